What follows belongs to an exercise in optimizing a design on an open flow for small area, a short achievable clock period and few clock cycles per item; a production flow would make more cautious choices. At most, simulation tests tie the RTL to the original design; equivalence was not proved. The runs stand in the order in which they began. Some may have run side by side, so a run need not build on the results above it, and the first need not be the original design. The series may have gaps, and a smaller design here may also do less where the tests do not look. No functional check of the RTL was part of runs 2 and 6 to 8. No activity file was given, so power comes from the tool's default toggle rates.

==> design/flow/design.v <==
package fft_mask_pkg;
    localparam int DEF_DATA_WIDTH = 16;
    localparam int DEF_MASK_WIDTH = 16;
    localparam int DEF_NUM_BINS   = 257;
    localparam int DEF_BIN_W      = $clog2(DEF_NUM_BINS);
    typedef struct packed {
        logic signed [DEF_DATA_WIDTH-1:0] re;
        logic signed [DEF_DATA_WIDTH-1:0] im;
    } cplx_t;
    typedef logic [DEF_BIN_W-1:0] bin_idx_t;
    function automatic logic signed [63:0] sat_round(
        input logic signed [63:0] prod,
        input int                 frac,
        input int                 dw
    );
        logic signed [63:0] r;
        logic signed [63:0] max_v;
        logic signed [63:0] min_v;
        r     = (prod + (64'sd1 <<< (frac - 1))) >>> frac;
        max_v = (64'sd1 <<< (dw - 1)) - 64'sd1;
        min_v = -(64'sd1 <<< (dw - 1));
        if (r > max_v) begin
            sat_round = max_v;
        end else if (r < min_v) begin
            sat_round = min_v;
        end else begin
            sat_round = r;
        end
    endfunction
endpackage
module fft_round_sat #(
    parameter int PROD_W = 32,
    parameter int FRAC   = 15,
    parameter int DATA_W = 16
) (
    input  logic signed [PROD_W-1:0] prod_i,
    output logic signed [DATA_W-1:0] res_o,
    output logic                     ovf_o
);
    logic signed [63:0] prod_ext;
    logic signed [63:0] rounded;
    logic signed [63:0] clipped;
    always_comb begin
        prod_ext = {{(64 - PROD_W){prod_i[PROD_W-1]}}, prod_i};
        rounded  = (prod_ext + (64'sd1 <<< (FRAC - 1))) >>> FRAC;
        clipped  = fft_mask_pkg::sat_round(prod_ext, FRAC, DATA_W);
        res_o    = clipped[DATA_W-1:0];
        ovf_o    = (clipped != rounded);
    end
endmodule
module fft_mask_mult_pipe #(
    parameter int DATA_WIDTH = fft_mask_pkg::DEF_DATA_WIDTH,
    parameter int MASK_WIDTH = fft_mask_pkg::DEF_MASK_WIDTH,
    parameter int NUM_BINS   = fft_mask_pkg::DEF_NUM_BINS,
    localparam int BIN_W     = $clog2(NUM_BINS)
) (
    input  logic                         clk_i,
    input  logic                         rst_i,
    input  logic                         clr_i,
    input  logic                         in_valid_i,
    output logic                         in_ready_o,
    input  logic signed [DATA_WIDTH-1:0] in_re_i,
    input  logic signed [DATA_WIDTH-1:0] in_im_i,
    input  logic signed [MASK_WIDTH-1:0] mask_i,
    input  logic                         in_last_i,
    output logic                         out_valid_o,
    input  logic                         out_ready_i,
    output logic signed [DATA_WIDTH-1:0] out_re_o,
    output logic signed [DATA_WIDTH-1:0] out_im_o,
    output logic [BIN_W-1:0]             out_bin_o,
    output logic                         out_last_o,
    output logic                         sat_o,
    output logic                         frame_err_o
);
    localparam int FRAC   = MASK_WIDTH - 1;
    localparam int PROD_W = DATA_WIDTH + MASK_WIDTH;
    localparam logic [BIN_W-1:0] LAST_BIN = BIN_W'(NUM_BINS - 1);
    logic                         en;
    logic                         accept;
    logic                         v1_q, v1_d, v2_q, v2_d, v3_q, v3_d;
    logic signed [DATA_WIDTH-1:0] s1_re_q, s1_re_d, s1_im_q, s1_im_d;
    logic signed [MASK_WIDTH-1:0] s1_mask_q, s1_mask_d;
    logic [BIN_W-1:0]             s1_bin_q, s1_bin_d;
    logic signed [PROD_W-1:0]     s2_pre_q, s2_pre_d, s2_pim_q, s2_pim_d;
    logic [BIN_W-1:0]             s2_bin_q, s2_bin_d;
    logic signed [DATA_WIDTH-1:0] s3_re_q, s3_re_d, s3_im_q, s3_im_d;
    logic [BIN_W-1:0]             s3_bin_q, s3_bin_d;
    logic [BIN_W-1:0]             cnt_q, cnt_d, cnt_inc;
    logic                         sat_q, sat_d;
    logic                         ferr_q, ferr_d;
    logic signed [PROD_W-1:0]     prod_re, prod_im;
    logic signed [DATA_WIDTH-1:0] rnd_re, rnd_im;
    logic                         ovf_re, ovf_im;
    assign en         = !v3_q || out_ready_i;
    assign accept     = in_valid_i && en;
    assign in_ready_o = en;
    assign prod_re = s1_re_q * s1_mask_q;
    assign prod_im = s1_im_q * s1_mask_q;
    fft_round_sat #(
        .PROD_W (PROD_W),
        .FRAC   (FRAC),
        .DATA_W (DATA_WIDTH)
    ) u_round_sat_re (
        .prod_i (s2_pre_q),
        .res_o  (rnd_re),
        .ovf_o  (ovf_re)
    );
    fft_round_sat #(
        .PROD_W (PROD_W),
        .FRAC   (FRAC),
        .DATA_W (DATA_WIDTH)
    ) u_round_sat_im (
        .prod_i (s2_pim_q),
        .res_o  (rnd_im),
        .ovf_o  (ovf_im)
    );
    always_comb begin
        v1_d      = v1_q;
        v2_d      = v2_q;
        v3_d      = v3_q;
        s1_re_d   = s1_re_q;
        s1_im_d   = s1_im_q;
        s1_mask_d = s1_mask_q;
        s1_bin_d  = s1_bin_q;
        s2_pre_d  = s2_pre_q;
        s2_pim_d  = s2_pim_q;
        s2_bin_d  = s2_bin_q;
        s3_re_d   = s3_re_q;
        s3_im_d   = s3_im_q;
        s3_bin_d  = s3_bin_q;
        cnt_d     = cnt_q;
        sat_d     = sat_q;
        ferr_d    = ferr_q;
        cnt_inc   = (cnt_q == LAST_BIN) ? '0 : cnt_q + BIN_W'(1);
        if (en) begin
            v1_d = accept;
            v2_d = v1_q;
            v3_d = v2_q;
            if (accept) begin
                s1_re_d   = in_re_i;
                s1_im_d   = in_im_i;
                s1_mask_d = mask_i;
                s1_bin_d  = clr_i ? '0 : cnt_q;
            end
            if (v1_q) begin
                s2_pre_d = prod_re;
                s2_pim_d = prod_im;
                s2_bin_d = s1_bin_q;
            end
            if (v2_q) begin
                s3_re_d  = rnd_re;
                s3_im_d  = rnd_im;
                s3_bin_d = s2_bin_q;
                if (ovf_re || ovf_im) begin
                    sat_d = 1'b1;
                end
            end
        end
        if (accept) begin
            if (clr_i) begin
                cnt_d = BIN_W'(1);
            end else if (in_last_i && (cnt_q != LAST_BIN)) begin
                ferr_d = 1'b1;
                cnt_d  = '0;
            end else begin
                if (!in_last_i && (cnt_q == LAST_BIN)) begin
                    ferr_d = 1'b1;
                end
                cnt_d = cnt_inc;
            end
        end else if (clr_i) begin
            cnt_d = '0;
        end
        if (clr_i) begin
            sat_d  = 1'b0;
            ferr_d = 1'b0;
        end
    end
    always_ff @(posedge clk_i or posedge rst_i) begin
        if (rst_i) begin
            v1_q      <= 1'b0;
            v2_q      <= 1'b0;
            v3_q      <= 1'b0;
            s1_re_q   <= '0;
            s1_im_q   <= '0;
            s1_mask_q <= '0;
            s1_bin_q  <= '0;
            s2_pre_q  <= '0;
            s2_pim_q  <= '0;
            s2_bin_q  <= '0;
            s3_re_q   <= '0;
            s3_im_q   <= '0;
            s3_bin_q  <= '0;
            cnt_q     <= '0;
            sat_q     <= 1'b0;
            ferr_q    <= 1'b0;
        end else begin
            v1_q      <= v1_d;
            v2_q      <= v2_d;
            v3_q      <= v3_d;
            s1_re_q   <= s1_re_d;
            s1_im_q   <= s1_im_d;
            s1_mask_q <= s1_mask_d;
            s1_bin_q  <= s1_bin_d;
            s2_pre_q  <= s2_pre_d;
            s2_pim_q  <= s2_pim_d;
            s2_bin_q  <= s2_bin_d;
            s3_re_q   <= s3_re_d;
            s3_im_q   <= s3_im_d;
            s3_bin_q  <= s3_bin_d;
            cnt_q     <= cnt_d;
            sat_q     <= sat_d;
            ferr_q    <= ferr_d;
        end
    end
    assign out_valid_o = v3_q;
    assign out_re_o    = s3_re_q;
    assign out_im_o    = s3_im_q;
    assign out_bin_o   = s3_bin_q;
    assign out_last_o  = (s3_bin_q == LAST_BIN);
    assign sat_o       = sat_q;
    assign frame_err_o = ferr_q;
endmodule
==> design/flow/run.sh <==
#!/bin/bash
# synth_recipe.tcl (not shown) runs the flow's synth.tcl, then flattens the netlist and writes it again
# the make line also repeats each setting of config.mk as NAME=value (left out here)
make -C /OpenROAD-flow-scripts/flow DESIGN_CONFIG=/design/flow/config.mk WORK_HOME=/design/flow/orfs CLKGATE_MAP_FILE= SYNTH_SCRIPT=/design/flow/synth_recipe.tcl finish
==> design/flow/config.mk <==
export PLATFORM = sky130hd
export DESIGN_NAME = fft_mask_mult_pipe
export DESIGN_NICKNAME = fft_mask_mult_pipe
export VERILOG_FILES = /design/flow/design.v
export SDC_FILE = /design/flow/constraint.sdc
export NUM_CORES = 4
export LEC_CHECK = 0
export CAP_MARGIN = 20
export CORE_MARGIN = 2
export CORE_UTILIZATION = 40
export SLEW_MARGIN = 20
==> design/flow/constraint.sdc <==
create_clock -name core_clock -period 7.0 [get_ports {clk_i}]
set_input_delay 1.4000 -clock core_clock [delete_from_list [all_inputs] [get_ports {clk_i}]]
set_output_delay 1.4000 -clock core_clock [all_outputs]
set_load 0.01 [all_outputs]
==> metrics.cfg, run 1 <==
[setup_path]
worstPathRequired_ns=7.35
reg2reg_depth=20
startpoint=s1_mask_q[10]
r2r-start=s1_mask_q[10]
path_depth=20
cp-endpoint=s2_pre_q[28]
cp.arrival_ns=7.01
end_kind=flip-flop
critPathTopFamily=adder cells
path_cells=buf_4, buf_4, nand2_1, fa_1, inv_1, fa_1, fa_1, fa_1, fa_1, inv_1, fa_1, inv_1, ha_1, a21o_1, a21oi_1, inv_1, o41a_2, a31oi_2, xor2_1, o21ai_0
path_common_cell=fa_1
crit_buf_inv=6
max_stage_delay_ns=0.70
cpMaxStageDelayCell=dfrtp_1
startpoint_type=flip-flop
r2r_end=s2_pre_q[28]
criticalPathCategory=reg2reg
reg2reg_slack_ns=0.35
critPathMaxFanout=12

[floorplan]
design.core.area_mm2=0.06412
initial_utilization=0.4026
die_h_um=258.0
die_w_um=258.0
num_rows=93
io_pins=100
fp.dieArea_mm2=0.06657

[finish]
area_growth_pct=10.58
n_antenna_cell=0
finalInstanceArea_mm2=0.02854
drive_above_1_share=0.06655
layout.nets=3492

[synthesis]
synthCells=2689
synth_edf_count=0
synth_nets=3429
async_flop_share=1.000
synth.ff_latch_count=157
synth.distinct_cells=62
synth-warning-count=2
synthMuxAreaShare=0.02574
avgSynthCellArea_um2=9.599
syn_area_mm2=0.02581
synth_ff_type=dfrtp_1
yosysSeqAreaShare=0.1522
yosys.area_share.adder=0.4844
synthXorXnorAreaFrac=0.02952
synthSimpleGateAreaFrac=0.1499
synth_comb_area_leader=adder cells
synth_compound_area_frac=0.05710

[timing]
slew_headroom=0.3754
hold_violations=0
worst_pin_slew_ns=0.9369
period_share=0.9506
fin_crit_ns=6.654
max_freq_ghz=0.1503
fin_setup_tns_ns=0
setup_viol=0
rsz0062_at_grt=no
fin_worst_skew_ns=0.02124
slew_viol_final=0

[cts]
clk_latency_ns=0.49
numCtsBuffers=17
ctsHtreeMaxLevel=4
cts.clk_slew.worst_paths_ns=0.08
postCtsSetupBuffers=0
cts-hold-fix-buffers=0
cts.path.max_buffers=2
clock_sinks=157
cts_tree=built
cts_root_buffer=clkbuf_16

[routing]
vias_per_cell=4.928
num_vias=17840
postRouteAntennaNets=0
drt_wl_total_um=61860
wire_per_inst_um=17.09
drc=0
firstDrtPassIters=5
drtIter0Drc=1096

[grt]
grt_max_degree=112
grt_pass1_vias=19830
overflow=0
antenna_found_initial=0
grt.total_usage=0.1995
grt_first_pass_wirelength_um=104900

[worst_hold_path]
hold_depth=2
hold_path.class=reg2reg

[outcome]
outcome=complete, no violations

[placement]
dp_hpwl_um=51340
port_buffers=99
place_congestion=0.8705
postPlaceCellArea_mm2=0.02792

[job]
drv_cap=0

[layout make-up]
class,instances,area (um^2)
fillers,6057,35570
multi-input cells,1839,19280
flip-flops and latches,157,3934
inverters,572,2155
repair buffers,165,1486
well taps,855,1070
clock buffers,17,425.4
clock inverters,15,190.2
[synthesized netlist by cell type (16+ instances only)]
master	number	share of area
inv_1	570	0.083
fa_1	522	0.40
nand2_1	342	0.050
and2_1	248	0.060
ha_1	164	0.079
dfrtp_1	157	0.15
clkbuf_1	105	0.015
nor2_1	78	0.011
o21ai_0	70	0.014
mux2_2	59	0.026
xnor2_1	49	0.017
xor2_1	38	0.013
nand3_1	29	0.0056
a21oi_1	25	0.0048
a21o_1	20	0.0058
nand2b_1	16	0.0039
o21a_1	16	0.0047
[metal layers]
metal | GRT usage | vias up | part of all wire
met4 | 0.06037 | 0 | 0.022
li1 | - | 8201 | -
met5 | 0 | - | 0
met1 | 0.2573 | 9143 | 0.43
met2 | 0.3463 | 416 | 0.51
met3 | 0.03033 | 80 | 0.046
[repair_timing]
item / CTS / global route
resized for setup: 0 / 5
setup endpoints to repair: 0 / 7
hold endpoints to repair: 0 / 0
[cells in the final DEF, fill, tap and decap left out, drive strengths merged, types with 3 or more instances in the layout]
cell	n
nand2b	16
xnor2	49
o21bai	4
nand4	15
clkdlybuf4s50	99
and4	4
clkbuf	17
fa	522
and3	11
and2	248
inv	579
o21ai	79
a21oi	29
clkinv	6
dfrtp	157
nor4b	3
a21o	20
o22a	15
a211oi	6
buf	66
ha	164
nor3	8
nor4	6
nor2	81
o21a	16
nor3b	4
mux2	59
nand3	29
or2	4
nand2	342
xor2	38
nor2b	10
a31oi	13
o31ai	7
o211ai	12
[through the flow]
step | util | setup slack (ns) | hold slack (ns) | cells
6_report | 0.4452 | 0.3456 | 0.4738 | 3620
5_1_grt | 0.4452 | 0.01797 | 0.4967 | 3620
4_1_cts | 0.4450 | 0.1689 | 0.4767 | 3620
3_5_place_dp | 0.4354 | 0.1819 | 0.4556 | 3588
3_3_place_gp | 0.4354 | 0.3391 | 0.4587 | 3588
2_1_floorplan | - | 0.8643 | 0.4331 | 2689
[logic make-up (layout without fill, tap and decap cells)]
group,count (synthesis),count (layout)
xor gates and xnor gates,87,87
muxes,59,59
adders and majority gates,686,686
and+or+nand+nor,788,788
DFF,157,157
buffers and inverters,693,769
AOI/OAI and AO/OA,219,219
[flip-flops by register name, summed over array words and instances (netlist names)]
register and flops:
s2_pim_q 18, s2_pre_q 18, s1_im_q 16, s1_mask_q 16, s1_re_q 16, s3_im_q 16, s3_re_q 16, cnt_q 9
s1_bin_q 9, s2_bin_q 9, s3_bin_q 9, ferr_q 1, sat_q 1, v1_q 1, v2_q 1, v3_q 1
[worst min-delay path by stage]
stage | start | end | slack [ns]
after floorplan | s2_bin_q[0] | s3_bin_q[0] | 0.43
after global placement | s2_bin_q[6] | s3_bin_q[6] | 0.46
after detailed placement | s2_bin_q[0] | s3_bin_q[0] | 0.46
after CTS | s2_bin_q[0] | s3_bin_q[0] | 0.48
after global routing | s2_bin_q[4] | s3_bin_q[4] | 0.50
final | s2_bin_q[0] | s3_bin_q[0] | 0.47
[worst register-to-register path: stages (launching register included)]
cell and delay, ns:
dfrtp_1 0.70, buf_4 0.30, buf_4 0.22, nand2_1 0.10, fa_1 0.54, inv_1 0.06
fa_1 0.56, fa_1 0.44, fa_1 0.48, fa_1 0.57, inv_1 0.08, fa_1 0.49
inv_1 0.04, ha_1 0.34, a21o_1 0.20, a21oi_1 0.24, inv_1 0.08, o41a_2 0.54
a31oi_2 0.27, xor2_1 0.16, o21ai_0 0.08
Testbench counts, summed over its fixed seeds: cycles 32,920, items 32,896.
Power of run 1 is not shown: default switching activity piles up to over one toggle a cycle in this logic, so the estimate is an artifact.
==> run 2: changes to the inputs <==
==> design/flow/design.v (replaced) <==
module fft_mm_tree (
    input  logic [15:0] x,
    input  logic [7:0]  one,
    input  logic [7:0]  two,
    input  logic [7:0]  neg,
    output logic [15:0] hi_a,
    output logic [15:0] hi_b,
    output logic        lo_c
);
    logic [16:0] xe;
    assign xe = {x[15], x};
    logic pp1;
    logic pp2;
    logic pp3;
    logic pp4;
    logic pp5;
    logic pp6;
    logic pp7;
    logic pp8;
    logic pp9;
    logic pp10;
    logic pp11;
    logic pp12;
    logic pp13;
    logic pp14;
    logic pp15;
    logic pp16;
    logic pp17;
    logic pp18;
    logic pp19;
    logic pp20;
    logic pp21;
    logic pp22;
    logic pp23;
    logic pp24;
    logic pp25;
    logic pp26;
    logic pp27;
    logic pp28;
    logic pp29;
    logic pp30;
    logic pp31;
    logic pp32;
    logic pp33;
    logic pp34;
    logic pp35;
    logic pp36;
    logic pp37;
    logic pp38;
    logic pp39;
    logic pp40;
    logic pp41;
    logic pp42;
    logic pp43;
    logic pp44;
    logic pp45;
    logic pp46;
    logic pp47;
    logic pp48;
    logic pp49;
    logic pp50;
    logic pp51;
    logic pp52;
    logic pp53;
    logic pp54;
    logic pp55;
    logic pp56;
    logic pp57;
    logic pp58;
    logic pp59;
    logic pp60;
    logic pp61;
    logic pp62;
    logic pp63;
    logic pp64;
    logic pp65;
    logic pp66;
    logic pp67;
    logic pp68;
    logic pp69;
    logic pp70;
    logic pp71;
    logic pp72;
    logic pp73;
    logic pp74;
    logic pp75;
    logic pp76;
    logic pp77;
    logic pp78;
    logic pp79;
    logic pp80;
    logic pp81;
    logic pp82;
    logic pp83;
    logic pp84;
    logic pp85;
    logic pp86;
    logic pp87;
    logic pp88;
    logic pp89;
    logic pp90;
    logic pp91;
    logic pp92;
    logic pp93;
    logic pp94;
    logic pp95;
    logic pp96;
    logic pp97;
    logic pp98;
    logic pp99;
    logic pp100;
    logic pp101;
    logic pp102;
    logic pp103;
    logic pp104;
    logic pp105;
    logic pp106;
    logic pp107;
    logic pp108;
    logic pp109;
    logic pp110;
    logic pp111;
    logic pp112;
    logic pp113;
    logic pp114;
    logic pp115;
    logic pp116;
    logic pp117;
    logic pp118;
    logic pp119;
    logic pp120;
    logic pp121;
    logic pp122;
    logic pp123;
    logic pp124;
    logic pp125;
    logic pp126;
    logic pp127;
    logic pp128;
    logic pp129;
    logic pp130;
    logic pp131;
    logic pp132;
    logic pp133;
    logic pp134;
    logic pp135;
    logic pp136;
    logic s137;
    logic c138;
    logic s139;
    logic c140;
    logic s141;
    logic c142;
    logic s143;
    logic c144;
    logic s145;
    logic c146;
    logic s147;
    logic c148;
    logic s149;
    logic c150;
    logic s151;
    logic c152;
    logic s153;
    logic c154;
    logic s155;
    logic c156;
    logic s157;
    logic c158;
    logic s159;
    logic c160;
    logic s161;
    logic c162;
    logic s163;
    logic c164;
    logic s165;
    logic c166;
    logic s167;
    logic c168;
    logic s169;
    logic c170;
    logic s171;
    logic c172;
    logic s173;
    logic c174;
    logic s175;
    logic c176;
    logic s177;
    logic c178;
    logic s179;
    logic c180;
    logic s181;
    logic c182;
    logic s183;
    logic c184;
    logic s185;
    logic c186;
    logic s187;
    logic c188;
    logic s189;
    logic c190;
    logic s191;
    logic c192;
    logic s193;
    logic c194;
    logic s195;
    logic c196;
    logic s197;
    logic c198;
    logic s199;
    logic c200;
    logic s201;
    logic c202;
    logic s203;
    logic c204;
    logic s205;
    logic c206;
    logic s207;
    logic c208;
    logic s209;
    logic c210;
    logic s211;
    logic c212;
    logic s213;
    logic c214;
    logic s215;
    logic c216;
    logic s217;
    logic c218;
    logic s219;
    logic c220;
    logic s221;
    logic c222;
    logic s223;
    logic c224;
    logic s225;
    logic c226;
    logic s227;
    logic c228;
    logic s229;
    logic c230;
    logic s231;
    logic c232;
    logic s233;
    logic c234;
    logic s235;
    logic c236;
    logic s237;
    logic c238;
    logic s239;
    logic c240;
    logic s241;
    logic c242;
    logic s243;
    logic c244;
    logic s245;
    logic c246;
    logic s247;
    logic c248;
    logic s249;
    logic c250;
    logic s251;
    logic c252;
    logic s253;
    logic c254;
    logic s255;
    logic c256;
    logic s257;
    logic c258;
    logic s259;
    logic c260;
    logic s261;
    logic c262;
    logic s263;
    logic c264;
    logic s265;
    logic c266;
    logic s267;
    logic c268;
    logic s269;
    logic c270;
    logic s271;
    logic c272;
    logic s273;
    logic c274;
    logic s275;
    logic c276;
    logic s277;
    logic c278;
    logic s279;
    logic c280;
    logic s281;
    logic c282;
    logic s283;
    logic c284;
    logic s285;
    logic c286;
    logic s287;
    logic c288;
    logic s289;
    logic c290;
    logic s291;
    logic c292;
    logic s293;
    logic c294;
    logic s295;
    logic c296;
    logic s297;
    logic c298;
    logic s299;
    logic c300;
    logic s301;
    logic c302;
    logic s303;
    logic c304;
    logic s305;
    logic c306;
    logic s307;
    logic c308;
    logic s309;
    logic c310;
    logic s311;
    logic c312;
    logic s313;
    logic c314;
    logic s315;
    logic c316;
    logic s317;
    logic c318;
    logic s319;
    logic c320;
    logic s321;
    logic c322;
    logic s323;
    logic c324;
    logic s325;
    logic c326;
    logic s327;
    logic c328;
    logic s329;
    logic c330;
    logic s331;
    logic c332;
    logic s333;
    logic c334;
    logic s335;
    logic c336;
    logic s337;
    logic c338;
    logic s339;
    logic c340;
    logic s341;
    logic c342;
    logic s343;
    logic c344;
    logic s345;
    logic c346;
    logic s347;
    logic c348;
    logic s349;
    logic c350;
    logic s351;
    logic c352;
    logic s353;
    logic c354;
    logic s355;
    logic c356;
    logic s357;
    logic c358;
    logic s359;
    logic c360;
    assign pp1 = (one[0] & xe[0]) ^ neg[0];
    assign pp2 = ((one[0] & xe[1]) | (two[0] & xe[0])) ^ neg[0];
    assign pp3 = ((one[0] & xe[2]) | (two[0] & xe[1])) ^ neg[0];
    assign pp4 = ((one[0] & xe[3]) | (two[0] & xe[2])) ^ neg[0];
    assign pp5 = ((one[0] & xe[4]) | (two[0] & xe[3])) ^ neg[0];
    assign pp6 = ((one[0] & xe[5]) | (two[0] & xe[4])) ^ neg[0];
    assign pp7 = ((one[0] & xe[6]) | (two[0] & xe[5])) ^ neg[0];
    assign pp8 = ((one[0] & xe[7]) | (two[0] & xe[6])) ^ neg[0];
    assign pp9 = ((one[0] & xe[8]) | (two[0] & xe[7])) ^ neg[0];
    assign pp10 = ((one[0] & xe[9]) | (two[0] & xe[8])) ^ neg[0];
    assign pp11 = ((one[0] & xe[10]) | (two[0] & xe[9])) ^ neg[0];
    assign pp12 = ((one[0] & xe[11]) | (two[0] & xe[10])) ^ neg[0];
    assign pp13 = ((one[0] & xe[12]) | (two[0] & xe[11])) ^ neg[0];
    assign pp14 = ((one[0] & xe[13]) | (two[0] & xe[12])) ^ neg[0];
    assign pp15 = ((one[0] & xe[14]) | (two[0] & xe[13])) ^ neg[0];
    assign pp16 = ((one[0] & xe[15]) | (two[0] & xe[14])) ^ neg[0];
    assign pp17 = ~(((one[0] & xe[16]) | (two[0] & xe[15])) ^ neg[0]);
    assign pp18 = (one[1] & xe[0]) ^ neg[1];
    assign pp19 = ((one[1] & xe[1]) | (two[1] & xe[0])) ^ neg[1];
    assign pp20 = ((one[1] & xe[2]) | (two[1] & xe[1])) ^ neg[1];
    assign pp21 = ((one[1] & xe[3]) | (two[1] & xe[2])) ^ neg[1];
    assign pp22 = ((one[1] & xe[4]) | (two[1] & xe[3])) ^ neg[1];
    assign pp23 = ((one[1] & xe[5]) | (two[1] & xe[4])) ^ neg[1];
    assign pp24 = ((one[1] & xe[6]) | (two[1] & xe[5])) ^ neg[1];
    assign pp25 = ((one[1] & xe[7]) | (two[1] & xe[6])) ^ neg[1];
    assign pp26 = ((one[1] & xe[8]) | (two[1] & xe[7])) ^ neg[1];
    assign pp27 = ((one[1] & xe[9]) | (two[1] & xe[8])) ^ neg[1];
    assign pp28 = ((one[1] & xe[10]) | (two[1] & xe[9])) ^ neg[1];
    assign pp29 = ((one[1] & xe[11]) | (two[1] & xe[10])) ^ neg[1];
    assign pp30 = ((one[1] & xe[12]) | (two[1] & xe[11])) ^ neg[1];
    assign pp31 = ((one[1] & xe[13]) | (two[1] & xe[12])) ^ neg[1];
    assign pp32 = ((one[1] & xe[14]) | (two[1] & xe[13])) ^ neg[1];
    assign pp33 = ((one[1] & xe[15]) | (two[1] & xe[14])) ^ neg[1];
    assign pp34 = ~(((one[1] & xe[16]) | (two[1] & xe[15])) ^ neg[1]);
    assign pp35 = (one[2] & xe[0]) ^ neg[2];
    assign pp36 = ((one[2] & xe[1]) | (two[2] & xe[0])) ^ neg[2];
    assign pp37 = ((one[2] & xe[2]) | (two[2] & xe[1])) ^ neg[2];
    assign pp38 = ((one[2] & xe[3]) | (two[2] & xe[2])) ^ neg[2];
    assign pp39 = ((one[2] & xe[4]) | (two[2] & xe[3])) ^ neg[2];
    assign pp40 = ((one[2] & xe[5]) | (two[2] & xe[4])) ^ neg[2];
    assign pp41 = ((one[2] & xe[6]) | (two[2] & xe[5])) ^ neg[2];
    assign pp42 = ((one[2] & xe[7]) | (two[2] & xe[6])) ^ neg[2];
    assign pp43 = ((one[2] & xe[8]) | (two[2] & xe[7])) ^ neg[2];
    assign pp44 = ((one[2] & xe[9]) | (two[2] & xe[8])) ^ neg[2];
    assign pp45 = ((one[2] & xe[10]) | (two[2] & xe[9])) ^ neg[2];
    assign pp46 = ((one[2] & xe[11]) | (two[2] & xe[10])) ^ neg[2];
    assign pp47 = ((one[2] & xe[12]) | (two[2] & xe[11])) ^ neg[2];
    assign pp48 = ((one[2] & xe[13]) | (two[2] & xe[12])) ^ neg[2];
    assign pp49 = ((one[2] & xe[14]) | (two[2] & xe[13])) ^ neg[2];
    assign pp50 = ((one[2] & xe[15]) | (two[2] & xe[14])) ^ neg[2];
    assign pp51 = ~(((one[2] & xe[16]) | (two[2] & xe[15])) ^ neg[2]);
    assign pp52 = (one[3] & xe[0]) ^ neg[3];
    assign pp53 = ((one[3] & xe[1]) | (two[3] & xe[0])) ^ neg[3];
    assign pp54 = ((one[3] & xe[2]) | (two[3] & xe[1])) ^ neg[3];
    assign pp55 = ((one[3] & xe[3]) | (two[3] & xe[2])) ^ neg[3];
    assign pp56 = ((one[3] & xe[4]) | (two[3] & xe[3])) ^ neg[3];
    assign pp57 = ((one[3] & xe[5]) | (two[3] & xe[4])) ^ neg[3];
    assign pp58 = ((one[3] & xe[6]) | (two[3] & xe[5])) ^ neg[3];
    assign pp59 = ((one[3] & xe[7]) | (two[3] & xe[6])) ^ neg[3];
    assign pp60 = ((one[3] & xe[8]) | (two[3] & xe[7])) ^ neg[3];
    assign pp61 = ((one[3] & xe[9]) | (two[3] & xe[8])) ^ neg[3];
    assign pp62 = ((one[3] & xe[10]) | (two[3] & xe[9])) ^ neg[3];
    assign pp63 = ((one[3] & xe[11]) | (two[3] & xe[10])) ^ neg[3];
    assign pp64 = ((one[3] & xe[12]) | (two[3] & xe[11])) ^ neg[3];
    assign pp65 = ((one[3] & xe[13]) | (two[3] & xe[12])) ^ neg[3];
    assign pp66 = ((one[3] & xe[14]) | (two[3] & xe[13])) ^ neg[3];
    assign pp67 = ((one[3] & xe[15]) | (two[3] & xe[14])) ^ neg[3];
    assign pp68 = ~(((one[3] & xe[16]) | (two[3] & xe[15])) ^ neg[3]);
    assign pp69 = (one[4] & xe[0]) ^ neg[4];
    assign pp70 = ((one[4] & xe[1]) | (two[4] & xe[0])) ^ neg[4];
    assign pp71 = ((one[4] & xe[2]) | (two[4] & xe[1])) ^ neg[4];
    assign pp72 = ((one[4] & xe[3]) | (two[4] & xe[2])) ^ neg[4];
    assign pp73 = ((one[4] & xe[4]) | (two[4] & xe[3])) ^ neg[4];
    assign pp74 = ((one[4] & xe[5]) | (two[4] & xe[4])) ^ neg[4];
    assign pp75 = ((one[4] & xe[6]) | (two[4] & xe[5])) ^ neg[4];
    assign pp76 = ((one[4] & xe[7]) | (two[4] & xe[6])) ^ neg[4];
    assign pp77 = ((one[4] & xe[8]) | (two[4] & xe[7])) ^ neg[4];
    assign pp78 = ((one[4] & xe[9]) | (two[4] & xe[8])) ^ neg[4];
    assign pp79 = ((one[4] & xe[10]) | (two[4] & xe[9])) ^ neg[4];
    assign pp80 = ((one[4] & xe[11]) | (two[4] & xe[10])) ^ neg[4];
    assign pp81 = ((one[4] & xe[12]) | (two[4] & xe[11])) ^ neg[4];
    assign pp82 = ((one[4] & xe[13]) | (two[4] & xe[12])) ^ neg[4];
    assign pp83 = ((one[4] & xe[14]) | (two[4] & xe[13])) ^ neg[4];
    assign pp84 = ((one[4] & xe[15]) | (two[4] & xe[14])) ^ neg[4];
    assign pp85 = ~(((one[4] & xe[16]) | (two[4] & xe[15])) ^ neg[4]);
    assign pp86 = (one[5] & xe[0]) ^ neg[5];
    assign pp87 = ((one[5] & xe[1]) | (two[5] & xe[0])) ^ neg[5];
    assign pp88 = ((one[5] & xe[2]) | (two[5] & xe[1])) ^ neg[5];
    assign pp89 = ((one[5] & xe[3]) | (two[5] & xe[2])) ^ neg[5];
    assign pp90 = ((one[5] & xe[4]) | (two[5] & xe[3])) ^ neg[5];
    assign pp91 = ((one[5] & xe[5]) | (two[5] & xe[4])) ^ neg[5];
    assign pp92 = ((one[5] & xe[6]) | (two[5] & xe[5])) ^ neg[5];
    assign pp93 = ((one[5] & xe[7]) | (two[5] & xe[6])) ^ neg[5];
    assign pp94 = ((one[5] & xe[8]) | (two[5] & xe[7])) ^ neg[5];
    assign pp95 = ((one[5] & xe[9]) | (two[5] & xe[8])) ^ neg[5];
    assign pp96 = ((one[5] & xe[10]) | (two[5] & xe[9])) ^ neg[5];
    assign pp97 = ((one[5] & xe[11]) | (two[5] & xe[10])) ^ neg[5];
    assign pp98 = ((one[5] & xe[12]) | (two[5] & xe[11])) ^ neg[5];
    assign pp99 = ((one[5] & xe[13]) | (two[5] & xe[12])) ^ neg[5];
    assign pp100 = ((one[5] & xe[14]) | (two[5] & xe[13])) ^ neg[5];
    assign pp101 = ((one[5] & xe[15]) | (two[5] & xe[14])) ^ neg[5];
    assign pp102 = ~(((one[5] & xe[16]) | (two[5] & xe[15])) ^ neg[5]);
    assign pp103 = (one[6] & xe[0]) ^ neg[6];
    assign pp104 = ((one[6] & xe[1]) | (two[6] & xe[0])) ^ neg[6];
    assign pp105 = ((one[6] & xe[2]) | (two[6] & xe[1])) ^ neg[6];
    assign pp106 = ((one[6] & xe[3]) | (two[6] & xe[2])) ^ neg[6];
    assign pp107 = ((one[6] & xe[4]) | (two[6] & xe[3])) ^ neg[6];
    assign pp108 = ((one[6] & xe[5]) | (two[6] & xe[4])) ^ neg[6];
    assign pp109 = ((one[6] & xe[6]) | (two[6] & xe[5])) ^ neg[6];
    assign pp110 = ((one[6] & xe[7]) | (two[6] & xe[6])) ^ neg[6];
    assign pp111 = ((one[6] & xe[8]) | (two[6] & xe[7])) ^ neg[6];
    assign pp112 = ((one[6] & xe[9]) | (two[6] & xe[8])) ^ neg[6];
    assign pp113 = ((one[6] & xe[10]) | (two[6] & xe[9])) ^ neg[6];
    assign pp114 = ((one[6] & xe[11]) | (two[6] & xe[10])) ^ neg[6];
    assign pp115 = ((one[6] & xe[12]) | (two[6] & xe[11])) ^ neg[6];
    assign pp116 = ((one[6] & xe[13]) | (two[6] & xe[12])) ^ neg[6];
    assign pp117 = ((one[6] & xe[14]) | (two[6] & xe[13])) ^ neg[6];
    assign pp118 = ((one[6] & xe[15]) | (two[6] & xe[14])) ^ neg[6];
    assign pp119 = ~(((one[6] & xe[16]) | (two[6] & xe[15])) ^ neg[6]);
    assign pp120 = (one[7] & xe[0]) ^ neg[7];
    assign pp121 = ((one[7] & xe[1]) | (two[7] & xe[0])) ^ neg[7];
    assign pp122 = ((one[7] & xe[2]) | (two[7] & xe[1])) ^ neg[7];
    assign pp123 = ((one[7] & xe[3]) | (two[7] & xe[2])) ^ neg[7];
    assign pp124 = ((one[7] & xe[4]) | (two[7] & xe[3])) ^ neg[7];
    assign pp125 = ((one[7] & xe[5]) | (two[7] & xe[4])) ^ neg[7];
    assign pp126 = ((one[7] & xe[6]) | (two[7] & xe[5])) ^ neg[7];
    assign pp127 = ((one[7] & xe[7]) | (two[7] & xe[6])) ^ neg[7];
    assign pp128 = ((one[7] & xe[8]) | (two[7] & xe[7])) ^ neg[7];
    assign pp129 = ((one[7] & xe[9]) | (two[7] & xe[8])) ^ neg[7];
    assign pp130 = ((one[7] & xe[10]) | (two[7] & xe[9])) ^ neg[7];
    assign pp131 = ((one[7] & xe[11]) | (two[7] & xe[10])) ^ neg[7];
    assign pp132 = ((one[7] & xe[12]) | (two[7] & xe[11])) ^ neg[7];
    assign pp133 = ((one[7] & xe[13]) | (two[7] & xe[12])) ^ neg[7];
    assign pp134 = ((one[7] & xe[14]) | (two[7] & xe[13])) ^ neg[7];
    assign pp135 = ((one[7] & xe[15]) | (two[7] & xe[14])) ^ neg[7];
    assign pp136 = ~(((one[7] & xe[16]) | (two[7] & xe[15])) ^ neg[7]);
    assign s137 = neg[5] ^ pp11;
    assign c138 = neg[5] & pp11;
    assign s139 = pp12 ^ pp27;
    assign c140 = pp12 & pp27;
    assign s141 = neg[6] ^ pp103 ^ pp13;
    assign c142 = (neg[6] & pp103) | (neg[6] & pp13) | (pp103 & pp13);
    assign s143 = pp28 ^ pp43;
    assign c144 = pp28 & pp43;
    assign s145 = pp104 ^ pp14 ^ pp29;
    assign c146 = (pp104 & pp14) | (pp104 & pp29) | (pp14 & pp29);
    assign s147 = pp44 ^ pp59;
    assign c148 = pp44 & pp59;
    assign s149 = ~neg[7] ^ pp105 ^ pp120;
    assign c150 = (~neg[7] & pp105) | (~neg[7] & pp120) | (pp105 & pp120);
    assign s151 = pp15 ^ pp30 ^ pp45;
    assign c152 = (pp15 & pp30) | (pp15 & pp45) | (pp30 & pp45);
    assign s153 = pp60 ^ pp75;
    assign c154 = pp60 & pp75;
    assign s155 = neg[7] ^ pp106 ^ pp121;
    assign c156 = (neg[7] & pp106) | (neg[7] & pp121) | (pp106 & pp121);
    assign s157 = pp16 ^ pp31 ^ pp46;
    assign c158 = (pp16 & pp31) | (pp16 & pp46) | (pp31 & pp46);
    assign s159 = pp61 ^ pp76 ^ pp91;
    assign c160 = (pp61 & pp76) | (pp61 & pp91) | (pp76 & pp91);
    assign s161 = 1'b1 ^ pp107 ^ pp122;
    assign c162 = (1'b1 & pp107) | (1'b1 & pp122) | (pp107 & pp122);
    assign s163 = pp17 ^ pp32 ^ pp47;
    assign c164 = (pp17 & pp32) | (pp17 & pp47) | (pp32 & pp47);
    assign s165 = pp62 ^ pp77 ^ pp92;
    assign c166 = (pp62 & pp77) | (pp62 & pp92) | (pp77 & pp92);
    assign s167 = 1'b1 ^ pp108 ^ pp123;
    assign c168 = (1'b1 & pp108) | (1'b1 & pp123) | (pp108 & pp123);
    assign s169 = pp33 ^ pp48 ^ pp63;
    assign c170 = (pp33 & pp48) | (pp33 & pp63) | (pp48 & pp63);
    assign s171 = pp78 ^ pp93;
    assign c172 = pp78 & pp93;
    assign s173 = pp109 ^ pp124 ^ pp34;
    assign c174 = (pp109 & pp124) | (pp109 & pp34) | (pp124 & pp34);
    assign s175 = pp49 ^ pp64 ^ pp79;
    assign c176 = (pp49 & pp64) | (pp49 & pp79) | (pp64 & pp79);
    assign s177 = 1'b1 ^ pp110 ^ pp125;
    assign c178 = (1'b1 & pp110) | (1'b1 & pp125) | (pp110 & pp125);
    assign s179 = pp50 ^ pp65;
    assign c180 = pp50 & pp65;
    assign s181 = pp111 ^ pp126 ^ pp51;
    assign c182 = (pp111 & pp126) | (pp111 & pp51) | (pp126 & pp51);
    assign s183 = 1'b1 ^ pp112;
    assign c184 = 1'b1 & pp112;
    assign s185 = neg[3] ^ pp22;
    assign c186 = neg[3] & pp22;
    assign s187 = pp23 ^ pp38;
    assign c188 = pp23 & pp38;
    assign s189 = neg[4] ^ pp24 ^ pp39;
    assign c190 = (neg[4] & pp24) | (neg[4] & pp39) | (pp24 & pp39);
    assign s191 = pp54 ^ pp69;
    assign c192 = pp54 & pp69;
    assign s193 = pp10 ^ pp25 ^ pp40;
    assign c194 = (pp10 & pp25) | (pp10 & pp40) | (pp25 & pp40);
    assign s195 = pp55 ^ pp70;
    assign c196 = pp55 & pp70;
    assign s197 = pp26 ^ pp41 ^ pp56;
    assign c198 = (pp26 & pp41) | (pp26 & pp56) | (pp41 & pp56);
    assign s199 = pp71 ^ pp86 ^ s137;
    assign c200 = (pp71 & pp86) | (pp71 & s137) | (pp86 & s137);
    assign s201 = pp42 ^ pp57 ^ pp72;
    assign c202 = (pp42 & pp57) | (pp42 & pp72) | (pp57 & pp72);
    assign s203 = pp87 ^ c138 ^ s139;
    assign c204 = (pp87 & c138) | (pp87 & s139) | (c138 & s139);
    assign s205 = pp58 ^ pp73 ^ pp88;
    assign c206 = (pp58 & pp73) | (pp58 & pp88) | (pp73 & pp88);
    assign s207 = c140 ^ s143 ^ s141;
    assign c208 = (c140 & s143) | (c140 & s141) | (s143 & s141);
    assign s209 = pp74 ^ pp89 ^ c144;
    assign c210 = (pp74 & pp89) | (pp74 & c144) | (pp89 & c144);
    assign s211 = s147 ^ c142 ^ s145;
    assign c212 = (s147 & c142) | (s147 & s145) | (c142 & s145);
    assign s213 = pp90 ^ c148 ^ s153;
    assign c214 = (pp90 & c148) | (pp90 & s153) | (c148 & s153);
    assign s215 = c146 ^ s149 ^ s151;
    assign c216 = (c146 & s149) | (c146 & s151) | (s149 & s151);
    assign s217 = c154 ^ c150 ^ c152;
    assign c218 = (c154 & c150) | (c154 & c152) | (c150 & c152);
    assign s219 = s155 ^ s157 ^ s159;
    assign c220 = (s155 & s157) | (s155 & s159) | (s157 & s159);
    assign s221 = c156 ^ c158 ^ c160;
    assign c222 = (c156 & c158) | (c156 & c160) | (c158 & c160);
    assign s223 = s161 ^ s163 ^ s165;
    assign c224 = (s161 & s163) | (s161 & s165) | (s163 & s165);
    assign s225 = s171 ^ c162 ^ c164;
    assign c226 = (s171 & c162) | (s171 & c164) | (c162 & c164);
    assign s227 = c166 ^ s167 ^ s169;
    assign c228 = (c166 & s167) | (c166 & s169) | (s167 & s169);
    assign s229 = pp94 ^ c172 ^ c168;
    assign c230 = (pp94 & c172) | (pp94 & c168) | (c172 & c168);
    assign s231 = c170 ^ s173 ^ s175;
    assign c232 = (c170 & s173) | (c170 & s175) | (s173 & s175);
    assign s233 = pp80 ^ pp95 ^ s179;
    assign c234 = (pp80 & pp95) | (pp80 & s179) | (pp95 & s179);
    assign s235 = c174 ^ c176 ^ s177;
    assign c236 = (c174 & c176) | (c174 & s177) | (c176 & s177);
    assign s237 = pp66 ^ pp81 ^ pp96;
    assign c238 = (pp66 & pp81) | (pp66 & pp96) | (pp81 & pp96);
    assign s239 = c180 ^ c178 ^ s181;
    assign c240 = (c180 & c178) | (c180 & s181) | (c178 & s181);
    assign s241 = pp127 ^ pp67 ^ pp82;
    assign c242 = (pp127 & pp67) | (pp127 & pp82) | (pp67 & pp82);
    assign s243 = pp97 ^ s183 ^ c182;
    assign c244 = (pp97 & s183) | (pp97 & c182) | (s183 & c182);
    assign s245 = pp113 ^ pp128 ^ pp68;
    assign c246 = (pp113 & pp128) | (pp113 & pp68) | (pp128 & pp68);
    assign s247 = pp83 ^ pp98 ^ c184;
    assign c248 = (pp83 & pp98) | (pp83 & c184) | (pp98 & c184);
    assign s249 = 1'b1 ^ pp114 ^ pp129;
    assign c250 = (1'b1 & pp114) | (1'b1 & pp129) | (pp114 & pp129);
    assign s251 = pp84 ^ pp99;
    assign c252 = pp84 & pp99;
    assign s253 = pp100 ^ pp115 ^ pp130;
    assign c254 = (pp100 & pp115) | (pp100 & pp130) | (pp115 & pp130);
    assign s255 = 1'b1 ^ pp101;
    assign c256 = 1'b1 & pp101;
    assign s257 = neg[2] ^ pp20;
    assign c258 = neg[2] & pp20;
    assign s259 = pp21 ^ pp36;
    assign c260 = pp21 & pp36;
    assign s261 = pp37 ^ pp52 ^ pp7;
    assign c262 = (pp37 & pp52) | (pp37 & pp7) | (pp52 & pp7);
    assign s263 = pp53 ^ pp8 ^ c186;
    assign c264 = (pp53 & pp8) | (pp53 & c186) | (pp8 & c186);
    assign s265 = pp9 ^ c188 ^ s191;
    assign c266 = (pp9 & c188) | (pp9 & s191) | (c188 & s191);
    assign s267 = c192 ^ s195 ^ c190;
    assign c268 = (c192 & s195) | (c192 & c190) | (s195 & c190);
    assign s269 = c196 ^ c194 ^ s197;
    assign c270 = (c196 & c194) | (c196 & s197) | (c194 & s197);
    assign s271 = c198 ^ s201 ^ c200;
    assign c272 = (c198 & s201) | (c198 & c200) | (s201 & c200);
    assign s273 = c202 ^ s205 ^ c204;
    assign c274 = (c202 & s205) | (c202 & c204) | (s205 & c204);
    assign s275 = c206 ^ s209 ^ c208;
    assign c276 = (c206 & s209) | (c206 & c208) | (s209 & c208);
    assign s277 = c210 ^ s213 ^ c212;
    assign c278 = (c210 & s213) | (c210 & c212) | (s213 & c212);
    assign s279 = c214 ^ c216 ^ s217;
    assign c280 = (c214 & c216) | (c214 & s217) | (c216 & s217);
    assign s281 = c218 ^ c220 ^ s221;
    assign c282 = (c218 & c220) | (c218 & s221) | (c220 & s221);
    assign s283 = c222 ^ c224 ^ s225;
    assign c284 = (c222 & c224) | (c222 & s225) | (c224 & s225);
    assign s285 = c226 ^ c228 ^ s229;
    assign c286 = (c226 & c228) | (c226 & s229) | (c228 & s229);
    assign s287 = s233 ^ c230 ^ c232;
    assign c288 = (s233 & c230) | (s233 & c232) | (c230 & c232);
    assign s289 = s237 ^ c234 ^ c236;
    assign c290 = (s237 & c234) | (s237 & c236) | (c234 & c236);
    assign s291 = c238 ^ s241 ^ c240;
    assign c292 = (c238 & s241) | (c238 & c240) | (s241 & c240);
    assign s293 = c242 ^ s245 ^ s247;
    assign c294 = (c242 & s245) | (c242 & s247) | (s245 & s247);
    assign s295 = s251 ^ c246 ^ s249;
    assign c296 = (s251 & c246) | (s251 & s249) | (c246 & s249);
    assign s297 = pp85 ^ c252 ^ c250;
    assign c298 = (pp85 & c252) | (pp85 & c250) | (c252 & c250);
    assign s299 = pp116 ^ pp131 ^ s255;
    assign c300 = (pp116 & pp131) | (pp116 & s255) | (pp131 & s255);
    assign s301 = pp102 ^ pp117 ^ pp132;
    assign c302 = (pp102 & pp117) | (pp102 & pp132) | (pp117 & pp132);
    assign s303 = 1'b1 ^ pp118;
    assign c304 = 1'b1 & pp118;
    assign s305 = neg[1] ^ pp18;
    assign c306 = neg[1] & pp18;
    assign s307 = pp19 ^ pp4;
    assign c308 = pp19 & pp4;
    assign s309 = pp35 ^ pp5 ^ s257;
    assign c310 = (pp35 & pp5) | (pp35 & s257) | (pp5 & s257);
    assign s311 = pp6 ^ c258 ^ s259;
    assign c312 = (pp6 & c258) | (pp6 & s259) | (c258 & s259);
    assign s313 = c260 ^ s185 ^ s261;
    assign c314 = (c260 & s185) | (c260 & s261) | (s185 & s261);
    assign s315 = s187 ^ c262 ^ s263;
    assign c316 = (s187 & c262) | (s187 & s263) | (c262 & s263);
    assign s317 = s189 ^ c264 ^ s265;
    assign c318 = (s189 & c264) | (s189 & s265) | (c264 & s265);
    assign s319 = s193 ^ c266 ^ s267;
    assign c320 = (s193 & c266) | (s193 & s267) | (c266 & s267);
    assign s321 = s199 ^ c268 ^ s269;
    assign c322 = (s199 & c268) | (s199 & s269) | (c268 & s269);
    assign s323 = s203 ^ c270 ^ s271;
    assign c324 = (s203 & c270) | (s203 & s271) | (c270 & s271);
    assign s325 = s207 ^ c272 ^ s273;
    assign c326 = (s207 & c272) | (s207 & s273) | (c272 & s273);
    assign s327 = s211 ^ c274 ^ s275;
    assign c328 = (s211 & c274) | (s211 & s275) | (c274 & s275);
    assign s329 = s215 ^ c276 ^ s277;
    assign c330 = (s215 & c276) | (s215 & s277) | (c276 & s277);
    assign s331 = s219 ^ c278 ^ s279;
    assign c332 = (s219 & c278) | (s219 & s279) | (c278 & s279);
    assign s333 = s223 ^ c280 ^ s281;
    assign c334 = (s223 & c280) | (s223 & s281) | (c280 & s281);
    assign s335 = s227 ^ c282 ^ s283;
    assign c336 = (s227 & c282) | (s227 & s283) | (c282 & s283);
    assign s337 = s231 ^ c284 ^ s285;
    assign c338 = (s231 & c284) | (s231 & s285) | (c284 & s285);
    assign s339 = s235 ^ c286 ^ s287;
    assign c340 = (s235 & c286) | (s235 & s287) | (c286 & s287);
    assign s341 = s239 ^ c288 ^ s289;
    assign c342 = (s239 & c288) | (s239 & s289) | (c288 & s289);
    assign s343 = s243 ^ c290 ^ s291;
    assign c344 = (s243 & c290) | (s243 & s291) | (c290 & s291);
    assign s345 = c244 ^ s293 ^ c292;
    assign c346 = (c244 & s293) | (c244 & c292) | (s293 & c292);
    assign s347 = c248 ^ s295 ^ c294;
    assign c348 = (c248 & s295) | (c248 & c294) | (s295 & c294);
    assign s349 = s253 ^ c296 ^ s297;
    assign c350 = (s253 & c296) | (s253 & s297) | (c296 & s297);
    assign s351 = c254 ^ s299 ^ c298;
    assign c352 = (c254 & s299) | (c254 & c298) | (s299 & c298);
    assign s353 = c256 ^ s301 ^ c300;
    assign c354 = (c256 & s301) | (c256 & c300) | (s301 & c300);
    assign s355 = pp133 ^ s303 ^ c302;
    assign c356 = (pp133 & s303) | (pp133 & c302) | (s303 & c302);
    assign s357 = pp119 ^ pp134 ^ c304;
    assign c358 = (pp119 & pp134) | (pp119 & c304) | (pp134 & c304);
    assign s359 = 1'b1 ^ pp135;
    assign c360 = 1'b1 & pp135;
    logic [30:0] ra, rb;
    logic [15:0] lo_sum;
    assign ra = {pp136, s359, s357, s355, s353, c350, s349, s347, c344, c342, c340, c338, c336, c334, c332, c330, c328, c326, c324, c322, c320, c318, c316, c314, c312, c310, c308, c306, pp3, pp2, neg[0]};
    assign rb = {c360, c358, c356, c354, c352, s351, c348, c346, s345, s343, s341, s339, s337, s335, s333, s331, s329, s327, s325, s323, s321, s319, s317, s315, s313, s311, s309, s307, s305, 1'b0, pp1};
    assign lo_sum = {1'b0, ra[14:0]} + {1'b0, rb[14:0]};
    assign lo_c = lo_sum[15];
    assign hi_a = ra[30:15];
    assign hi_b = rb[30:15];
endmodule
module fft_mask_mult_pipe (
    input  logic               clk_i,
    input  logic               rst_i,
    input  logic               clr_i,
    input  logic               in_valid_i,
    output logic               in_ready_o,
    input  logic signed [15:0] in_re_i,
    input  logic signed [15:0] in_im_i,
    input  logic signed [15:0] mask_i,
    input  logic               in_last_i,
    output logic               out_valid_o,
    input  logic               out_ready_i,
    output logic signed [15:0] out_re_o,
    output logic signed [15:0] out_im_o,
    output logic [8:0]         out_bin_o,
    output logic               out_last_o,
    output logic               sat_o,
    output logic               frame_err_o
);
    logic        en, accept, last_v;
    logic [8:0]  cnt_q, cnt_d, cnt_inc;
    logic        ferr_q, ferr_d, sat_q, sat_d;
    assign en         = !last_v || out_ready_i;
    assign in_ready_o = en;
    assign accept     = in_valid_i && en;
    assign cnt_inc = cnt_q[8] ? 9'd0 : cnt_q + 9'd1;
    always_comb begin
        cnt_d  = cnt_q;
        ferr_d = ferr_q;
        if (accept) begin
            if (clr_i) begin
                cnt_d = 9'd1;
            end else if (in_last_i && !cnt_q[8]) begin
                ferr_d = 1'b1;
                cnt_d  = 9'd0;
            end else begin
                if (!in_last_i && cnt_q[8]) ferr_d = 1'b1;
                cnt_d = cnt_inc;
            end
        end else if (clr_i) begin
            cnt_d = 9'd0;
        end
        if (clr_i) ferr_d = 1'b0;
    end
    logic        fi_m, fi_re, fi_im;
    assign fi_m  = (mask_i == 16'h8000);
    assign fi_re = fi_m && (in_re_i == 16'h8000);
    assign fi_im = fi_m && (in_im_i == 16'h8000);
    logic [7:0] i_one, i_two, i_neg;
    logic [16:0] i_mext;
    assign i_mext = {mask_i, 1'b0};
    always_comb begin
        for (int i = 0; i < 8; i++) begin
            i_one[i] = i_mext[2*i+1] ^ i_mext[2*i];
            i_two[i] = (i_mext[2*i+2] & ~i_mext[2*i+1] & ~i_mext[2*i]) |
                        (~i_mext[2*i+2] & i_mext[2*i+1] & i_mext[2*i]);
            i_neg[i] = i_mext[2*i+2];
        end
    end
    logic        a_v_q, a_z_q, a_ovf_q;
    logic [15:0] a_re_q, a_im_q;
    logic [7:0]  a_one_q, a_two_q, a_neg_q;
    always_ff @(posedge clk_i) begin
        if (en) begin
            a_re_q  <= {in_re_i[15:1], in_re_i[0] | fi_re};
            a_im_q  <= {in_im_i[15:1], in_im_i[0] | fi_im};
            a_ovf_q <= fi_re || fi_im;
            a_z_q   <= clr_i || (cnt_q == 9'd0);
            a_one_q <= i_one;
            a_two_q <= i_two;
            a_neg_q <= i_neg;
        end
    end
    logic [7:0] t_one, t_two, t_neg;
    assign t_one = a_one_q;
    assign t_two = a_two_q;
    assign t_neg = a_neg_q;
    logic [15:0] re_ha, re_hb, im_ha, im_hb;
    logic        re_lc, im_lc;
    fft_mm_tree u_re (.x(a_re_q), .one(t_one), .two(t_two), .neg(t_neg),
                      .hi_a(re_ha), .hi_b(re_hb), .lo_c(re_lc));
    fft_mm_tree u_im (.x(a_im_q), .one(t_one), .two(t_two), .neg(t_neg),
                      .hi_a(im_ha), .hi_b(im_hb), .lo_c(im_lc));
    logic [15:0] b_re_a, b_re_b, b_im_a, b_im_b;
    logic        b_re_c, b_im_c, b_v_q, b_z_q, b_ovf_q;
    always_ff @(posedge clk_i) begin
        if (en) begin
            b_re_a  <= re_ha;
            b_re_b  <= re_hb;
            b_re_c  <= re_lc;
            b_im_a  <= im_ha;
            b_im_b  <= im_hb;
            b_im_c  <= im_lc;
            b_ovf_q <= a_ovf_q;
            b_z_q   <= a_z_q;
        end
    end
    logic [15:0] r_re, r_im;
    assign r_re = b_re_a + b_re_b + {15'd0, b_re_c};
    assign r_im = b_im_a + b_im_b + {15'd0, b_im_c};
    logic [8:0]  b_bin_q;
    always_ff @(posedge clk_i) begin
        if (en && a_v_q) begin
            b_bin_q <= a_z_q ? 9'd0 : (b_bin_q[8] ? 9'd0 : b_bin_q + 9'd1);
        end
    end
    assign last_v      = b_v_q;
    assign out_re_o    = r_re;
    assign out_im_o    = r_im;
    assign out_bin_o   = b_bin_q;
    assign out_last_o  = b_bin_q[8];
    always_comb begin
        sat_d = sat_q;
        if (en && a_v_q && a_ovf_q) sat_d = 1'b1;
        if (clr_i) sat_d = 1'b0;
    end
    always_ff @(posedge clk_i or posedge rst_i) begin
        if (rst_i) begin
            a_v_q <= 1'b0;
            b_v_q <= 1'b0;
            cnt_q  <= 9'd0;
            ferr_q <= 1'b0;
            sat_q  <= 1'b0;
        end else begin
            if (en) begin
                a_v_q <= in_valid_i;
                b_v_q <= a_v_q;
            end
            cnt_q  <= cnt_d;
            ferr_q <= ferr_d;
            sat_q  <= sat_d;
        end
    end
    assign out_valid_o = last_v;
    assign sat_o       = sat_q;
    assign frame_err_o = ferr_q;
endmodule
--- a/design/flow/config.mk
+++ b/design/flow/config.mk
@@ -6,6 +6,8 @@
 export NUM_CORES = 4
 export LEC_CHECK = 0
+export ABC_AREA = 1
 export CAP_MARGIN = 20
 export CORE_MARGIN = 2
 export CORE_UTILIZATION = 40
+export SETUP_SLACK_MARGIN = 3.6
 export SLEW_MARGIN = 20
==> run 2 against run 1 <==
Against the previous run:
- die area down 33%
- core utilization up 8.7 points
- critical endpoint is now b_im_c
- via count down 13%
- first-iteration DRC count up 45%
==> metrics.cfg, run 2 <==
[floorplan]
fp.dieArea_mm2=0.04448  ; -33%
num_rows=75  ; -19%
design.core.area_mm2=0.04213  ; -34%
initial_utilization=0.4064  ; +0.003812
die_w_um=210.9  ; -18%
io_pins=100  ; unchanged
die_h_um=210.9  ; -18%

[placement]
place_congestion=0.9141  ; +5.0%
dp.cells=2501  ; -30%
postPlaceCellArea_mm2=0.01845  ; -34%
place_ws_ns=2.222  ; +2.040 ns
dp_hpwl_um=34230  ; -33%
port_buffers=99  ; unchanged

[timing]
worst_pin_slew_ns=0.8861  ; -0.05081 ns
fin_setup_tns_ns=0  ; unchanged
fin_worst_skew_ns=0.02188  ; +0.0006432 ns
setup_viol=0  ; unchanged
slew_viol_final=0  ; unchanged
holdWs_ns=0.4721  ; -0.001680 ns
slew_headroom=0.4088  ; +0.03334
rsz0062_at_grt=yes
fin_crit_ns=4.087  ; -2.567 ns
period_share=0.5839  ; -0.3668
fin_ws_ns=2.913  ; +2.567 ns
hold_violations=0  ; unchanged
max_freq_ghz=0.2447  ; +63%

[grt]
grt.total_usage=0.2497  ; +0.05020
grt_pass1_vias=15510  ; -22%
grt_max_degree=65  ; -42%
grt_first_pass_wirelength_um=85350  ; -19%
overflow=0  ; unchanged
antenna_found_initial=0  ; unchanged

[synthesis]
synth.top_cells.by_count=376 x inv_1, 278 x nand2_1, 267 x xor2_1, 234 x o22ai_1, 174 x fa_1
synth_edf_count=133  ; +133
syn_area_mm2=0.01712  ; -34%
synth.distinct_cells=32  ; -48%
synth_top_area_cell=edfxtp_1
avgSynthCellArea_um2=8.790  ; -8.4%
synth_top_area_frac=0.2332  ; -0.1716
async_flop_share=0.08904  ; -0.9110
synth_most_common_cell=inv_1
synth_ff_type=edfxtp_1
synth.ff_latch_count=146  ; -7.0%
synthCells=1948  ; -28%
synthTopCellsByArea=edfxtp_1 23%, fa_1 20%, xor2_1 14%, o22ai_1 8.5%, inv_1 8.2%
yosysSeqAreaShare=0.2522  ; +0.1000
synth_nets=2272  ; -34%
synth-warning-count=1  ; -1

[setup_path]
reg2reg_slack_ns=2.91  ; +2.57 ns
cpMaxStageDelayCell=fa_1
crit_buf_inv=5  ; -1
path_cells=clkinvlp_4, buf_4, o22ai_2, xor2_1, fa_1, fa_1, inv_1, fa_1, inv_1, ha_1, nand2_1, inv_1, o21ai_1, nand2_1, a21oi_2, nand2_1
startpoint_type=flip-flop
critPathTopFamily=adder cells
critPathMaxFanout=7  ; -5
criticalPathCategory=reg2reg
worstPathRequired_ns=7.21  ; -0.14 ns
r2r-start=a_two_q[3]
r2r_end=b_im_c
reg2reg_depth=16  ; -20%
end_kind=flip-flop
cp.arrival_ns=4.30  ; -2.71 ns
max_stage_delay_ns=0.55  ; -0.15 ns

[worst_hold_path]
hold_depth=2  ; unchanged
hold_path.class=reg2reg
min_to=b_v_q
holdCritStartpoint=a_v_q

[routing]
wire_per_inst_um=20.43  ; +20%
drtIter0Drc=1591  ; +45%
num_vias=15490  ; -13%
firstDrtPassIters=7  ; +2
vias_per_cell=5.610  ; +14%
drc=0  ; unchanged
postRouteAntennaNets=0  ; unchanged
drt_wl_total_um=56420  ; -8.8%

[cts]
cts_root_buffer=clkbuf_16
cts.clk_slew.worst_paths_ns=0.08  ; about the same
cts_tree=built
clock_sinks=146  ; -7.0%
cts.path.max_buffers=2  ; unchanged
ctsHtreeMaxLevel=4  ; unchanged
numCtsBuffers=17  ; unchanged
cts-hold-fix-buffers=0  ; unchanged
clk_latency_ns=0.45  ; -0.04 ns

[finish]
layout_common_cells=301 x inv_1, 256 x nand2_1, 249 x xor2_1
final_cells=2761  ; -24%
layout.nets=2533  ; -27%
finalInstanceArea_mm2=0.02241  ; -21%
drive_above_1_share=0.2624  ; +0.1958
final_common_cell=inv_1
n_antenna_cell=0  ; unchanged
fin_util=0.5319  ; +0.08679
area_growth_pct=30.89

[job]
drv_cap=0  ; unchanged

[power_and_ir_drop]
cellPowerDensity_mw_per_mm2=470.0
leakagePower_nw=10.25
finalPower_mw=10.53
vdd_drop_max_mv=0.2346

[outcome]
outcome=complete, no violations

==> run 2: cell count changes in the layout (fill, tap and decap cells not counted), moves of 141 or more <==
cell,previous run,this run
o22ai_1,0,188
xor2_1,38,249
and2_1,247,2
dfrtp_1,153,12
fa_1,521,132
inv_1,569,301
==> run 2: worst max path at each step <==
stage	from	to	slack [ns]	cells after the start
finish	a_two_q[3]	b_im_c	2.91	16
global route	a_two_q[3]	b_im_c	2.79	16
CTS	a_two_q[1]	b_im_c	3.10	17
detailed placement	out_ready_i	in_ready_o	2.22	4
global placement	out_ready_i	in_ready_o	2.21	4
floorplan	a_one_q[6]	b_re_c	3.27	17
==> run 2: logic make-up (layout without fill, tap and decap cells) <==
| logic type | count (synthesis) | count (layout) | synth area share |
|---|---|---|---|
| xor+xnor | 275 | 275 | 0.1407 |
| mux | 2 | 2 | 0.001315 |
| flops | 146 | 146 | 0.2522 |
| buf+inv | 489 | 760 | 0.1141 |
| compound gates | 320 | 320 | 0.1121 |
| fa+ha+maj | 270 | 270 | 0.2736 |
| simple gates | 446 | 449 | 0.1060 |
==> run 2: area by class of cell <==
cell class              instances  area, um^2
repair inverters                9       65.06
clock buffers                  18       439.2
clock inverters                14       191.4
inverters                     389        1707
multi-input cells            1316       12040
fillers                      3702       19720
well taps                     539       674.4
flip-flops and latches        146        4320
repair buffers                330        2979
==> run 2: layer usage <==
layer | GRT usage | wire [um] | vias up
li1 | - | - | 6803
met1 | 0.3216 | 22250 | 7509
met2 | 0.3830 | 25060 | 909
met3 | 0.08088 | 6192 | 267
met4 | 0.1139 | 2915 | 0
met5 | 0 | 0 | -
==> run 2: where the power goes <==
group          internal (mW)  switching (mW)  leakage, nW
Clock                  0.556           0.422        0.307
Sequential              1.48           0.168         1.52
Combinational           3.46            4.45         8.43
Total                   5.50            5.04         10.3
==> run 2: worst reg2reg max path, cell delays in order (launching register included) <==
cell        delay [ns]
edfxtp_1          0.43
clkinvlp_4        0.25
buf_4             0.23
o22ai_2           0.12
xor2_1            0.26
fa_1              0.51
fa_1              0.55
inv_1             0.07
fa_1              0.54
inv_1             0.04
ha_1              0.30
nand2_1           0.08
inv_1             0.04
o21ai_1           0.15
nand2_1           0.09
a21oi_2           0.11
nand2_1           0.07
==> run 2: what timing repair did <==
action                                  CTS  global route
endpoints found under the setup margin   72            62
resized for setup                       343           168
hold endpoints to repair                  0             0
pin swaps                                55            84
gates cloned                             14             1
setup buffers                           165            48
==> run 3: changes to the inputs <==
--- a/design/flow/design.v
+++ b/design/flow/design.v
@@ -839,18 +839,24 @@
     assign r_re = b_re_a + b_re_b + {15'd0, b_re_c};
     assign r_im = b_im_a + b_im_b + {15'd0, b_im_c};
-    logic [8:0]  b_bin_q;
+    logic [15:0] o_re_q, o_im_q;
+    logic [8:0]  o_bin_q;
+    logic        o_v_q;
     always_ff @(posedge clk_i) begin
-        if (en && a_v_q) begin
-            b_bin_q <= a_z_q ? 9'd0 : (b_bin_q[8] ? 9'd0 : b_bin_q + 9'd1);
+        if (en) begin
+            o_re_q <= r_re;
+            o_im_q <= r_im;
+        end
+        if (en && b_v_q) begin
+            o_bin_q <= b_z_q ? 9'd0 : (o_bin_q[8] ? 9'd0 : o_bin_q + 9'd1);
         end
     end
-    assign last_v      = b_v_q;
-    assign out_re_o    = r_re;
-    assign out_im_o    = r_im;
-    assign out_bin_o   = b_bin_q;
-    assign out_last_o  = b_bin_q[8];
+    assign last_v      = o_v_q;
+    assign out_re_o    = o_re_q;
+    assign out_im_o    = o_im_q;
+    assign out_bin_o   = o_bin_q;
+    assign out_last_o  = o_bin_q[8];
     always_comb begin
         sat_d = sat_q;
-        if (en && a_v_q && a_ovf_q) sat_d = 1'b1;
+        if (en && b_v_q && b_ovf_q) sat_d = 1'b1;
         if (clr_i) sat_d = 1'b0;
     end
@@ -859,4 +865,5 @@
             a_v_q <= 1'b0;
             b_v_q <= 1'b0;
+            o_v_q <= 1'b0;
             cnt_q  <= 9'd0;
             ferr_q <= 1'b0;
@@ -866,4 +873,5 @@
                 a_v_q <= in_valid_i;
                 b_v_q <= a_v_q;
+                o_v_q <= b_v_q;
             end
             cnt_q  <= cnt_d;
==> run 3 against run 2 <==
Against the previous run:
- fmax rose by 3.6%
- cell count rose by 3.0%
- via count rose by 1.2%
- clock-buffer cell count fell by 1
- critical endpoint unchanged
- global-route usage fell by 2.2 points
==> metrics.cfg, run 3 <==
[outcome]
outcome=complete, no violations

[cts]
cts-hold-fix-buffers=0  ; unchanged
clk_latency_ns=0.48  ; +0.03 ns
cts.path.max_buffers=2  ; unchanged
numCtsBuffers=17  ; unchanged
ctsHtreeMaxLevel=4  ; unchanged
cts_tree=built
cts.clk_slew.worst_paths_ns=0.07  ; about the same
clock_sinks=181  ; +24%
cts_root_buffer=clkbuf_16

[timing]
setup_viol=0  ; unchanged
worst_pin_slew_ns=0.7800  ; -0.1060 ns
slew_viol_final=0  ; unchanged
slew_headroom=0.4781  ; +0.06929
period_share=0.5634  ; -0.02048
fin_worst_skew_ns=0.01762  ; -0.004262 ns
rsz0062_at_grt=yes
fin_setup_tns_ns=0  ; unchanged
max_freq_ghz=0.2536  ; +3.6%
hold_violations=0  ; unchanged
fin_crit_ns=3.944  ; -0.1434 ns

[routing]
firstDrtPassIters=7  ; unchanged
met2_wirelength_um=25190  ; +0.52%
dr_wl_met3_um=5782  ; -6.6%
wire_per_inst_um=19.74  ; -3.4%
num_vias=15670  ; +1.2%
met1_length_um=21640  ; -2.7%
vias_per_cell=5.508  ; -1.8%
drtIter0Drc=2038  ; +28%
postRouteAntennaNets=0  ; unchanged
drc=0  ; unchanged
drt_wl_total_um=56160  ; -0.45%
highest_layer=met4

[synthesis]
avgSynthCellArea_um2=9.155  ; +4.2%
synth_edf_count=167  ; +26%
synth_most_common_cell=inv_1
synth-warning-count=1  ; unchanged
yosysSeqAreaShare=0.2954  ; +0.04313
synth.distinct_cells=35  ; +9.4%
synth.top_cells.by_count=371 x inv_1, 279 x nand2_1, 266 x xor2_1, 234 x o22ai_1, 174 x fa_1
synthTopCellsByArea=edfxtp_1 28%, fa_1 19%, xor2_1 13%, o22ai_1 8.1%, inv_1 7.7%
synth_ff_type=edfxtp_1
synth_top_area_frac=0.2761  ; +0.04284
synth.ff_latch_count=181  ; +24%
async_flop_share=0.07735  ; -0.01169
syn_area_mm2=0.01816  ; +6.1%
synthCells=1984  ; +1.8%
synth_nets=2308  ; +1.6%
synth_top_area_cell=edfxtp_1

[setup_path]
criticalPathCategory=reg2reg
max_stage_delay_ns=0.52  ; -0.03 ns
worstPathRequired_ns=7.23  ; +0.02 ns
cp.arrival_ns=4.18  ; -0.12 ns
path_common_cell=inv_1
end_kind=flip-flop
critPathMaxFanout=4  ; -3
path_cells=clkinvlp_4, buf_6, buf_4, o22ai_2, xor2_1, fa_1, inv_1, fa_1, inv_1, fa_1, inv_1, ha_1, nand2_1, inv_1, o21ai_0, nand2_1, a21oi_1, nand2_1
reg2reg_depth=18  ; +2
r2r_end=b_im_c
r2r-start=a_two_q[1]
startpoint_type=flip-flop
cpMaxStageDelayCell=fa_1
reg2reg_slack_ns=3.06  ; +0.14 ns

[grt]
grt.total_usage=0.2275  ; -0.02218
grt_pass1_vias=15330  ; -1.2%
antenna_found_initial=1  ; +1
grt_max_degree=81  ; +25%
overflow=0  ; unchanged
grt_first_pass_wirelength_um=82890  ; -2.9%

[worst_hold_path]
min_to=b_z_q
holdCritStartpoint=a_z_q
hold_depth=0  ; -2
hold_path.class=reg2reg

[placement]
port_buffers=99  ; unchanged
dp_hpwl_um=35350  ; +3.3%
place_congestion=0.8790  ; -3.8%

[floorplan]
initial_utilization=0.4028  ; -0.003537
fp.dieArea_mm2=0.04713  ; +6.0%
num_rows=78  ; +4.0%
die_w_um=217.1  ; +2.9%
die_h_um=217.1  ; +2.9%
io_pins=100  ; unchanged
design.core.area_mm2=0.04509  ; +7.0%

[finish]
drive_above_1_share=0.2200  ; -0.04233
layout.nets=2556  ; +0.91%
final_common_cell=inv_1
layout_common_cells=302 x inv_1, 278 x nand2_1, 244 x xor2_1
area_growth_pct=27.37
n_antenna_cell=0  ; unchanged

[job]
drv_cap=0  ; unchanged

==> run 3: cell count changes in the layout (fill, tap and decap cells not counted), moves of 14 or more <==
cell,change
edfxtp_1,+34
nand3_1,+15
clkdlybuf4s50_1,+32
nand2_1,+22
buf_2,-26
ha_1,+14
==> run 3: critical path, delay by kind of cell (launching register included) <==
kind / cells / cell delay [ns]
adder cells (fa/ha/maj): 4 / 1.79
buffers and inverters: 7 / 0.74
flip-flops: 1 / 0.41
AO/OA/AOI/OAI: 3 / 0.40
AND/OR/NAND/NOR: 3 / 0.25
XOR/XNOR: 1 / 0.12
==> run 3: repair_timing <==
action	CTS	global route
pin swaps	56	62
cloned	12	2
endpoints found under the setup margin	88	83
resized for setup	178	130
setup buffers	126	71
==> run 3: kinds of logic (layout without fill, tap and decap cells) <==
group	Yosys count	count (layout)	synth area share
AO/OA/AOI/OAI	321	321	0.1059
XOR/XNOR	273	273	0.1316
adder cells (fa/ha/maj)	270	270	0.2579
buffers and inverters	487	747	0.1066
flip-flops	181	181	0.2954
multiplexers	2	2	0.001240
AND/OR/NAND/NOR	450	451	0.1013
==> run 3: per-stage QoR <==
stage | cell area (um^2) | hold WS [ns] | std cells | setup slack, ns | utilization
after global routing | 23140 | 0.4340 | 2845 | 2.947 | 0.5131
after global placement | 19600 | 0.4028 | 2602 | 2.536 | 0.4347
after CTS | 21940 | 0.4257 | 2772 | 3.099 | 0.4865
final | 23140 | 0.4228 | 2845 | 3.056 | 0.5131
after floorplan | 18260 | 0.4003 | 1984 | 3.269 | -
after detailed placement | 19600 | 0.4074 | 2602 | 2.360 | 0.4347
==> run 3: area by class of cell <==
class,instances,area [um^2]
inverter,386,1635
timing repair buffer,318,2910
sequential,181,5365
fill,4052,21950
timing repair inverter,11,65.06
clock buffer,17,425.4
clock inverter,15,235.2
multi-input combinational,1317,11750
tap,600,750.7
==> run 3: how the worst max path moves through the flow <==
stage / from / endpoint / slack, ns / cells past startpoint
4_1_cts: a_two_q[2] / b_im_c / 3.10 / 17
3_3_place_gp: a_one_q[3] / b_im_c / 2.54 / 14
5_1_grt: a_two_q[4] / b_im_c / 2.95 / 17
2_1_floorplan: a_one_q[6] / b_re_c / 3.27 / 17
6_report: a_two_q[1] / b_im_c / 3.06 / 18
3_5_place_dp: a_one_q[3] / b_re_c / 2.36 / 16
==> run 3: metal layers <==
layer,GRT usage,vias to the layer above
li1,-,6934
met1,0.2924,7347
met2,0.3638,1056
met3,0.04542,332
met4,0.1185,0
met5,0,-
Testbench counts for the RTL of run 3, summed over its fixed seeds: cycles 32,920, items 32,896.
Power of run 3 is not shown: the default activity estimate is doubtful for this run.
==> run 4: changes to the inputs <==
--- a/design/flow/design.v
+++ b/design/flow/design.v
@@ -4,6 +4,6 @@
     input  logic [7:0]  two,
     input  logic [7:0]  neg,
-    output logic [15:0] hi_a,
-    output logic [15:0] hi_b,
+    output logic [21:0] hi_a,
+    output logic [21:0] hi_b,
     output logic        lo_c
 );
@@ -731,11 +731,11 @@
     assign c360 = 1'b1 & pp135;
     logic [30:0] ra, rb;
-    logic [15:0] lo_sum;
+    logic [9:0] lo_sum;
     assign ra = {pp136, s359, s357, s355, s353, c350, s349, s347, c344, c342, c340, c338, c336, c334, c332, c330, c328, c326, c324, c322, c320, c318, c316, c314, c312, c310, c308, c306, pp3, pp2, neg[0]};
     assign rb = {c360, c358, c356, c354, c352, s351, c348, c346, s345, s343, s341, s339, s337, s335, s333, s331, s329, s327, s325, s323, s321, s319, s317, s315, s313, s311, s309, s307, s305, 1'b0, pp1};
-    assign lo_sum = {1'b0, ra[14:0]} + {1'b0, rb[14:0]};
-    assign lo_c = lo_sum[15];
-    assign hi_a = ra[30:15];
-    assign hi_b = rb[30:15];
+    assign lo_sum = {1'b0, ra[8:0]} + {1'b0, rb[8:0]};
+    assign lo_c = lo_sum[9];
+    assign hi_a = ra[30:9];
+    assign hi_b = rb[30:9];
 endmodule
 module fft_mask_mult_pipe (
@@ -816,5 +816,5 @@
     assign t_two = a_two_q;
     assign t_neg = a_neg_q;
-    logic [15:0] re_ha, re_hb, im_ha, im_hb;
+    logic [21:0] re_ha, re_hb, im_ha, im_hb;
     logic        re_lc, im_lc;
     fft_mm_tree u_re (.x(a_re_q), .one(t_one), .two(t_two), .neg(t_neg),
@@ -822,5 +822,5 @@
     fft_mm_tree u_im (.x(a_im_q), .one(t_one), .two(t_two), .neg(t_neg),
                       .hi_a(im_ha), .hi_b(im_hb), .lo_c(im_lc));
-    logic [15:0] b_re_a, b_re_b, b_im_a, b_im_b;
+    logic [21:0] b_re_a, b_re_b, b_im_a, b_im_b;
     logic        b_re_c, b_im_c, b_v_q, b_z_q, b_ovf_q;
     always_ff @(posedge clk_i) begin
@@ -836,7 +836,10 @@
         end
     end
+    logic [21:0] s_re, s_im;
     logic [15:0] r_re, r_im;
-    assign r_re = b_re_a + b_re_b + {15'd0, b_re_c};
-    assign r_im = b_im_a + b_im_b + {15'd0, b_im_c};
+    assign s_re = b_re_a + b_re_b + {21'd0, b_re_c};
+    assign s_im = b_im_a + b_im_b + {21'd0, b_im_c};
+    assign r_re = s_re[21:6];
+    assign r_im = s_im[21:6];
     logic [15:0] o_re_q, o_im_q;
     logic [8:0]  o_bin_q;
--- a/design/flow/config.mk
+++ b/design/flow/config.mk
@@ -10,4 +10,5 @@
 export CORE_MARGIN = 2
 export CORE_UTILIZATION = 40
-export SETUP_SLACK_MARGIN = 3.6
+export SETUP_SLACK_MARGIN = 3.5
 export SLEW_MARGIN = 20
+export TNS_END_PERCENT = 20
==> run 4 against run 3 <==
Against the previous run:
- flip-flop and latch count rose by 24
- largest cell class unchanged
- synthesized cell count up 1.8%
- clock-buffer cell count grew 11
==> metrics.cfg, run 4 <==
[finish]
fin_util=0.4782  ; -0.03496
multi_input_area_mm2=0.01130  ; -3.8%
nFillCells=4516  ; +11%
layout.nets=2493  ; -2.5%
n_antenna_cell=0  ; unchanged
drive_above_1_share=0.1128  ; -0.1073
seq_area_mm2=0.006086  ; +13%
layout_common_cells=296 x inv_1, 277 x xor2_1, 244 x nand2_1
area_growth_pct=18.74
final_common_cell=inv_1

[synthesis]
syn_area_mm2=0.01911  ; +5.2%
synth.ff_latch_count=205  ; +13%
synth-warning-count=1  ; unchanged
synth_nets=2342  ; +1.5%
avgSynthCellArea_um2=9.458  ; +3.3%
synth.top_cells.by_count=332 x inv_1, 278 x xor2_1, 244 x nand2_1, 238 x o22ai_1, 191 x edfxtp_1
synth_ff_type=edfxtp_1
synthTopCellsByArea=edfxtp_1 30%, fa_1 18%, xor2_1 13%, o22ai_1 7.8%, inv_1 6.5%
synthCells=2020  ; +1.8%
synth_top_area_frac=0.3002  ; +0.02411
async_flop_share=0.06829  ; -0.009055
yosysSeqAreaShare=0.3185  ; +0.02316
synth_most_common_cell=inv_1
synth.distinct_cells=40  ; +14%
synth_top_area_cell=edfxtp_1
synth_edf_count=191  ; +14%

[grt]
grt_pass1_vias=15210  ; -0.79%
grt_max_degree=62  ; -23%
grt_first_pass_wirelength_um=85610  ; +3.3%
antenna_found_initial=2  ; +1
grt.total_usage=0.2212  ; -0.006235
overflow=0  ; unchanged

[timing]
fin_crit_ns=3.573  ; -0.3708 ns
slew_viol_final=0  ; unchanged
period_share=0.5104  ; -0.05298
holdWs_ns=0.4306  ; +0.007760 ns
fin_worst_skew_ns=0.03389  ; +0.01627 ns
worst_pin_slew_ns=0.8115  ; +0.03149 ns
hold_violations=0  ; unchanged
max_freq_ghz=0.2799  ; +10%
fin_setup_tns_ns=0  ; unchanged
setup_viol=0  ; unchanged
slew_headroom=0.4570  ; -0.02107
fin_ws_ns=3.427  ; +0.3708 ns
rsz0062_at_grt=yes

[floorplan]
initial_utilization=0.4027  ; about the same
num_rows=80  ; +2.6%
io_pins=100  ; unchanged
design.core.area_mm2=0.04745  ; +5.2%
fp.dieArea_mm2=0.04953  ; +5.1%
die_h_um=222.6  ; +2.5%
die_w_um=222.6  ; +2.5%

[placement]
port_buffers=99  ; unchanged
place_congestion=0.9117  ; +3.7%
place_ws_ns=2.645  ; +0.2847 ns
dp_hpwl_um=37620  ; +6.4%

[routing]
vias_per_cell=5.519  ; +0.22%
wire_per_inst_um=19.94  ; +1.0%
drt_wl_total_um=55930  ; -0.41%
postRouteAntennaNets=0  ; unchanged
drtIter0Drc=1471  ; -28%
firstDrtPassIters=5  ; -2
num_vias=15480  ; -1.2%
drc=0  ; unchanged

[setup_path]
crit_buf_inv=4  ; -3
end_kind=flip-flop
critPathMaxFanout=10  ; +6
critPathTopFamily=adder cells
reg2reg_slack_ns=3.43  ; +0.37 ns
worstPathRequired_ns=7.30  ; +0.07 ns
path_cells=clkinvlp_4, buf_12, o22ai_2, xor2_1, ha_1, inv_1, fa_1, inv_1, fa_1, ha_1, a21oi_2, o21ai_0, a21oi_1, nand2_1
cp.arrival_ns=3.88  ; -0.30 ns
criticalPathCategory=reg2reg
r2r-start=a_two_q[3]
max_stage_delay_ns=0.53  ; about the same
r2r_end=b_re_c
cpMaxStageDelayCell=fa_1
reg2reg_depth=14  ; -4
startpoint_type=flip-flop

[worst_hold_path]
holdCritStartpoint=a_ovf_q
hold_path.class=reg2reg
min_to=b_ovf_q
hold_depth=0  ; unchanged

[cts]
clock_sinks=205  ; +13%
cts_root_buffer=clkbuf_16
clk_latency_ns=0.56  ; +0.08 ns
cts_tree=built
cts.clk_slew.worst_paths_ns=0.06  ; about the same
cts-hold-fix-buffers=0  ; unchanged
cts.path.max_buffers=3  ; +1
ctsHtreeMaxLevel=1  ; -3
numCtsBuffers=25  ; +8

[outcome]
outcome=complete, no violations

[job]
drv_cap=0  ; unchanged

run 4: cell types whose count changed after synthesis, sizes merged, moves of 16 or more:
cell    change
nor2       +16
a21oi      +19
edfxtp     +24
nand2      -36
inv        -40
o21ai      +22
run 4: per-stage QoR:
stage          cells  area, um^2
2_1_floorplan   2020       19120
3_3_place_gp    2648       20520
3_5_place_dp    2649       20550
4_1_cts         2749       22080
5_1_grt         2805       22690
6_report        2805       22690
run 4: repair_timing:
item | CTS | global route
setup buffers | 42 | 55
pin swaps | 2 | 5
resized for setup | 73 | 27
gates cloned | 12 | 1
endpoints found under the setup margin | 111 | 38
run 4: per-layer routing:
layer / GRT usage / part of all wire / wire length (um)
met1: 0.2974 / 0.42 / 23300
met2: 0.3423 / 0.45 / 24910
met3: 0.04417 / 0.089 / 4998
met4: 0.1078 / 0.048 / 2709
met5: 0 / 0.00027 / 15
run 4: kinds of logic (layout without fill, tap and decap cells):
kind of cell    Yosys count  in the layout  synth area share
fa+ha+maj               268            268            0.2423
mux                       3              3          0.001768
flops                   205            205            0.3185
xor+xnor                288            288            0.1324
simple gates            431            431           0.09496
compound gates          375            375            0.1164
buf+inv                 450            620           0.09358
run 4: worst max path at each step:
stage / startpoint / to / slack, ns / depth (start not counted)
final: a_two_q[3] / b_re_c / 3.43 / 14
after global routing: a_two_q[3] / b_re_c / 3.28 / 14
after CTS: a_re_q[6] / b_re_b[10] / 3.49 / 10
after detailed placement: out_ready_i / in_ready_o / 2.65 / 4
after global placement: out_ready_i / in_ready_o / 2.64 / 4
after floorplan: a_one_q[1] / b_im_b[5] / 3.60 / 10
run 4: area by class of cell:
type                       instances  area share
timing repair inverter            10    0.003088
clock buffer                      28     0.02807
clock inverter                    18    0.008218
tap                              615     0.03392
multi-input combinational       1365      0.4980
inverter                         347     0.06508
timing repair buffer             217     0.09536
sequential                       205      0.2683
Testbench counts for the RTL of run 4, summed over its fixed seeds: cycles 32,920, items 32,896.
Power of run 4 is not shown: the default activity estimate is doubtful for this run.
==> run 5: changes to the inputs <==
==> design/flow/flow/run.sh (new file) <==
#!/bin/bash
# Own layout flow: the standard flow, with two changes.
#  1. After the standard synthesis, flow/fixpol.py re-chooses the polarity of
#     full-adder and xor cells so fewer inverters sit between them (the
#     netlist's function, registers and ports are unchanged).
#  2. Ports are buffered with buf_2 cells (BUFFER_PORTS_ARGS) instead of the
#     default pick.
# Each tool's full output goes to a log file in this folder.
set -euo pipefail
R=orfs/results/sky130hd/fft_mask_mult_pipe/base
export BUFFER_PORTS_ARGS="-buffer_cell sky130_fd_sc_hd__buf_2"
bash standard.sh synth > synth.log 2>&1
cp $R/1_2_yosys.v 1_2_yosys_standard.v
python3 flow/fixpol.py $R/1_2_yosys.v > fixpol.log 2>&1
rm -f $R/1_synth.odb $R/1_synth.sdc
bash standard.sh synth > synth_odb.log 2>&1
bash standard.sh finish > finish.log 2>&1
==> design/flow/flow/fixpol.py (new file) <==
#!/usr/bin/env python3
"""Re-choose the polarity of full-adder cells in a mapped sky130 netlist.

A full adder is self-dual: FA(~a,~b,~c) = (~cout, ~sum).  Synthesis leaves
inverters between adder cells; this pass picks, for each fa cell, whether it
computes the true or the complemented values so that as few inverters as
possible remain, then rewrites the netlist.  Registers, ports and every other
cell are untouched; the logic function is unchanged.
usage: fixpol.py netlist.v  (rewrites it in place)
"""
import re, sys, random

path = sys.argv[1]
src = open(path).read()
m = re.search(r'\bmodule\s+(\S+)\s*\(', src)
lines = src.split('\n')

OUTPINS = {'X', 'Y', 'Q', 'Q_N', 'SUM', 'COUT', 'HI', 'LO'}
cell_re = re.compile(r'^\s*(sky130_fd_sc_hd__\w+)\s+(\S+)\s*\($')
pin_re = re.compile(r'^\s*\.(\w+)\((.*)\),?$')

cells = []      # dict: type, name, pins{pin:net}, start, end (line idx)
i = 0
ports_out = set()
ports_in = set()
while i < len(lines):
    ln = lines[i]
    mm = cell_re.match(ln)
    if mm:
        c = {'type': mm.group(1), 'name': mm.group(2), 'pins': {}, 'start': i}
        j = i + 1
        while not lines[j].strip().startswith(');'):
            pm = pin_re.match(lines[j])
            assert pm, lines[j]
            c['pins'][pm.group(1)] = pm.group(2).strip()
            j += 1
        c['end'] = j
        cells.append(c)
        i = j + 1
        continue
    pm = re.match(r'^\s*output\s+(\[\d+:\d+\]\s+)?(\S+);', ln)
    if pm:
        ports_out.add(pm.group(2))
    pm = re.match(r'^\s*input\s+(\[\d+:\d+\]\s+)?(\S+);', ln)
    if pm:
        ports_in.add(pm.group(2))
    i += 1
assert not any(l.strip().startswith('assign') for l in lines), 'assign statements not handled'

def base(net):
    n = net.strip()
    if n.startswith('\\'):
        n = n.split()[0][1:]
    return re.sub(r'\[\d+\]$', '', n)

def is_port(net):
    return base(net) in ports_out or base(net) in ports_in

def is_inv(c):
    return re.match(r'sky130_fd_sc_hd__(inv|clkinv|clkinvlp)_\d+$', c['type']) is not None

def is_fa(c):
    return re.match(r'sky130_fd_sc_hd__fa_\d+$', c['type']) is not None

driver = {}
for c in cells:
    for p, n in c['pins'].items():
        if p in OUTPINS:
            driver[n] = (c, p)

# removable inverters: output not a port
rem = [c for c in cells if is_inv(c) and not is_port(c['pins']['Y'])]
rem_out = {c['pins']['Y']: c for c in rem}

def root(net):
    par = 0
    while net in rem_out:
        net = rem_out[net]['pins']['A']
        par ^= 1
    return net, par

def is_xor(c):
    return re.match(r'sky130_fd_sc_hd__x(n?)or[23]_\d+$', c['type']) is not None

fas = [c for c in cells if is_fa(c) or is_xor(c)]
for k, c in enumerate(fas):
    c['fid'] = k
    c['xor'] = is_xor(c)
# forbid flipping an FA whose outputs are ports
fixed_fa = set()
def outs(c):
    return [c['pins'][p] for p in ('SUM', 'COUT', 'X', 'Y') if p in c['pins']]
for c in fas:
    if any(is_port(n) for n in outs(c)):
        fixed_fa.add(c['fid'])

# consumers: per root net, list of (cell, pin, parity)
cons = {}
for c in cells:
    if c in rem:
        continue
    for p, n in c['pins'].items():
        if p in OUTPINS:
            continue
        r, par = root(n)
        cons.setdefault(r, []).append((c, p, par))
# output ports consume their net with parity 0 (they are never removable outputs)
drv_fa = {}
for c in fas:
    for n in outs(c):
        drv_fa[n] = c['fid']

f = [0] * len(fas)
touch = {}
for r, lst in cons.items():
    ids = set()
    if r in drv_fa:
        ids.add(drv_fa[r])
    for c, p, par in lst:
        if 'fid' in c:
            ids.add(c['fid'])
    for k in ids:
        touch.setdefault(k, set()).add(r)
for r in drv_fa:
    touch.setdefault(drv_fa[r], set()).add(r)

def cost(r):
    d = f[drv_fa[r]] if r in drv_fa else 0
    for c, p, par in cons.get(r, []):
        if c.get('xor'):
            continue
        need = par ^ (f[c['fid']] if 'fid' in c else 0)
        if need != d:
            return 1
    return 0

before = sum(cost(r) for r in cons)
def descend():
    improved = True
    while improved:
        improved = False
        order = list(range(len(fas)))
        rng.shuffle(order)
        for k in order:
            if k in fixed_fa:
                continue
            rs = touch.get(k, ())
            c0 = sum(cost(r) for r in rs)
            f[k] ^= 1
            c1 = sum(cost(r) for r in rs)
            if c1 < c0 or (c1 == c0 and rng.random() < 0.3 and False):
                improved = True
            else:
                f[k] ^= 1
rng = random.Random(1)
best = None
for trial in range(40):
    if trial:
        # perturb the best solution
        f[:] = best_f
        for k in rng.sample(range(len(fas)), max(1, len(fas) // 8)):
            if k not in fixed_fa:
                f[k] ^= 1
    descend()
    cst = sum(cost(r) for r in cons)
    if best is None or cst < best:
        best, best_f = cst, f[:]
f[:] = best_f
after = sum(cost(r) for r in cons)
print(f'fa cells {len(fas)}, flipped {sum(f)}, removable inverters {len(rem)}, '
      f'inverters needed before {before}, after {after}')

# rebuild
newcells = []
newwires = []
inv_of = {}
def inv_net(r):
    if r not in inv_of:
        nm = f'_fp_{len(inv_of)}_'
        inv_of[r] = nm
        newwires.append(nm)
        ra = r + ' ' if r.startswith('\\') else r
        newcells.append(f'  sky130_fd_sc_hd__inv_1 _fpi_{len(inv_of)}_ (\n    .A({ra}),\n    .Y({nm})\n  );')
    return inv_of[r]
for c in fas:
    c['tflip'] = f[c['fid']] if c['xor'] else 0
for r, lst in cons.items():
    d = f[drv_fa[r]] if r in drv_fa else 0
    for c, p, par in lst:
        if c.get('xor'):
            c['pins'][p] = r
            c['tflip'] ^= par ^ d
            continue
        need = par ^ (f[c['fid']] if 'fid' in c else 0)
        c['pins'][p] = r if need == d else inv_net(r)
for c in fas:
    if c['xor'] and c['tflip']:
        t = c['type']
        c['type'] = t.replace('__xnor', '__xor') if '__xnor' in t else t.replace('__xor', '__xnor')
        if '2_' in c['type']:
            pins = c['pins']
            if 'X' in pins:
                pins['Y'] = pins.pop('X')
            else:
                pins['X'] = pins.pop('Y')
# emit
out = []
skip = set()
for c in rem:
    skip.update(range(c['start'], c['end'] + 1))
dead = set(rem_out.keys())
starts = {c['start']: c for c in cells if c not in rem}
i = 0
while i < len(lines):
    if i in skip:
        i += 1
        continue
    if i in starts:
        c = starts[i]
        out.append(f"  {c['type']} {c['name']} (")
        items = list(c['pins'].items())
        for k, (p, n) in enumerate(items):
            if n.startswith('\\'):
                n = n + ' '
            out.append(f"    .{p}({n})" + (',' if k < len(items) - 1 else ''))
        out.append('  );')
        i = c['end'] + 1
        continue
    ln = lines[i]
    wm = re.match(r'^\s*wire\s+(\S+(?: )?);$', ln)
    if wm and wm.group(1).strip() in {d.strip() for d in dead} and not is_port(wm.group(1)):
        i += 1
        continue
    if ln.strip() == 'endmodule':
        out.extend(newcells)
    out.append(ln)
    if re.match(r'^\s*module\s', ln):
        pass
    i += 1
# declare new wires after the module header's port list
txt = '\n'.join(out)
k = txt.index(');', txt.index('module ')) + 2
txt = txt[:k] + '\n' + ''.join(f'  wire {w};\n' for w in newwires) + txt[k:]
open(path, 'w').write(txt)
==> design/flow/standard.sh (new file) <==
#!/bin/bash
# synth_recipe.tcl (not shown) runs the flow's synth.tcl, then flattens the netlist and writes it again
# the make line also repeats each setting of config.mk as NAME=value (left out here)
make -C /OpenROAD-flow-scripts/flow DESIGN_CONFIG=/design/flow/config.mk WORK_HOME=/design/flow/orfs CLKGATE_MAP_FILE= SYNTH_SCRIPT=/design/flow/synth_recipe.tcl "${@:-finish}"
--- a/design/flow/config.mk
+++ b/design/flow/config.mk
@@ -10,5 +10,5 @@
 export CORE_MARGIN = 2
 export CORE_UTILIZATION = 40
-export SETUP_SLACK_MARGIN = 3.5
+export SETUP_SLACK_MARGIN = 3.8
 export SLEW_MARGIN = 20
 export TNS_END_PERCENT = 20
removed: design/flow/run.sh
==> run 5 against run 4 <==
Against the previous run:
- core utilization is 2.2 points higher
- register-to-register slack better by 0.13 ns
- hold slack worse by 0.0078 ns
- cell count is 3.2% lower
- non-clock buffer count is 82 higher
- highest routed layer is now met4
- global-route usage is 0.67 points higher
- still clean on timing, DRC and antenna
- clock-buffer cell count is 2 higher
- fmax is 3.9% higher
==> metrics.cfg, run 5 <==
[finish]
layout_common_cells=244 x nand2_1, 206 x o22ai_1, 199 x xor2_1
nFillCells=4049  ; -10%
layout.nets=2418  ; -3.0%
drive_above_1_share=0.2254  ; +0.1126
area_growth_pct=22.94
final_common_cell=nand2_1
n_antenna_cell=0  ; unchanged

[routing]
postRouteAntennaNets=0  ; unchanged
firstDrtPassIters=6  ; +1
drc=0  ; unchanged
wire_per_inst_um=20.46  ; +2.6%
drtIter0Drc=1787  ; +21%
num_vias=15200  ; -1.8%
vias_per_cell=5.598  ; +1.4%
drt_wl_total_um=55580  ; -0.64%

[timing]
max_freq_ghz=0.2907  ; +3.9%
slew_headroom=0.4583  ; +0.001300
worst_pin_slew_ns=0.8126  ; +0.001049 ns
setup_viol=0  ; unchanged
fin_crit_ns=3.440  ; -0.1332 ns
fin_setup_tns_ns=0  ; unchanged
slew_viol_final=0  ; unchanged
rsz0062_at_grt=yes
fin_worst_skew_ns=0.03243  ; -0.001460 ns
period_share=0.4914  ; -0.01903
hold_violations=0  ; unchanged

[grt]
overflow=0  ; unchanged
use_met2=0.3538  ; +0.01150
grt_pass1_vias=15050  ; -1.0%
grt_util_met1=0.3140  ; +0.01661
grt_first_pass_wirelength_um=84530  ; -1.3%
grt_busiest_layer=met2
grt.total_usage=0.2279  ; +0.006670
grt_util_met3=0.04380  ; -0.0003706
grt_max_degree=64  ; +3.2%
antenna_found_initial=0  ; -2

[placement]
dp_hpwl_um=36550  ; -2.8%
port_buffers=99  ; unchanged
place_congestion=0.9253  ; +1.5%

[setup_path]
end_kind=flip-flop
r2r-start=a_one_q[3]
startpoint_type=flip-flop
critPathMaxFanout=7  ; -3
criticalPathCategory=reg2reg
reg2reg_depth=9  ; -5
cp.arrival_ns=3.75  ; -0.13 ns
r2r_end=b_re_b[10]
worstPathRequired_ns=7.31  ; about the same
reg2reg_slack_ns=3.56  ; +0.13 ns

[synthesis]
synth-warning-count=1  ; unchanged
synth_nets=2190  ; -6.5%
avgSynthCellArea_um2=9.923  ; +4.9%
synthCells=1868  ; -7.5%
syn_area_mm2=0.01854  ; -3.0%

[worst_hold_path]
holdCritStartpoint=a_z_q
hold_path.class=reg2reg
hold_depth=0  ; unchanged
min_to=b_z_q

[floorplan]
initial_utilization=0.4067  ; +0.003998
io_pins=100  ; unchanged
die_h_um=219.3  ; -1.5%
num_rows=78  ; -2.5%
die_w_um=219.3  ; -1.5%
fp.dieArea_mm2=0.04808  ; -2.9%
design.core.area_mm2=0.04558  ; -3.9%

[cts]
ctsHtreeMaxLevel=1  ; unchanged
numCtsBuffers=26  ; +4.0%
cts_tree=built
cts-hold-fix-buffers=0  ; unchanged
cts.path.max_buffers=3  ; unchanged
clock_sinks=205  ; unchanged
cts.clk_slew.worst_paths_ns=0.06  ; about the same
cts_root_buffer=clkbuf_16
clk_latency_ns=0.58  ; +0.02 ns

[outcome]
outcome=complete, no violations

[job]
drv_cap=0  ; unchanged

-- run 5: repair_timing --
| item | in CTS | in global routing |
|---|---|---|
| gates resized for setup | 149 | 43 |
| pin swaps | 29 | 28 |
| gates cloned | 5 | 2 |
| setup endpoints to repair | 58 | 54 |
| endpoints found under the hold margin | 0 | 0 |
| setup buffers | 105 | 67 |
-- run 5: worst max-delay path by stage --
| stage | endpoint | from |
|---|---|---|
| 2_1_floorplan | in_ready_o | out_ready_i |
| 3_3_place_gp | b_im_b[10] | a_neg_q[6] |
| 3_5_place_dp | b_re_c | a_two_q[3] |
| 4_1_cts | b_re_c | a_one_q[3] |
| 5_1_grt | b_re_c | a_one_q[3] |
| 6_report | b_re_b[10] | a_one_q[3] |
-- run 5: worst max-delay path, stage by stage, from the launching register on --
cell and delay [ns]:
edfxtp_1 0.45, clkinvlp_4 0.22, buf_12 0.18, buf_4 0.13, o22ai_1 0.25, xor2_1 0.19
ha_1 0.28, fa_1 0.47, fa_1 0.57, fa_1 0.41
-- run 5: stage by stage --
step | utilization | instance area (um^2) | setup slack [ns] | std cells | hold slack [ns]
floorplan | - | 18560 | 3.717 | 1868 | 0.4003
global placement | 0.4277 | 19490 | 3.085 | 2488 | 0.4053
detailed placement | 0.4283 | 19520 | 3.125 | 2489 | 0.4102
CTS | 0.4816 | 21950 | 3.637 | 2647 | 0.4248
global route | 0.5000 | 22790 | 3.484 | 2716 | 0.4423
finish | 0.5000 | 22790 | 3.560 | 2716 | 0.4228
-- run 5: per-layer routing --
| metal | wire [um] | part of all wire | vias to the layer above |
|---|---|---|---|
| met5 | 0 | 0 | - |
| met4 | 2354 | 0.042 | 0 |
| met3 | 5234 | 0.094 | 180 |
| met2 | 24520 | 0.44 | 873 |
| met1 | 23470 | 0.42 | 7266 |
| li1 | - | - | 6884 |
-- run 5: cell type report --
class	count	area, um^2	share of cell area
repair buffers	299	2490	0.1093
multi-input cells	1365	11630	0.5105
clock buffers	30	675.6	0.02965
repair inverters	4	28.78	0.001263
well taps	600	750.7	0.03294
flip-flops and latches	205	6086	0.2671
clock inverters	18	206.4	0.009059
inverters	195	918.4	0.04030
Power of run 5 is not shown: the default activity estimate is doubtful for this run.
==> run 6: changes to the inputs <==
--- a/design/flow/design.v
+++ b/design/flow/design.v
@@ -6,5 +6,5 @@
     output logic [21:0] hi_a,
     output logic [21:0] hi_b,
-    output logic        lo_c
+    output logic [0:0]  lo_c
 );
     logic [16:0] xe;
@@ -735,5 +735,5 @@
     assign rb = {c360, c358, c356, c354, c352, s351, c348, c346, s345, s343, s341, s339, s337, s335, s333, s331, s329, s327, s325, s323, s321, s319, s317, s315, s313, s311, s309, s307, s305, 1'b0, pp1};
     assign lo_sum = {1'b0, ra[8:0]} + {1'b0, rb[8:0]};
-    assign lo_c = lo_sum[9];
+    assign lo_c = lo_sum[9:9];
     assign hi_a = ra[30:9];
     assign hi_b = rb[30:9];
@@ -816,19 +816,24 @@
     assign t_two = a_two_q;
     assign t_neg = a_neg_q;
-    logic [21:0] re_ha, re_hb, im_ha, im_hb;
-    logic        re_lc, im_lc;
+    logic [21:0] re_ha, re_hb, re_hc, im_ha, im_hb, im_hc;
+    logic [0:0] re_lc, im_lc;
+    assign re_hc = '0;
+    assign im_hc = '0;
     fft_mm_tree u_re (.x(a_re_q), .one(t_one), .two(t_two), .neg(t_neg),
                       .hi_a(re_ha), .hi_b(re_hb), .lo_c(re_lc));
     fft_mm_tree u_im (.x(a_im_q), .one(t_one), .two(t_two), .neg(t_neg),
                       .hi_a(im_ha), .hi_b(im_hb), .lo_c(im_lc));
-    logic [21:0] b_re_a, b_re_b, b_im_a, b_im_b;
-    logic        b_re_c, b_im_c, b_v_q, b_z_q, b_ovf_q;
+    logic [21:0] b_re_a, b_re_b, b_re_x, b_im_a, b_im_b, b_im_x;
+    logic [0:0] b_re_c, b_im_c;
+    logic        b_v_q, b_z_q, b_ovf_q;
     always_ff @(posedge clk_i) begin
         if (en) begin
             b_re_a  <= re_ha;
             b_re_b  <= re_hb;
+            b_re_x  <= re_hc;
             b_re_c  <= re_lc;
             b_im_a  <= im_ha;
             b_im_b  <= im_hb;
+            b_im_x  <= im_hc;
             b_im_c  <= im_lc;
             b_ovf_q <= a_ovf_q;
@@ -838,28 +843,22 @@
     logic [21:0] s_re, s_im;
     logic [15:0] r_re, r_im;
-    assign s_re = b_re_a + b_re_b + {21'd0, b_re_c};
-    assign s_im = b_im_a + b_im_b + {21'd0, b_im_c};
+    assign s_re = b_re_a + b_re_b + b_re_x + {21'd0, b_re_c};
+    assign s_im = b_im_a + b_im_b + b_im_x + {21'd0, b_im_c};
     assign r_re = s_re[21:6];
     assign r_im = s_im[21:6];
-    logic [15:0] o_re_q, o_im_q;
-    logic [8:0]  o_bin_q;
-    logic        o_v_q;
+    logic [8:0]  b_bin_q;
     always_ff @(posedge clk_i) begin
-        if (en) begin
-            o_re_q <= r_re;
-            o_im_q <= r_im;
-        end
-        if (en && b_v_q) begin
-            o_bin_q <= b_z_q ? 9'd0 : (o_bin_q[8] ? 9'd0 : o_bin_q + 9'd1);
+        if (en && a_v_q) begin
+            b_bin_q <= a_z_q ? 9'd0 : (b_bin_q[8] ? 9'd0 : b_bin_q + 9'd1);
         end
     end
-    assign last_v      = o_v_q;
-    assign out_re_o    = o_re_q;
-    assign out_im_o    = o_im_q;
-    assign out_bin_o   = o_bin_q;
-    assign out_last_o  = o_bin_q[8];
+    assign last_v      = b_v_q;
+    assign out_re_o    = r_re;
+    assign out_im_o    = r_im;
+    assign out_bin_o   = b_bin_q;
+    assign out_last_o  = b_bin_q[8];
     always_comb begin
         sat_d = sat_q;
-        if (en && b_v_q && b_ovf_q) sat_d = 1'b1;
+        if (en && a_v_q && a_ovf_q) sat_d = 1'b1;
         if (clr_i) sat_d = 1'b0;
     end
@@ -868,5 +867,4 @@
             a_v_q <= 1'b0;
             b_v_q <= 1'b0;
-            o_v_q <= 1'b0;
             cnt_q  <= 9'd0;
             ferr_q <= 1'b0;
@@ -876,5 +874,4 @@
                 a_v_q <= in_valid_i;
                 b_v_q <= a_v_q;
-                o_v_q <= b_v_q;
             end
             cnt_q  <= cnt_d;
==> run 6 against run 5 <==
Against the previous run:
- via count shrank 0.54%
- critical path depth fell by 3
- synthesized cell count down 1.7%
- cell count shrank 2.5%
- area after synthesis is 5.7% lower
- still clean on timing, DRC and antenna
- sequential share of layout area down 3.9 points
- fmax decreased by 3.1%
- critical path type is now reg2out
- non-clock buffer count decreased by 3
- setup slack got worse by 0.11 ns
- die area is 5.6% lower
==> metrics.cfg, run 6 <==
[timing]
rsz0062_at_grt=yes
slew_viol_final=0  ; unchanged
fin_crit_ns=3.549  ; +0.1091 ns
worst_pin_slew_ns=0.9338  ; +0.1212 ns
fin_worst_skew_ns=0.01053  ; -0.02190 ns
slew_headroom=0.3775  ; -0.08083
max_freq_ghz=0.2818  ; -3.1%
holdWs_ns=0.4734  ; +0.05063 ns
setup_viol=0  ; unchanged
period_share=0.5070  ; +0.01559
hold_violations=0  ; unchanged
fin_setup_tns_ns=0  ; unchanged

[finish]
final_common_cell=o22ai_1
nFillCells=3749  ; -7.4%
n_antenna_cell=0  ; unchanged
layout_common_cells=217 x o22ai_1, 205 x xor2_1, 205 x nand2_1
drive_above_1_share=0.2917  ; +0.06624
layout.nets=2373  ; -1.9%
area_growth_pct=26.26

[cts]
cts.path.max_buffers=2  ; -1
numCtsBuffers=17  ; -35%
clock_sinks=170  ; -17%
cts_root_buffer=clkbuf_16
cts.clk_slew.worst_paths_ns=0.08  ; +0.02 ns
ctsHtreeMaxLevel=4  ; +3
cts-hold-fix-buffers=0  ; unchanged
cts_tree=built
clk_latency_ns=0.45  ; -0.13 ns

[routing]
vias_per_cell=5.708  ; +2.0%
firstDrtPassIters=5  ; -1
drt_wl_total_um=55310  ; -0.47%
drtIter0Drc=1715  ; -4.0%
num_vias=15120  ; -0.54%
drc=0  ; unchanged
wire_per_inst_um=20.88  ; +2.0%
postRouteAntennaNets=0  ; unchanged

[placement]
dp_hpwl_um=36130  ; -1.2%
place_congestion=0.9128  ; -1.4%
port_buffers=99  ; unchanged

[setup_path]
max_stage_delay_ns=0.42  ; -0.15 ns
criticalPathCategory=reg2out
end_kind=output pin
cp.arrival_ns=2.15  ; -1.60 ns
cp-endpoint=out_re_o[0]
path_cells=ha_4, nand2_1, o21ai_0, a21o_1, xor2_1, buf_2
worstPathRequired_ns=5.60  ; -1.71 ns
path_depth=6  ; -3
reg2reg_depth=8  ; -1
crit_buf_inv=1  ; -2
r2r_end=b_im_b[7]
critPathTopFamily=compound AO/OA/AOI/OAI gates
r2r-start=a_two_q[4]
reg2reg_slack_ns=3.53  ; -0.03 ns
startpoint=b_re_a[5]
critPathMaxFanout=4  ; -3
startpoint_type=flip-flop
cpMaxStageDelayCell=edfxtp_1

[power_and_ir_drop]
finalPower_mw=10.57
cellPowerDensity_mw_per_mm2=479.0
leakagePower_nw=9.004
vdd_drop_max_mv=0.2615

[synthesis]
avgSynthCellArea_um2=9.524  ; -4.0%
synth_nets=2158  ; -1.5%
syn_area_mm2=0.01749  ; -5.7%
synth-warning-count=1  ; unchanged
synthCells=1836  ; -1.7%

[floorplan]
num_rows=76  ; -2.6%
io_pins=100  ; unchanged
initial_utilization=0.4059  ; -0.0007679
fp.dieArea_mm2=0.04540  ; -5.6%
die_h_um=213.1  ; -2.8%
die_w_um=213.1  ; -2.8%
design.core.area_mm2=0.04308  ; -5.5%

[job]
drv_cap=0  ; unchanged

[grt]
grt_max_degree=151  ; +140%
antenna_found_initial=0  ; unchanged
overflow=0  ; unchanged
grt_first_pass_wirelength_um=84820  ; +0.34%
grt_pass1_vias=14800  ; -1.7%
grt.total_usage=0.2457  ; +0.01775

[outcome]
outcome=complete, no violations

[worst_hold_path]
hold_path.class=reg2reg

[run 6: cell count changes in the layout (fill, tap and decap cells not counted), moves of 14 or more]
cell,previous run,this run
a21oi_1,61,40
a21oi_2,0,14
edfxtp_1,191,157
ha_1,98,56
ha_4,0,37
nand2_1,244,205
nand2_2,2,39
nor2_1,91,77
nor2_2,4,19
o21ai_0,52,36
[run 6: worst register-to-register path, delay by kind of cell (launching register included)]
family | cells | cell delay, ns
AOI/OAI and AO/OA | 1 | 0.23
xor gates and xnor gates | 1 | 0.13
adders and majority gates | 4 | 1.90
buffers and inverters | 2 | 0.46
DFF | 1 | 0.49
[run 6: through the flow]
stage / cells / cell area, um^2 / worst slack, ns / util
final: 2649 / 22080 / 3.451 / 0.5125
after global routing: 2649 / 22080 / 3.329 / 0.5125
after CTS: 2622 / 21380 / 3.429 / 0.4963
after detailed placement: 2438 / 18410 / 2.927 / 0.4274
after global placement: 2438 / 18410 / 2.979 / 0.4274
after floorplan: 1836 / 17490 / 2.339 / -
[run 6: how the worst min path moves through the flow]
stage | cells past startpoint | slack [ns] | from | to
after floorplan | 2 | 0.43 | a_v_q | b_v_q
after global placement | 2 | 0.46 | a_v_q | b_v_q
after detailed placement | 2 | 0.46 | a_v_q | b_v_q
after CTS | 2 | 0.47 | a_v_q | b_v_q
after global routing | 2 | 0.51 | a_v_q | b_v_q
final | 2 | 0.47 | a_v_q | b_v_q
[run 6: metal layers]
layer	global-route usage	part of all wire	up-vias	routed length, um
met5	0	0	-	0
met4	0.1092	0.048	0	2660
met3	0.04986	0.096	202	5314
met2	0.3771	0.45	930	24760
met1	0.3358	0.41	7302	22570
li1	-	-	6687	-
[run 6: report_power, final]
| group | switching (mW) | internal, mW | total (mW) |
|---|---|---|---|
| Clock | 0.457 | 0.471 | 0.928 |
| Sequential | 0.257 | 1.81 | 2.07 |
| Combinational | 4.24 | 3.34 | 7.58 |
| Total | 4.96 | 5.62 | 10.6 |
[run 6: timing repair]
| action | 4_1_cts | 5_1_grt |
|---|---|---|
| endpoints found under the setup margin | 98 | 88 |
| gates cloned | 9 | 0 |
| pin swaps | 48 | 64 |
| gates resized for setup | 245 | 122 |
| setup buffers | 143 | 27 |
[run 6: area by class of cell]
type | instances | area [um^2] | share of cell area
inverters | 196 | 908.4 | 0.04114
clock inverters | 14 | 127.6 | 0.005781
repair buffers | 296 | 2442 | 0.1106
well taps | 585 | 732.0 | 0.03315
repair inverters | 3 | 22.52 | 0.001020
clock buffers | 18 | 429.2 | 0.01944
multi-input cells | 1367 | 12380 | 0.5606
flip-flops and latches | 170 | 5040 | 0.2283
==> run 7: changes to the inputs <==
--- a/design/flow/design.v
+++ b/design/flow/design.v
@@ -847,18 +847,24 @@
     assign r_re = s_re[21:6];
     assign r_im = s_im[21:6];
-    logic [8:0]  b_bin_q;
+    logic [15:0] o_re_q, o_im_q;
+    logic [8:0]  o_bin_q;
+    logic        o_v_q;
     always_ff @(posedge clk_i) begin
-        if (en && a_v_q) begin
-            b_bin_q <= a_z_q ? 9'd0 : (b_bin_q[8] ? 9'd0 : b_bin_q + 9'd1);
+        if (en) begin
+            o_re_q <= r_re;
+            o_im_q <= r_im;
+        end
+        if (en && b_v_q) begin
+            o_bin_q <= b_z_q ? 9'd0 : (o_bin_q[8] ? 9'd0 : o_bin_q + 9'd1);
         end
     end
-    assign last_v      = b_v_q;
-    assign out_re_o    = r_re;
-    assign out_im_o    = r_im;
-    assign out_bin_o   = b_bin_q;
-    assign out_last_o  = b_bin_q[8];
+    assign last_v      = o_v_q;
+    assign out_re_o    = o_re_q;
+    assign out_im_o    = o_im_q;
+    assign out_bin_o   = o_bin_q;
+    assign out_last_o  = o_bin_q[8];
     always_comb begin
         sat_d = sat_q;
-        if (en && a_v_q && a_ovf_q) sat_d = 1'b1;
+        if (en && b_v_q && b_ovf_q) sat_d = 1'b1;
         if (clr_i) sat_d = 1'b0;
     end
@@ -867,4 +873,5 @@
             a_v_q <= 1'b0;
             b_v_q <= 1'b0;
+            o_v_q <= 1'b0;
             cnt_q  <= 9'd0;
             ferr_q <= 1'b0;
@@ -874,4 +881,5 @@
                 a_v_q <= in_valid_i;
                 b_v_q <= a_v_q;
+                o_v_q <= b_v_q;
             end
             cnt_q  <= cnt_d;
--- a/design/flow/config.mk
+++ b/design/flow/config.mk
@@ -10,5 +10,5 @@
 export CORE_MARGIN = 2
 export CORE_UTILIZATION = 40
-export SETUP_SLACK_MARGIN = 3.8
+export SETUP_SLACK_MARGIN = 3.5
 export SLEW_MARGIN = 20
 export TNS_END_PERCENT = 20
==> run 7 against run 6 <==
Against the previous run:
- critical path type is now reg2reg
- clock skew up 0.0087 ns
- critical endpoint is now b_im_b[12]
- core utilization decreased by 3.7 points
- setup slack better by 0.029 ns
==> metrics.cfg, run 7 <==
[placement]
place_congestion=0.9237  ; +1.2%
port_buffers=99  ; unchanged
dp_hpwl_um=36900  ; +2.1%

[finish]
layout_common_cells=244 x nand2_1, 235 x o22ai_1, 204 x xor2_1
final_common_cell=nand2_1
n_antenna_cell=0  ; unchanged
nFillCells=4208  ; +12%
layout.nets=2363  ; -0.42%
drive_above_1_share=0.1714  ; -0.1203
area_growth_pct=16.86

[timing]
max_freq_ghz=0.2841  ; +0.83%
fin_crit_ns=3.520  ; -0.02907 ns
rsz0062_at_grt=yes
fin_setup_tns_ns=0  ; unchanged
slew_headroom=0.4487  ; +0.07120
setup_viol=0  ; unchanged
period_share=0.5028  ; -0.004153
fin_worst_skew_ns=0.01923  ; +0.008701 ns
worst_pin_slew_ns=0.8240  ; -0.1098 ns
slew_viol_final=0  ; unchanged
hold_violations=0  ; unchanged

[cts]
ctsHtreeMaxLevel=1  ; -3
cts_tree=built
cts_root_buffer=clkbuf_16
clock_sinks=205  ; +21%
cts.clk_slew.worst_paths_ns=0.06  ; -0.02 ns
cts-hold-fix-buffers=0  ; unchanged
cts.path.max_buffers=3  ; +1
clk_latency_ns=0.57  ; +0.12 ns
numCtsBuffers=26  ; +9

[synthesis]
avgSynthCellArea_um2=9.921  ; +4.2%
syn_area_mm2=0.01853  ; +6.0%
synth_nets=2190  ; +1.5%
synth-warning-count=1  ; unchanged
synthCells=1868  ; +1.7%

[outcome]
outcome=complete, no violations

[setup_path]
path_cells=clkbuf_8, clkinvlp_4, xnor2_1, fa_1, fa_1, fa_1, fa_1
cpMaxStageDelayCell=fa_1
max_stage_delay_ns=0.52  ; +0.10 ns
startpoint_type=flip-flop
path_common_cell=fa_1
cp.arrival_ns=3.81  ; +1.66 ns
criticalPathCategory=reg2reg
critPathMaxFanout=27  ; +23
worstPathRequired_ns=7.29  ; +1.69 ns
end_kind=flip-flop
reg2reg_depth=7  ; -1

[floorplan]
die_h_um=219.3  ; +2.9%
num_rows=78  ; +2.6%
fp.dieArea_mm2=0.04807  ; +5.9%
design.core.area_mm2=0.04558  ; +5.8%
io_pins=100  ; unchanged
initial_utilization=0.4066  ; +0.0007130
die_w_um=219.3  ; +2.9%

[routing]
drtIter0Drc=1298  ; -24%
num_vias=14760  ; -2.4%
drc=0  ; unchanged
met1_length_um=22830  ; +1.1%
dr_wl_met3_um=4181  ; -21%
firstDrtPassIters=8  ; +3
drt_wl_total_um=52580  ; -4.9%
vias_per_cell=5.548  ; -2.8%
postRouteAntennaNets=0  ; unchanged
met2_wirelength_um=23260  ; -6.1%
wire_per_inst_um=19.77  ; -5.3%
highest_layer=met4

[worst_hold_path]
hold_depth=0  ; -2
hold_path.class=reg2reg

[grt]
grt.total_usage=0.2155  ; -0.03018
grt_first_pass_wirelength_um=81120  ; -4.4%
overflow=0  ; unchanged
grt_pass1_vias=14560  ; -1.6%
grt_max_degree=66  ; -56%
antenna_found_initial=0  ; unchanged

[job]
drv_cap=0  ; unchanged

==> run 7: final cells by class <==
cell class / instances / area, um^2 / share of cell area
multi-input cells: 1365 / 11250 / 0.5196
well taps: 600 / 750.7 / 0.03466
repair buffers: 245 / 1774 / 0.08192
flip-flops and latches: 205 / 6086 / 0.2810
clock inverters: 19 / 192.7 / 0.008897
clock buffers: 28 / 658.1 / 0.03039
inverters: 195 / 912.1 / 0.04212
repair inverters: 3 / 30.03 / 0.001387
==> run 7: stage by stage <==
step | setup WS, ns | hold slack (ns) | util | instances | area [um^2]
finish | 3.480 | 0.4231 | 0.4752 | 2660 | 21660
global route | 3.444 | 0.4384 | 0.4752 | 2660 | 21660
CTS | 3.388 | 0.4262 | 0.4553 | 2572 | 20750
detailed placement | 3.050 | 0.4127 | 0.4278 | 2489 | 19500
global placement | 3.133 | 0.4061 | 0.4278 | 2489 | 19500
floorplan | 3.647 | 0.4003 | - | 1868 | 18550
==> run 7: repair_timing <==
action	4_1_cts	5_1_grt
endpoints found under the setup margin	48	40
gates resized for setup	22	57
pin swaps	0	8
setup buffers	35	86
cloned	1	2
==> run 7: critical path, delay by kind of cell, from the launching register on <==
| family | cells | cell delay [ns] |
|---|---|---|
| buffers and inverters | 2 | 0.58 |
| DFF | 1 | 0.34 |
| adders and majority gates | 4 | 1.87 |
| xor gates and xnor gates | 1 | 0.43 |
==> run 7: metal layers <==
layer / global-route usage / up-vias
met5: 0 / -
met1: 0.3031 / 7088
met2: 0.3312 / 746
li1: - / 6760
met4: 0.08941 / 0
met3: 0.03382 / 165
==> run 7: final timing paths <==
check                           startpoint    endpoint  slack (ns)
worst min register to register     a_ovf_q     b_ovf_q        0.42
max in group asynchronous            rst_i    cnt_q[2]        5.75
worst min-delay path               a_ovf_q     b_ovf_q        0.42
worst max register to register  a_neg_q[2]  b_im_b[12]        3.48
min in group asynchronous            rst_i       o_v_q        0.88
worst max-delay path            a_neg_q[2]  b_im_b[12]        3.48
Power of run 7 is not shown: the default activity estimate is doubtful for this run.
==> run 8: changes to the inputs <==
--- a/design/flow/config.mk
+++ b/design/flow/config.mk
@@ -10,5 +10,5 @@
 export CORE_MARGIN = 2
 export CORE_UTILIZATION = 40
-export SETUP_SLACK_MARGIN = 3.5
+export SETUP_SLACK_MARGIN = 3.2
 export SLEW_MARGIN = 20
 export TNS_END_PERCENT = 20
==> run 8 against run 7 <==
Against the previous run:
- wire length fell by 2.4%
- sequential share of layout area rose by 1.4 points
- global-route usage barely moved
- setup slack got worse by 0.26 ns
==> metrics.cfg, run 8 <==
[job]
drv_cap=0  ; unchanged

[cts]
numCtsBuffers=26  ; unchanged
cts.path.max_buffers=3  ; unchanged
cts_tree=built
clk_latency_ns=0.56  ; about the same
clock_sinks=205  ; unchanged
cts.clk_slew.worst_paths_ns=0.06  ; about the same
cts-hold-fix-buffers=0  ; unchanged
ctsHtreeMaxLevel=1  ; unchanged
cts_root_buffer=clkbuf_16

[setup_path]
criticalPathCategory=reg2reg
worstPathRequired_ns=7.29  ; about the same
end_kind=flip-flop
cp.arrival_ns=4.07  ; +0.26 ns
critPathMaxFanout=27  ; unchanged
reg2reg_slack_ns=3.22  ; -0.26 ns
reg2reg_depth=7  ; unchanged
startpoint_type=flip-flop
startpoint=a_neg_q[3]
r2r-start=a_neg_q[3]
r2r_end=b_im_b[7]

[finish]
drive_above_1_share=0.1093  ; -0.06206
n_antenna_cell=0  ; unchanged
layout.nets=2260  ; -4.4%
seq_area_mm2=0.006086  ; unchanged
final_common_cell=nand2_1
nFillCells=4335  ; +3.0%
multi_input_area_mm2=0.01123  ; -0.19%
layout_common_cells=244 x nand2_1, 238 x o22ai_1, 204 x xor2_1
area_growth_pct=11.23

[routing]
vias_per_cell=5.609  ; +1.1%
drt_wl_total_um=51310  ; -2.4%
drtIter0Drc=1415  ; +9.0%
drc=0  ; unchanged
firstDrtPassIters=6  ; -2
wire_per_inst_um=20.06  ; +1.5%
num_vias=14350  ; -2.8%
postRouteAntennaNets=0  ; unchanged

[grt]
grt_pass1_vias=14480  ; -0.57%
grt.total_usage=0.2155  ; about the same
overflow=0  ; unchanged
grt_first_pass_wirelength_um=81030  ; -0.11%
antenna_found_initial=0  ; unchanged
grt_max_degree=72  ; +9.1%

[placement]
dp_hpwl_um=36190  ; -1.9%
place_congestion=0.9341  ; +1.1%
port_buffers=99  ; unchanged

[timing]
hold_violations=0  ; unchanged
rsz0062_at_grt=yes
setup_viol=0  ; unchanged
slew_viol_final=0  ; unchanged
worst_pin_slew_ns=0.8121  ; -0.01182 ns
holdWs_ns=0.4280  ; +0.004827 ns
max_freq_ghz=0.2644  ; -6.9%
fin_worst_skew_ns=0.01975  ; +0.0005177 ns
fin_setup_tns_ns=0  ; unchanged
period_share=0.5403  ; +0.03744
slew_headroom=0.4566  ; +0.007906
fin_crit_ns=3.782  ; +0.2620 ns

[worst_hold_path]
holdCritStartpoint=a_z_q
hold_path.class=reg2reg
min_to=b_z_q
hold_depth=0  ; unchanged

[synthesis]
avgSynthCellArea_um2=9.921  ; unchanged
synth_nets=2190  ; unchanged
synth-warning-count=1  ; unchanged
syn_area_mm2=0.01853  ; unchanged
synthCells=1868  ; unchanged

[outcome]
outcome=complete, no violations

[floorplan]
initial_utilization=0.4066  ; unchanged
die_w_um=219.3  ; unchanged
num_rows=78  ; unchanged
io_pins=100  ; unchanged
fp.dieArea_mm2=0.04807  ; unchanged
design.core.area_mm2=0.04558  ; unchanged
die_h_um=219.3  ; unchanged

run 8: stage by stage:
stage,instances,setup WS [ns],util,area (um^2)
after floorplan,1868,3.295,-,18540
after global placement,2488,3.020,0.4275,19480
after detailed placement,2488,2.995,0.4275,19480
after CTS,2544,3.177,0.4492,20470
after global routing,2558,3.156,0.4523,20610
final,2558,3.218,0.4523,20610
run 8: what timing repair did:
item | in CTS | in global routing
endpoints found under the setup margin | 29 | 27
gates resized for setup | 8 | 8
cloned | 1 | 1
setup buffers | 7 | 13
run 8: worst max-delay path, cell delays in order (launching register included):
cell and delay, ns:
edfxtp_1 0.32, buf_4 0.47, inv_1 0.49, xnor2_1 0.32, fa_1 0.47, fa_1 0.46, fa_1 0.49, fa_1 0.48
run 8: per-layer routing:
layer	vias to the layer above	wire, um	GRT usage
met5	-	0	0
met4	0	2104	0.08604
met3	151	4420	0.03520
met2	707	22780	0.3367
met1	6929	22000	0.2990
li1	6560	-	-
run 8: area by class of cell:
type / count / area share
clock inverters: 16 / 0.01008
inverters: 195 / 0.03842
repair inverters: 2 / 0.0006070
flip-flops and latches: 205 / 0.2952
multi-input cells: 1365 / 0.5449
repair buffers: 143 / 0.04067
well taps: 600 / 0.03642
clock buffers: 32 / 0.03369
run 8: worst max-delay path by stage:
stage	to	slack, ns	cells past startpoint
3_3_place_gp	b_re_c	3.02	11
3_5_place_dp	b_re_c	2.99	11
5_1_grt	b_re_c	3.16	12
2_1_floorplan	in_ready_o	3.30	2
4_1_cts	b_im_b[6]	3.18	7
6_report	b_im_b[7]	3.22	7
Power of run 8 is not shown: the default activity estimate is doubtful for this run.
==> run 9: changes to the inputs <==
--- a/design/flow/design.v
+++ b/design/flow/design.v
@@ -739,4 +739,175 @@
     assign hi_b = rb[30:9];
 endmodule
+module fft_mm_cpa (
+    input  logic [21:0] a,
+    input  logic [21:0] b,
+    input  logic        ci,
+    output logic [15:0] s
+);
+    logic g1;
+    logic p1;
+    logic g2;
+    logic p2;
+    logic g3;
+    logic p3;
+    logic g4;
+    logic p4;
+    logic g5;
+    logic p5;
+    logic g6;
+    logic p6;
+    logic g7;
+    logic p7;
+    logic g8;
+    logic p8;
+    logic g9;
+    logic p9;
+    logic g10;
+    logic p10;
+    logic g11;
+    logic p11;
+    logic g12;
+    logic p12;
+    logic g13;
+    logic p13;
+    logic g14;
+    logic p14;
+    logic g15;
+    logic p15;
+    logic g16;
+    logic p16;
+    logic g17;
+    logic p17;
+    logic g18;
+    logic p18;
+    logic g19;
+    logic p19;
+    logic g20;
+    logic p20;
+    logic g21;
+    logic p21;
+    logic g22;
+    logic p22;
+    logic g23;
+    logic p23;
+    logic g24;
+    logic p24;
+    logic g25;
+    logic p25;
+    logic g26;
+    logic p26;
+    logic g27;
+    logic p27;
+    logic g28;
+    logic p28;
+    logic g29;
+    logic p29;
+    logic g30;
+    logic p30;
+    logic g31;
+    logic p31;
+    logic g32;
+    logic p32;
+    logic g33;
+    logic p33;
+    logic g34;
+    logic p34;
+    logic g35;
+    logic p35;
+    logic g36;
+    logic p36;
+    logic g37;
+    logic p37;
+    assign g1 = (a[0] & b[0]) | ((a[0] ^ b[0]) & ci);
+    assign p1 = (a[0] ^ b[0]) & 1'b0;
+    assign g2 = (a[2] & b[2]) | ((a[2] ^ b[2]) & (a[1] & b[1]));
+    assign p2 = (a[2] ^ b[2]) & (a[1] ^ b[1]);
+    assign g3 = (a[4] & b[4]) | ((a[4] ^ b[4]) & (a[3] & b[3]));
+    assign p3 = (a[4] ^ b[4]) & (a[3] ^ b[3]);
+    assign g4 = (a[6] & b[6]) | ((a[6] ^ b[6]) & (a[5] & b[5]));
+    assign p4 = (a[6] ^ b[6]) & (a[5] ^ b[5]);
+    assign g5 = (a[8] & b[8]) | ((a[8] ^ b[8]) & (a[7] & b[7]));
+    assign p5 = (a[8] ^ b[8]) & (a[7] ^ b[7]);
+    assign g6 = (a[10] & b[10]) | ((a[10] ^ b[10]) & (a[9] & b[9]));
+    assign p6 = (a[10] ^ b[10]) & (a[9] ^ b[9]);
+    assign g7 = (a[12] & b[12]) | ((a[12] ^ b[12]) & (a[11] & b[11]));
+    assign p7 = (a[12] ^ b[12]) & (a[11] ^ b[11]);
+    assign g8 = (a[14] & b[14]) | ((a[14] ^ b[14]) & (a[13] & b[13]));
+    assign p8 = (a[14] ^ b[14]) & (a[13] ^ b[13]);
+    assign g9 = (a[16] & b[16]) | ((a[16] ^ b[16]) & (a[15] & b[15]));
+    assign p9 = (a[16] ^ b[16]) & (a[15] ^ b[15]);
+    assign g10 = (a[18] & b[18]) | ((a[18] ^ b[18]) & (a[17] & b[17]));
+    assign p10 = (a[18] ^ b[18]) & (a[17] ^ b[17]);
+    assign g11 = (a[20] & b[20]) | ((a[20] ^ b[20]) & (a[19] & b[19]));
+    assign p11 = (a[20] ^ b[20]) & (a[19] ^ b[19]);
+    assign g12 = g2 | (p2 & g1);
+    assign p12 = p2 & p1;
+    assign g13 = g4 | (p4 & g3);
+    assign p13 = p4 & p3;
+    assign g14 = g6 | (p6 & g5);
+    assign p14 = p6 & p5;
+    assign g15 = g8 | (p8 & g7);
+    assign p15 = p8 & p7;
+    assign g16 = g10 | (p10 & g9);
+    assign p16 = p10 & p9;
+    assign g17 = g13 | (p13 & g12);
+    assign p17 = p13 & p12;
+    assign g18 = g15 | (p15 & g14);
+    assign p18 = p15 & p14;
+    assign g19 = g18 | (p18 & g17);
+    assign p19 = p18 & p17;
+    assign g20 = g14 | (p14 & g17);
+    assign p20 = p14 & p17;
+    assign g21 = g16 | (p16 & g19);
+    assign p21 = p16 & p19;
+    assign g22 = g3 | (p3 & g12);
+    assign p22 = p3 & p12;
+    assign g23 = g5 | (p5 & g17);
+    assign p23 = p5 & p17;
+    assign g24 = g7 | (p7 & g20);
+    assign p24 = p7 & p20;
+    assign g25 = g9 | (p9 & g19);
+    assign p25 = p9 & p19;
+    assign g26 = g11 | (p11 & g21);
+    assign p26 = p11 & p21;
+    assign g27 = (a[1] & b[1]) | ((a[1] ^ b[1]) & g1);
+    assign p27 = (a[1] ^ b[1]) & p1;
+    assign g28 = (a[3] & b[3]) | ((a[3] ^ b[3]) & g12);
+    assign p28 = (a[3] ^ b[3]) & p12;
+    assign g29 = (a[5] & b[5]) | ((a[5] ^ b[5]) & g22);
+    assign p29 = (a[5] ^ b[5]) & p22;
+    assign g30 = (a[7] & b[7]) | ((a[7] ^ b[7]) & g17);
+    assign p30 = (a[7] ^ b[7]) & p17;
+    assign g31 = (a[9] & b[9]) | ((a[9] ^ b[9]) & g23);
+    assign p31 = (a[9] ^ b[9]) & p23;
+    assign g32 = (a[11] & b[11]) | ((a[11] ^ b[11]) & g20);
+    assign p32 = (a[11] ^ b[11]) & p20;
+    assign g33 = (a[13] & b[13]) | ((a[13] ^ b[13]) & g24);
+    assign p33 = (a[13] ^ b[13]) & p24;
+    assign g34 = (a[15] & b[15]) | ((a[15] ^ b[15]) & g19);
+    assign p34 = (a[15] ^ b[15]) & p19;
+    assign g35 = (a[17] & b[17]) | ((a[17] ^ b[17]) & g25);
+    assign p35 = (a[17] ^ b[17]) & p25;
+    assign g36 = (a[19] & b[19]) | ((a[19] ^ b[19]) & g21);
+    assign p36 = (a[19] ^ b[19]) & p21;
+    assign g37 = (a[21] & b[21]) | ((a[21] ^ b[21]) & g26);
+    assign p37 = (a[21] ^ b[21]) & p26;
+    assign s[0] = (a[6] ^ b[6]) ^ g29;
+    assign s[1] = (a[7] ^ b[7]) ^ g17;
+    assign s[2] = (a[8] ^ b[8]) ^ g30;
+    assign s[3] = (a[9] ^ b[9]) ^ g23;
+    assign s[4] = (a[10] ^ b[10]) ^ g31;
+    assign s[5] = (a[11] ^ b[11]) ^ g20;
+    assign s[6] = (a[12] ^ b[12]) ^ g32;
+    assign s[7] = (a[13] ^ b[13]) ^ g24;
+    assign s[8] = (a[14] ^ b[14]) ^ g33;
+    assign s[9] = (a[15] ^ b[15]) ^ g19;
+    assign s[10] = (a[16] ^ b[16]) ^ g34;
+    assign s[11] = (a[17] ^ b[17]) ^ g25;
+    assign s[12] = (a[18] ^ b[18]) ^ g35;
+    assign s[13] = (a[19] ^ b[19]) ^ g21;
+    assign s[14] = (a[20] ^ b[20]) ^ g36;
+    assign s[15] = (a[21] ^ b[21]) ^ g26;
+endmodule
 module fft_mask_mult_pipe (
     input  logic               clk_i,
@@ -843,8 +1014,6 @@
     logic [21:0] s_re, s_im;
     logic [15:0] r_re, r_im;
-    assign s_re = b_re_a + b_re_b + b_re_x + {21'd0, b_re_c};
-    assign s_im = b_im_a + b_im_b + b_im_x + {21'd0, b_im_c};
-    assign r_re = s_re[21:6];
-    assign r_im = s_im[21:6];
+    fft_mm_cpa u_cpa_re (.a(b_re_a), .b(b_re_b), .ci(b_re_c[0]), .s(r_re));
+    fft_mm_cpa u_cpa_im (.a(b_im_a), .b(b_im_b), .ci(b_im_c[0]), .s(r_im));
     logic [15:0] o_re_q, o_im_q;
     logic [8:0]  o_bin_q;
--- a/design/flow/flow/run.sh
+++ b/design/flow/flow/run.sh
@@ -4,10 +4,10 @@
 #     full-adder and xor cells so fewer inverters sit between them (the
 #     netlist's function, registers and ports are unchanged).
-#  2. Ports are buffered with buf_2 cells (BUFFER_PORTS_ARGS) instead of the
+#  2. Ports are buffered with buf_1 cells (BUFFER_PORTS_ARGS) instead of the
 #     default pick.
 # Each tool's full output goes to a log file in this folder.
 set -euo pipefail
 R=orfs/results/sky130hd/fft_mask_mult_pipe/base
-export BUFFER_PORTS_ARGS="-buffer_cell sky130_fd_sc_hd__buf_2"
+export BUFFER_PORTS_ARGS="-buffer_cell sky130_fd_sc_hd__buf_1"
 bash standard.sh synth > synth.log 2>&1
 cp $R/1_2_yosys.v 1_2_yosys_standard.v
--- a/design/flow/config.mk
+++ b/design/flow/config.mk
@@ -10,5 +10,8 @@
 export CORE_MARGIN = 2
 export CORE_UTILIZATION = 40
-export SETUP_SLACK_MARGIN = 3.2
+export CTS_BUF_LIST = sky130_fd_sc_hd__clkbuf_16 sky130_fd_sc_hd__clkbuf_8
+export CTS_CLUSTER_DIAMETER = 100
+export CTS_CLUSTER_SIZE = 30
+export SETUP_SLACK_MARGIN = 3.5
 export SLEW_MARGIN = 20
 export TNS_END_PERCENT = 20
==> run 9 against run 8 <==
Against the previous run:
- first-iteration DRC count down 8.2%
- register-to-register slack better by 0.30 ns
- flip-flop and latch count did not move
- core utilization down 0.17 points
- clock skew grew 0.0082 ns
- die area down 4.6%
- fmax rose by 8.7%
- hold slack gained 0.0056 ns
==> metrics.cfg, run 9 <==
[grt]
antenna_found_initial=0  ; unchanged
grt_first_pass_wirelength_um=71360  ; -12%
grt_pass1_vias=12630  ; -13%
overflow=0  ; unchanged
grt_max_degree=118  ; +64%
grt.total_usage=0.1955  ; -0.01998

[cts]
cts_tree=built
clock_sinks=205  ; unchanged
numCtsBuffers=13  ; -50%
cts.clk_slew.worst_paths_ns=0.11  ; +0.05 ns
clk_latency_ns=0.51  ; -0.05 ns
cts_root_buffer=clkbuf_16
cts.path.max_buffers=3  ; unchanged
ctsHtreeMaxLevel=1  ; unchanged

[setup_path]
cp.arrival_ns=3.75  ; -0.32 ns
r2r_end=b_re_b[10]
reg2reg_slack_ns=3.52  ; +0.30 ns
criticalPathCategory=reg2reg
startpoint_type=flip-flop
critPathMaxFanout=5  ; -81%
r2r-start=a_one_q[1]
startpoint=a_one_q[1]
end_kind=flip-flop
reg2reg_depth=7  ; unchanged
worstPathRequired_ns=7.27  ; -0.02 ns

[finish]
layout.nets=2037  ; -9.9%
finalInstanceArea_mm2=0.01979  ; -4.0%
final_cells=2299  ; -10%
drive_above_1_share=0.1084  ; -0.0009179
final_common_cell=o22ai_1
n_antenna_cell=0  ; unchanged
area_growth_pct=12.00
fin_util=0.4506  ; -0.001729
layout_common_cells=235 x o22ai_1, 210 x xor2_1, 191 x edfxtp_1

[timing]
worst_pin_slew_ns=0.7958  ; -0.01638 ns
max_freq_ghz=0.2874  ; +8.7%
setup_viol=0  ; unchanged
hold_violations=0  ; unchanged
period_share=0.4971  ; -0.04316
fin_crit_ns=3.480  ; -0.3021 ns
fin_setup_tns_ns=0  ; unchanged
fin_worst_skew_ns=0.02795  ; +0.008202 ns
slew_viol_final=0  ; unchanged
rsz0062_at_grt=yes
slew_headroom=0.4675  ; +0.01096

[outcome]
outcome=complete, no violations

[routing]
vias_per_cell=5.486  ; -2.2%
firstDrtPassIters=5  ; -1
highest_layer=met4
drc=0  ; unchanged
postRouteAntennaNets=0  ; unchanged
drtIter0Drc=1299  ; -8.2%
dr_wl_met3_um=3668  ; -17%
num_vias=12610  ; -12%
wire_per_inst_um=20.47  ; +2.1%
drt_wl_total_um=47070  ; -8.3%
met1_length_um=20970  ; -4.7%
met2_wirelength_um=21280  ; -6.6%

[worst_hold_path]
hold_path.class=reg2reg
hold_depth=0  ; unchanged
min_to=b_z_q
holdCritStartpoint=a_z_q

[floorplan]
die_h_um=214.2  ; -2.3%
design.core.area_mm2=0.04393  ; -3.6%
num_rows=77  ; -1.3%
initial_utilization=0.4023  ; -0.004348
fp.dieArea_mm2=0.04588  ; -4.6%
io_pins=100  ; unchanged
die_w_um=214.2  ; -2.3%

[placement]
postPlaceCellArea_mm2=0.01849  ; -5.1%
port_buffers=99  ; unchanged
dp.cells=2199  ; -12%
place_congestion=0.8657  ; -7.3%
dp_hpwl_um=31190  ; -14%

[synthesis]
syn_area_mm2=0.01767  ; -4.6%
avgSynthCellArea_um2=11.12  ; +12%
synthCells=1589  ; -15%
synth-warning-count=1  ; unchanged
synth_nets=1925  ; -12%

[job]
drv_cap=0  ; unchanged

## run 9: layer usage
layer	up-vias	global-route usage
li1	5705	-
met1	6239	0.2863
met2	589	0.3028
met3	79	0.02695
met4	0	0.05787
met5	-	0
## run 9: what timing repair did
item                       4_1_cts  5_1_grt
gates cloned                     3        4
setup buffers                   26       46
hold buffers                     0        0
pin swaps                        1        1
setup endpoints to repair       44       39
resized for setup               20       37
## run 9: critical path, cell delays in order (launching register included)
cell and delay [ns]:
edfxtp_1 0.52, buf_4 0.19, o21ai_0 0.50, xor2_1 0.24, fa_1 0.47, fa_1 0.42
fa_1 0.51, fa_1 0.40
## run 9: through the flow
stage | hold WS (ns) | setup slack, ns
final | 0.4336 | 3.520
after global routing | 0.4374 | 3.403
after CTS | 0.4339 | 3.447
after detailed placement | 0.4084 | 3.131
after global placement | 0.4057 | 3.198
after floorplan | 0.4003 | 3.651
## run 9: final cells by class
| type | count | area [um^2] |
|---|---|---|
| multi-input combinational | 1123 | 10520 |
| sequential | 205 | 6086 |
| fill | 4101 | 24140 |
| inverter | 157 | 728.2 |
| clock buffer | 13 | 325.3 |
| timing repair inverter | 6 | 56.30 |
| tap | 592 | 740.7 |
| timing repair buffer | 195 | 1210 |
| clock inverter | 8 | 125.1 |
## run 9: worst max-delay path by stage
stage                 end  slack, ns  cells after the start
2_1_floorplan  in_ready_o       3.65                      2
5_1_grt            b_re_c       3.40                     11
3_3_place_gp   b_im_b[10]       3.20                      8
3_5_place_dp   b_im_b[10]       3.13                      8
4_1_cts        in_ready_o       3.45                      4
6_report       b_re_b[10]       3.52                      7
Testbench counts for the RTL of run 9, summed over its fixed seeds: cycles 32,920, items 32,896.
Power of run 9 is not shown: the default activity estimate is doubtful for this run.
==> run 10: changes to the inputs <==
--- a/design/flow/config.mk
+++ b/design/flow/config.mk
@@ -9,5 +9,5 @@
 export CAP_MARGIN = 20
 export CORE_MARGIN = 2
-export CORE_UTILIZATION = 40
+export CORE_UTILIZATION = 60
 export CTS_BUF_LIST = sky130_fd_sc_hd__clkbuf_16 sky130_fd_sc_hd__clkbuf_8
 export CTS_CLUSTER_DIAMETER = 100
==> run 10 against run 9 <==
Against the previous run:
- still clean on timing, DRC and antenna
- fmax decreased by 1.0%
- via count decreased by 1.4%
- area after synthesis unchanged
- critical path depth increased by 2
- flip-flop and latch count unchanged
- core utilization increased by 22 points
- synthesized cell count unchanged
- sequential share of layout area increased by 0.75 points
==> metrics.cfg, run 10 <==
[finish]
layout_common_cells=235 x o22ai_1, 211 x xor2_1, 191 x edfxtp_1
drive_above_1_share=0.09746  ; -0.01092
area_growth_pct=9.331
layout.nets=2023  ; -0.69%
finalInstanceArea_mm2=0.01932  ; -2.4%
final_cells=2077  ; -9.7%
final_common_cell=o22ai_1
n_antenna_cell=0  ; unchanged

[cts]
cts_tree=built
ctsHtreeMaxLevel=1  ; unchanged
cts.path.max_buffers=3  ; unchanged
clk_latency_ns=0.51  ; about the same
numCtsBuffers=12  ; -1
cts_root_buffer=clkbuf_16
cts-hold-fix-buffers=0  ; unchanged
cts.clk_slew.worst_paths_ns=0.11  ; about the same
clock_sinks=205  ; unchanged

[job]
drv_cap=0  ; unchanged

[setup_path]
r2r_end=b_im_b[8]
worstPathRequired_ns=7.24  ; -0.03 ns
path_common_cell=fa_1
critPathTopFamily=adder cells
r2r-start=a_one_q[3]
end_kind=flip-flop
cp.arrival_ns=3.76  ; about the same
criticalPathCategory=reg2reg
reg2reg_depth=9  ; +2
cpMaxStageDelayCell=fa_1
critPathMaxFanout=6  ; +1
max_stage_delay_ns=0.54  ; +0.02 ns
crit_buf_inv=3  ; +2
path_cells=clkinvlp_4, buf_4, buf_4, o22ai_1, xor2_1, fa_1, fa_1, fa_1, fa_1
reg2reg_slack_ns=3.48  ; -0.04 ns
startpoint_type=flip-flop

[routing]
dr_wl_met3_um=4175  ; +14%
postRouteAntennaNets=0  ; unchanged
met2_wirelength_um=19010  ; -11%
drtIter0Drc=1264  ; -2.7%
drt_wl_total_um=42510  ; -9.7%
vias_per_cell=5.987  ; +9.1%
wire_per_inst_um=20.47  ; about the same
met1_length_um=18510  ; -12%
highest_layer=met4
drc=0  ; unchanged
firstDrtPassIters=6  ; +1
num_vias=12440  ; -1.4%

[grt]
grt_pass1_vias=12440  ; -1.5%
antenna_found_initial=0  ; unchanged
grt.total_usage=0.2828  ; +0.08723
grt_first_pass_wirelength_um=68050  ; -4.6%
overflow=0  ; unchanged
grt_max_degree=66  ; -44%

[timing]
fin_setup_tns_ns=0  ; unchanged
worst_pin_slew_ns=0.8154  ; +0.01965 ns
period_share=0.5022  ; +0.005131
fin_worst_skew_ns=0.03240  ; +0.004449 ns
rsz0062_at_grt=yes
setup_viol=0  ; unchanged
max_freq_ghz=0.2844  ; -1.0%
slew_headroom=0.4544  ; -0.01315
hold_violations=0  ; unchanged
slew_viol_final=0  ; unchanged
fin_crit_ns=3.516  ; +0.03592 ns

[floorplan]
die_w_um=175.6  ; -18%
design.core.area_mm2=0.02886  ; -34%
initial_utilization=0.6124  ; +0.2101
fp.dieArea_mm2=0.03084  ; -33%
die_h_um=175.6  ; -18%
num_rows=62  ; -19%
io_pins=100  ; unchanged

[worst_hold_path]
holdCritStartpoint=a_z_q
hold_path.class=reg2reg
min_to=b_z_q
hold_depth=0  ; unchanged

[placement]
postPlaceCellArea_mm2=0.01822  ; -1.4%
port_buffers=99  ; unchanged
place_congestion=0.8983  ; +3.8%
dp.cells=1992  ; -9.4%
dp_hpwl_um=29170  ; -6.5%

[outcome]
outcome=complete, no violations

[synthesis]
synth_nets=1925  ; unchanged
syn_area_mm2=0.01767  ; unchanged
avgSynthCellArea_um2=11.12  ; unchanged
synth-warning-count=1  ; unchanged
synthCells=1589  ; unchanged

## run 10: area by class of cell
cell class | count | area [um^2]
Multi-Input combinational cell | 1123 | 10520
Fill cell | 2304 | 9535
Sequential cell | 205 | 6086
Timing Repair Buffer | 186 | 1100
Inverter | 157 | 710.7
Tap cell | 384 | 480.5
Clock buffer | 13 | 325.3
Clock inverter | 7 | 88.84
Timing Repair inverter | 2 | 16.27
## run 10: worst reg2reg max path, delay by kind of cell, from the launching register on
family	cells	cell delay (ns)
xor+xnor	1	0.24
buf+inv	3	0.55
fa+ha+maj	4	1.84
flops	1	0.45
compound gates	1	0.16
## run 10: metrics by stage
step,util,hold WS (ns),setup WS [ns]
3_3_place_gp,0.6315,0.4039,3.065
4_1_cts,0.6562,0.4370,3.356
5_1_grt,0.6696,0.4443,3.405
6_report,0.6696,0.4352,3.484
3_5_place_dp,0.6315,0.4167,2.994
2_1_floorplan,-,0.4003,3.651
## run 10: worst max-delay path by stage
stage | from | end | slack (ns) | depth (start not counted)
after detailed placement | a_neg_q[6] | b_im_b[12] | 2.99 | 7
after global routing | a_one_q[1] | b_re_c | 3.41 | 12
after global placement | a_neg_q[6] | b_im_b[10] | 3.06 | 7
final | a_one_q[3] | b_im_b[8] | 3.48 | 9
after CTS | a_one_q[3] | b_re_c | 3.36 | 12
after floorplan | out_ready_i | in_ready_o | 3.65 | 2
## run 10: per-layer routing
layer | global-route usage | vias up
met5 | 0 | -
met4 | 0.05785 | 0
met2 | 0.4365 | 596
met3 | 0.04978 | 63
met1 | 0.4249 | 6080
li1 | - | 5697
## run 10: what timing repair did
| action | in CTS | in global routing |
|---|---|---|
| pin swaps | 1 | 1 |
| setup buffers | 29 | 34 |
| gates cloned | 2 | 0 |
| gates resized for setup | 19 | 32 |
| endpoints found under the setup margin | 45 | 42 |
Power of run 10 is not shown: the default activity estimate is doubtful for this run.
==> run 11: changes to the inputs <==
--- a/design/flow/config.mk
+++ b/design/flow/config.mk
@@ -7,11 +7,11 @@
 export LEC_CHECK = 0
 export ABC_AREA = 1
-export CAP_MARGIN = 20
+export CAP_MARGIN = 0
 export CORE_MARGIN = 2
-export CORE_UTILIZATION = 60
+export CORE_UTILIZATION = 40
 export CTS_BUF_LIST = sky130_fd_sc_hd__clkbuf_16 sky130_fd_sc_hd__clkbuf_8
 export CTS_CLUSTER_DIAMETER = 100
 export CTS_CLUSTER_SIZE = 30
 export SETUP_SLACK_MARGIN = 3.5
-export SLEW_MARGIN = 20
+export SLEW_MARGIN = 0
 export TNS_END_PERCENT = 20
==> run 11 against run 10 <==
Against the previous run:
- global-route usage down 8.7 points
- first-iteration DRC count up 2.8%
- clock-buffer cell count unchanged
- cell count up 11%
- core utilization down 22 points
- critical path depth down 2
- via count up 1.4%
- largest cell class unchanged
- highest routed layer unchanged
==> metrics.cfg, run 11 <==
[routing]
wire_per_inst_um=20.47  ; about the same
drtIter0Drc=1299  ; +2.8%
num_vias=12610  ; +1.4%
drc=0  ; unchanged
drt_wl_total_um=47070  ; +11%
firstDrtPassIters=5  ; -1
vias_per_cell=5.486  ; -8.4%
postRouteAntennaNets=0  ; unchanged

[finish]
drive_above_1_share=0.1084  ; +0.01092
layout.nets=2037  ; +0.69%
layout_common_cells=235 x o22ai_1, 210 x xor2_1, 191 x edfxtp_1
nFillCells=4101  ; +78%
final_common_cell=o22ai_1
final_cells=2299  ; +11%
n_antenna_cell=0  ; unchanged
area_growth_pct=12.00

[setup_path]
startpoint=a_one_q[1]
path_cells=buf_4, o21ai_0, xor2_1, fa_1, fa_1, fa_1, fa_1
critPathMaxFanout=5  ; -1
critPathTopFamily=adder cells
path_common_cell=fa_1
end_kind=flip-flop
crit_buf_inv=1  ; -2
cpMaxStageDelayCell=edfxtp_1
cp.arrival_ns=3.75  ; about the same
worstPathRequired_ns=7.27  ; +0.03 ns
criticalPathCategory=reg2reg
max_stage_delay_ns=0.52  ; -0.02 ns
r2r-start=a_one_q[1]
startpoint_type=flip-flop

[grt]
grt_max_degree=118  ; +79%
grt_pass1_vias=12630  ; +1.5%
overflow=0  ; unchanged
grt.total_usage=0.1955  ; -0.08723
antenna_found_initial=0  ; unchanged
grt_first_pass_wirelength_um=71360  ; +4.9%

[timing]
worst_pin_slew_ns=0.7958  ; -0.01965 ns
setup_viol=0  ; unchanged
rsz0062_at_grt=yes
fin_worst_skew_ns=0.02795  ; -0.004449 ns
slew_headroom=0.4675  ; +0.01315
fin_crit_ns=3.480  ; -0.03592 ns
max_freq_ghz=0.2874  ; +1.0%
period_share=0.4971  ; -0.005131
fin_ws_ns=3.520  ; +0.03592 ns
hold_violations=0  ; unchanged
fin_setup_tns_ns=0  ; unchanged
slew_viol_final=0  ; unchanged

[synthesis]
synthCells=1589  ; unchanged
synth_nets=1925  ; unchanged
syn_area_mm2=0.01767  ; unchanged
avgSynthCellArea_um2=11.12  ; unchanged
synth-warning-count=1  ; unchanged

[floorplan]
initial_utilization=0.4023  ; -0.2101
num_rows=77  ; +24%
design.core.area_mm2=0.04393  ; +52%
io_pins=100  ; unchanged
die_w_um=214.2  ; +22%
die_h_um=214.2  ; +22%
fp.dieArea_mm2=0.04588  ; +49%

[cts]
clock_sinks=205  ; unchanged
ctsHtreeMaxLevel=1  ; unchanged
cts_root_buffer=clkbuf_16
cts-hold-fix-buffers=0  ; unchanged
numCtsBuffers=13  ; +1
clk_latency_ns=0.51  ; about the same
cts.path.max_buffers=3  ; unchanged
cts_tree=built
cts.clk_slew.worst_paths_ns=0.11  ; about the same

[placement]
port_buffers=99  ; unchanged
dp.cells=2199  ; +10%
dp_hpwl_um=31190  ; +6.9%
place_congestion=0.8657  ; -3.6%
place_ws_ns=3.131  ; +0.1368 ns

[worst_hold_path]
hold_path.class=reg2reg
holdCritStartpoint=a_z_q

[job]
drv_cap=0  ; unchanged

[outcome]
outcome=complete, no violations

==> run 11: what timing repair did <==
item	in CTS	in global routing
cloned	3	4
setup buffers	26	46
setup endpoints to repair	44	39
pin swaps	1	1
gates resized for setup	20	37
hold endpoints to repair	0	0
==> run 11: per-stage QoR <==
step	area [um^2]	utilization	hold WS (ns)
global placement	18490	0.4208	0.4057
detailed placement	18490	0.4208	0.4084
global route	19790	0.4506	0.4374
CTS	19220	0.4375	0.4339
floorplan	17680	-	0.4003
finish	19790	0.4506	0.4336
==> run 11: layout make-up <==
class | count | area (um^2) | area share
sequential | 205 | 6086 | 0.3075
clock inverter | 8 | 125.1 | 0.006321
clock buffer | 13 | 325.3 | 0.01643
multi-input combinational | 1123 | 10520 | 0.5316
timing repair buffer | 195 | 1210 | 0.06113
inverter | 157 | 728.2 | 0.03679
timing repair inverter | 6 | 56.30 | 0.002844
tap | 592 | 740.7 | 0.03742
==> run 11: path summary, 6_finish.rpt <==
kind	end	slack, ns	cells after the start
max	b_re_b[10]	3.52	7
min	b_z_q	0.43	0
max reg2reg	b_re_b[10]	3.52	7
min reg2reg	b_z_q	0.43	0
max in group asynchronous	sat_q	5.76	2
min in group asynchronous	a_v_q	0.89	2
==> run 11: worst register-to-register path: cells and delay by family, from the launching register on <==
family	cells	cell delay, ns
AOI/OAI and AO/OA	1	0.50
adders and majority gates	4	1.80
DFF	1	0.52
buffers and inverters	1	0.19
xor gates and xnor gates	1	0.24
==> run 11: routing by layer <==
layer / GRT usage / routed length [um] / up-vias
met5: 0 / 0 / -
met4: 0.05787 / 1145 / 0
met3: 0.02695 / 3668 / 79
met2: 0.3028 / 21280 / 589
met1: 0.2863 / 20970 / 6239
li1: - / - / 5705
Power of run 11 is not shown: the default activity estimate is doubtful for this run.
==> run 12: changes to the inputs <==
==> design/flow/flow/run.sh (replaced) <==
#!/bin/bash
# Own layout flow: the standard flow, with two changes.
#  1. After the standard synthesis, flow/fixpol.py re-chooses the polarity of
#     full-adder, xor and De Morgan-dual cells so fewer inverters remain, and
#     dissolves synthesis buffers (the placer re-buffers); the netlist's
#     function, registers and ports are unchanged.
#  2. Ports are buffered with buf_1 cells (BUFFER_PORTS_ARGS) instead of the
#     default pick.
# Each tool's full output goes to a log file in this folder.
set -euo pipefail
R=orfs/results/sky130hd/fft_mask_mult_pipe/base
export BUFFER_PORTS_ARGS="-buffer_cell sky130_fd_sc_hd__buf_1"
bash standard.sh synth > synth.log 2>&1
cp $R/1_2_yosys.v 1_2_yosys_standard.v
python3 flow/fixpol.py $FLOW_HOME/platforms/sky130hd/lib/sky130_fd_sc_hd__tt_025C_1v80.lib $R/1_2_yosys.v 0.5 > fixpol.log 2>&1
rm -f $R/1_synth.odb $R/1_synth.sdc
bash standard.sh synth > synth_odb.log 2>&1
bash standard.sh finish > finish.log 2>&1
==> design/flow/flow/fixpol.py (replaced) <==
#!/usr/bin/env python3
"""Re-choose the output polarity of cells in a mapped sky130hd netlist so that
fewer inverters remain.

Full adders are self-dual: FA(~a,~b,~c) = (~cout, ~sum).  Many other cells
have a De Morgan dual of the same pin names, e.g. nand2(a,b) = ~nor2(~a,~b),
o22ai(a..) = ~a22oi(~a..), a21oi(a..) = ~o21ai(~a..).  xor2/xnor2 absorb any
input or output inversion by swapping type.  This pass treats every such
cell as able to flip (complement its inputs and output, taking its dual
type), picks flips by local search to minimise the inverters (and the area
the dual types add), and rewrites the netlist.  Registers, ports and the
function of the design are unchanged.
usage: fixpol.py LIBERTY netlist.v [FANOUT_COST]  (rewrites the netlist in place)
"""
import re, sys, random

libpath, path = sys.argv[1], sys.argv[2]
lib = open(libpath).read()
AREA = {}
for c in re.split(r'\n\s*cell\s*\(', lib)[1:]:
    n = re.match(r'\s*"?(\w+)"?', c).group(1)
    a = re.search(r'area\s*:\s*([\d.]+)', c)
    if a:
        AREA[n] = float(a.group(1))
INV_COST = AREA['sky130_fd_sc_hd__inv_1'] * 1.5   # an inverter, plus its share of buffering

DUALS = [('o22ai', 'a22oi'), ('nand2', 'nor2'), ('nand3', 'nor3'), ('nand4', 'nor4'),
         ('a21oi', 'o21ai'), ('a21o', 'o21a'), ('a22o', 'o22a'), ('and2', 'or2'),
         ('and3', 'or3'), ('and4', 'or4'), ('a211oi', 'o211ai'), ('a211o', 'o211a'),
         ('a31oi', 'o31ai'), ('a31o', 'o31a'), ('a32oi', 'o32ai'), ('a32o', 'o32a'),
         ('a221oi', 'o221ai'), ('a221o', 'o221a'), ('a41oi', 'o41ai'), ('a41o', 'o41a'),
         ('a311oi', 'o311ai'), ('a311o', 'o311a'), ('a2111oi', 'o2111ai'), ('a2111o', 'o2111a'),
         ('a222oi', None)]
DUAL = {}
for x, y in DUALS:
    if y:
        DUAL[x] = y
        DUAL[y] = x
PFX = 'sky130_fd_sc_hd__'

def dual_type(t):
    m = re.match(PFX + r'([a-z0-9]+)_(\d+)$', t)
    if not m:
        return None
    b, s = m.groups()
    if b == 'fa':
        return t
    if b in DUAL and PFX + f'{DUAL[b]}_{s}' in AREA:
        return PFX + f'{DUAL[b]}_{s}'
    return None

src = open(path).read()
lines = src.split('\n')
OUTPINS = {'X', 'Y', 'Q', 'Q_N', 'SUM', 'COUT', 'HI', 'LO'}
cell_re = re.compile(r'^\s*(sky130_fd_sc_hd__\w+)\s+(\S+)\s*\($')
pin_re = re.compile(r'^\s*\.(\w+)\((.*)\),?$')
cells, ports = [], set()
i = 0
while i < len(lines):
    ln = lines[i]
    mm = cell_re.match(ln)
    if mm:
        c = {'type': mm.group(1), 'name': mm.group(2), 'pins': {}, 'start': i}
        j = i + 1
        while not lines[j].strip().startswith(');'):
            pm = pin_re.match(lines[j])
            assert pm, lines[j]
            c['pins'][pm.group(1)] = pm.group(2).strip()
            j += 1
        c['end'] = j
        cells.append(c)
        i = j + 1
        continue
    pm = re.match(r'^\s*(output|input)\s+(\[\d+:\d+\]\s+)?(\S+);', ln)
    if pm:
        ports.add(pm.group(3))
    i += 1
assert not any(l.strip().startswith('assign') for l in lines), 'assign statements not handled'

def base(net):
    n = net.strip()
    if n.startswith('\\'):
        n = n.split()[0][1:]
    return re.sub(r'\[\d+\]$', '', n)
def is_port(net):
    return base(net) in ports
def is_inv(c):
    return re.match(PFX + r'(inv|clkinv|clkinvlp)_\d+$', c['type']) is not None
def is_xor(c):
    return re.match(PFX + r'x(n?)or2_\d+$', c['type']) is not None
def outs(c):
    return [n for p, n in c['pins'].items() if p in OUTPINS]

def is_buf(c):
    return re.match(PFX + r'(buf|clkbuf)_\d+$', c['type']) is not None
# inverters and buffers not driving a port are dissolved into wires (buffers
# are put back where needed by the placer's repair)
rem = [c for c in cells if (is_inv(c) and not is_port(c['pins']['Y'])) or
       (is_buf(c) and not is_port(c['pins']['X']))]
rem_ids = {id(c) for c in rem}
rem_out = {}
for c in rem:
    rem_out[c['pins']['Y'] if is_inv(c) else c['pins']['X']] = c
def root(net):
    par = 0
    while net in rem_out:
        c = rem_out[net]
        net = c['pins']['A']
        if is_inv(c):
            par ^= 1
    return net, par

# flippable cells
flip = []
for c in cells:
    if id(c) in rem_ids:
        continue
    if any(is_port(n) for n in outs(c)):
        continue
    if is_xor(c):
        c['kind'] = 'xor'
    elif dual_type(c['type']) is not None:
        c['kind'] = 'dual'
        c['dual'] = dual_type(c['type'])
        c['darea'] = AREA[c['dual']] - AREA[c['type']]
    else:
        continue
    c['fid'] = len(flip)
    flip.append(c)

cons = {}
for c in cells:
    if id(c) in rem_ids:
        continue
    for p, n in c['pins'].items():
        if p in OUTPINS:
            continue
        r, par = root(n)
        cons.setdefault(r, []).append((c, p, par))
drv = {}
for c in flip:
    for n in outs(c):
        drv[n] = c['fid']
f = [0] * len(flip)
touch = {}
for r, lst in cons.items():
    ids = set()
    if r in drv:
        ids.add(drv[r])
    for c, p, par in lst:
        if 'fid' in c and c['kind'] != 'xor':
            ids.add(c['fid'])
    for k in ids:
        touch.setdefault(k, set()).add(r)

FAN_COST = float(sys.argv[3]) if len(sys.argv) > 3 else 0.0
def ncost(r):
    d = f[drv[r]] if r in drv else 0
    n = 0
    for c, p, par in cons.get(r, ()):
        if c.get('kind') == 'xor':
            continue
        need = par ^ (f[c['fid']] if 'fid' in c else 0)
        if need != d:
            n += 1
    return INV_COST + FAN_COST * n if n else 0.0
def ccost(k):
    c = flip[k]
    return c['darea'] if (f[k] and c['kind'] == 'dual') else 0.0
def total():
    return sum(ncost(r) for r in cons) + sum(ccost(k) for k in range(len(flip)))

rng = random.Random(1)
before = total()
def descend():
    improved = True
    while improved:
        improved = False
        order = list(range(len(flip)))
        rng.shuffle(order)
        for k in order:
            rs = touch.get(k, ())
            c0 = sum(ncost(r) for r in rs) + ccost(k)
            f[k] ^= 1
            c1 = sum(ncost(r) for r in rs) + ccost(k)
            if c1 < c0 - 1e-9:
                improved = True
            else:
                f[k] ^= 1
def group_moves():
    improved = True
    while improved:
        improved = False
        for r in list(cons):
            if ncost(r) == 0:
                continue
            d = f[drv[r]] if r in drv else 0
            S = set()
            for c, p, par in cons[r]:
                if c.get('kind') == 'dual' or (c.get('kind') is None and False):
                    pass
                if 'fid' in c and c['kind'] != 'xor':
                    need = par ^ f[c['fid']]
                    if need != d:
                        S.add(c['fid'])
            if not S:
                continue
            nets = set()
            for k in S:
                nets |= touch.get(k, set())
            c0 = sum(ncost(x) for x in nets) + sum(ccost(k) for k in S)
            for k in S:
                f[k] ^= 1
            c1 = sum(ncost(x) for x in nets) + sum(ccost(k) for k in S)
            if c1 < c0 - 1e-9:
                improved = True
            else:
                for k in S:
                    f[k] ^= 1
best, best_f = None, None
for trial in range(30):
    if trial:
        f[:] = best_f
        for k in rng.sample(range(len(flip)), max(1, len(flip) // 10)):
            f[k] ^= 1
    descend()
    group_moves()
    descend()
    t = total()
    if best is None or t < best - 1e-9:
        best, best_f = t, f[:]
f[:] = best_f
ninv_before = sum(1 for r in cons if any(True for _ in [0]) ) # placeholder
print(f'flippable cells {len(flip)}, flipped {sum(f)}, removable inverters {len(rem)}, '
      f'cost before {before:.1f}, after {total():.1f}')

# rebuild
newcells, newwires, inv_of = [], [], {}
def esc(n):
    return n + ' ' if n.startswith('\\') else n
def inv_net(r):
    if r not in inv_of:
        nm = f'_fp_{len(inv_of)}_'
        inv_of[r] = nm
        newwires.append(nm)
        newcells.append(f'  sky130_fd_sc_hd__inv_1 _fpi_{len(inv_of)}_ (\n    .A({esc(r)}),\n    .Y({nm})\n  );')
    return inv_of[r]
for c in flip:
    c['tflip'] = f[c['fid']] if c['kind'] == 'xor' else 0
for r, lst in cons.items():
    d = f[drv[r]] if r in drv else 0
    for c, p, par in lst:
        if c.get('kind') == 'xor':
            c['pins'][p] = r
            c['tflip'] ^= par ^ d
            continue
        need = par ^ (f[c['fid']] if 'fid' in c else 0)
        c['pins'][p] = r if need == d else inv_net(r)
nflip = 0
for c in flip:
    if c['kind'] == 'xor' and c['tflip']:
        t = c['type']
        c['type'] = t.replace('__xnor', '__xor') if '__xnor' in t else t.replace('__xor', '__xnor')
        pins = c['pins']
        if 'X' in pins:
            pins['Y'] = pins.pop('X')
        else:
            pins['X'] = pins.pop('Y')
    elif c['kind'] == 'dual' and f[c['fid']]:
        c['type'] = c['dual']
        nflip += 1
print(f'inverters left {len(inv_of)}, buffers removed {sum(1 for c in rem if is_buf(c))}, dual swaps {nflip}')
out = []
skip = set()
for c in rem:
    skip.update(range(c['start'], c['end'] + 1))
dead = {d.strip() for d in rem_out}
starts = {c['start']: c for c in cells if id(c) not in rem_ids}
i = 0
while i < len(lines):
    if i in skip:
        i += 1
        continue
    if i in starts:
        c = starts[i]
        out.append(f"  {c['type']} {c['name']} (")
        items = list(c['pins'].items())
        for k, (p, n) in enumerate(items):
            out.append(f"    .{p}({esc(n)})" + (',' if k < len(items) - 1 else ''))
        out.append('  );')
        i = c['end'] + 1
        continue
    ln = lines[i]
    wm = re.match(r'^\s*wire\s+(\S+(?: )?);$', ln)
    if wm and wm.group(1).strip() in dead and not is_port(wm.group(1)):
        i += 1
        continue
    if ln.strip() == 'endmodule':
        out.extend(newcells)
    out.append(ln)
    i += 1
txt = '\n'.join(out)
k = txt.index(');', txt.index('module ')) + 2
txt = txt[:k] + '\n' + ''.join(f'  wire {w};\n' for w in newwires) + txt[k:]
open(path, 'w').write(txt)
--- a/design/flow/config.mk
+++ b/design/flow/config.mk
@@ -7,5 +7,5 @@
 export LEC_CHECK = 0
 export ABC_AREA = 1
-export CAP_MARGIN = 0
+export CAP_MARGIN = 20
 export CORE_MARGIN = 2
 export CORE_UTILIZATION = 40
@@ -14,4 +14,4 @@
 export CTS_CLUSTER_SIZE = 30
 export SETUP_SLACK_MARGIN = 3.5
-export SLEW_MARGIN = 0
+export SLEW_MARGIN = 20
 export TNS_END_PERCENT = 20
==> run 12 against run 11 <==
Against the previous run:
- die area is 2.1% lower
- sequential share of layout area about the same
- flip-flop and latch count unchanged
- synthesized cell count decreased by 9.7%
- non-clock buffer count is 11 lower
- first-iteration DRC count down 22%
- wire length down 8.6%
- core utilization is 1.2 points higher
- critical path depth down 3
- still clean on timing, DRC and antenna
- via count is 4.4% lower
- clock skew increased by 0.011 ns
==> metrics.cfg, run 12 <==
[timing]
fin_crit_ns=3.484  ; +0.004670 ns
hold_violations=0  ; unchanged
worst_pin_slew_ns=0.7835  ; -0.01227 ns
rsz0062_at_grt=yes
period_share=0.4978  ; +0.0006671
setup_viol=0  ; unchanged
slew_headroom=0.4777  ; +0.01014
fin_setup_tns_ns=0  ; unchanged
slew_viol_final=0  ; unchanged
fin_worst_skew_ns=0.03875  ; +0.01080 ns
max_freq_ghz=0.2870  ; -0.13%

[cts]
cts-hold-fix-buffers=0  ; unchanged
cts.clk_slew.worst_paths_ns=0.10  ; about the same
cts_tree=built
clock_sinks=205  ; unchanged
ctsHtreeMaxLevel=1  ; unchanged
clk_latency_ns=0.53  ; +0.02 ns
cts_root_buffer=clkbuf_16
cts.path.max_buffers=3  ; unchanged
numCtsBuffers=14  ; +1

[finish]
layout_common_cells=236 x a22oi_1, 213 x xnor2_1, 191 x edfxtp_1
layout.nets=1972  ; -3.2%
nFillCells=3968  ; -3.2%
final_common_cell=a22oi_1
n_antenna_cell=0  ; unchanged
area_growth_pct=14.59
drive_above_1_share=0.09367  ; -0.01470

[setup_path]
r2r_end=b_re_b[6]
startpoint=out_ready_i
startpoint_type=input pin
cp-endpoint=in_ready_o
reg2reg_slack_ns=3.55  ; +0.03 ns
reg2reg_depth=6  ; -1
r2r-start=a_re_q[14]
criticalPathCategory=in2out
critPathMaxFanout=15  ; +10
cp.arrival_ns=2.08  ; -1.67 ns
end_kind=output pin
worstPathRequired_ns=5.60  ; -1.67 ns

[job]
drv_cap=0  ; unchanged

[worst_hold_path]
hold_path.class=reg2reg

[synthesis]
avgSynthCellArea_um2=12.05  ; +8.4%
synthCells=1435  ; -9.7%
synth_nets=1771  ; -8.0%
synth-warning-count=1  ; unchanged
syn_area_mm2=0.01729  ; -2.1%

[routing]
firstDrtPassIters=6  ; +1
num_vias=12050  ; -4.4%
drt_wl_total_um=43040  ; -8.6%
postRouteAntennaNets=0  ; unchanged
vias_per_cell=5.408  ; -1.4%
wire_per_inst_um=19.31  ; -5.7%
drtIter0Drc=1010  ; -22%
drc=0  ; unchanged

[outcome]
outcome=complete, no violations

[floorplan]
die_h_um=211.9  ; -1.1%
fp.dieArea_mm2=0.04491  ; -2.1%
die_w_um=211.9  ; -1.1%
design.core.area_mm2=0.04289  ; -2.4%
num_rows=76  ; -1.3%
initial_utilization=0.4033  ; +0.0009718
io_pins=100  ; unchanged

[grt]
grt_pass1_vias=12590  ; -0.30%
grt.total_usage=0.1940  ; -0.001526
overflow=0  ; unchanged
antenna_found_initial=1  ; +1
grt_max_degree=74  ; -37%
grt_first_pass_wirelength_um=68630  ; -3.8%

[placement]
dp_hpwl_um=28430  ; -8.8%
place_congestion=0.8316  ; -3.9%
port_buffers=99  ; unchanged

-- run 12: worst max-delay path: stages --
cell	delay [ns]
buf_1	0.10
nor2_4	0.29
clkinv_16	0.13
buf_1	0.15
-- run 12: worst min-delay path by stage --
stage	from	endpoint	slack [ns]	cells past startpoint
2_1_floorplan	a_ovf_q	b_ovf_q	0.40	0
3_3_place_gp	a_z_q	b_z_q	0.41	0
3_5_place_dp	a_z_q	b_z_q	0.41	0
4_1_cts	a_z_q	b_z_q	0.43	0
5_1_grt	a_z_q	b_z_q	0.44	0
6_report	a_z_q	b_z_q	0.43	0
-- run 12: area by class of cell --
class                           instances  area [um^2]  share of cell area
Clock inverter                          9        155.1            0.007829
Timing Repair inverter                  2        22.52            0.001136
Multi-Input combinational cell       1123        10860              0.5481
Inverter                              106        424.2             0.02140
Timing Repair Buffer                  184         1160             0.05853
Tap cell                              585        732.0             0.03693
Sequential cell                       205         6086              0.3071
Clock buffer                           15        375.4             0.01894
-- run 12: timing repair --
item | 4_1_cts | 5_1_grt
gates resized for setup | 0 | 2
endpoints found under the setup margin | 22 | 19
setup buffers | 5 | 53
pin swaps | 0 | 1
cloned | 0 | 2
-- run 12: per-stage QoR --
step	cells	hold slack [ns]	setup slack [ns]	area [um^2]	utilization
after floorplan	1435	0.4003	3.342	17360	-
after global placement	2145	0.4052	3.179	18660	0.4351
after detailed placement	2145	0.4093	3.130	18660	0.4351
after CTS	2174	0.4337	3.340	19230	0.4484
after global routing	2229	0.4388	3.468	19820	0.4621
final	2229	0.4328	3.516	19820	0.4621
-- run 12: metal layers --
metal | GRT usage | vias to the layer above | part of all wire
met2 | 0.3231 | 376 | 0.47
met1 | 0.2726 | 6079 | 0.46
met4 | 0.03715 | 0 | 0.015
li1 | - | 5554 | -
met3 | 0.02581 | 45 | 0.057
met5 | 0 | - | 0
Power of run 12 is not shown: the default activity estimate is doubtful for this run.
==> run 13: changes to the inputs <==
--- a/design/flow/design.v
+++ b/design/flow/design.v
@@ -973,5 +973,5 @@
     logic [7:0]  a_one_q, a_two_q, a_neg_q;
     always_ff @(posedge clk_i) begin
-        if (en) begin
+        if (accept) begin
             a_re_q  <= {in_re_i[15:1], in_re_i[0] | fi_re};
             a_im_q  <= {in_im_i[15:1], in_im_i[0] | fi_im};
@@ -999,5 +999,5 @@
     logic        b_v_q, b_z_q, b_ovf_q;
     always_ff @(posedge clk_i) begin
-        if (en) begin
+        if (en && a_v_q) begin
             b_re_a  <= re_ha;
             b_re_b  <= re_hb;
@@ -1020,5 +1020,5 @@
     logic        o_v_q;
     always_ff @(posedge clk_i) begin
-        if (en) begin
+        if (en && b_v_q) begin
             o_re_q <= r_re;
             o_im_q <= r_im;
==> run 13 against run 12 <==
Against the previous run:
- critical path depth grew 3
- wire length grew 3.4%
- cell count shrank 0.40%
- largest cell class unchanged
==> metrics.cfg, run 13 <==
[setup_path]
cpMaxStageDelayCell=edfxtp_1
end_kind=flip-flop
path_cells=a22oi_1, xor2_1, fa_1, fa_1, inv_1, fa_1, fa_1
startpoint_type=flip-flop
criticalPathCategory=reg2reg
reg2reg_depth=7  ; +1
worstPathRequired_ns=7.29  ; +1.69 ns
critPathMaxFanout=16  ; +1
cp.arrival_ns=3.74  ; +1.66 ns
path_common_cell=fa_1
max_stage_delay_ns=0.86  ; +0.57 ns

[cts]
ctsHtreeMaxLevel=1  ; unchanged
clk_latency_ns=0.53  ; about the same
cts.path.max_buffers=3  ; unchanged
cts_resized=0  ; unchanged
cts_tree=built
cts.clk_slew.worst_paths_ns=0.11  ; about the same
clock_sinks=205  ; unchanged
cts_root_buffer=clkbuf_16
numCtsBuffers=14  ; unchanged

[routing]
drtIter0Drc=1049  ; +3.9%
wire_per_inst_um=20.05  ; +3.9%
firstDrtPassIters=5  ; -1
num_vias=12250  ; +1.6%
drt_wl_total_um=44510  ; +3.4%
drc=0  ; unchanged
postRouteAntennaNets=0  ; unchanged
vias_per_cell=5.516  ; +2.0%

[timing]
max_freq_ghz=0.2896  ; +0.92%
slew_headroom=0.4491  ; -0.02856
fin_setup_tns_ns=0  ; unchanged
rsz0062_at_grt=yes
hold_violations=0  ; unchanged
worst_pin_slew_ns=0.8263  ; +0.04284 ns
setup_viol=0  ; unchanged
fin_crit_ns=3.453  ; -0.03173 ns
period_share=0.4932  ; -0.004533
slew_viol_final=0  ; unchanged
fin_worst_skew_ns=0.01949  ; -0.01926 ns

[finish]
n_antenna_cell=0  ; unchanged
final_common_cell=a22oi_1
fin_util=0.4583  ; -0.003846
layout_common_cells=229 x a22oi_1, 215 x xnor2_1, 191 x edfxtp_1
drive_above_1_share=0.08257  ; -0.01111
layout.nets=1963  ; -0.46%
area_growth_pct=13.44

[outcome]
outcome=complete, no violations

[floorplan]
die_w_um=212.3  ; +0.20%
io_pins=100  ; unchanged
die_h_um=212.3  ; +0.20%
fp.dieArea_mm2=0.04509  ; +0.39%
num_rows=76  ; unchanged
design.core.area_mm2=0.04298  ; +0.22%
initial_utilization=0.4040  ; +0.0007089

[power_and_ir_drop]
vdd_drop_max_mv=0.1499
leakagePower_nw=7.498
finalPower_mw=8.209
cellPowerDensity_mw_per_mm2=416.8

[grt]
grt_max_degree=63  ; -15%
grt_first_pass_wirelength_um=71530  ; +4.2%
overflow=0  ; unchanged
grt.total_usage=0.2037  ; +0.009716
antenna_found_initial=0  ; -1
grt_pass1_vias=12610  ; +0.11%

[synthesis]
synthCells=1439  ; +0.28%
avgSynthCellArea_um2=12.07  ; +0.12%
synth_nets=1775  ; +0.23%
synth-warning-count=1  ; unchanged
syn_area_mm2=0.01736  ; +0.40%

[placement]
port_buffers=99  ; unchanged
place_congestion=0.8447  ; +1.6%
dp_hpwl_um=29700  ; +4.5%

[worst_hold_path]
hold_path.class=reg2reg
hold_depth=0  ; unchanged

[job]
drv_cap=0  ; unchanged

run 13: stage by stage:
stage / instance area (um^2) / hold WS [ns] / cells / worst slack, ns
floorplan: 17370 / 0.4003 / 1439 / 3.315
global placement: 18690 / 0.4070 / 2151 / 3.227
detailed placement: 18690 / 0.4234 / 2151 / 3.157
CTS: 19250 / 0.4501 / 2184 / 3.342
global route: 19700 / 0.4564 / 2220 / 3.438
finish: 19700 / 0.4416 / 2220 / 3.547
run 13: layout make-up:
cell class / instances / area, um^2
clock buffer: 15 / 375.4
tap: 585 / 732.0
multi-input combinational: 1121 / 10860
sequential: 205 / 6086
fill: 4001 / 23280
timing repair buffer: 173 / 1115
clock inverter: 9 / 103.9
inverter: 112 / 422.9
run 13: worst max-delay path: cells and delay by family (launching register included):
family | cells | cell delay, ns
fa+ha+maj | 4 | 1.84
buf+inv | 1 | 0.08
compound gates | 1 | 0.22
flops | 1 | 0.86
xor+xnor | 1 | 0.21
run 13: metal layers:
layer / global-route usage / share of wire / up-vias / routed length (um)
met1: 0.2965 / 0.45 / 6161 / 19860
met4: 0.05184 / 0.017 / 0 / 744
li1: - / - / 5545 / -
met3: 0.02747 / 0.074 / 46 / 3300
met5: 0 / 0 / - / 0
met2: 0.3220 / 0.46 / 494 / 20610
run 13: path summary, 6_finish.rpt:
path | endpoint | startpoint | slack [ns]
setup / recovery | b_im_b[10] | a_im_q[6] | 3.55
max in group asynchronous | cnt_q[5] | rst_i | 5.77
min in group asynchronous | o_v_q | rst_i | 0.87
hold reg to reg | b_ovf_q | a_ovf_q | 0.44
setup reg to reg | b_im_b[10] | a_im_q[6] | 3.55
hold / removal | b_ovf_q | a_ovf_q | 0.44
run 13: what timing repair did:
action                     4_1_cts  5_1_grt
hold endpoints to repair         0        0
setup buffers                    9       36
setup endpoints to repair       28       23
hold buffers                     0        0
run 13: where the power goes:
group	internal, mW	switching [mW]	total [mW]	leakage (nW)
sequential	2.29	0.246	2.54	2.01
combinational	2.07	2.67	4.74	5.25
clock	0.423	0.507	0.930	0.238
Testbench counts for the RTL of run 13, summed over its fixed seeds: cycles 32,920, items 32,896.
==> run 14: changes to the inputs <==
--- a/design/flow/config.mk
+++ b/design/flow/config.mk
@@ -13,5 +13,5 @@
 export CTS_CLUSTER_DIAMETER = 100
 export CTS_CLUSTER_SIZE = 30
-export SETUP_SLACK_MARGIN = 3.5
+export SETUP_SLACK_MARGIN = 3.9
 export SLEW_MARGIN = 20
 export TNS_END_PERCENT = 20
==> run 14 against run 13 <==
Against the previous run:
- still clean
- register-to-register slack improved by 0.28 ns
- clock-buffer cell count decreased by 1
- cell count increased by 4.3%
- flip-flop and latch count unchanged
- non-clock buffer count increased by 96
- area after synthesis unchanged
- clock skew increased by 0.0038 ns
- sequential share of layout area decreased by 2.0 points
==> metrics.cfg, run 14 <==
[outcome]
outcome=complete, no violations

[power_and_ir_drop]
finalPower_mw=8.482  ; +3.3%
leakagePower_nw=8.125  ; +8.4%
cellPowerDensity_mw_per_mm2=402.3  ; -3.5%
vdd_drop_max_mv=0.1724  ; +15%

[routing]
vias_per_cell=5.494  ; -0.40%
drtIter0Drc=1164  ; +11%
drc=0  ; unchanged
drt_wl_total_um=46960  ; +5.5%
wire_per_inst_um=20.27  ; +1.1%
num_vias=12720  ; +3.9%
firstDrtPassIters=6  ; +1
postRouteAntennaNets=0  ; unchanged

[floorplan]
die_h_um=212.3  ; unchanged
num_rows=76  ; unchanged
io_pins=100  ; unchanged
initial_utilization=0.4040  ; unchanged
die_w_um=212.3  ; unchanged
fp.dieArea_mm2=0.04509  ; unchanged
design.core.area_mm2=0.04298  ; unchanged

[setup_path]
critPathMaxFanout=4  ; -12
path_cells=buf_4, a22oi_1, xnor2_1, fa_2, fa_2, fa_1, fa_1
startpoint_type=flip-flop
criticalPathCategory=reg2reg
max_stage_delay_ns=0.51  ; -0.35 ns
cp.arrival_ns=3.45  ; -0.29 ns
end_kind=flip-flop
reg2reg_depth=7  ; unchanged
cpMaxStageDelayCell=fa_2
worstPathRequired_ns=7.27  ; -0.02 ns

[finish]
layout_common_cells=214 x xnor2_1, 196 x a22oi_1, 191 x edfxtp_1
finalInstanceArea_mm2=0.02109  ; +7.1%
nFillCells=3879  ; -3.0%
final_common_cell=xnor2_1
drive_above_1_share=0.1722  ; +0.08959
fin_util=0.4906  ; +0.03231
layout.nets=2059  ; +4.9%
n_antenna_cell=0  ; unchanged
area_growth_pct=21.44

[timing]
fin_worst_skew_ns=0.02330  ; +0.003818 ns
slew_viol_final=0  ; unchanged
slew_headroom=0.4391  ; -0.01005
rsz0062_at_grt=yes
max_freq_ghz=0.3154  ; +8.9%
worst_pin_slew_ns=0.8414  ; +0.01508 ns
setup_viol=0  ; unchanged
period_share=0.4530  ; -0.04022
fin_crit_ns=3.171  ; -0.2816 ns
hold_violations=0  ; unchanged
holdWs_ns=0.4547  ; +0.01311 ns
fin_setup_tns_ns=0  ; unchanged

[placement]
postPlaceCellArea_mm2=0.01870  ; about the same
dp_hpwl_um=29100  ; -2.0%
place_congestion=0.8297  ; -1.8%
port_buffers=99  ; unchanged

[job]
drv_cap=0  ; unchanged

[cts]
ctsHtreeMaxLevel=1  ; unchanged
numCtsBuffers=14  ; unchanged
cts.path.max_buffers=3  ; unchanged
clock_sinks=205  ; unchanged
cts.clk_slew.worst_paths_ns=0.10  ; about the same
clk_latency_ns=0.53  ; about the same
cts_tree=built
cts_root_buffer=clkbuf_16

[worst_hold_path]
hold_path.class=reg2reg
hold_depth=0  ; unchanged

[grt]
use_met2=0.3269  ; +0.004862
grt_util_met1=0.3088  ; +0.01231
grt_busiest_layer=met2
grt_first_pass_wirelength_um=73950  ; +3.4%
grt_pass1_vias=13040  ; +3.4%
grt_util_met3=0.03013  ; +0.002659
antenna_found_initial=0  ; unchanged
overflow=0  ; unchanged
grt.total_usage=0.2117  ; +0.007960
grt_max_degree=63  ; unchanged

[synthesis]
avgSynthCellArea_um2=12.07  ; unchanged
synth_nets=1775  ; unchanged
synthCells=1439  ; unchanged
syn_area_mm2=0.01736  ; unchanged
synth-warning-count=1  ; unchanged

-- run 14: metal layers --
metal / share of wire / vias to the layer above
met2: 0.45 / 559
met5: 0 / -
met4: 0.025 / 0
li1: - / 5739
met1: 0.45 / 6341
met3: 0.081 / 85
-- run 14: per-stage QoR --
| step | setup slack, ns | instances |
|---|---|---|
| floorplan | 3.342 | 1439 |
| global placement | 3.369 | 2150 |
| detailed placement | 3.334 | 2150 |
| CTS | 3.840 | 2297 |
| global route | 3.745 | 2316 |
| finish | 3.829 | 2316 |
-- run 14: area by class of cell --
class                      count  area [um^2]  share of cell area
multi-input combinational   1121        11150              0.5286
sequential                   205         6086              0.2886
timing repair buffer         269         2226              0.1056
tap                          585        732.0             0.03471
inverter                     112        422.9             0.02006
clock buffer                  14        350.3             0.01662
clock inverter                10        122.6            0.005815
-- run 14: repair_timing --
item,in CTS,in global routing
setup endpoints to repair,57,42
hold buffers,0,0
cloned,3,3
setup buffers,120,16
gates resized for setup,61,70
endpoints found under the hold margin,0,0
pin swaps,8,18
-- run 14: worst max-delay path, delay by kind of cell, from the launching register on --
| kind | cells | cell delay, ns |
|---|---|---|
| buf+inv | 1 | 0.19 |
| flops | 1 | 0.50 |
| xor+xnor | 1 | 0.22 |
| compound gates | 1 | 0.23 |
| fa+ha+maj | 4 | 1.79 |
-- run 14: worst paths after layout --
check	from	slack, ns	endpoint
max	a_im_q[13]	3.83	b_im_b[5]
min	a_ovf_q	0.45	b_ovf_q
max in group asynchronous	rst_i	5.77	b_v_q
max reg2reg	a_im_q[13]	3.83	b_im_b[5]
min in group asynchronous	rst_i	0.87	cnt_q[2]
min reg2reg	a_ovf_q	0.45	b_ovf_q
-- run 14: power by group --
part,internal (mW),leakage (nW),switching (mW)
Sequential,2.29,2.01,0.199
Clock,0.426,0.239,0.480
Combinational,2.26,5.88,2.82
==> run 15: changes to the inputs <==
--- a/design/flow/config.mk
+++ b/design/flow/config.mk
@@ -13,5 +13,5 @@
 export CTS_CLUSTER_DIAMETER = 100
 export CTS_CLUSTER_SIZE = 30
-export SETUP_SLACK_MARGIN = 3.9
+export SETUP_SLACK_MARGIN = 4.1
 export SLEW_MARGIN = 20
 export TNS_END_PERCENT = 20
==> run 15 against run 14 <==
Against the previous run:
- still clean
- clock-buffer cell count unchanged
- sequential power about the same
- critical path depth is 1 higher
- core utilization rose by 0.47 points
- synthesized cell count unchanged
- power rose by 0.81%
- fmax is 0.15% lower
- critical endpoint is now b_im_b[9]
- largest power group unchanged
==> metrics.cfg, run 15 <==
[outcome]
outcome=complete, no violations

[setup_path]
startpoint_type=flip-flop
critPathTopFamily=adder cells
critPathMaxFanout=17  ; +13
worstPathRequired_ns=7.28  ; about the same
criticalPathCategory=reg2reg
end_kind=flip-flop
crit_buf_inv=2  ; +1
max_stage_delay_ns=0.53  ; +0.02 ns
cp.arrival_ns=3.45  ; about the same
path_cells=buf_12, a22oi_1, xor2_1, fa_1, inv_1, fa_2, fa_1, fa_1
cpMaxStageDelayCell=fa_1
path_common_cell=fa_1

[worst_hold_path]
hold_path.class=reg2reg

[cts]
clk_latency_ns=0.52  ; about the same
cts_tree=built
cts.clk_slew.worst_paths_ns=0.09  ; about the same
clock_sinks=205  ; unchanged
ctsHtreeMaxLevel=1  ; unchanged
numCtsBuffers=14  ; unchanged
cts_root_buffer=clkbuf_16
cts.path.max_buffers=3  ; unchanged

[floorplan]
die_w_um=212.3  ; unchanged
num_rows=76  ; unchanged
die_h_um=212.3  ; unchanged
io_pins=100  ; unchanged
initial_utilization=0.4040  ; unchanged
fp.dieArea_mm2=0.04509  ; unchanged
design.core.area_mm2=0.04298  ; unchanged

[grt]
grt_first_pass_wirelength_um=74320  ; +0.50%
overflow=0  ; unchanged
grt.total_usage=0.2128  ; +0.001167
antenna_found_initial=0  ; unchanged
grt_pass1_vias=13040  ; -0.023%
grt_max_degree=63  ; unchanged

[timing]
fin_worst_skew_ns=0.03025  ; +0.006946 ns
holdWs_ns=0.4451  ; -0.009546 ns
worst_pin_slew_ns=0.8537  ; +0.01226 ns
rsz0062_at_grt=yes
max_freq_ghz=0.3149  ; -0.15%
slew_headroom=0.4309  ; -0.008176
period_share=0.4537  ; +0.0006629
setup_viol=0  ; unchanged
hold_violations=0  ; unchanged
fin_crit_ns=3.176  ; +0.004640 ns
fin_setup_tns_ns=0  ; unchanged
slew_viol_final=0  ; unchanged

[power_and_ir_drop]
leakagePower_nw=8.175  ; +0.62%
finalPower_mw=8.551  ; +0.81%
cellPowerDensity_mw_per_mm2=401.7  ; -0.15%
vdd_drop_max_mv=0.1719  ; -0.32%

[finish]
nFillCells=3859  ; -0.52%
final_common_cell=xnor2_1
area_growth_pct=22.60
seq_area_mm2=0.006086  ; unchanged
drive_above_1_share=0.1934  ; +0.02128
multi_input_area_mm2=0.01128  ; +1.2%
layout_common_cells=209 x xnor2_1, 191 x edfxtp_1, 183 x a22oi_1
finalInstanceArea_mm2=0.02129  ; +0.96%
n_antenna_cell=0  ; unchanged
layout.nets=2065  ; +0.29%

[job]
drv_cap=0  ; unchanged

[routing]
drc=0  ; unchanged
drtIter0Drc=1129  ; -3.0%
vias_per_cell=5.486  ; -0.14%
drt_wl_total_um=47470  ; +1.1%
postRouteAntennaNets=0  ; unchanged
firstDrtPassIters=6  ; unchanged
num_vias=12740  ; +0.12%
wire_per_inst_um=20.44  ; +0.83%

[placement]
dp_hpwl_um=29100  ; unchanged
place_congestion=0.8297  ; unchanged
postPlaceCellArea_mm2=0.01870  ; unchanged
port_buffers=99  ; unchanged

[synthesis]
synth_nets=1775  ; unchanged
synth-warning-count=1  ; unchanged
syn_area_mm2=0.01736  ; unchanged
avgSynthCellArea_um2=12.07  ; unchanged
synthCells=1439  ; unchanged

[run 15: path summary, 6_finish.rpt]
check | start | endpoint | slack, ns | depth (start not counted)
worst max-delay path | a_one_q[1] | b_im_b[9] | 3.82 | 8
worst min-delay path | a_ovf_q | b_ovf_q | 0.45 | 0
worst max register to register | a_one_q[1] | b_im_b[9] | 3.82 | 8
worst min register to register | a_ovf_q | b_ovf_q | 0.45 | 0
max in group asynchronous | rst_i | b_v_q | 5.76 | 2
min in group asynchronous | rst_i | cnt_q[8] | 0.88 | 2
[run 15: worst reg2reg max path, delay by kind of cell, from the launching register on]
family | cells | cell delay, ns
AOI/OAI and AO/OA | 1 | 0.28
buffers and inverters | 2 | 0.25
DFF | 1 | 0.46
xor gates and xnor gates | 1 | 0.14
adders and majority gates | 4 | 1.80
[run 15: metrics by stage]
step,instances,setup slack (ns),utilization
after floorplan,1439,3.342,-
after global placement,2150,3.369,0.4350
after detailed placement,2150,3.334,0.4350
after CTS,2300,3.840,0.4816
after global routing,2322,3.726,0.4953
final,2322,3.824,0.4953
[run 15: repair_timing]
| item | 4_1_cts | 5_1_grt |
|---|---|---|
| resized for setup | 76 | 96 |
| hold buffers | 0 | 0 |
| gates cloned | 4 | 2 |
| pin swaps | 12 | 38 |
| endpoints found under the setup margin | 67 | 63 |
| setup buffers | 122 | 20 |
[run 15: routing by layer]
metal  vias to the layer above  track usage  part of all wire
met1                      6356       0.3083              0.45
met3                        71      0.02984             0.078
met2                       555       0.3332              0.45
li1                       5757            -                 -
met4                         0      0.06245             0.022
met5                         -            0                 0
[run 15: final cells by class]
| cell class | count | share of cell area |
|---|---|---|
| multi-input cells | 1121 | 0.5300 |
| flip-flops and latches | 205 | 0.2859 |
| repair buffers | 275 | 0.1076 |
| well taps | 585 | 0.03439 |
| inverters | 112 | 0.01987 |
| clock buffers | 14 | 0.01646 |
| clock inverters | 10 | 0.005760 |
[run 15: where the power goes]
| group | internal, mW | switching (mW) | leakage [nW] |
|---|---|---|---|
| logic | 2.30 | 2.85 | 5.93 |
| registers | 2.29 | 0.200 | 2.01 |
| clock network | 0.426 | 0.479 | 0.239 |
==> run 16: changes to the inputs <==
--- a/design/flow/config.mk
+++ b/design/flow/config.mk
@@ -13,5 +13,5 @@
 export CTS_CLUSTER_DIAMETER = 100
 export CTS_CLUSTER_SIZE = 30
-export SETUP_SLACK_MARGIN = 4.1
+export SETUP_SLACK_MARGIN = 3.7
 export SLEW_MARGIN = 20
 export TNS_END_PERCENT = 20
==> run 16 against run 15 <==
Against the previous run:
- clock skew shrank 0.012 ns
- clock power grew 2.4%
- power shrank 3.3%
- clock-buffer cell count grew 1
- cell count shrank 2.1%
- setup slack lost 0.13 ns
- flip-flop and latch count is the same
- design area shrank 4.8%
- critical endpoint is now in_ready_o
- largest power group unchanged
==> metrics.cfg, run 16 <==
[placement]
dp_hpwl_um=29700  ; +2.1%
place_congestion=0.8447  ; +1.8%
port_buffers=99  ; unchanged

[floorplan]
initial_utilization=0.4040  ; unchanged
io_pins=100  ; unchanged
die_w_um=212.3  ; unchanged
fp.dieArea_mm2=0.04509  ; unchanged
design.core.area_mm2=0.04298  ; unchanged
die_h_um=212.3  ; unchanged
num_rows=76  ; unchanged

[synthesis]
avgSynthCellArea_um2=12.07  ; unchanged
synthCells=1439  ; unchanged
synth-warning-count=1  ; unchanged
syn_area_mm2=0.01736  ; unchanged
synth_nets=1775  ; unchanged

[grt]
grt_pass1_vias=12920  ; -0.91%
use_met2=0.3344  ; +0.001244
grt_busiest_layer=met2
grt_first_pass_wirelength_um=73530  ; -1.1%
grt.total_usage=0.2100  ; -0.002827
overflow=0  ; unchanged
grt_max_degree=63  ; unchanged
grt_util_met1=0.3041  ; -0.004213
antenna_found_initial=0  ; unchanged
grt_util_met3=0.02762  ; -0.002216

[cts]
cts.path.max_buffers=3  ; unchanged
cts_root_buffer=clkbuf_16
clock_sinks=205  ; unchanged
cts.clk_slew.worst_paths_ns=0.11  ; +0.02 ns
clk_latency_ns=0.53  ; about the same
numCtsBuffers=14  ; unchanged
cts_tree=built
ctsHtreeMaxLevel=1  ; unchanged

[power_and_ir_drop]
leakagePower_nw=7.815  ; -4.4%
vdd_drop_max_mv=0.1524  ; -11%
cellPowerDensity_mw_per_mm2=407.9  ; +1.5%
finalPower_mw=8.270  ; -3.3%

[routing]
wire_per_inst_um=20.07  ; -1.8%
firstDrtPassIters=5  ; -1
drc=0  ; unchanged
vias_per_cell=5.487  ; about the same
drtIter0Drc=1077  ; -4.6%
postRouteAntennaNets=0  ; unchanged
drt_wl_total_um=45620  ; -3.9%
num_vias=12470  ; -2.1%

[timing]
slew_viol_final=0  ; unchanged
hold_violations=0  ; unchanged
fin_worst_skew_ns=0.01844  ; -0.01181 ns
fin_crit_ns=3.302  ; +0.1266 ns
rsz0062_at_grt=yes
slew_headroom=0.4490  ; +0.01807
max_freq_ghz=0.3028  ; -3.8%
worst_pin_slew_ns=0.8266  ; -0.02710 ns
fin_setup_tns_ns=0  ; unchanged
period_share=0.4718  ; +0.01808
setup_viol=0  ; unchanged

[outcome]
outcome=complete, no violations

[finish]
area_growth_pct=16.77
layout_common_cells=223 x a22oi_1, 212 x xnor2_1, 191 x edfxtp_1
layout.nets=2016  ; -2.4%
n_antenna_cell=0  ; unchanged
final_common_cell=a22oi_1
fin_util=0.4717  ; -0.02355
drive_above_1_share=0.1179  ; -0.07555
nFillCells=3948  ; +2.3%

[setup_path]
startpoint_type=input pin
r2r-start=a_one_q[3]
reg2reg_slack_ns=3.76  ; -0.06 ns
worstPathRequired_ns=5.60  ; -1.68 ns
reg2reg_depth=11  ; +3
cp.arrival_ns=1.90  ; -1.55 ns
r2r_end=b_re_c
criticalPathCategory=in2out
critPathMaxFanout=5  ; -12
end_kind=output pin

[worst_hold_path]
hold_depth=0  ; unchanged
min_to=b_ovf_q
holdCritStartpoint=a_ovf_q
hold_path.class=reg2reg

[job]
drv_cap=0  ; unchanged

-- run 16: cell type report --
cell class / instances / area (um^2) / area share
repair buffers: 226 / 1629 / 0.08035
flip-flops and latches: 205 / 6086 / 0.3002
multi-input cells: 1121 / 10930 / 0.5389
inverters: 112 / 422.9 / 0.02086
well taps: 585 / 732.0 / 0.03610
clock buffers: 15 / 375.4 / 0.01851
clock inverters: 9 / 103.9 / 0.005122
-- run 16: repair_timing --
action,in CTS,in global routing
cloned,0,0
hold buffers,0,0
resized for setup,5,39
pin swaps,1,4
setup endpoints to repair,48,35
setup buffers,92,6
-- run 16: worst max-delay path by stage --
stage / cells after the start / to / start
global placement: 6 / b_im_b[8] / a_neg_q[0]
finish: 4 / in_ready_o / out_ready_i
CTS: 7 / b_im_b[10] / a_im_q[3]
floorplan: 5 / b_im_b[9] / a_neg_q[4]
detailed placement: 6 / b_im_b[8] / a_neg_q[0]
global route: 7 / b_re_b[10] / a_one_q[7]
-- run 16: layer usage --
layer  part of all wire  up-vias
li1                   -     5655
met1               0.45     6291
met2               0.46      467
met3              0.068       60
met4              0.019        0
met5                  0        -
-- run 16: critical path, stage by stage --
cell	delay (ns)
buf_1	0.10
nor2_4	0.21
inv_4	0.07
buf_1	0.13
-- run 16: stage by stage --
stage | setup WS [ns] | hold WS [ns] | cells | area (um^2)
after CTS | 3.625 | 0.4501 | 2267 | 20050
after global placement | 3.227 | 0.4070 | 2151 | 18690
after floorplan | 3.315 | 0.4003 | 1439 | 17370
after global routing | 3.656 | 0.4564 | 2273 | 20270
final | 3.698 | 0.4416 | 2273 | 20270
after detailed placement | 3.157 | 0.4234 | 2151 | 18690
-- run 16: report_power, final --
| part | internal (mW) | leakage [nW] | switching (mW) | total [mW] |
|---|---|---|---|---|
| Sequential | 2.29 | 2.01 | 0.206 | 2.50 |
| Combinational | 2.12 | 5.57 | 2.73 | 4.84 |
| Clock | 0.423 | 0.238 | 0.504 | 0.927 |
| Total | 4.83 | 7.81 | 3.44 | 8.27 |
==> run 17: changes to the inputs <==
--- a/design/flow/config.mk
+++ b/design/flow/config.mk
@@ -15,3 +15,3 @@
 export SETUP_SLACK_MARGIN = 3.7
 export SLEW_MARGIN = 20
-export TNS_END_PERCENT = 20
+export TNS_END_PERCENT = 5
==> run 17 against run 16 <==
Against the previous run:
- still clean on timing, DRC and antenna
- synthesized cell count stayed put
- clock-buffer cell count is the same
- via count about the same
- die area stayed put
- largest power group unchanged
==> metrics.cfg, run 17 <==
[finish]
n_antenna_cell=0  ; unchanged
area_growth_pct=16.68  ; about the same
drive_above_1_share=0.1159  ; -0.001983
layout.nets=2019  ; +0.15%
layout_common_cells=228 x a22oi_1, 212 x xnor2_1, 191 x edfxtp_1
final_common_cell=a22oi_1
fin_util=0.4714  ; about the same

[grt]
overflow=0  ; unchanged
grt_pass1_vias=12820  ; -0.73%
grt_first_pass_wirelength_um=73040  ; -0.68%
antenna_found_initial=0  ; unchanged
grt_max_degree=63  ; unchanged
grt.total_usage=0.2086  ; -0.001451

[synthesis]
synth_nets=1775  ; unchanged
syn_area_mm2=0.01736  ; unchanged
synth-warning-count=1  ; unchanged
avgSynthCellArea_um2=12.07  ; unchanged
synthCells=1439  ; unchanged

[setup_path]
worstPathRequired_ns=5.60  ; about the same
reg2reg_slack_ns=3.72  ; -0.04 ns
cp.arrival_ns=1.90  ; about the same
critPathTopFamily=buffers and inverters
cpMaxStageDelayCell=nor2_4
critPathMaxFanout=5  ; unchanged
max_stage_delay_ns=0.21  ; about the same
path_cells=buf_1, nor2_4, inv_4, buf_1
end_kind=output pin
criticalPathCategory=in2out
crit_buf_inv=3  ; unchanged
startpoint_type=input pin
path_common_cell=buf_1

[cts]
cts.path.max_buffers=3  ; unchanged
numCtsBuffers=14  ; unchanged
ctsHtreeMaxLevel=1  ; unchanged
cts_root_buffer=clkbuf_16
cts_tree=built
cts-hold-fix-buffers=0  ; unchanged
clock_sinks=205  ; unchanged
clk_latency_ns=0.53  ; about the same
cts.clk_slew.worst_paths_ns=0.11  ; about the same

[placement]
place_ws_ns=3.157  ; unchanged
place_congestion=0.8447  ; unchanged
dp_hpwl_um=29700  ; unchanged
port_buffers=99  ; unchanged

[timing]
fin_worst_skew_ns=0.01951  ; +0.001075 ns
rsz0062_at_grt=yes
fin_crit_ns=3.302  ; -0.0001600 ns
slew_headroom=0.4521  ; +0.003138
setup_viol=0  ; unchanged
max_freq_ghz=0.3028  ; about the same
slew_viol_final=0  ; unchanged
worst_pin_slew_ns=0.8219  ; -0.004706 ns
fin_setup_tns_ns=0  ; unchanged
fin_ws_ns=3.698  ; +0.0001600 ns
hold_violations=0  ; unchanged
period_share=0.4717  ; about the same

[routing]
wire_per_inst_um=19.93  ; -0.69%
num_vias=12470  ; -0.016%
postRouteAntennaNets=0  ; unchanged
firstDrtPassIters=6  ; +1
drc=0  ; unchanged
vias_per_cell=5.479  ; -0.15%
drt_wl_total_um=45370  ; -0.55%
drtIter0Drc=1022  ; -5.1%

[job]
drv_cap=0  ; unchanged

[floorplan]
die_w_um=212.3  ; unchanged
initial_utilization=0.4040  ; unchanged
fp.dieArea_mm2=0.04509  ; unchanged
io_pins=100  ; unchanged
die_h_um=212.3  ; unchanged
design.core.area_mm2=0.04298  ; unchanged
num_rows=76  ; unchanged

[power_and_ir_drop]
vdd_drop_max_mv=0.1536  ; +0.74%
leakagePower_nw=7.823  ; +0.10%
cellPowerDensity_mw_per_mm2=408.3  ; +0.11%

[outcome]
outcome=complete, no violations

[worst_hold_path]
hold_path.class=reg2reg

==> run 17: worst paths after layout <==
kind	from	to	depth (start not counted)
worst min register to register	a_ovf_q	b_ovf_q	0
min in group asynchronous	rst_i	o_v_q	2
worst max-delay path	out_ready_i	in_ready_o	4
max in group asynchronous	rst_i	cnt_q[5]	2
worst max register to register	a_re_q[15]	b_re_b[9]	7
worst min-delay path	a_ovf_q	b_ovf_q	0
==> run 17: power by group <==
group	total, mW	switching [mW]	internal, mW	leakage [nW]
sequential	2.50	0.203	2.29	2.01
clock	0.929	0.506	0.423	0.238
combinational	4.85	2.73	2.12	5.58
total	8.27	3.44	4.83	7.82
==> run 17: layer usage <==
| metal | up-vias | track usage | wire (um) |
|---|---|---|---|
| met5 | - | 0 | 0 |
| met4 | 0 | 0.05305 | 842 |
| met3 | 51 | 0.02984 | 3207 |
| met2 | 457 | 0.3306 | 20990 |
| met1 | 6291 | 0.3016 | 20320 |
| li1 | 5672 | - | - |
==> run 17: stage by stage <==
step / power (mW) / std cells / instance area (um^2) / hold WS, ns
after global placement: 7.108 / 2151 / 18690 / 0.4070
after floorplan: 5.915 / 1439 / 17370 / 0.4003
final: 8.272 / 2276 / 20260 / 0.4411
after global routing: 9.175 / 2276 / 20260 / 0.4564
after CTS: 8.331 / 2251 / 19880 / 0.4501
after detailed placement: 7.288 / 2151 / 18690 / 0.4234
==> run 17: final cells by class <==
| cell class | count | area (um^2) |
|---|---|---|
| Fill cell | 3953 | 22720 |
| Multi-Input combinational cell | 1121 | 10890 |
| Sequential cell | 205 | 6086 |
| Timing Repair Buffer | 229 | 1648 |
| Tap cell | 585 | 732.0 |
| Inverter | 112 | 422.9 |
| Clock buffer | 15 | 375.4 |
| Clock inverter | 9 | 103.9 |
==> run 17: what timing repair did <==
item                       in CTS  in global routing
setup endpoints to repair      48                 41
gates resized for setup         1                 31
setup buffers                  76                 25
cloned                          0                  0
pin swaps                       0                  3
==> run 18: changes to the inputs <==
--- a/design/flow/config.mk
+++ b/design/flow/config.mk
@@ -9,9 +9,9 @@
 export CAP_MARGIN = 20
 export CORE_MARGIN = 2
-export CORE_UTILIZATION = 40
+export CORE_UTILIZATION = 55
 export CTS_BUF_LIST = sky130_fd_sc_hd__clkbuf_16 sky130_fd_sc_hd__clkbuf_8
 export CTS_CLUSTER_DIAMETER = 100
 export CTS_CLUSTER_SIZE = 30
-export SETUP_SLACK_MARGIN = 3.7
+export SETUP_SLACK_MARGIN = 3.8
 export SLEW_MARGIN = 20
-export TNS_END_PERCENT = 5
+export TNS_END_PERCENT = 20
==> run 18 against run 17 <==
Against the previous run:
- core utilization up 17 points
- setup slack worse by 0.0046 ns
- global-route usage up 7.1 points
- cell count down 7.1%
- area after synthesis unchanged
- hold slack worse by 0.0011 ns
- synthesized cell count unchanged
- first-iteration DRC count up 11%
- critical path depth up 3
- register-to-register slack worse by 0.03 ns
- via count up 0.21%
- largest cell class unchanged
==> metrics.cfg, run 18 <==
[outcome]
outcome=complete, no violations

[setup_path]
max_stage_delay_ns=0.51  ; +0.30 ns
end_kind=flip-flop
cp.arrival_ns=3.57  ; +1.67 ns
r2r_end=b_re_b[10]
startpoint_type=flip-flop
worstPathRequired_ns=7.26  ; +1.66 ns
path_common_cell=fa_1
criticalPathCategory=reg2reg
r2r-start=a_two_q[1]
reg2reg_depth=7  ; unchanged
cpMaxStageDelayCell=fa_1
reg2reg_slack_ns=3.69  ; -0.03 ns
critPathMaxFanout=10  ; +5
path_cells=buf_4, o21ai_0, xor2_1, fa_1, fa_1, fa_1, fa_1

[routing]
drt_wl_total_um=44960  ; -0.90%
num_vias=12500  ; +0.21%
firstDrtPassIters=6  ; unchanged
vias_per_cell=5.909  ; +7.8%
postRouteAntennaNets=0  ; unchanged
drtIter0Drc=1139  ; +11%
wire_per_inst_um=21.26  ; +6.6%
drc=0  ; unchanged

[finish]
drive_above_1_share=0.1349  ; +0.01894
nFillCells=2472  ; -37%
layout.nets=2044  ; +1.2%
multi_input_area_mm2=0.01094  ; +0.43%
area_growth_pct=16.32
final_common_cell=a22oi_1
layout_common_cells=219 x a22oi_1, 214 x xnor2_1, 191 x edfxtp_1
final_cells=2115  ; -7.1%
n_antenna_cell=0  ; unchanged
finalInstanceArea_mm2=0.02020  ; -0.31%
seq_area_mm2=0.006086  ; unchanged

[placement]
port_buffers=99  ; unchanged
dp_hpwl_um=28850  ; -2.9%
place_congestion=0.8884  ; +5.2%
postPlaceCellArea_mm2=0.01846  ; -1.2%
place_ws_ns=3.251  ; +0.09377 ns
dp.cells=1966  ; -8.6%

[synthesis]
syn_area_mm2=0.01736  ; unchanged
synthCells=1439  ; unchanged
synth_nets=1775  ; unchanged
avgSynthCellArea_um2=12.07  ; unchanged
synth-warning-count=1  ; unchanged

[timing]
worst_pin_slew_ns=0.9355  ; +0.1137 ns
max_freq_ghz=0.3024  ; -0.14%
rsz0062_at_grt=yes
fin_crit_ns=3.307  ; +0.004610 ns
fin_ws_ns=3.693  ; -0.004610 ns
fin_setup_tns_ns=0  ; unchanged
slew_viol_final=0  ; unchanged
hold_violations=0  ; unchanged
fin_worst_skew_ns=0.03868  ; +0.01917 ns
period_share=0.4724  ; +0.0006586
setup_viol=0  ; unchanged
slew_headroom=0.3763  ; -0.07577

[floorplan]
die_h_um=181.7  ; -14%
num_rows=65  ; -14%
design.core.area_mm2=0.03131  ; -27%
io_pins=100  ; unchanged
initial_utilization=0.5545  ; +0.1506
fp.dieArea_mm2=0.03301  ; -27%
die_w_um=181.7  ; -14%

[grt]
antenna_found_initial=0  ; unchanged
grt_pass1_vias=12790  ; -0.23%
grt_first_pass_wirelength_um=71900  ; -1.5%
overflow=0  ; unchanged
grt_max_degree=72  ; +14%
grt.total_usage=0.2800  ; +0.07147

[worst_hold_path]
hold_depth=0  ; unchanged
holdCritStartpoint=a_ovf_q
hold_path.class=reg2reg
min_to=b_ovf_q

[cts]
cts_root_buffer=clkbuf_16
clock_sinks=205  ; unchanged
cts.clk_slew.worst_paths_ns=0.10  ; about the same
ctsHtreeMaxLevel=1  ; unchanged
cts_tree=built
numCtsBuffers=12  ; -2
cts.path.max_buffers=3  ; unchanged
clk_latency_ns=0.51  ; -0.02 ns

[power_and_ir_drop]
cellPowerDensity_mw_per_mm2=403.9  ; -1.1%
leakagePower_nw=7.900  ; +0.99%
vdd_drop_max_mv=0.2332  ; +52%
finalPower_mw=8.157  ; -1.4%

[job]
drv_cap=0  ; unchanged

run 18: power breakdown:
group	internal [mW]	leakage, nW	switching [mW]	total, mW
clock network	0.364	0.200	0.450	0.814
logic	2.13	5.69	2.71	4.84
registers	2.29	2.01	0.212	2.50
run 18: metal layers:
metal,wire (um),global-route usage,up-vias,part of all wire
met5,0,0,-,0
met2,20050,0.4276,553,0.45
met1,20350,0.4231,6154,0.45
met3,3554,0.04272,77,0.079
met4,1002,0.06959,0,0.022
li1,-,-,5713,-
run 18: what timing repair did:
action	in CTS	in global routing
pin swaps	1	8
setup buffers	124	5
cloned	0	1
endpoints found under the setup margin	62	39
resized for setup	20	24
hold buffers	0	0
run 18: how the worst max path moves through the flow:
stage,start,to,slack [ns],cells past startpoint
2_1_floorplan,a_neg_q[3],b_im_b[9],3.34,6
3_3_place_gp,a_neg_q[4],b_re_c,3.21,10
3_5_place_dp,a_neg_q[4],b_re_b[8],3.25,6
4_1_cts,a_one_q[7],b_im_b[12],3.76,8
5_1_grt,a_two_q[1],b_re_b[10],3.65,7
6_report,a_two_q[1],b_re_b[10],3.69,7
run 18: metrics by stage:
stage,hold WS (ns),util
floorplan,0.4003,-
global placement,0.4075,0.5896
detailed placement,0.4189,0.5896
CTS,0.4453,0.6405
global route,0.4465,0.6450
finish,0.4400,0.6450
run 18: critical path: cells and delay by family (launching register included):
kind	cells	cell delay, ns
XOR/XNOR	1	0.23
flip-flops	1	0.44
adder cells (fa/ha/maj)	4	1.79
buffers and inverters	1	0.21
AO/OA/AOI/OAI	1	0.40
run 18: layout make-up:
cell class / instances / share of cell area
sequential: 205 / 0.3013
tap: 402 / 0.02490
inverter: 112 / 0.02094
timing repair buffer: 255 / 0.09138
clock buffer: 13 / 0.01611
clock inverter: 6 / 0.003779
multi-input combinational: 1122 / 0.5416
==> run 19: changes to the inputs <==
--- a/design/flow/config.mk
+++ b/design/flow/config.mk
@@ -9,8 +9,9 @@
 export CAP_MARGIN = 20
 export CORE_MARGIN = 2
-export CORE_UTILIZATION = 55
+export CORE_UTILIZATION = 40
 export CTS_BUF_LIST = sky130_fd_sc_hd__clkbuf_16 sky130_fd_sc_hd__clkbuf_8
 export CTS_CLUSTER_DIAMETER = 100
 export CTS_CLUSTER_SIZE = 30
+export PLACE_DENSITY = 0.75
 export SETUP_SLACK_MARGIN = 3.8
 export SLEW_MARGIN = 20
==> run 19 against run 18 <==
Against the previous run:
- still clean
- core utilization is 16 points lower
- design area rose by 2.6%
- hold slack lost 0.0059 ns
- wire length increased by 4.6%
- critical path type unchanged
- largest cell class unchanged
==> metrics.cfg, run 19 <==
[placement]
dp.cells=2150  ; +9.4%
place_ws_ns=3.237  ; -0.01420 ns
postPlaceCellArea_mm2=0.01870  ; +1.3%
port_buffers=99  ; unchanged
dp_hpwl_um=29130  ; +0.98%
place_congestion=0.8590  ; -3.3%

[timing]
rsz0062_at_grt=yes
fin_ws_ns=3.807  ; +0.1135 ns
fin_setup_tns_ns=0  ; unchanged
worst_pin_slew_ns=0.8078  ; -0.1277 ns
fin_crit_ns=3.193  ; -0.1135 ns
fin_worst_skew_ns=0.02019  ; -0.01849 ns
max_freq_ghz=0.3132  ; +3.6%
slew_headroom=0.4615  ; +0.08514
hold_violations=0  ; unchanged
setup_viol=0  ; unchanged
slew_viol_final=0  ; unchanged
period_share=0.4562  ; -0.01622

[setup_path]
r2r-start=a_one_q[3]
reg2reg_depth=8  ; +1
end_kind=flip-flop
criticalPathCategory=reg2reg
startpoint_type=flip-flop
cp.arrival_ns=3.45  ; -0.12 ns
worstPathRequired_ns=7.25  ; about the same
reg2reg_slack_ns=3.81  ; +0.11 ns
startpoint=a_one_q[3]
critPathMaxFanout=10  ; unchanged
r2r_end=b_im_b[6]

[synthesis]
synth_nets=1775  ; unchanged
syn_area_mm2=0.01736  ; unchanged
synthCells=1439  ; unchanged
synth-warning-count=1  ; unchanged
avgSynthCellArea_um2=12.07  ; unchanged

[routing]
num_vias=13060  ; +4.5%
drtIter0Drc=1333  ; +17%
firstDrtPassIters=6  ; unchanged
vias_per_cell=5.706  ; -3.4%
postRouteAntennaNets=0  ; unchanged
drc=0  ; unchanged
wire_per_inst_um=20.55  ; -3.3%
drt_wl_total_um=47020  ; +4.6%

[finish]
drive_above_1_share=0.1486  ; +0.01371
layout_common_cells=210 x xnor2_1, 196 x a22oi_1, 191 x edfxtp_1
seq_area_mm2=0.006086  ; unchanged
area_growth_pct=19.39
layout.nets=2033  ; -0.54%
nFillCells=3779  ; +53%
finalInstanceArea_mm2=0.02073  ; +2.6%
final_cells=2288  ; +8.2%
fin_util=0.4823  ; -0.1627
multi_input_area_mm2=0.01111  ; +1.6%
n_antenna_cell=0  ; unchanged
final_common_cell=xnor2_1

[grt]
antenna_found_initial=0  ; unchanged
grt_busiest_layer=met2
grt_util_met1=0.2674  ; -0.1557
grt_util_met3=0.03885  ; -0.003872
grt_pass1_vias=13430  ; +5.0%
grt_first_pass_wirelength_um=72270  ; +0.51%
use_met2=0.3378  ; -0.08977
overflow=0  ; unchanged
grt_max_degree=63  ; -13%
grt.total_usage=0.2039  ; -0.07609

[worst_hold_path]
hold_path.class=reg2reg
hold_depth=0  ; unchanged
holdCritStartpoint=a_z_q
min_to=b_z_q

[power_and_ir_drop]
cellPowerDensity_mw_per_mm2=403.8  ; about the same
vdd_drop_max_mv=0.1675  ; -28%
leakagePower_nw=7.964  ; +0.81%

[cts]
cts-hold-fix-buffers=0  ; unchanged
cts.clk_slew.worst_paths_ns=0.11  ; about the same
numCtsBuffers=12  ; unchanged
cts_root_buffer=clkbuf_16
cts.path.max_buffers=3  ; unchanged
clock_sinks=205  ; unchanged
ctsHtreeMaxLevel=1  ; unchanged
cts_tree=built
clk_latency_ns=0.51  ; about the same

[job]
drv_cap=0  ; unchanged

[floorplan]
die_w_um=212.3  ; +17%
design.core.area_mm2=0.04298  ; +37%
io_pins=100  ; unchanged
fp.dieArea_mm2=0.04509  ; +37%
initial_utilization=0.4040  ; -0.1506
num_rows=76  ; +17%
die_h_um=212.3  ; +17%

[outcome]
outcome=complete, no violations

==> run 19: layout make-up <==
type,instances,area share
Sequential cell,205,0.2936
Multi-Input combinational cell,1121,0.5360
Tap cell,585,0.03531
Inverter,112,0.02040
Clock inverter,7,0.004285
Clock buffer,13,0.01569
Timing Repair Buffer,245,0.09476
==> run 19: routing by layer <==
layer,vias to the layer above,share of wire
met1,6449,0.38
li1,5673,-
met3,151,0.11
met4,0,0.039
met5,-,0
met2,783,0.47
==> run 19: how the worst max path moves through the flow <==
stage	to	slack, ns	cells after the start
2_1_floorplan	b_im_b[9]	3.34	6
3_3_place_gp	b_im_b[8]	3.30	6
3_5_place_dp	b_im_b[8]	3.24	6
4_1_cts	b_re_b[7]	3.73	7
5_1_grt	b_re_b[7]	3.72	7
6_report	b_im_b[6]	3.81	8
==> run 19: worst max-delay path: stages (launching register included) <==
cell and delay (ns):
edfxtp_1 0.46, buf_12 0.19, buf_6 0.18, a22oi_1 0.27
xnor2_1 0.11, ha_1 0.32, fa_1 0.41, fa_1 0.57
fa_1 0.43
==> run 19: repair_timing <==
action / in CTS / in global routing
gates resized for setup: 24 / 87
endpoints found under the setup margin: 48 / 39
pin swaps: 2 / 14
setup buffers: 102 / 11
gates cloned: 0 / 5
==> run 19: stage by stage <==
stage / power, mW / hold WS (ns)
after floorplan: 5.919 / 0.4003
final: 8.370 / 0.4342
after CTS: 8.304 / 0.4357
after global placement: 7.054 / 0.4072
after global routing: 9.165 / 0.4495
after detailed placement: 7.354 / 0.4090
==> run 19: power breakdown <==
group          total (mW)  internal, mW  leakage [nW]  switching [mW]
combinational        5.05          2.22          5.75            2.83
sequential           2.51          2.29          2.01           0.216
clock               0.813         0.363         0.206           0.450
total                8.37          4.87          7.96            3.50

-- re-timing with driven ports --
No port has a modelled driver above. Below, the same layouts with a new extraction and two added sets of constraints. Step 1 (the two cells are an assumption about what drives the block):
set clk [get_ports {clk_i}]
set_driving_cell -lib_cell sky130_fd_sc_hd__clkbuf_16 $clk
set_driving_cell -lib_cell sky130_fd_sc_hd__buf_2 [delete_from_list [all_inputs] $clk]
Step 2, shift: input delay + t, output delay - t, t = (earliest + latest rising clock arrival at the registers) / 2. This alone moves slack from input paths to output paths. Slacks: ideal ports / drivers / drivers and shift; pairs: ideal ports / drivers.
| run | shift t [ns] | slack for setup (ns) | slew at the worst register clock pin (ns) |
|---|---|---|---|
| run 1 | 0.536 | 0.346 / 0.346 / 0.346 | 0.08 / 0.08 |
| run 2 | 0.496 | 2.913 / 2.913 / 2.913 | 0.08 / 0.08 |
| run 3 | 0.525 | 3.056 / 3.056 / 3.056 | 0.09 / 0.09 |
| run 4 | 0.603 | 3.427 / 3.427 / 3.165 | 0.06 / 0.06 |
| run 5 | 0.621 | 3.560 / 3.560 / 3.560 | 0.07 / 0.07 |
| run 6 | 0.497 | 3.451 / 3.402 / 3.492 | 0.08 / 0.08 |
| run 7 | 0.617 | 3.480 / 3.480 / 3.480 | 0.07 / 0.07 |
| run 8 | 0.604 | 3.218 / 3.218 / 3.218 | 0.07 / 0.07 |
| run 9 | 0.553 | 3.520 / 3.520 / 3.520 | 0.11 / 0.11 |
| run 10 | 0.546 | 3.484 / 3.484 / 3.484 | 0.11 / 0.11 |
| run 11 | 0.553 | 3.520 / 3.520 / 3.520 | 0.11 / 0.11 |
| run 12 | 0.561 | 3.516 / 3.495 / 3.495 | 0.11 / 0.11 |
| run 13 | 0.574 | 3.547 / 3.547 / 3.547 | 0.11 / 0.11 |
| run 14 | 0.566 | 3.829 / 3.816 / 3.732 | 0.10 / 0.10 |
| run 15 | 0.562 | 3.824 / 3.817 / 3.740 | 0.10 / 0.10 |
| run 16 | 0.570 | 3.698 / 3.677 / 3.677 | 0.11 / 0.11 |
| run 17 | 0.571 | 3.698 / 3.677 / 3.677 | 0.11 / 0.11 |
| run 18 | 0.545 | 3.693 / 3.693 / 3.474 | 0.11 / 0.11 |
| run 19 | 0.544 | 3.807 / 3.798 / 3.703 | 0.11 / 0.11 |
After both steps setup and hold are still met in every run listed. For run 4, which loses most, drivers alone change the setup slack by 0.000 ns; drivers and shift together by -0.262 ns.
